Context: an optimization exercise on an open-source flow, tuned for small area. The choices shown serve that exercise and are no tape-out recipe. The RTL was checked by simulation tests, not by an equivalence proof against the original design. Order is by start time. A run may have started before the one above it ended, and the first run may already hold edits. The series may have gaps, and a smaller design here may also do less where the tests do not look. No activity file was given, so power comes from the tool's default toggle rates.

$ cat flow/design.v
package soc_bus_pkg;
	typedef logic [31:0] wb_adr_t;
	typedef logic [31:0] wb_dat_t;
	typedef logic [3:0]  wb_sel_t;
	typedef enum logic [1:0] {
		SLV_TIMER = 2'd0,
		SLV_GPIO  = 2'd1,
		SLV_NONE  = 2'd2
	} slave_sel_e;
	function automatic wb_dat_t wb_merge(wb_dat_t old_val, wb_dat_t new_val, wb_sel_t sel);
		wb_dat_t res;
		res = old_val;
		for (int i = 0; i < 4; i++) begin
			if (sel[i]) begin
				res[8*i +: 8] = new_val[8*i +: 8];
			end
		end
		wb_merge = res;
	endfunction
endpackage
package soc_periph_pkg;
	typedef enum logic [2:0] {
		TCR0 = 3'd0,
		CMP0 = 3'd1,
		CNT0 = 3'd2,
		TCR1 = 3'd4,
		CMP1 = 3'd5,
		CNT1 = 3'd6
	} timer_reg_e;
	typedef struct packed {
		logic trig;
		logic irqen;
		logic ar;
		logic en;
	} timer_ctrl_t;
	localparam int TCR_EN    = 0;
	localparam int TCR_AR    = 1;
	localparam int TCR_IRQEN = 2;
	localparam int TCR_TRIG  = 3;
	typedef enum logic [2:0] {
		GPIO_IN       = 3'd0,
		GPIO_OUT      = 3'd1,
		GPIO_OE       = 3'd2,
		GPIO_IRQ_MASK = 3'd3,
		GPIO_IRQ_STAT = 3'd4
	} gpio_reg_e;
endpackage
module wb_slave_mux
(
	input  logic    clk,
	input  logic    rst_n_i,
	input  soc_bus_pkg::wb_adr_t wb_adr_i,
	input  logic    wb_cyc_i,
	input  logic    wb_stb_i,
	output logic    tmr_stb_o,
	output logic    gpio_stb_o,
	input  logic    tmr_ack_i,
	input  logic    gpio_ack_i,
	input  soc_bus_pkg::wb_dat_t tmr_dat_i,
	input  soc_bus_pkg::wb_dat_t gpio_dat_i,
	output soc_bus_pkg::wb_dat_t wb_dat_o,
	output logic    wb_ack_o
);
	logic [31-17:0] dec_field;
	soc_bus_pkg::slave_sel_e slv_sel;
	logic       bus_req;
	logic       none_ack;
	assign dec_field = wb_adr_i[31:17];
	always_comb begin
		if (dec_field == 15'h7001) begin
			slv_sel = soc_bus_pkg::SLV_TIMER;
		end else if (dec_field == 15'h7002) begin
			slv_sel = soc_bus_pkg::SLV_GPIO;
		end else begin
			slv_sel = soc_bus_pkg::SLV_NONE;
		end
	end
	assign bus_req = wb_cyc_i & wb_stb_i;
	assign tmr_stb_o  = bus_req && (slv_sel == soc_bus_pkg::SLV_TIMER);
	assign gpio_stb_o = bus_req && (slv_sel == soc_bus_pkg::SLV_GPIO);
	always_ff @(posedge clk or negedge rst_n_i) begin
		if (!rst_n_i) begin
			none_ack <= 1'b0;
		end else begin
			none_ack <= bus_req && (slv_sel == soc_bus_pkg::SLV_NONE) && !none_ack;
		end
	end
	assign wb_ack_o = tmr_ack_i | gpio_ack_i | none_ack;
	always_comb begin
		if (tmr_ack_i) begin
			wb_dat_o = tmr_dat_i;
		end else if (gpio_ack_i) begin
			wb_dat_o = gpio_dat_i;
		end else begin
			wb_dat_o = '0;
		end
	end
endmodule
module wb_timer
(
	input  logic                       clk,
	input  logic                       rst_n_i,
	input  logic                       stb_i,
	input  logic                       wb_we_i,
	input  soc_bus_pkg::wb_adr_t                    wb_adr_i,
	input  soc_bus_pkg::wb_dat_t                    wb_dat_i,
	input  soc_bus_pkg::wb_sel_t                    wb_sel_i,
	output soc_bus_pkg::wb_dat_t                    wb_dat_o,
	output logic                       ack_o,
	output logic [2-1:0] irq_o
);
	soc_periph_pkg::timer_reg_e  reg_sel;
	logic [3:0]  wr_ctrl;
	logic        bus_acc;
	logic        bus_wr;
	logic [2-1:0][3:0]  tcr;
	logic [2-1:0][31:0] cmp;
	logic [2-1:0][31:0] cnt;
	logic [2-1:0] hit;
	logic [2-1:0] wr_tcr;
	logic [2-1:0] wr_cmp;
	logic [2-1:0] wr_cnt;
	assign reg_sel = soc_periph_pkg::timer_reg_e'(wb_adr_i[4:2]);
	assign wr_ctrl = wb_dat_i[3:0];
	assign bus_acc = stb_i & ~ack_o;
	assign bus_wr  = bus_acc & wb_we_i;
	always_comb begin
		wr_tcr = '0;
		wr_cmp = '0;
		wr_cnt = '0;
		if (bus_wr) begin
			case (reg_sel)
				soc_periph_pkg::TCR0: wr_tcr[0] = 1'b1;
				soc_periph_pkg::CMP0: wr_cmp[0] = 1'b1;
				soc_periph_pkg::CNT0: wr_cnt[0] = 1'b1;
				soc_periph_pkg::TCR1: wr_tcr[1] = 1'b1;
				soc_periph_pkg::CMP1: wr_cmp[1] = 1'b1;
				soc_periph_pkg::CNT1: wr_cnt[1] = 1'b1;
				default: ;
			endcase
		end
	end
	always_ff @(posedge clk or negedge rst_n_i) begin
		if (!rst_n_i) begin
			ack_o <= 1'b0;
		end else begin
			ack_o <= bus_acc;
		end
	end
	always_comb begin
		for (int ch = 0; ch < 2; ch++) begin
			hit[ch] = tcr[ch][soc_periph_pkg::TCR_EN] && (cnt[ch] == cmp[ch]);
			irq_o[ch] = tcr[ch][soc_periph_pkg::TCR_TRIG] & tcr[ch][soc_periph_pkg::TCR_IRQEN];
		end
	end
	always_ff @(posedge clk or negedge rst_n_i) begin
		if (!rst_n_i) begin
			for (int ch = 0; ch < 2; ch++) begin
				tcr[ch] <= '0;
				cmp[ch] <= '0;
				cnt[ch] <= '0;
			end
		end else begin
			for (int ch = 0; ch < 2; ch++) begin
				if (wr_tcr[ch] && wb_sel_i[0]) begin
					tcr[ch][soc_periph_pkg::TCR_EN]    <= wr_ctrl[soc_periph_pkg::TCR_EN];
					tcr[ch][soc_periph_pkg::TCR_AR]    <= wr_ctrl[soc_periph_pkg::TCR_AR];
					tcr[ch][soc_periph_pkg::TCR_IRQEN] <= wr_ctrl[soc_periph_pkg::TCR_IRQEN];
				end else if (hit[ch] && !tcr[ch][soc_periph_pkg::TCR_AR]) begin
					tcr[ch][soc_periph_pkg::TCR_EN] <= 1'b0;
				end
				tcr[ch][soc_periph_pkg::TCR_TRIG] <= hit[ch] |
					(tcr[ch][soc_periph_pkg::TCR_TRIG] & ~(wr_tcr[ch] & wb_sel_i[0] & wr_ctrl[soc_periph_pkg::TCR_TRIG]));
				if (wr_cmp[ch]) begin
					cmp[ch] <= soc_bus_pkg::wb_merge(cmp[ch], wb_dat_i, wb_sel_i);
				end
				if (wr_cnt[ch]) begin
					cnt[ch] <= soc_bus_pkg::wb_merge(cnt[ch], wb_dat_i, wb_sel_i);
				end else if (hit[ch]) begin
					if (tcr[ch][soc_periph_pkg::TCR_AR]) begin
						cnt[ch] <= '0;
					end
				end else if (tcr[ch][soc_periph_pkg::TCR_EN]) begin
					cnt[ch] <= cnt[ch] + 32'd1;
				end
			end
		end
	end
	always_ff @(posedge clk) begin
		if (bus_acc) begin
			case (reg_sel)
				soc_periph_pkg::TCR0: wb_dat_o <= {28'h0, tcr[0]};
				soc_periph_pkg::CMP0: wb_dat_o <= cmp[0];
				soc_periph_pkg::CNT0: wb_dat_o <= cnt[0];
				soc_periph_pkg::TCR1: wb_dat_o <= {28'h0, tcr[1]};
				soc_periph_pkg::CMP1: wb_dat_o <= cmp[1];
				soc_periph_pkg::CNT1: wb_dat_o <= cnt[1];
				default: wb_dat_o <= '0;
			endcase
		end
	end
endmodule
module wb_gpio
(
	input  logic        clk,
	input  logic        rst_n_i,
	input  logic        stb_i,
	input  logic        wb_we_i,
	input  soc_bus_pkg::wb_adr_t     wb_adr_i,
	input  soc_bus_pkg::wb_dat_t     wb_dat_i,
	input  soc_bus_pkg::wb_sel_t     wb_sel_i,
	output soc_bus_pkg::wb_dat_t     wb_dat_o,
	output logic        ack_o,
	input  logic [31:0] gpio_in_i,
	output logic [31:0] gpio_out_o,
	output logic [31:0] gpio_oe_o,
	output logic        irq_o
);
	soc_periph_pkg::gpio_reg_e   reg_sel;
	logic        bus_acc;
	logic        bus_wr;
	logic [31:0] in_meta;
	logic [31:0] in_sync;
	logic [31:0] in_prev;
	logic [31:0] irq_mask;
	logic [31:0] irq_stat;
	logic [31:0] rise;
	logic [31:0] stat_clr;
	assign reg_sel = soc_periph_pkg::gpio_reg_e'(wb_adr_i[4:2]);
	assign bus_acc = stb_i & ~ack_o;
	assign bus_wr  = bus_acc & wb_we_i;
	always_ff @(posedge clk or negedge rst_n_i) begin
		if (!rst_n_i) begin
			ack_o <= 1'b0;
		end else begin
			ack_o <= bus_acc;
		end
	end
	always_ff @(posedge clk or negedge rst_n_i) begin
		if (!rst_n_i) begin
			in_meta <= '0;
			in_sync <= '0;
			in_prev <= '0;
		end else begin
			in_meta <= gpio_in_i;
			in_sync <= in_meta;
			in_prev <= in_sync;
		end
	end
	assign rise = in_sync & ~in_prev & irq_mask;
	assign stat_clr = (bus_wr && reg_sel == soc_periph_pkg::GPIO_IRQ_STAT) ?
		soc_bus_pkg::wb_merge('0, wb_dat_i, wb_sel_i) : '0;
	always_ff @(posedge clk or negedge rst_n_i) begin
		if (!rst_n_i) begin
			gpio_out_o <= '0;
			gpio_oe_o  <= '0;
			irq_mask   <= '0;
			irq_stat   <= '0;
		end else begin
			if (bus_wr) begin
				case (reg_sel)
					soc_periph_pkg::GPIO_OUT:      gpio_out_o <= soc_bus_pkg::wb_merge(gpio_out_o, wb_dat_i, wb_sel_i);
					soc_periph_pkg::GPIO_OE:       gpio_oe_o  <= soc_bus_pkg::wb_merge(gpio_oe_o, wb_dat_i, wb_sel_i);
					soc_periph_pkg::GPIO_IRQ_MASK: irq_mask   <= soc_bus_pkg::wb_merge(irq_mask, wb_dat_i, wb_sel_i);
					default: ;
				endcase
			end
			irq_stat <= (irq_stat & ~stat_clr) | rise;
		end
	end
	assign irq_o = |irq_stat;
	always_ff @(posedge clk) begin
		if (bus_acc) begin
			case (reg_sel)
				soc_periph_pkg::GPIO_IN:       wb_dat_o <= in_sync;
				soc_periph_pkg::GPIO_OUT:      wb_dat_o <= gpio_out_o;
				soc_periph_pkg::GPIO_OE:       wb_dat_o <= gpio_oe_o;
				soc_periph_pkg::GPIO_IRQ_MASK: wb_dat_o <= irq_mask;
				soc_periph_pkg::GPIO_IRQ_STAT: wb_dat_o <= irq_stat;
				default:       wb_dat_o <= '0;
			endcase
		end
	end
endmodule
module periph_subsys
(
	input  logic        clk,
	input  logic        rst_n_i,
	input  soc_bus_pkg::wb_adr_t     wb_adr_i,
	input  soc_bus_pkg::wb_dat_t     wb_dat_i,
	input  soc_bus_pkg::wb_sel_t     wb_sel_i,
	input  logic        wb_we_i,
	input  logic        wb_cyc_i,
	input  logic        wb_stb_i,
	output soc_bus_pkg::wb_dat_t     wb_dat_o,
	output logic        wb_ack_o,
	input  logic [31:0] gpio_in_i,
	output logic [31:0] gpio_out_o,
	output logic [31:0] gpio_oe_o,
	output logic [2:0]  irq_n_o
);
	logic       tmr_stb;
	logic       gpio_stb;
	logic       tmr_ack;
	logic       gpio_ack;
	soc_bus_pkg::wb_dat_t    tmr_dat;
	soc_bus_pkg::wb_dat_t    gpio_dat;
	logic [1:0] tmr_irq;
	logic       gpio_irq;
	wb_slave_mux slave_mux0 (
		.clk        (clk),
		.rst_n_i    (rst_n_i),
		.wb_adr_i   (wb_adr_i),
		.wb_cyc_i   (wb_cyc_i),
		.wb_stb_i   (wb_stb_i),
		.tmr_stb_o  (tmr_stb),
		.gpio_stb_o (gpio_stb),
		.tmr_ack_i  (tmr_ack),
		.gpio_ack_i (gpio_ack),
		.tmr_dat_i  (tmr_dat),
		.gpio_dat_i (gpio_dat),
		.wb_dat_o   (wb_dat_o),
		.wb_ack_o   (wb_ack_o)
	);
	wb_timer timer0 (
		.clk      (clk),
		.rst_n_i  (rst_n_i),
		.stb_i    (tmr_stb),
		.wb_we_i  (wb_we_i),
		.wb_adr_i (wb_adr_i),
		.wb_dat_i (wb_dat_i),
		.wb_sel_i (wb_sel_i),
		.wb_dat_o (tmr_dat),
		.ack_o    (tmr_ack),
		.irq_o    (tmr_irq)
	);
	wb_gpio gpio0 (
		.clk        (clk),
		.rst_n_i    (rst_n_i),
		.stb_i      (gpio_stb),
		.wb_we_i    (wb_we_i),
		.wb_adr_i   (wb_adr_i),
		.wb_dat_i   (wb_dat_i),
		.wb_sel_i   (wb_sel_i),
		.wb_dat_o   (gpio_dat),
		.ack_o      (gpio_ack),
		.gpio_in_i  (gpio_in_i),
		.gpio_out_o (gpio_out_o),
		.gpio_oe_o  (gpio_oe_o),
		.irq_o      (gpio_irq)
	);
	assign irq_n_o = {~tmr_irq[1], ~gpio_irq, ~tmr_irq[0]};
endmodule
$ cat flow/run.sh
#!/bin/bash
# synth_recipe.tcl (not shown) runs the flow's synth.tcl, then flattens the netlist and writes it again
# the make line also repeats each setting of config.mk as NAME=value (left out here)
make -C /OpenROAD-flow-scripts/flow DESIGN_CONFIG=/design/flow/config.mk WORK_HOME=/design/flow/orfs CLKGATE_MAP_FILE= SYNTH_SCRIPT=/design/flow/synth_recipe.tcl finish
$ cat flow/config.mk
export PLATFORM = sky130hd
export DESIGN_NAME = periph_subsys
export DESIGN_NICKNAME = periph_subsys
export VERILOG_FILES = /design/flow/design.v
export SDC_FILE = /design/flow/constraint.sdc
export NUM_CORES = 4
export LEC_CHECK = 0
export CAP_MARGIN = 20
export CORE_MARGIN = 2
export CORE_UTILIZATION = 40
export SLEW_MARGIN = 20
$ cat flow/constraint.sdc
create_clock -name core_clock -period 5.0 [get_ports {clk}]
set_input_delay 1.0000 -clock core_clock [delete_from_list [all_inputs] [get_ports {clk}]]
set_output_delay 1.0000 -clock core_clock [all_outputs]
set_load 0.01 [all_outputs]
==> report_table.html, run 1 <==
<table>
<tr><th>Metric</th><th>Value</th></tr>
<tr><th colspan="2">Status</th></tr>
<tr><td>Run status</td><td>timing/DRC/antenna clean</td></tr>
<tr><th colspan="2">Finish</th></tr>
<tr><td>Fillers</td><td>4233</td></tr>
<tr><td>Area growth syn-to-layout</td><td>21.45%</td></tr>
<tr><td>Layout Cell Area excl Fill</td><td>around 24000 sq um</td></tr>
<tr><td>Leading cell type in the layout, fill and taps excluded</td><td>dfrtp_1</td></tr>
<tr><td>Top library cells by usage in the layout, fill and taps aside</td><td>dfrtp_1, clkdlybuf4s50_1, nand2_1</td></tr>
<tr><td>Share of cells above drive strength 1</td><td>roughly 15%</td></tr>
<tr><td>Storage cell area</td><td>roughly 11000 sq um</td></tr>
<tr><td>Net total in the final layout</td><td>1958</td></tr>
<tr><td>Area used by multi-input combinational logic</td><td>7903 sq um</td></tr>
<tr><th colspan="2">Hold path</th></tr>
<tr><td>Worst Hold Class</td><td>reg -&gt; reg</td></tr>
<tr><th colspan="2">CTS</th></tr>
<tr><td>H-Tree Depth</td><td>2</td></tr>
<tr><td>Clock transition time at the flip-flop clock pins of the worst setup and hold paths</td><td>around 60 ps</td></tr>
<tr><td>CTS Buffer Depth</td><td>3</td></tr>
<tr><td>Count of hold-fix buffers inserted at cts</td><td>0</td></tr>
<tr><td>Clock buffer count from CTS</td><td>47</td></tr>
<tr><td>TritonCTS clock tree</td><td>built</td></tr>
<tr><td>Clock Sinks</td><td>around 430</td></tr>
<tr><td>Quantity of gates resized following cts</td><td>0</td></tr>
<tr><td>Number of setup buffers added after CTS</td><td>0</td></tr>
<tr><td>Clock tree root buffer cell</td><td>clkbuf_16</td></tr>
<tr><td>Insertion delay of the later-clocked pin in the worst-skew pair</td><td>slightly below 600 ps</td></tr>
<tr><th colspan="2">Timing</th></tr>
<tr><td>Setup skew after layout</td><td>19.82 ps</td></tr>
<tr><td>Measured slew at the worst slew-check pin</td><td>roughly 1000 ps</td></tr>
<tr><td>Setup tns final</td><td>0 ps</td></tr>
<tr><td>Final Max Slew Viols</td><td>0</td></tr>
<tr><td>RSZ-0062 raised after global routing</td><td>no</td></tr>
<tr><td>Worst relative slew slack</td><td>~30%</td></tr>
<tr><td>Final Critical Period</td><td>between 3000 and 4000 ps</td></tr>
<tr><td>Final clock period utilization by the worst path</td><td>between 70 and 80%</td></tr>
<tr><td>Final hold violations</td><td>0</td></tr>
<tr><td>Timing-limited maximum frequency</td><td>250.9 MHz</td></tr>
<tr><td>Number of setup violations in the final report</td><td>0</td></tr>
<tr><th colspan="2">Yosys</th></tr>
<tr><td>Top FF cell, synth</td><td>dfrtp_1</td></tr>
<tr><td>Async set or reset register ratio after synthesis</td><td>about 85%</td></tr>
<tr><td>Synthesized area</td><td>a little under 20000 sq um</td></tr>
<tr><td>Number of enable flip-flop cells after synthesis</td><td>64</td></tr>
<tr><td>Post-synthesis instance total</td><td>about 1700</td></tr>
<tr><td>Unique cell type count in the Yosys netlist</td><td>70</td></tr>
<tr><td>Sequential cell area fraction in the yosys report</td><td>roughly 56%</td></tr>
<tr><td>Synthesis-stage register bit count</td><td>about 430</td></tr>
<tr><td>Synthesis warning total</td><td>3</td></tr>
<tr><td>Synth Area per Inst</td><td>roughly 12 sq um</td></tr>
<tr><td>Syn_nets</td><td>1775</td></tr>
<tr><th colspan="2">Route</th></tr>
<tr><td>Via count</td><td>approximately 15000</td></tr>
<tr><td>Number of optimization iterations in the first detailed-route pass</td><td>5</td></tr>
<tr><td>Number of DRC markers after the initial detailed-route iteration</td><td>1396</td></tr>
<tr><td>Average detailed-routed wire length per instance</td><td>between 20 and 25 um</td></tr>
<tr><td>Vias per inst</td><td>5.878</td></tr>
<tr><td>Post-route DRC</td><td>0</td></tr>
<tr><td>Total wire length after detailed routing</td><td>roughly 60000 um</td></tr>
<tr><td>Post-route ant nets</td><td>0</td></tr>
<tr><th colspan="2">Floorplanning</th></tr>
<tr><td>Width of the die</td><td>~220 um</td></tr>
<tr><td>DIE AREA</td><td>roughly 51000 sq um</td></tr>
<tr><td>Height of the chip</td><td>225.0 um</td></tr>
<tr><td>Number of top-level pins</td><td>205</td></tr>
<tr><td>Core Footprint</td><td>47950 sq um</td></tr>
<tr><td>Effective utilization at floorplan</td><td>40.74%</td></tr>
<tr><td>Std cell rows</td><td>80</td></tr>
<tr><th colspan="2">Power</th></tr>
<tr><td>Reg power frac</td><td>approximately 49%</td></tr>
<tr><td>Share of total power consumed by net switching</td><td>around 22%</td></tr>
<tr><td>Clock Power Share</td><td>about 48%</td></tr>
<tr><td>Cell internal pwr</td><td>5.739 mW</td></tr>
<tr><td>Peak supply drop</td><td>about 0.00023 V</td></tr>
<tr><td>P_leak</td><td>roughly 10 nW</td></tr>
<tr><td>Power density cells</td><td>between 300 and 400 nW/um^2</td></tr>
<tr><td>Net switching power figure</td><td>between 1.5 and 2 mW</td></tr>
<tr><td>Logic pwr share</td><td>about 4.0%</td></tr>
<tr><th colspan="2">Worst setup path</th></tr>
<tr><td>Data required time of the worst path</td><td>~4000 ps</td></tr>
<tr><td>Kind of cell adding the most delay to the critical path</td><td>simple AND/OR/NAND/NOR gates</td></tr>
<tr><td>Worst stage delay on the critical path</td><td>630 ps</td></tr>
<tr><td>Crit path buffers/inverters</td><td>1</td></tr>
<tr><td>Max Fanout on Critical Path</td><td>3</td></tr>
<tr><td>Master of the slowest instance on the critical path</td><td>nor4_1</td></tr>
<tr><td>Kind of capture point of the worst setup path</td><td>primary output</td></tr>
<tr><td>Flop-to-flop setup slack</td><td>between 1500 and 2000 ps</td></tr>
<tr><td>Critical Path Start Type</td><td>flip-flop</td></tr>
<tr><td>Kind of critical path</td><td>reg -&gt; out</td></tr>
<tr><td>Chain of cells forming the critical path</td><td>nor4_1 &gt; nand4_1 &gt; nor2_1 &gt; clkdlybuf4s50_1</td></tr>
<tr><td>Worst path arrival time</td><td>between 2000 and 3000 ps</td></tr>
<tr><th colspan="2">Global route</th></tr>
<tr><td>Via count of the first global-routing pass</td><td>roughly 15000</td></tr>
<tr><td>Pin count of the biggest net entering global routing</td><td>85</td></tr>
<tr><td>Global-route wire length before repair</td><td>approximately 92000 um</td></tr>
<tr><td>Number of antenna violations at the first check in global routing</td><td>1</td></tr>
<tr><td>Overall routing resource usage</td><td>about a quarter</td></tr>
<tr><td>GR Overflow Total</td><td>0</td></tr>
<tr><th colspan="2">Placement</th></tr>
<tr><td>Routability-driven placement congestion ratio</td><td>0.9396</td></tr>
<tr><td>Count of buffers inserted at the top-level ports</td><td>190</td></tr>
<tr><td>HPWL after detailed placement</td><td>about 42000 um</td></tr>
<tr><td>Cell area reported after detailed placement</td><td>between 20000 and 25000 sq um</td></tr>
<tr><th colspan="2">Flow run</th></tr>
<tr><td>Max-Cap Viols</td><td>0</td></tr>
</table>
==> area by class of cell <==
class | count | share of cell area [%]
sequential | 427 | 46.39
tap | 615 | 3.244
inverter | 50 | 0.7911
antenna | 1 | 0.01055
timing repair buffer | 240 | 9.705
clock inverter | 17 | 0.5327
multi-input combinational | 1085 | 33.31
clock buffer | 70 | 6.013
==> registers in the layout, indices dropped and copies added, names as in the netlist <==
signal and cells:
timer0.cnt 64, timer0.tcr 8, gpio0.gpio_oe_o 32, gpio0.in_prev 32, timer0.cmp 64, gpio0.irq_stat 32
timer0.ack_o 1, gpio0.in_meta 32, gpio0.ack_o 1, gpio0.gpio_out_o 32, slave_mux0.none_ack 1, gpio0.wb_dat_o 32
timer0.wb_dat_o 32, gpio0.irq_mask 32, gpio0.in_sync 32
==> routing by layer <==
metal	up-vias	share of wire, %	GRT usage [%]
met1	7469	45	34.07
met2	565	45	36.80
met4	0	3.1	8.759
li1	6593	-	-
met3	98	7.0	4.589
met5	-	0	0
==> final timing paths <==
check / start / end / cells after the start
setup reg to reg: timer0.ack_o / timer0.cnt[11] / 7
hold reg to reg: gpio0.in_meta[17] / gpio0.in_sync[17] / 0
hold / removal: gpio0.in_meta[17] / gpio0.in_sync[17] / 0
min in group asynchronous: rst_n_i / gpio0.gpio_out_o[9] / 1
max in group asynchronous: rst_n_i / gpio0.gpio_oe_o[4] / 2
setup / recovery: gpio0.irq_stat[14] / irq_n_o[1] / 4
==> through the flow <==
stage               utilization, %  setup WS, ps  hold slack (ps)  power [mW]  instances
finish                       49.48          1015            340.4       7.386       2505
global route                 49.47          1007            348.8       7.601       2504
CTS                          49.47          1102            347.4       7.450       2504
detailed placement           46.23         816.6            334.7       3.947       2417
global placement             46.23         876.1            333.9       3.943       2417
floorplan                        -          1530            331.2       3.724       1668
==> cell families after synthesis <==
group,Yosys count,share of synthesized area (%)
buffers and inverters,156,3.388
adder cells (fa/ha/maj),2,0.1281
AND/OR/NAND/NOR,412,10.13
AO/OA/AOI/OAI,398,15.08
flip-flops,427,56.34
multiplexers,208,12.02
XOR/XNOR,65,2.914
==> synthesized netlist by cell type (41+ instances only) <==
cell type | count | area share, %
dfrtp_1 | 363 | 47
nand2_1 | 185 | 3.6
mux2_2 | 140 | 8.1
a22oi_1 | 73 | 2.8
clkbuf_1 | 71 | 1.4
edfxtp_1 | 64 | 9.8
xor2_1 | 62 | 2.8
a22o_1 | 53 | 2.4
inv_1 | 49 | 0.94
o21ai_0 | 47 | 1.2
nor2_1 | 44 | 0.85
o2bb2ai_1 | 41 | 1.8
==> power groups by stage <==
stage | clock network, mW | registers [mW] | logic, mW
5_1_grt | 3.69 | 3.59 | 0.322
4_1_cts | 3.57 | 3.59 | 0.299
6_report | 3.51 | 3.58 | 0.294
3_3_place_gp | 0 | 3.65 | 0.295
3_5_place_dp | 0 | 3.65 | 0.298
2_1_floorplan | 0 | 3.64 | 0.0799
==> run 2: changes to the inputs <==
==> flow/design.v (replaced) <==
package soc_bus_pkg;
	typedef logic [31:0] wb_adr_t;
	typedef logic [31:0] wb_dat_t;
	typedef logic [3:0]  wb_sel_t;
	typedef enum logic [1:0] {
		SLV_TIMER = 2'd0,
		SLV_GPIO  = 2'd1,
		SLV_NONE  = 2'd2
	} slave_sel_e;
	function automatic wb_dat_t wb_merge(wb_dat_t old_val, wb_dat_t new_val, wb_sel_t sel);
		wb_dat_t res;
		res = old_val;
		for (int i = 0; i < 4; i++) begin
			if (sel[i]) begin
				res[8*i +: 8] = new_val[8*i +: 8];
			end
		end
		wb_merge = res;
	endfunction
endpackage
package soc_periph_pkg;
	typedef enum logic [2:0] {
		TCR0 = 3'd0,
		CMP0 = 3'd1,
		CNT0 = 3'd2,
		TCR1 = 3'd4,
		CMP1 = 3'd5,
		CNT1 = 3'd6
	} timer_reg_e;
	typedef struct packed {
		logic trig;
		logic irqen;
		logic ar;
		logic en;
	} timer_ctrl_t;
	localparam int TCR_EN    = 0;
	localparam int TCR_AR    = 1;
	localparam int TCR_IRQEN = 2;
	localparam int TCR_TRIG  = 3;
	typedef enum logic [2:0] {
		GPIO_IN       = 3'd0,
		GPIO_OUT      = 3'd1,
		GPIO_OE       = 3'd2,
		GPIO_IRQ_MASK = 3'd3,
		GPIO_IRQ_STAT = 3'd4
	} gpio_reg_e;
endpackage
module periph_subsys
(
	input  logic        clk,
	input  logic        rst_n_i,
	input  soc_bus_pkg::wb_adr_t     wb_adr_i,
	input  soc_bus_pkg::wb_dat_t     wb_dat_i,
	input  soc_bus_pkg::wb_sel_t     wb_sel_i,
	input  logic        wb_we_i,
	input  logic        wb_cyc_i,
	input  logic        wb_stb_i,
	output soc_bus_pkg::wb_dat_t     wb_dat_o,
	output logic        wb_ack_o,
	input  logic [31:0] gpio_in_i,
	output logic [31:0] gpio_out_o,
	output logic [31:0] gpio_oe_o,
	output logic [2:0]  irq_n_o
);
	logic        sel_tmr, sel_gpio;
	logic        acc, wr;
	logic [2:0]  ri;
	logic [31:0] bmask;
	assign sel_tmr  = wb_adr_i[31:17] == 15'h7001;
	assign sel_gpio = wb_adr_i[31:17] == 15'h7002;
	assign ri       = wb_adr_i[4:2];
	assign acc      = wb_cyc_i & wb_stb_i & ~wb_ack_o;
	assign wr       = acc & wb_we_i;
	assign bmask    = {{8{wb_sel_i[3]}}, {8{wb_sel_i[2]}}, {8{wb_sel_i[1]}}, {8{wb_sel_i[0]}}};
	always_ff @(posedge clk or negedge rst_n_i) begin
		if (!rst_n_i) wb_ack_o <= 1'b0;
		else          wb_ack_o <= acc;
	end
	logic [1:0]       t_en, t_ar, t_ie, t_trig;
	logic [1:0][31:0] cmp, cnt;
	logic [1:0]       hit, w_tcr, w_cmp, w_cnt;
	always_comb begin
		for (int ch = 0; ch < 2; ch++) begin
			hit[ch]   = t_en[ch] && (cnt[ch] == cmp[ch]);
			w_tcr[ch] = wr & sel_tmr & (ri == {ch[0], 2'd0}) & wb_sel_i[0];
			w_cmp[ch] = wr & sel_tmr & (ri == {ch[0], 2'd1});
			w_cnt[ch] = wr & sel_tmr & (ri == {ch[0], 2'd2});
		end
	end
	always_ff @(posedge clk or negedge rst_n_i) begin
		if (!rst_n_i) begin
			t_en   <= '0;
			t_ar   <= '0;
			t_ie   <= '0;
			t_trig <= '0;
			cmp    <= '0;
			cnt    <= '0;
		end else begin
			for (int ch = 0; ch < 2; ch++) begin
				if (w_tcr[ch]) begin
					t_en[ch] <= wb_dat_i[0];
					t_ar[ch] <= wb_dat_i[1];
					t_ie[ch] <= wb_dat_i[2];
				end else if (hit[ch] && !t_ar[ch]) begin
					t_en[ch] <= 1'b0;
				end
				t_trig[ch] <= hit[ch] | (t_trig[ch] & ~(w_tcr[ch] & wb_dat_i[3]));
				if (w_cmp[ch])
					cmp[ch] <= (cmp[ch] & ~bmask) | (wb_dat_i & bmask);
				if (w_cnt[ch])
					cnt[ch] <= (cnt[ch] & ~bmask) | (wb_dat_i & bmask);
				else if (hit[ch] && t_ar[ch])
					cnt[ch] <= '0;
				else
					cnt[ch] <= cnt[ch] + {31'd0, t_en[ch] & ~hit[ch]};
			end
		end
	end
	logic [31:0] in_meta, in_sync, in_prev, irq_mask, irq_stat, stat_clr;
	logic        w_out, w_oe, w_mask;
	assign w_out    = wr & sel_gpio & (ri == 3'd1);
	assign w_oe     = wr & sel_gpio & (ri == 3'd2);
	assign w_mask   = wr & sel_gpio & (ri == 3'd3);
	assign stat_clr = (wr & sel_gpio & (ri == 3'd4)) ? (wb_dat_i & bmask) : '0;
	always_ff @(posedge clk or negedge rst_n_i) begin
		if (!rst_n_i) begin
			in_meta    <= '0;
			in_sync    <= '0;
			in_prev    <= '0;
			gpio_out_o <= '0;
			gpio_oe_o  <= '0;
			irq_mask   <= '0;
			irq_stat   <= '0;
		end else begin
			in_meta <= gpio_in_i;
			in_sync <= in_meta;
			in_prev <= in_sync;
			if (w_out)  gpio_out_o <= (gpio_out_o & ~bmask) | (wb_dat_i & bmask);
			if (w_oe)   gpio_oe_o  <= (gpio_oe_o & ~bmask) | (wb_dat_i & bmask);
			if (w_mask) irq_mask   <= (irq_mask & ~bmask) | (wb_dat_i & bmask);
			irq_stat <= (irq_stat & ~stat_clr) | (in_sync & ~in_prev & irq_mask);
		end
	end
	assign irq_n_o = {~(t_trig[1] & t_ie[1]), ~|irq_stat, ~(t_trig[0] & t_ie[0])};
	logic [31:0] rd;
	always_comb begin
		rd = '0;
		if (sel_tmr) begin
			case (ri)
				3'd0: rd = {28'd0, t_trig[0], t_ie[0], t_ar[0], t_en[0]};
				3'd1: rd = cmp[0];
				3'd2: rd = cnt[0];
				3'd4: rd = {28'd0, t_trig[1], t_ie[1], t_ar[1], t_en[1]};
				3'd5: rd = cmp[1];
				3'd6: rd = cnt[1];
				default: ;
			endcase
		end else if (sel_gpio) begin
			case (ri)
				3'd0: rd = in_sync;
				3'd1: rd = gpio_out_o;
				3'd2: rd = gpio_oe_o;
				3'd3: rd = irq_mask;
				3'd4: rd = irq_stat;
				default: ;
			endcase
		end
	end
	always_ff @(posedge clk) begin
		wb_dat_o <= rd;
	end
endmodule
--- a/flow/config.mk
+++ b/flow/config.mk
@@ -8,4 +8,5 @@
 export CAP_MARGIN = 20
 export CORE_MARGIN = 2
 export CORE_UTILIZATION = 40
+export CTS_BUF_LIST = sky130_fd_sc_hd__clkbuf_4 sky130_fd_sc_hd__clkbuf_8
 export SLEW_MARGIN = 20
==> report_table.html, run 2 <==
<table>
<tr><th>Metric</th><th>Value</th></tr>
<tr><th colspan="2">Placement</th></tr>
<tr><td>Count of buffers inserted at the top-level ports</td><td>190 (unchanged)</td></tr>
<tr><td>HPWL after detailed placement</td><td>43670 um (+3.9%)</td></tr>
<tr><td>Routability-driven placement congestion ratio</td><td>0.9089 (-3.3%)</td></tr>
<tr><td># placed instances</td><td>2397 (-0.83%)</td></tr>
<tr><td>Cell area reported after detailed placement</td><td>21060 sq um (-5.0%)</td></tr>
<tr><th colspan="2">Floorplanning</th></tr>
<tr><td>Core Footprint</td><td>45580 sq um (-4.9%)</td></tr>
<tr><td>Height of the chip</td><td>219.3 um (-2.5%)</td></tr>
<tr><td>Number of top-level pins</td><td>205 (unchanged)</td></tr>
<tr><td>Effective utilization at floorplan</td><td>40.70% (-0.045 points)</td></tr>
<tr><td>Std cell rows</td><td>78 (-2.5%)</td></tr>
<tr><td>DIE AREA</td><td>48110 sq um (-5.0%)</td></tr>
<tr><td>Width of the die</td><td>219.3 um (-2.5%)</td></tr>
<tr><th colspan="2">Hold path</th></tr>
<tr><td>Number of stages on the worst hold path</td><td>0 (unchanged)</td></tr>
<tr><td>Worst hold start</td><td>in_meta[16]</td></tr>
<tr><td>Worst-case hold path end point</td><td>in_sync[16]</td></tr>
<tr><td>Worst Hold Class</td><td>reg -&gt; reg</td></tr>
<tr><th colspan="2">Worst setup path</th></tr>
<tr><td>Critical path origin</td><td>irq_stat[18]</td></tr>
<tr><td>Crit path buffers/inverters</td><td>1 (unchanged)</td></tr>
<tr><td>Master of the slowest instance on the critical path</td><td>nor4_1</td></tr>
<tr><td>Flop-to-flop setup slack</td><td>1410 ps (-390 ps)</td></tr>
<tr><td>Kind of critical path</td><td>reg -&gt; out</td></tr>
<tr><td>Cells on worst reg2reg path</td><td>12 (+5)</td></tr>
<tr><td>Max Fanout on Critical Path</td><td>3 (unchanged)</td></tr>
<tr><td>Data required time of the worst path</td><td>4000 ps (about the same)</td></tr>
<tr><td>Worst path arrival time</td><td>2630 ps (-360 ps)</td></tr>
<tr><td>Chain of cells forming the critical path</td><td>nor4_1 &gt; nand4_1 &gt; nor2_1 &gt; clkdlybuf4s50_1</td></tr>
<tr><td>Kind of cell adding the most delay to the critical path</td><td>simple AND/OR/NAND/NOR gates</td></tr>
<tr><td>Worst stage delay on the critical path</td><td>600 ps (-30 ps)</td></tr>
<tr><td>Critical Path Start Type</td><td>flip-flop</td></tr>
<tr><td>Kind of capture point of the worst setup path</td><td>primary output</td></tr>
<tr><th colspan="2">Finish</th></tr>
<tr><td>Storage cell area</td><td>9674 sq um (-12%)</td></tr>
<tr><td>Fillers</td><td>4128 (-2.5%)</td></tr>
<tr><td>Area used by multi-input combinational logic</td><td>8309 sq um (+5.1%)</td></tr>
<tr><td>Share of cells above drive strength 1</td><td>19.38% (+4.2 points)</td></tr>
<tr><td>Leading cell type in the layout, fill and taps excluded</td><td>dfrtp_1</td></tr>
<tr><td>Ant. Diodes</td><td>0 (-1)</td></tr>
<tr><td>Area growth syn-to-layout</td><td>22.29%</td></tr>
<tr><td>Net total in the final layout</td><td>1980 (+1.1%)</td></tr>
<tr><td>Final Non-Filler Cells</td><td>2530 (+1.0%)</td></tr>
<tr><td>Top library cells by usage in the layout, fill and taps aside</td><td>dfrtp_1, clkdlybuf4s50_1, nand2_1</td></tr>
<tr><td>Layout Cell Area excl Fill</td><td>22680 sq um (-4.4%)</td></tr>
<tr><th colspan="2">CTS</th></tr>
<tr><td>Number of setup buffers added after CTS</td><td>0 (unchanged)</td></tr>
<tr><td>Clock transition time at the flip-flop clock pins of the worst setup and hold paths</td><td>60 ps (about the same)</td></tr>
<tr><td>Quantity of gates resized following cts</td><td>0 (unchanged)</td></tr>
<tr><td>Count of hold-fix buffers inserted at cts</td><td>0 (unchanged)</td></tr>
<tr><td>Insertion delay of the later-clocked pin in the worst-skew pair</td><td>660 ps (+70 ps)</td></tr>
<tr><td>Clock tree root buffer cell</td><td>clkbuf_8</td></tr>
<tr><td>Clock buffer count from CTS</td><td>72 (+53%)</td></tr>
<tr><td>CTS Buffer Depth</td><td>3 (unchanged)</td></tr>
<tr><td>H-Tree Depth</td><td>3 (+1)</td></tr>
<tr><td>TritonCTS clock tree</td><td>built</td></tr>
<tr><td>Clock Sinks</td><td>393 (-8.0%)</td></tr>
<tr><th colspan="2">Yosys</th></tr>
<tr><td>Synthesis warning total</td><td>1 (-2)</td></tr>
<tr><td>Syn_nets</td><td>1786 (+0.62%)</td></tr>
<tr><td>Async set or reset register ratio after synthesis</td><td>91.86% (+6.8 points)</td></tr>
<tr><td>Share of the synthesized area in the top cell type</td><td>48.70% (+2.2 points)</td></tr>
<tr><td>Synthesized area</td><td>18550 sq um (-5.0%)</td></tr>
<tr><td>Commonest cells in the netlist</td><td>dfrtp_1, nand2_1, o21ai_0, mux2_2, clkbuf_1</td></tr>
<tr><td>Sequential cell area fraction in the yosys report</td><td>52.16% (-4.2 points)</td></tr>
<tr><td>Post-synthesis instance total</td><td>1677 (+0.54%)</td></tr>
<tr><td>Cell accounting for the most synthesized area</td><td>dfrtp_1</td></tr>
<tr><td>Synthesis-stage register bit count</td><td>393 (-8.0%)</td></tr>
<tr><td>Top FF cell, synth</td><td>dfrtp_1</td></tr>
<tr><td>Number of enable flip-flop cells after synthesis</td><td>0 (-100%)</td></tr>
<tr><td>Top cells by area, synth</td><td>dfrtp_1, mux2_2, o21ai_0, xnor2_1, dfxtp_1</td></tr>
<tr><td>Unique cell type count in the Yosys netlist</td><td>72 (+2.9%)</td></tr>
<tr><td>Dominant cell by count in the synthesized netlist</td><td>dfrtp_1</td></tr>
<tr><td>Synth Area per Inst</td><td>11.06 sq um (-5.6%)</td></tr>
<tr><th colspan="2">Global route</th></tr>
<tr><td>Via count of the first global-routing pass</td><td>14668 (-0.36%)</td></tr>
<tr><td>Global-route wire length before repair</td><td>92450 um (+0.50%)</td></tr>
<tr><td>Pin count of the biggest net entering global routing</td><td>113 (+33%)</td></tr>
<tr><td>Overall routing resource usage</td><td>25.79% (+1.7 points)</td></tr>
<tr><td>Number of antenna violations at the first check in global routing</td><td>2 (+1)</td></tr>
<tr><td>GR Overflow Total</td><td>0 (unchanged)</td></tr>
<tr><th colspan="2">Timing</th></tr>
<tr><td>Minimum hold slack</td><td>341.2 ps (+0.7330 ps)</td></tr>
<tr><td>Setup tns final</td><td>0 ps (unchanged)</td></tr>
<tr><td>Final clock period utilization by the worst path</td><td>72.65% (-7.1 points)</td></tr>
<tr><td>Final hold violations</td><td>0 (unchanged)</td></tr>
<tr><td>Final Critical Period</td><td>3632 ps (-353.0 ps)</td></tr>
<tr><td>RSZ-0062 raised after global routing</td><td>no</td></tr>
<tr><td>Number of setup violations in the final report</td><td>0 (unchanged)</td></tr>
<tr><td>Measured slew at the worst slew-check pin</td><td>949.8 ps (-81.60 ps)</td></tr>
<tr><td>Worst relative slew slack</td><td>36.68% (+6.0 points)</td></tr>
<tr><td>Final Max Slew Viols</td><td>0 (unchanged)</td></tr>
<tr><td>Setup skew after layout</td><td>36.65 ps (+16.83 ps)</td></tr>
<tr><td>Timing-limited maximum frequency</td><td>275.3 MHz (+9.7%)</td></tr>
<tr><th colspan="2">Route</th></tr>
<tr><td>Number of optimization iterations in the first detailed-route pass</td><td>5 (unchanged)</td></tr>
<tr><td>Average detailed-routed wire length per instance</td><td>24.29 um (+0.65%)</td></tr>
<tr><td>Via count</td><td>14767 (+0.29%)</td></tr>
<tr><td>Total wire length after detailed routing</td><td>61460 um (+1.7%)</td></tr>
<tr><td>Post-route DRC</td><td>0 (unchanged)</td></tr>
<tr><td>Vias per inst</td><td>5.837 (-0.71%)</td></tr>
<tr><td>Post-route ant nets</td><td>0 (unchanged)</td></tr>
<tr><td>Number of DRC markers after the initial detailed-route iteration</td><td>1419 (+1.6%)</td></tr>
<tr><th colspan="2">Flow run</th></tr>
<tr><td>Max-Cap Viols</td><td>0 (unchanged)</td></tr>
<tr><th colspan="2">Power</th></tr>
<tr><td>Peak supply drop</td><td>0.0002142 V (-5.9%)</td></tr>
<tr><td>Total Power</td><td>6.948 mW (-5.9%)</td></tr>
<tr><td>P_leak</td><td>9.598 nW (-6.4%)</td></tr>
<tr><td>Power density cells</td><td>306.3 nW/um^2 (-1.6%)</td></tr>
<tr><th colspan="2">Status</th></tr>
<tr><td>Run status</td><td>timing/DRC/antenna clean</td></tr>
</table>
-- run 2: changes by cell type in the layout (fill, tap and decap cells not counted), sizes merged, moves of 32 or more --
cell / delta
clkbuf: +54
dfxtp: +32
xnor2: +72
a31oi: +38
a221oi: +35
a22oi: -65
xor2: -56
edfxtp: -64
o21ai: +73
-- run 2: kinds of logic after synthesis --
kind of cell | after synthesis | synth area share [%]
AO/OA/AOI/OAI | 369 | 13.05
XOR/XNOR | 81 | 3.825
AND/OR/NAND/NOR | 472 | 13.94
adder cells (fa/ha/maj) | 4 | 0.2698
multiplexers | 218 | 13.59
flip-flops | 393 | 52.16
buffers and inverters | 140 | 3.164
-- run 2: how the worst max path moves through the flow --
stage / slack (ps) / endpoint / depth (start not counted)
after floorplan: 2190 / flip-flop / 7
after global placement: 1230 / flip-flop / 7
after detailed placement: 1210 / flip-flop / 7
after CTS: 1260 / irq_n_o[1] / 4
after global routing: 1240 / irq_n_o[1] / 4
final: 1370 / irq_n_o[1] / 4
-- run 2: layer usage --
metal	GRT usage, %	share of wire, %
met1	36.85	45
met2	39.21	45
met3	5.447	7.0
met4	7.928	2.6
met5	0	0.021
-- run 2: where the power goes --
group / switching, mW / internal (mW) / total, mW / leakage [nW]
combinational: 0.217 / 0.106 / 0.323 / 3.83
clock: 1.42 / 1.97 / 3.39 / 0.864
sequential: 0.0204 / 3.22 / 3.24 / 4.90
-- run 2: metrics by stage --
| stage | util, % | setup slack [ps] |
|---|---|---|
| floorplan | - | 2190 |
| global route | 49.77 | 1241 |
| global placement | 46.20 | 1229 |
| finish | 49.77 | 1368 |
| CTS | 49.77 | 1261 |
| detailed placement | 46.20 | 1206 |
-- run 2: cell type report --
cell class | instances | share of cell area (%)
tap | 600 | 3.310
timing repair buffer | 217 | 9.532
clock inverter | 9 | 0.4910
clock buffer | 124 | 6.669
multi-input combinational | 1144 | 36.63
sequential | 393 | 42.65
inverter | 43 | 0.7116
-- run 2: worst reg2reg max path: stages (launching register included) --
cell and delay (ps):
dfrtp_1 500, xnor2_1 350, nand4_1 130, nor4_1 780, a31oi_1 200, ha_1 250
ha_1 220, nand3_1 230, nor2_1 180, nand4_1 160, nor2_1 50, and3_1 180
a221o_1 250
==> run 3: changes to the inputs <==
==> flow/flow/run.sh (new file) <==
#!/bin/bash
# Own layout flow: the standard ORFS flow (standard.sh) with
#  - synthesis as synth_recipe.tcl, but ABC maps the logic with an area script
#  - minimum-size buffers on the ports
#  - a clock tree without dummy loads
# Each tool's output goes to a log file in this folder (orfs/logs holds the per-step logs).
set -euo pipefail
W=$PWD
F=$W/flow
export AREA_ABC_SCRIPT=$F/area.abc
bash standard.sh \
  SYNTH_SCRIPT=$F/synth.tcl \
  "BUFFER_PORTS_ARGS=-buffer_cell sky130_fd_sc_hd__buf_1" \
  "CTS_ARGS=-sink_clustering_enable -repair_clock_nets -dont_use_dummy_load -buf_list {sky130_fd_sc_hd__clkbuf_4 sky130_fd_sc_hd__clkbuf_8}" \
  finish > $W/orfs_make.log 2>&1
==> flow/flow/area.abc (new file) <==
strash
&get -n
&st
&syn2
&dch -f
&nf -a -R 1000
&put
==> flow/flow/synth.tcl (new file) <==
# The standard synthesis script (synth_recipe.tcl), with ABC run on an
# area-oriented script in place of ORFS's delay-oriented one. Registers
# are mapped before ABC runs, so their names and cells are unchanged.
proc synth {args} { yosys synth -nofsm -noshare {*}$args }
proc abc {args} {
  set i [lsearch -exact $args -script]
  if {$i >= 0} { lset args [expr {$i + 1}] $::env(AREA_ABC_SCRIPT) }
  yosys abc {*}$args
}
source $::env(SCRIPTS_DIR)/synth.tcl
# left out here: clear keep_hierarchy, flatten, clean up, hide names made inside functions, write 1_2_yosys.v
==> flow/standard.sh (new file) <==
#!/bin/bash
# synth_recipe.tcl (not shown) runs the flow's synth.tcl, then flattens the netlist and writes it again
# the make line also repeats each setting of config.mk as NAME=value (left out here)
make -C /OpenROAD-flow-scripts/flow DESIGN_CONFIG=/design/flow/config.mk WORK_HOME=/design/flow/orfs CLKGATE_MAP_FILE= SYNTH_SCRIPT=/design/flow/synth_recipe.tcl "${@:-finish}"
--- a/flow/config.mk
+++ b/flow/config.mk
@@ -8,5 +8,4 @@
 export CAP_MARGIN = 20
 export CORE_MARGIN = 2
 export CORE_UTILIZATION = 40
-export CTS_BUF_LIST = sky130_fd_sc_hd__clkbuf_4 sky130_fd_sc_hd__clkbuf_8
 export SLEW_MARGIN = 20
removed: flow/run.sh
==> report_table.html, run 3 <==
<table>
<tr><th>Metric</th><th>Value</th></tr>
<tr><th colspan="2">Yosys</th></tr>
<tr><td>Adder-cell share of the synthesized area</td><td>0.2956% (+0.026 points)</td></tr>
<tr><td>Synth Area per Inst</td><td>11.53 sq um (+4.2%)</td></tr>
<tr><td>Commonest cells in the netlist</td><td>dfrtp_1, nand2_1, mux2_1, o21ai_0, xor2_1</td></tr>
<tr><td>Main combinational cell family by area after synthesis</td><td>compound AO/OA/AOI/OAI gates</td></tr>
<tr><td>Top FF cell, synth</td><td>dfrtp_1</td></tr>
<tr><td>Syn_nets</td><td>1578 (-12%)</td></tr>
<tr><td>Dominant cell by count in the synthesized netlist</td><td>dfrtp_1</td></tr>
<tr><td>Number of enable flip-flop cells after synthesis</td><td>0 (unchanged)</td></tr>
<tr><td>Sequential cell area fraction in the yosys report</td><td>57.14% (+5.0 points)</td></tr>
<tr><td>Multiplexer share of the synthesized area</td><td>11.72% (-1.9 points)</td></tr>
<tr><td>Compound-cell area share of the yosys netlist</td><td>13.58% (+0.53 points)</td></tr>
<tr><td>Top cells by area, synth</td><td>dfrtp_1, mux2_1, nand2_1, xor2_1, dfxtp_1</td></tr>
<tr><td>Async set or reset register ratio after synthesis</td><td>91.86% (unchanged)</td></tr>
<tr><td>Share of the synthesized netlist area taken by xor and xnor gates</td><td>4.863% (+1.0 points)</td></tr>
<tr><td>Synthesized area</td><td>16930 sq um (-8.7%)</td></tr>
<tr><td>Area share of and/or/nand/nor cells after synthesis</td><td>12.20% (-1.7 points)</td></tr>
<tr><td>Synthesis warning total</td><td>1 (unchanged)</td></tr>
<tr><td>Cell accounting for the most synthesized area</td><td>dfrtp_1</td></tr>
<tr><td>Post-synthesis instance total</td><td>1469 (-12%)</td></tr>
<tr><td>Share of the synthesized area in the top cell type</td><td>53.36% (+4.7 points)</td></tr>
<tr><td>Synthesis-stage register bit count</td><td>393 (unchanged)</td></tr>
<tr><td>Unique cell type count in the Yosys netlist</td><td>42 (-42%)</td></tr>
<tr><th colspan="2">CTS</th></tr>
<tr><td>Insertion delay of the later-clocked pin in the worst-skew pair</td><td>630 ps (-30 ps)</td></tr>
<tr><td>Clock buffer count from CTS</td><td>71 (-1.4%)</td></tr>
<tr><td>Clock tree root buffer cell</td><td>clkbuf_8</td></tr>
<tr><td>Number of setup buffers added after CTS</td><td>0 (unchanged)</td></tr>
<tr><td>CTS Buffer Depth</td><td>3 (unchanged)</td></tr>
<tr><td>Quantity of gates resized following cts</td><td>0 (unchanged)</td></tr>
<tr><td>Clock transition time at the flip-flop clock pins of the worst setup and hold paths</td><td>60 ps (about the same)</td></tr>
<tr><td>TritonCTS clock tree</td><td>built</td></tr>
<tr><td>H-Tree Depth</td><td>3 (unchanged)</td></tr>
<tr><td>Clock Sinks</td><td>393 (unchanged)</td></tr>
<tr><td>Count of hold-fix buffers inserted at cts</td><td>0 (unchanged)</td></tr>
<tr><th colspan="2">Worst setup path</th></tr>
<tr><td>Critical Path Start Type</td><td>flip-flop</td></tr>
<tr><td>Kind of critical path</td><td>reg -&gt; reg</td></tr>
<tr><td>Chain of cells forming the critical path</td><td>xor2_1 &gt; nor4_1 &gt; nand4_1 &gt; nor2_1 &gt; nor2b_1 &gt; ha_1 &gt; ha_1 &gt; and3_1 &gt; and3_1 &gt; and3_1 &gt; nand3_1 &gt; xor2_1 &gt; nor2_1 &gt; nor2_1 &gt; a31oi_1</td></tr>
<tr><td>Max Fanout on Critical Path</td><td>7 (+4)</td></tr>
<tr><td>Master of the slowest instance on the critical path</td><td>nor4_1</td></tr>
<tr><td>Data required time of the worst path</td><td>5480 ps (+1480 ps)</td></tr>
<tr><td>Kind of capture point of the worst setup path</td><td>flip-flop</td></tr>
<tr><td>Worst stage delay on the critical path</td><td>710 ps (+110 ps)</td></tr>
<tr><td>Worst path arrival time</td><td>4260 ps (+1630 ps)</td></tr>
<tr><td>Crit path buffers/inverters</td><td>0 (-1)</td></tr>
<tr><td>Kind of cell adding the most delay to the critical path</td><td>simple AND/OR/NAND/NOR gates</td></tr>
<tr><th colspan="2">Timing</th></tr>
<tr><td>Final Max Slew Viols</td><td>0 (unchanged)</td></tr>
<tr><td>Final Critical Period</td><td>3780 ps (+147.2 ps)</td></tr>
<tr><td>Measured slew at the worst slew-check pin</td><td>993.3 ps (+43.56 ps)</td></tr>
<tr><td>Worst relative slew slack</td><td>33.78% (-2.9 points)</td></tr>
<tr><td>Final hold violations</td><td>0 (unchanged)</td></tr>
<tr><td>Timing-limited maximum frequency</td><td>264.6 MHz (-3.9%)</td></tr>
<tr><td>Setup tns final</td><td>0 ps (unchanged)</td></tr>
<tr><td>Setup skew after layout</td><td>61.90 ps (+25.25 ps)</td></tr>
<tr><td>Final clock period utilization by the worst path</td><td>75.59% (+2.9 points)</td></tr>
<tr><td>Number of setup violations in the final report</td><td>0 (unchanged)</td></tr>
<tr><td>RSZ-0062 raised after global routing</td><td>no</td></tr>
<tr><th colspan="2">Global route</th></tr>
<tr><td>Pin count of the biggest net entering global routing</td><td>108 (-4.4%)</td></tr>
<tr><td>Via count of the first global-routing pass</td><td>13599 (-7.3%)</td></tr>
<tr><td>Overall routing resource usage</td><td>23.08% (-2.7 points)</td></tr>
<tr><td>Number of antenna violations at the first check in global routing</td><td>0 (-2)</td></tr>
<tr><td>Global-route wire length before repair</td><td>78520 um (-15%)</td></tr>
<tr><td>GR Overflow Total</td><td>0 (unchanged)</td></tr>
<tr><th colspan="2">Route</th></tr>
<tr><td>Via count</td><td>13331 (-9.7%)</td></tr>
<tr><td>Vias per inst</td><td>5.768 (-1.2%)</td></tr>
<tr><td>Average detailed-routed wire length per instance</td><td>21.84 um (-10%)</td></tr>
<tr><td>Post-route DRC</td><td>0 (unchanged)</td></tr>
<tr><td>Post-route ant nets</td><td>0 (unchanged)</td></tr>
<tr><td>Number of DRC markers after the initial detailed-route iteration</td><td>1023 (-28%)</td></tr>
<tr><td>Total wire length after detailed routing</td><td>50470 um (-18%)</td></tr>
<tr><td>Number of optimization iterations in the first detailed-route pass</td><td>7 (+2)</td></tr>
<tr><th colspan="2">Finish</th></tr>
<tr><td>Net total in the final layout</td><td>1883 (-4.9%)</td></tr>
<tr><td>Leading cell type in the layout, fill and taps excluded</td><td>dfrtp_1</td></tr>
<tr><td>Share of cells above drive strength 1</td><td>6.828% (-13 points)</td></tr>
<tr><td>Ant. Diodes</td><td>0 (unchanged)</td></tr>
<tr><td>Top library cells by usage in the layout, fill and taps aside</td><td>dfrtp_1, nand2_1, buf_1</td></tr>
<tr><td>Layout Cell Area excl Fill</td><td>19700 sq um (-13%)</td></tr>
<tr><td>Area growth syn-to-layout</td><td>16.33%</td></tr>
<tr><th colspan="2">Flow run</th></tr>
<tr><td>Max-Cap Viols</td><td>0 (unchanged)</td></tr>
<tr><th colspan="2">Floorplanning</th></tr>
<tr><td>Height of the chip</td><td>209.7 um (-4.4%)</td></tr>
<tr><td>Core Footprint</td><td>41850 sq um (-8.2%)</td></tr>
<tr><td>DIE AREA</td><td>43990 sq um (-8.6%)</td></tr>
<tr><td>Std cell rows</td><td>75 (-3.8%)</td></tr>
<tr><td>Width of the die</td><td>209.7 um (-4.4%)</td></tr>
<tr><td>Effective utilization at floorplan</td><td>40.45% (-0.24 points)</td></tr>
<tr><td>Number of top-level pins</td><td>205 (unchanged)</td></tr>
<tr><th colspan="2">Placement</th></tr>
<tr><td>Count of buffers inserted at the top-level ports</td><td>190 (unchanged)</td></tr>
<tr><td>Cell area reported after detailed placement</td><td>18720 sq um (-11%)</td></tr>
<tr><td>HPWL after detailed placement</td><td>34090 um (-22%)</td></tr>
<tr><td>Routability-driven placement congestion ratio</td><td>0.8553 (-5.9%)</td></tr>
<tr><th colspan="2">Power</th></tr>
<tr><td>Total Power</td><td>5.904 mW (-15%)</td></tr>
<tr><td>Power density cells</td><td>299.8 nW/um^2 (-2.1%)</td></tr>
<tr><td>P_leak</td><td>9.011 nW (-6.1%)</td></tr>
<tr><td>Peak supply drop</td><td>0.0002054 V (-4.1%)</td></tr>
<tr><th colspan="2">Status</th></tr>
<tr><td>Run status</td><td>timing/DRC/antenna clean</td></tr>
<tr><th colspan="2">Hold path</th></tr>
<tr><td>Worst Hold Class</td><td>reg -&gt; reg</td></tr>
</table>
==> run 3: through the flow <==
step | util (%) | setup slack, ps | instances | hold WS (ps)
4_1_cts | 47.06 | 1188 | 2311 | 333.7
5_1_grt | 47.06 | 864.0 | 2311 | 343.0
6_report | 47.06 | 1220 | 2311 | 331.1
3_3_place_gp | 44.73 | 870.5 | 2240 | 332.9
2_1_floorplan | - | 370.7 | 1469 | 331.2
3_5_place_dp | 44.73 | 761.3 | 2240 | 334.7
==> run 3: worst reg2reg max path, delay by kind of cell, from the launching register on <==
| family | cells | cell delay (ps) |
|---|---|---|
| fa+ha+maj | 2 | 420 |
| xor+xnor | 2 | 380 |
| simple gates | 10 | 2380 |
| flops | 1 | 450 |
| compound gates | 1 | 50 |
==> run 3: cell type report <==
cell class                      instances  area (sq um)
Timing Repair Buffer                  232          1084
Fill cell                            3980         22160
Inverter                                9         33.78
Multi-Input combinational cell       1067          7253
Sequential cell                       393          9674
Tap cell                              539         674.4
Clock buffer                           71         977.2
==> run 3: metal layers <==
| layer | part of all wire, % | global-route usage [%] | up-vias |
|---|---|---|---|
| met5 | 0 | 0 | - |
| met2 | 47 | 37.46 | 454 |
| met4 | 2.7 | 8.731 | 0 |
| li1 | - | - | 6098 |
| met3 | 6.4 | 4.639 | 81 |
| met1 | 43 | 30.65 | 6698 |
==> run 3: path summary, 6_finish.rpt <==
kind / startpoint / to / slack [ps] / cells past startpoint
hold reg to reg: in_meta[6] / in_sync[6] / 330 / 0
setup reg to reg: flip-flop / flip-flop / 1220 / 15
setup / recovery: flip-flop / flip-flop / 1220 / 15
hold / removal: in_meta[6] / in_sync[6] / 330 / 0
min in group asynchronous: rst_n_i / async pin / 480 / 1
max in group asynchronous: rst_n_i / async pin / 3440 / 2
==> run 3: cells by family (layout without fill, tap and decap cells) <==
kind of cell             after synthesis  count (layout)
flip-flops                           393             393
AO/OA/AOI/OAI                        347             347
multiplexers                         179             179
buffers and inverters                  9             312
AND/OR/NAND/NOR                      443             443
adder cells (fa/ha/maj)                4               4
XOR/XNOR                              94              94
==> run 3: where the power goes <==
group	internal (mW)	switching, mW
clock network	1.25	1.18
logic	0.0564	0.179
registers	3.22	0.0173
==> run 4: changes to the inputs <==
--- a/flow/design.v
+++ b/flow/design.v
@@ -87,6 +87,16 @@
 			w_cnt[ch] = wr & sel_tmr & (ri == {ch[0], 2'd2});
 		end
 	end
+	logic [32:0] cy0, cy1;
+	logic [1:0][31:0] cnt_nx;
+	assign cy0[0] = t_en[0] & ~hit[0];
+	assign cy1[0] = t_en[1] & ~hit[1];
+	assign cy0[32:1] = cy0[31:0] & cnt[0];
+	assign cy1[32:1] = cy1[31:0] & cnt[1];
+	assign cnt_nx[0] = w_cnt[0] ? ((cnt[0] & ~bmask) | (wb_dat_i & bmask))
+	                            : ((cnt[0] ^ cy0[31:0]) & ~{32{hit[0] & t_ar[0]}});
+	assign cnt_nx[1] = w_cnt[1] ? ((cnt[1] & ~bmask) | (wb_dat_i & bmask))
+	                            : ((cnt[1] ^ cy1[31:0]) & ~{32{hit[1] & t_ar[1]}});
 	always_ff @(posedge clk or negedge rst_n_i) begin
 		if (!rst_n_i) begin
 			t_en   <= '0;
@@ -107,12 +117,7 @@
 				t_trig[ch] <= hit[ch] | (t_trig[ch] & ~(w_tcr[ch] & wb_dat_i[3]));
 				if (w_cmp[ch])
 					cmp[ch] <= (cmp[ch] & ~bmask) | (wb_dat_i & bmask);
-				if (w_cnt[ch])
-					cnt[ch] <= (cnt[ch] & ~bmask) | (wb_dat_i & bmask);
-				else if (hit[ch] && t_ar[ch])
-					cnt[ch] <= '0;
-				else
-					cnt[ch] <= cnt[ch] + {31'd0, t_en[ch] & ~hit[ch]};
+				cnt[ch] <= cnt_nx[ch];
 			end
 		end
 	end
@@ -143,28 +148,26 @@
 	end
 	assign irq_n_o = {~(t_trig[1] & t_ie[1]), ~|irq_stat, ~(t_trig[0] & t_ie[0])};
 	logic [31:0] rd;
+	logic [10:0] rs;
 	always_comb begin
-		rd = '0;
-		if (sel_tmr) begin
-			case (ri)
-				3'd0: rd = {28'd0, t_trig[0], t_ie[0], t_ar[0], t_en[0]};
-				3'd1: rd = cmp[0];
-				3'd2: rd = cnt[0];
-				3'd4: rd = {28'd0, t_trig[1], t_ie[1], t_ar[1], t_en[1]};
-				3'd5: rd = cmp[1];
-				3'd6: rd = cnt[1];
-				default: ;
-			endcase
-		end else if (sel_gpio) begin
-			case (ri)
-				3'd0: rd = in_sync;
-				3'd1: rd = gpio_out_o;
-				3'd2: rd = gpio_oe_o;
-				3'd3: rd = irq_mask;
-				3'd4: rd = irq_stat;
-				default: ;
-			endcase
-		end
+		rs[0]  = sel_tmr  & (ri == 3'd0);
+		rs[1]  = sel_tmr  & (ri == 3'd1);
+		rs[2]  = sel_tmr  & (ri == 3'd2);
+		rs[3]  = sel_tmr  & (ri == 3'd4);
+		rs[4]  = sel_tmr  & (ri == 3'd5);
+		rs[5]  = sel_tmr  & (ri == 3'd6);
+		rs[6]  = sel_gpio & (ri == 3'd0);
+		rs[7]  = sel_gpio & (ri == 3'd1);
+		rs[8]  = sel_gpio & (ri == 3'd2);
+		rs[9]  = sel_gpio & (ri == 3'd3);
+		rs[10] = sel_gpio & (ri == 3'd4);
+		rd = ({32{rs[1]}}  & cmp[0])     | ({32{rs[2]}} & cnt[0])
+		   | ({32{rs[4]}}  & cmp[1])     | ({32{rs[5]}} & cnt[1])
+		   | ({32{rs[6]}}  & in_sync)    | ({32{rs[7]}} & gpio_out_o)
+		   | ({32{rs[8]}}  & gpio_oe_o)  | ({32{rs[9]}} & irq_mask)
+		   | ({32{rs[10]}} & irq_stat)
+		   | ({32{rs[0]}}  & {28'd0, t_trig[0], t_ie[0], t_ar[0], t_en[0]})
+		   | ({32{rs[3]}}  & {28'd0, t_trig[1], t_ie[1], t_ar[1], t_en[1]});
 	end
 	always_ff @(posedge clk) begin
 		wb_dat_o <= rd;
--- a/flow/flow/run.sh
+++ b/flow/flow/run.sh
@@ -11,5 +11,5 @@
 bash standard.sh \
   SYNTH_SCRIPT=$F/synth.tcl \
   "BUFFER_PORTS_ARGS=-buffer_cell sky130_fd_sc_hd__buf_1" \
-  "CTS_ARGS=-sink_clustering_enable -repair_clock_nets -dont_use_dummy_load -buf_list {sky130_fd_sc_hd__clkbuf_4 sky130_fd_sc_hd__clkbuf_8}" \
+  "CTS_ARGS=-sink_clustering_enable -repair_clock_nets -dont_use_dummy_load -buf_list {sky130_fd_sc_hd__clkbuf_8} -sink_clustering_size 20 -sink_clustering_max_diameter 60" \
   finish > $W/orfs_make.log 2>&1
==> report_table.html, run 4 <==
<table>
<tr><th>Metric</th><th>Value</th></tr>
<tr><th colspan="2">Floorplanning</th></tr>
<tr><td>Core Footprint</td><td>40740 sq um (-2.7%)</td></tr>
<tr><td>Number of top-level pins</td><td>205 (unchanged)</td></tr>
<tr><td>Effective utilization at floorplan</td><td>40.50% (+0.043 points)</td></tr>
<tr><td>DIE AREA</td><td>42890 sq um (-2.5%)</td></tr>
<tr><td>Std cell rows</td><td>74 (-1.3%)</td></tr>
<tr><td>Width of the die</td><td>207.1 um (-1.3%)</td></tr>
<tr><td>Height of the chip</td><td>207.1 um (-1.3%)</td></tr>
<tr><th colspan="2">Timing</th></tr>
<tr><td>Measured slew at the worst slew-check pin</td><td>1021 ps (+27.89 ps)</td></tr>
<tr><td>Setup skew after layout</td><td>65.18 ps (+3.284 ps)</td></tr>
<tr><td>Final Max Slew Viols</td><td>0 (unchanged)</td></tr>
<tr><td>Setup tns final</td><td>-24530 ps (-24530 ps)</td></tr>
<tr><td>RSZ-0062 raised after global routing</td><td>yes</td></tr>
<tr><td>Minimum hold slack</td><td>343.9 ps (+12.78 ps)</td></tr>
<tr><td>Final Critical Period</td><td>6827 ps (+3047 ps)</td></tr>
<tr><td>Timing-limited maximum frequency</td><td>146.5 MHz (-45%)</td></tr>
<tr><td>Final clock period utilization by the worst path</td><td>136.5% (+61 points)</td></tr>
<tr><td>Worst relative slew slack</td><td>31.92% (-1.9 points)</td></tr>
<tr><td>Number of setup violations in the final report</td><td>25 (+25)</td></tr>
<tr><td>Final hold violations</td><td>0 (unchanged)</td></tr>
<tr><td>Setup slack of the critical path after layout</td><td>-1827 ps (-3047 ps)</td></tr>
<tr><th colspan="2">Global route</th></tr>
<tr><td>Number of antenna violations at the first check in global routing</td><td>3 (+3)</td></tr>
<tr><td>Overall routing resource usage</td><td>24.69% (+1.6 points)</td></tr>
<tr><td>Pin count of the biggest net entering global routing</td><td>101 (-6.5%)</td></tr>
<tr><td>Global-route wire length before repair</td><td>81700 um (+4.0%)</td></tr>
<tr><td>GR Overflow Total</td><td>0 (unchanged)</td></tr>
<tr><td>Via count of the first global-routing pass</td><td>13191 (-3.0%)</td></tr>
<tr><th colspan="2">Yosys</th></tr>
<tr><td>Share of the synthesized area in the top cell type</td><td>54.76% (+1.4 points)</td></tr>
<tr><td>Synthesized area</td><td>16500 sq um (-2.6%)</td></tr>
<tr><td>Number of enable flip-flop cells after synthesis</td><td>0 (unchanged)</td></tr>
<tr><td>Post-synthesis instance total</td><td>1294 (-12%)</td></tr>
<tr><td>Commonest cells in the netlist</td><td>dfrtp_1, mux2_1, nand2_1, o21ai_0, a22oi_1</td></tr>
<tr><td>Top cells by area, synth</td><td>dfrtp_1, mux2_1, ha_1, a22oi_1, o21ai_0</td></tr>
<tr><td>Cell accounting for the most synthesized area</td><td>dfrtp_1</td></tr>
<tr><td>Synth Area per Inst</td><td>12.75 sq um (+11%)</td></tr>
<tr><td>Sequential cell area fraction in the yosys report</td><td>58.64% (+1.5 points)</td></tr>
<tr><td>Top FF cell, synth</td><td>dfrtp_1</td></tr>
<tr><td>Synthesis warning total</td><td>1 (unchanged)</td></tr>
<tr><td>Synthesis-stage register bit count</td><td>393 (unchanged)</td></tr>
<tr><td>Syn_nets</td><td>1461 (-7.4%)</td></tr>
<tr><td>Unique cell type count in the Yosys netlist</td><td>33 (-21%)</td></tr>
<tr><td>Async set or reset register ratio after synthesis</td><td>91.86% (unchanged)</td></tr>
<tr><td>Dominant cell by count in the synthesized netlist</td><td>dfrtp_1</td></tr>
<tr><th colspan="2">Status</th></tr>
<tr><td>Run status</td><td>complete, but fails checks</td></tr>
<tr><td>Layout violations</td><td>setup timing</td></tr>
<tr><th colspan="2">CTS</th></tr>
<tr><td>CTS Buffer Depth</td><td>3 (unchanged)</td></tr>
<tr><td>Clock buffer count from CTS</td><td>35 (-51%)</td></tr>
<tr><td>Clock Sinks</td><td>393 (unchanged)</td></tr>
<tr><td>H-Tree Depth</td><td>2 (-1)</td></tr>
<tr><td>Insertion delay of the later-clocked pin in the worst-skew pair</td><td>630 ps (about the same)</td></tr>
<tr><td>Clock transition time at the flip-flop clock pins of the worst setup and hold paths</td><td>100 ps (+40 ps)</td></tr>
<tr><td>TritonCTS clock tree</td><td>built</td></tr>
<tr><td>Clock tree root buffer cell</td><td>clkbuf_8</td></tr>
<tr><th colspan="2">Finish</th></tr>
<tr><td>Leading cell type in the layout, fill and taps excluded</td><td>dfrtp_1</td></tr>
<tr><td>Net total in the final layout</td><td>1856 (-1.4%)</td></tr>
<tr><td>Area growth syn-to-layout</td><td>25.12%</td></tr>
<tr><td>Layout Cell Area excl Fill</td><td>20640 sq um (+4.8%)</td></tr>
<tr><td>Share of cells above drive strength 1</td><td>18.49% (+12 points)</td></tr>
<tr><td>Top library cells by usage in the layout, fill and taps aside</td><td>dfrtp_1, buf_1, buf_4</td></tr>
<tr><th colspan="2">Worst setup path</th></tr>
<tr><td>Kind of cell adding the most delay to the critical path</td><td>adder cells</td></tr>
<tr><td>Worst stage delay on the critical path</td><td>400 ps (-310 ps)</td></tr>
<tr><td>Cells on worst reg2reg path</td><td>40 (+25)</td></tr>
<tr><td>Critical Path Start Type</td><td>flip-flop</td></tr>
<tr><td>WP depth</td><td>40 (+25)</td></tr>
<tr><td>Crit path buffers/inverters</td><td>1 (+1)</td></tr>
<tr><td>Kind of capture point of the worst setup path</td><td>flip-flop</td></tr>
<tr><td>Crit-path most repeated cell</td><td>ha_4</td></tr>
<tr><td>Worst path arrival time</td><td>7330 ps (+3070 ps)</td></tr>
<tr><td>Flop-to-flop setup slack</td><td>-1830 ps (-3050 ps)</td></tr>
<tr><td>Kind of critical path</td><td>reg -&gt; reg</td></tr>
<tr><td>Max Fanout on Critical Path</td><td>2 (-5)</td></tr>
<tr><td>Master of the slowest instance on the critical path</td><td>dfrtp_1</td></tr>
<tr><td>Data required time of the worst path</td><td>5500 ps (+20 ps)</td></tr>
<tr><th colspan="2">Route</th></tr>
<tr><td>Via count</td><td>12707 (-4.7%)</td></tr>
<tr><td>Number of optimization iterations in the first detailed-route pass</td><td>8 (+1)</td></tr>
<tr><td>Number of DRC markers after the initial detailed-route iteration</td><td>1137 (+11%)</td></tr>
<tr><td>Total wire length after detailed routing</td><td>52750 um (+4.5%)</td></tr>
<tr><td>Post-route ant nets</td><td>0 (unchanged)</td></tr>
<tr><td>Vias per inst</td><td>5.719 (-0.86%)</td></tr>
<tr><td>Post-route DRC</td><td>0 (unchanged)</td></tr>
<tr><td>Average detailed-routed wire length per instance</td><td>23.74 um (+8.7%)</td></tr>
<tr><th colspan="2">Hold path</th></tr>
<tr><td>Worst Hold Class</td><td>reg -&gt; reg</td></tr>
<tr><td>Worst hold start</td><td>in_meta[17]</td></tr>
<tr><th colspan="2">Placement</th></tr>
<tr><td>Cell area reported after detailed placement</td><td>19950 sq um (+6.6%)</td></tr>
<tr><td>HPWL after detailed placement</td><td>35700 um (+4.7%)</td></tr>
<tr><td>Count of buffers inserted at the top-level ports</td><td>190 (unchanged)</td></tr>
<tr><td>Placement Setup Slack</td><td>-2119 ps (-2880 ps)</td></tr>
<tr><td>Routability-driven placement congestion ratio</td><td>0.8695 (+1.7%)</td></tr>
<tr><th colspan="2">Power</th></tr>
<tr><td>Power density cells</td><td>246.2 nW/um^2 (-18%)</td></tr>
<tr><td>P_leak</td><td>9.580 nW (+6.3%)</td></tr>
<tr><td>Peak supply drop</td><td>0.0001642 V (-20%)</td></tr>
<tr><th colspan="2">Flow run</th></tr>
<tr><td>Max-Cap Viols</td><td>0 (unchanged)</td></tr>
</table>
-- run 4: worst min-delay path by stage --
stage | slack (ps) | cells past startpoint | end
2_1_floorplan | 330 | 0 | in_sync[0]
3_3_place_gp | 330 | 0 | in_sync[18]
3_5_place_dp | 330 | 0 | in_sync[15]
4_1_cts | 350 | 0 | in_sync[17]
5_1_grt | 360 | 0 | in_sync[15]
6_report | 340 | 0 | in_sync[17]
-- run 4: area by class of cell --
type                            count  area, sq um
Sequential cell                   393         9674
Antenna cell                        3        7.507
Tap cell                          532        665.6
Timing Repair Buffer              358         2032
Multi-Input combinational cell    896         7764
Inverter                            5        18.77
Clock buffer                       35        481.7
Fill cell                        3662        20100
-- run 4: routing by layer --
metal	GRT usage (%)	vias up	share of wire, %
li1	-	5677	-
met2	38.31	494	46
met4	8.202	0	2.7
met3	5.170	76	7.3
met1	34.57	6460	44
met5	0	-	0
-- run 4: per-stage QoR --
| step | util (%) | total power, mW | instances |
|---|---|---|---|
| 6_report | 50.67 | 5.082 | 2222 |
| 5_1_grt | 50.66 | 5.289 | 2220 |
| 4_1_cts | 50.52 | 5.142 | 2216 |
| 3_5_place_dp | 48.96 | 3.479 | 2179 |
| 3_3_place_gp | 48.96 | 3.476 | 2179 |
| 2_1_floorplan | - | 3.320 | 1294 |
-- run 4: power breakdown --
group | total (mW) | switching [mW] | internal [mW]
combinational | 0.182 | 0.136 | 0.0467
sequential | 3.23 | 0.0195 | 3.21
clock | 1.67 | 1.04 | 0.629
total | 5.08 | 1.19 | 3.89
-- run 4: what timing repair did --
action | in CTS | in global routing
pin swaps | 8 | 12
hold buffers | 0 | 0
setup buffers | 2 | 3
setup endpoints to repair | 27 | 28
resized for setup | 36 | 10
-- run 4: logic make-up (layout without fill, tap and decap cells) --
group / after synthesis / after routing / share of synthesized area [%]
AND/OR/NAND/NOR: 274 / 274 / 7.682
flip-flops: 393 / 393 / 58.64
AO/OA/AOI/OAI: 282 / 282 / 11.28
other: 0 / 3 / 0
adder cells (fa/ha/maj): 62 / 62 / 4.702
XOR/XNOR: 64 / 64 / 3.398
multiplexers: 214 / 214 / 14.19
buffers and inverters: 5 / 398 / 0.1138
==> run 5: changes to the inputs <==
--- a/flow/config.mk
+++ b/flow/config.mk
@@ -7,5 +7,5 @@
 export LEC_CHECK = 0
 export CAP_MARGIN = 20
 export CORE_MARGIN = 2
-export CORE_UTILIZATION = 40
+export CORE_UTILIZATION = 65
 export SLEW_MARGIN = 20
==> report_table.html, run 5 <==
<table>
<tr><th>Metric</th><th>Value</th></tr>
<tr><th colspan="2">Worst setup path</th></tr>
<tr><td>Flop-to-flop setup slack</td><td>-1770 ps (+60 ps)</td></tr>
<tr><td>Critical Path Start Type</td><td>flip-flop</td></tr>
<tr><td>Kind of capture point of the worst setup path</td><td>flip-flop</td></tr>
<tr><td>Master of the slowest instance on the critical path</td><td>dfrtp_1</td></tr>
<tr><td>Worst path arrival time</td><td>7280 ps (-50 ps)</td></tr>
<tr><td>Worst stage delay on the critical path</td><td>400 ps (about the same)</td></tr>
<tr><td>Max Fanout on Critical Path</td><td>2 (unchanged)</td></tr>
<tr><td>Crit-path most repeated cell</td><td>ha_4</td></tr>
<tr><td>Data required time of the worst path</td><td>5510 ps (about the same)</td></tr>
<tr><td>Kind of critical path</td><td>reg -&gt; reg</td></tr>
<tr><th colspan="2">Yosys</th></tr>
<tr><td>Synth Area per Inst</td><td>12.75 sq um (unchanged)</td></tr>
<tr><td>Share of the synthesized area in the top cell type</td><td>54.76% (unchanged)</td></tr>
<tr><td>Async set or reset register ratio after synthesis</td><td>91.86% (unchanged)</td></tr>
<tr><td>Dominant cell by count in the synthesized netlist</td><td>dfrtp_1</td></tr>
<tr><td>Unique cell type count in the Yosys netlist</td><td>33 (unchanged)</td></tr>
<tr><td>Cell accounting for the most synthesized area</td><td>dfrtp_1</td></tr>
<tr><td>Number of enable flip-flop cells after synthesis</td><td>0 (unchanged)</td></tr>
<tr><td>Sequential cell area fraction in the yosys report</td><td>58.64% (unchanged)</td></tr>
<tr><td>Top FF cell, synth</td><td>dfrtp_1</td></tr>
<tr><td>Post-synthesis instance total</td><td>1294 (unchanged)</td></tr>
<tr><td>Top cells by area, synth</td><td>dfrtp_1, mux2_1, ha_1, a22oi_1, o21ai_0</td></tr>
<tr><td>Synthesis warning total</td><td>1 (unchanged)</td></tr>
<tr><td>Synthesized area</td><td>16500 sq um (unchanged)</td></tr>
<tr><td>Syn_nets</td><td>1461 (unchanged)</td></tr>
<tr><td>Commonest cells in the netlist</td><td>dfrtp_1, mux2_1, nand2_1, o21ai_0, a22oi_1</td></tr>
<tr><td>Synthesis-stage register bit count</td><td>393 (unchanged)</td></tr>
<tr><th colspan="2">Route</th></tr>
<tr><td>Number of DRC markers after the initial detailed-route iteration</td><td>1407 (+24%)</td></tr>
<tr><td>Number of optimization iterations in the first detailed-route pass</td><td>7 (-1)</td></tr>
<tr><td>Via count</td><td>13123 (+3.3%)</td></tr>
<tr><td>Post-route ant nets</td><td>0 (unchanged)</td></tr>
<tr><td>Total wire length after detailed routing</td><td>49360 um (-6.4%)</td></tr>
<tr><td>Post-route DRC</td><td>0 (unchanged)</td></tr>
<tr><td>Vias per inst</td><td>6.516 (+14%)</td></tr>
<tr><td>Average detailed-routed wire length per instance</td><td>24.51 um (+3.2%)</td></tr>
<tr><th colspan="2">Timing</th></tr>
<tr><td>Setup skew after layout</td><td>43.85 ps (-21.33 ps)</td></tr>
<tr><td>Final hold violations</td><td>0 (unchanged)</td></tr>
<tr><td>Final clock period utilization by the worst path</td><td>135.4% (-1.2 points)</td></tr>
<tr><td>Setup slack of the critical path after layout</td><td>-1768 ps (+59.08 ps)</td></tr>
<tr><td>Final Critical Period</td><td>6768 ps (-59.08 ps)</td></tr>
<tr><td>Measured slew at the worst slew-check pin</td><td>1077 ps (+55.59 ps)</td></tr>
<tr><td>Number of setup violations in the final report</td><td>24 (-4.0%)</td></tr>
<tr><td>Worst relative slew slack</td><td>28.21% (-3.7 points)</td></tr>
<tr><td>RSZ-0062 raised after global routing</td><td>yes</td></tr>
<tr><td>Timing-limited maximum frequency</td><td>147.8 MHz (+0.87%)</td></tr>
<tr><td>Final Max Slew Viols</td><td>0 (unchanged)</td></tr>
<tr><td>Setup tns final</td><td>-23500 ps (+1028 ps)</td></tr>
<tr><th colspan="2">CTS</th></tr>
<tr><td>Clock tree root buffer cell</td><td>clkbuf_8</td></tr>
<tr><td>Insertion delay of the later-clocked pin in the worst-skew pair</td><td>620 ps (about the same)</td></tr>
<tr><td>Clock Sinks</td><td>393 (unchanged)</td></tr>
<tr><td>Count of hold-fix buffers inserted at cts</td><td>0 (unchanged)</td></tr>
<tr><td>Clock transition time at the flip-flop clock pins of the worst setup and hold paths</td><td>120 ps (+20 ps)</td></tr>
<tr><td>TritonCTS clock tree</td><td>built</td></tr>
<tr><td>H-Tree Depth</td><td>1 (-1)</td></tr>
<tr><td>Clock buffer count from CTS</td><td>29 (-17%)</td></tr>
<tr><td>CTS Buffer Depth</td><td>3 (unchanged)</td></tr>
<tr><th colspan="2">Global route</th></tr>
<tr><td>GR Overflow Total</td><td>0 (unchanged)</td></tr>
<tr><td>Pin count of the biggest net entering global routing</td><td>137 (+36%)</td></tr>
<tr><td>Via count of the first global-routing pass</td><td>13702 (+3.9%)</td></tr>
<tr><td>Overall routing resource usage</td><td>37.93% (+13 points)</td></tr>
<tr><td>Number of antenna violations at the first check in global routing</td><td>3 (unchanged)</td></tr>
<tr><td>Global-route wire length before repair</td><td>76910 um (-5.9%)</td></tr>
<tr><th colspan="2">Power</th></tr>
<tr><td>Reg power frac</td><td>65.9% (+2.3 points)</td></tr>
<tr><td>Net switching power figure</td><td>1.127 mW (-5.6%)</td></tr>
<tr><td>Total Power</td><td>4.901 mW (-3.6%)</td></tr>
<tr><td>Cell internal pwr</td><td>3.774 mW (-2.9%)</td></tr>
<tr><td>Logic pwr share</td><td>3.6% (about the same)</td></tr>
<tr><td>Share of total power consumed by net switching</td><td>23.00% (-0.51 points)</td></tr>
<tr><td>P_leak</td><td>9.512 nW (-0.70%)</td></tr>
<tr><td>Peak supply drop</td><td>0.0002872 V (+75%)</td></tr>
<tr><td>Power density cells</td><td>242.4 nW/um^2 (-1.5%)</td></tr>
<tr><td>Clock Power Share</td><td>30.5% (-2.3 points)</td></tr>
<tr><th colspan="2">Placement</th></tr>
<tr><td># placed instances</td><td>1976 (-9.3%)</td></tr>
<tr><td>Routability-driven placement congestion ratio</td><td>0.8765 (+0.81%)</td></tr>
<tr><td>HPWL after detailed placement</td><td>32830 um (-8.0%)</td></tr>
<tr><td>Count of buffers inserted at the top-level ports</td><td>190 (unchanged)</td></tr>
<tr><th colspan="2">Floorplanning</th></tr>
<tr><td>Core Footprint</td><td>25040 sq um (-39%)</td></tr>
<tr><td>Std cell rows</td><td>58 (-22%)</td></tr>
<tr><td>DIE AREA</td><td>26670 sq um (-38%)</td></tr>
<tr><td>Effective utilization at floorplan</td><td>65.90% (+25 points)</td></tr>
<tr><td>Height of the chip</td><td>163.3 um (-21%)</td></tr>
<tr><td>Width of the die</td><td>163.3 um (-21%)</td></tr>
<tr><td>Number of top-level pins</td><td>205 (unchanged)</td></tr>
<tr><th colspan="2">Hold path</th></tr>
<tr><td>Worst Hold Class</td><td>reg -&gt; reg</td></tr>
<tr><th colspan="2">Status</th></tr>
<tr><td>Run status</td><td>complete, but fails checks</td></tr>
<tr><td>Layout violations</td><td>setup timing</td></tr>
<tr><th colspan="2">Finish</th></tr>
<tr><td>Fillers</td><td>1541 (-58%)</td></tr>
<tr><td>Area used by multi-input combinational logic</td><td>7695 sq um (-0.89%)</td></tr>
<tr><td>Utilization after layout</td><td>80.75% (+30 points)</td></tr>
<tr><td>Share of cells above drive strength 1</td><td>17.61% (-0.89 points)</td></tr>
<tr><td>Area growth syn-to-layout</td><td>22.54%</td></tr>
<tr><td>Leading cell type in the layout, fill and taps excluded</td><td>dfrtp_1</td></tr>
<tr><td>Net total in the final layout</td><td>1850 (-0.32%)</td></tr>
<tr><td>Final Non-Filler Cells</td><td>2014 (-9.4%)</td></tr>
<tr><td>Top library cells by usage in the layout, fill and taps aside</td><td>dfrtp_1, buf_1, buf_4</td></tr>
<tr><td>Storage cell area</td><td>9674 sq um (unchanged)</td></tr>
<tr><th colspan="2">Flow run</th></tr>
<tr><td>Max-Cap Viols</td><td>0 (unchanged)</td></tr>
</table>
[run 5: final cells by class]
class,count,share of cell area [%]
tap,330,2.042
multi-input combinational,896,38.06
clock buffer,29,1.974
antenna,3,0.03713
timing repair buffer,358,9.939
inverter,5,0.09283
sequential,393,47.85
[run 5: kinds of logic after synthesis]
group / Yosys count / synth area share [%]
flip-flops: 393 / 58.64
AND/OR/NAND/NOR: 274 / 7.682
multiplexers: 214 / 14.19
adder cells (fa/ha/maj): 62 / 4.702
XOR/XNOR: 64 / 3.398
AO/OA/AOI/OAI: 282 / 11.28
buffers and inverters: 5 / 0.1138
[run 5: layer usage]
| metal | wire (um) | share of wire (%) | GRT usage [%] |
|---|---|---|---|
| met5 | 0 | 0 | 0 |
| met4 | 2114 | 4.3 | 16.65 |
| met3 | 4772 | 9.7 | 9.192 |
| met2 | 22600 | 46 | 58.78 |
| met1 | 19870 | 40 | 51.43 |
[run 5: worst paths after layout]
path / start / depth (start not counted) / to
max: flip-flop / 40 / flip-flop
min: in_meta[8] / 0 / in_sync[8]
max reg2reg: flip-flop / 40 / flip-flop
min reg2reg: in_meta[8] / 0 / in_sync[8]
max in group asynchronous: rst_n_i / 2 / async pin
min in group asynchronous: rst_n_i / 2 / irq_stat[10]
[run 5: critical path, delay by kind of cell (launching register included)]
kind                       cells  cell delay (ps)
AOI/OAI and AO/OA              2              220
buffers and inverters          1              170
DFF                            1              400
xor gates and xnor gates       1              180
and+or+nand+nor                5              780
adders and majority gates     31             4910
[run 5: timing repair]
action	in CTS	in global routing
pin swaps	16	14
setup endpoints to repair	26	27
hold endpoints to repair	0	0
resized for setup	17	14
setup buffers	3	3
[run 5: power groups by stage]
stage / clock, mW / combinational, mW / sequential, mW
floorplan: 0 / 0.0330 / 3.29
global placement: 0 / 0.172 / 3.29
detailed placement: 0 / 0.176 / 3.29
CTS: 1.50 / 0.177 / 3.23
global route: 1.62 / 0.197 / 3.24
finish: 1.49 / 0.176 / 3.23
[run 5: metrics by stage]
| stage | hold WS [ps] | setup slack (ps) | area [sq um] |
|---|---|---|---|
| final | 320.3 | -1768 | 20220 |
| after global routing | 318.7 | -2008 | 20220 |
| after CTS | 321.7 | -1789 | 20130 |
| after detailed placement | 334.7 | -1854 | 19660 |
| after global placement | 331.8 | -1754 | 19660 |
| after floorplan | 331.2 | -1254 | 17250 |
==> run 6: changes to the inputs <==
--- a/flow/design.v
+++ b/flow/design.v
@@ -87,16 +87,17 @@
 			w_cnt[ch] = wr & sel_tmr & (ri == {ch[0], 2'd2});
 		end
 	end
-	logic [32:0] cy0, cy1;
 	logic [1:0][31:0] cnt_nx;
-	assign cy0[0] = t_en[0] & ~hit[0];
-	assign cy1[0] = t_en[1] & ~hit[1];
-	assign cy0[32:1] = cy0[31:0] & cnt[0];
-	assign cy1[32:1] = cy1[31:0] & cnt[1];
-	assign cnt_nx[0] = w_cnt[0] ? ((cnt[0] & ~bmask) | (wb_dat_i & bmask))
-	                            : ((cnt[0] ^ cy0[31:0]) & ~{32{hit[0] & t_ar[0]}});
-	assign cnt_nx[1] = w_cnt[1] ? ((cnt[1] & ~bmask) | (wb_dat_i & bmask))
-	                            : ((cnt[1] ^ cy1[31:0]) & ~{32{hit[1] & t_ar[1]}});
+	always_comb begin
+		for (int ch = 0; ch < 2; ch++) begin
+			if (w_cnt[ch])
+				cnt_nx[ch] = (cnt[ch] & ~bmask) | (wb_dat_i & bmask);
+			else if (hit[ch] && t_ar[ch])
+				cnt_nx[ch] = '0;
+			else
+				cnt_nx[ch] = cnt[ch] + {31'd0, t_en[ch] & ~hit[ch]};
+		end
+	end
 	always_ff @(posedge clk or negedge rst_n_i) begin
 		if (!rst_n_i) begin
 			t_en   <= '0;
--- a/flow/flow/run.sh
+++ b/flow/flow/run.sh
@@ -11,5 +11,5 @@
 bash standard.sh \
   SYNTH_SCRIPT=$F/synth.tcl \
   "BUFFER_PORTS_ARGS=-buffer_cell sky130_fd_sc_hd__buf_1" \
-  "CTS_ARGS=-sink_clustering_enable -repair_clock_nets -dont_use_dummy_load -buf_list {sky130_fd_sc_hd__clkbuf_8} -sink_clustering_size 20 -sink_clustering_max_diameter 60" \
+  "CTS_ARGS=-sink_clustering_enable -repair_clock_nets -dont_use_dummy_load -buf_list {sky130_fd_sc_hd__clkbuf_8 sky130_fd_sc_hd__clkbuf_16} -sink_clustering_size 24 -sink_clustering_max_diameter 80" \
   finish > $W/orfs_make.log 2>&1
==> flow/flow/area.abc (replaced) <==
strash
&get -n
&st
&syn2
&dch -f
&nf -a -R 1000
&put
strash
&get -n
&st
&dch -f
&nf -a -R 1000
&put
--- a/flow/config.mk
+++ b/flow/config.mk
@@ -7,5 +7,5 @@
 export LEC_CHECK = 0
 export CAP_MARGIN = 20
 export CORE_MARGIN = 2
-export CORE_UTILIZATION = 65
+export CORE_UTILIZATION = 55
 export SLEW_MARGIN = 20
==> report_table.html, run 6 <==
<table>
<tr><th>Metric</th><th>Value</th></tr>
<tr><th colspan="2">Status</th></tr>
<tr><td>Run status</td><td>timing/DRC/antenna clean</td></tr>
<tr><th colspan="2">Finish</th></tr>
<tr><td>Net total in the final layout</td><td>1739 (-6.0%)</td></tr>
<tr><td>Leading cell type in the layout, fill and taps excluded</td><td>dfrtp_1</td></tr>
<tr><td>Top library cells by usage in the layout, fill and taps aside</td><td>dfrtp_1, buf_1, nand2_1</td></tr>
<tr><td>Share of cells above drive strength 1</td><td>3.870% (-14 points)</td></tr>
<tr><td>Storage cell area</td><td>9674 sq um (unchanged)</td></tr>
<tr><td>Fillers</td><td>2549 (+65%)</td></tr>
<tr><td>Area used by multi-input combinational logic</td><td>6828 sq um (-11%)</td></tr>
<tr><td>Area growth syn-to-layout</td><td>12.37%</td></tr>
<tr><td>Ant. Diodes</td><td>0 (-3)</td></tr>
<tr><th colspan="2">Timing</th></tr>
<tr><td>Setup tns final</td><td>0 ps (+23500 ps)</td></tr>
<tr><td>Worst relative slew slack</td><td>36.04% (+7.8 points)</td></tr>
<tr><td>Final Critical Period</td><td>4089 ps (-2679 ps)</td></tr>
<tr><td>Setup skew after layout</td><td>33.62 ps (-10.23 ps)</td></tr>
<tr><td>Final Max Slew Viols</td><td>0 (unchanged)</td></tr>
<tr><td>Measured slew at the worst slew-check pin</td><td>959.3 ps (-117.6 ps)</td></tr>
<tr><td>RSZ-0062 raised after global routing</td><td>no</td></tr>
<tr><td>Timing-limited maximum frequency</td><td>244.6 MHz (+66%)</td></tr>
<tr><td>Number of setup violations in the final report</td><td>0 (-100%)</td></tr>
<tr><td>Final clock period utilization by the worst path</td><td>81.77% (-54 points)</td></tr>
<tr><td>Final hold violations</td><td>0 (unchanged)</td></tr>
<tr><th colspan="2">Worst setup path</th></tr>
<tr><td>Kind of capture point of the worst setup path</td><td>flip-flop</td></tr>
<tr><td>Worst path arrival time</td><td>4530 ps (-2750 ps)</td></tr>
<tr><td>Flop-to-flop setup slack</td><td>910 ps (+2680 ps)</td></tr>
<tr><td>Cells on worst reg2reg path</td><td>15 (-63%)</td></tr>
<tr><td>Data required time of the worst path</td><td>5440 ps (-70 ps)</td></tr>
<tr><td>Kind of critical path</td><td>reg -&gt; reg</td></tr>
<tr><td>Max Fanout on Critical Path</td><td>5 (+3)</td></tr>
<tr><td>Critical Path Start Type</td><td>flip-flop</td></tr>
<tr><th colspan="2">CTS</th></tr>
<tr><td>Clock transition time at the flip-flop clock pins of the worst setup and hold paths</td><td>100 ps (-20 ps)</td></tr>
<tr><td>CTS Buffer Depth</td><td>3 (unchanged)</td></tr>
<tr><td>Number of setup buffers added after CTS</td><td>0 (-3)</td></tr>
<tr><td>TritonCTS clock tree</td><td>built</td></tr>
<tr><td>Count of hold-fix buffers inserted at cts</td><td>0 (unchanged)</td></tr>
<tr><td>H-Tree Depth</td><td>1 (unchanged)</td></tr>
<tr><td>Clock Sinks</td><td>393 (unchanged)</td></tr>
<tr><td>Clock buffer count from CTS</td><td>20 (-31%)</td></tr>
<tr><td>Clock tree root buffer cell</td><td>clkbuf_16</td></tr>
<tr><td>Insertion delay of the later-clocked pin in the worst-skew pair</td><td>550 ps (-70 ps)</td></tr>
<tr><td>Quantity of gates resized following cts</td><td>0 (-17)</td></tr>
<tr><th colspan="2">Hold path</th></tr>
<tr><td>Worst Hold Class</td><td>reg -&gt; reg</td></tr>
<tr><td>Worst-case hold path end point</td><td>in_sync[12]</td></tr>
<tr><td>Worst hold start</td><td>in_meta[12]</td></tr>
<tr><td>Number of stages on the worst hold path</td><td>0 (unchanged)</td></tr>
<tr><th colspan="2">Yosys</th></tr>
<tr><td>Syn_nets</td><td>1495 (+2.3%)</td></tr>
<tr><td>Cell accounting for the most synthesized area</td><td>dfrtp_1</td></tr>
<tr><td>Top cells by area, synth</td><td>dfrtp_1, mux2_1, a222oi_1, dfxtp_1, nand2_1</td></tr>
<tr><td>Synth Area per Inst</td><td>11.90 sq um (-6.7%)</td></tr>
<tr><td>Synthesis-stage register bit count</td><td>393 (unchanged)</td></tr>
<tr><td>Unique cell type count in the Yosys netlist</td><td>45 (+36%)</td></tr>
<tr><td>Synthesized area</td><td>16490 sq um (about the same)</td></tr>
<tr><td>Sequential cell area fraction in the yosys report</td><td>58.66% (about the same)</td></tr>
<tr><td>Synthesis warning total</td><td>1 (unchanged)</td></tr>
<tr><td>Number of enable flip-flop cells after synthesis</td><td>0 (unchanged)</td></tr>
<tr><td>Post-synthesis instance total</td><td>1386 (+7.1%)</td></tr>
<tr><td>Dominant cell by count in the synthesized netlist</td><td>dfrtp_1</td></tr>
<tr><td>Async set or reset register ratio after synthesis</td><td>91.86% (unchanged)</td></tr>
<tr><td>Share of the synthesized area in the top cell type</td><td>54.78% (about the same)</td></tr>
<tr><td>Commonest cells in the netlist</td><td>dfrtp_1, nand2_1, mux2_1, o21ai_0, a222oi_1</td></tr>
<tr><td>Top FF cell, synth</td><td>dfrtp_1</td></tr>
<tr><th colspan="2">Global route</th></tr>
<tr><td>Number of antenna violations at the first check in global routing</td><td>1 (-2)</td></tr>
<tr><td>Pin count of the biggest net entering global routing</td><td>116 (-15%)</td></tr>
<tr><td>Via count of the first global-routing pass</td><td>12653 (-7.7%)</td></tr>
<tr><td>Overall routing resource usage</td><td>31.96% (-6.0 points)</td></tr>
<tr><td>GR Overflow Total</td><td>0 (unchanged)</td></tr>
<tr><td>Global-route wire length before repair</td><td>75620 um (-1.7%)</td></tr>
<tr><th colspan="2">Placement</th></tr>
<tr><td>HPWL after detailed placement</td><td>33460 um (+1.9%)</td></tr>
<tr><td>Routability-driven placement congestion ratio</td><td>0.9040 (+3.1%)</td></tr>
<tr><td>Count of buffers inserted at the top-level ports</td><td>190 (unchanged)</td></tr>
<tr><th colspan="2">Flow run</th></tr>
<tr><td>Max-Cap Viols</td><td>0 (unchanged)</td></tr>
<tr><th colspan="2">Power</th></tr>
<tr><td>P_leak</td><td>8.273 nW (-13%)</td></tr>
<tr><td>Power density cells</td><td>274.5 nW/um^2 (+13%)</td></tr>
<tr><td>Total Power</td><td>5.086 mW (+3.8%)</td></tr>
<tr><td>Peak supply drop</td><td>0.0002971 V (+3.5%)</td></tr>
<tr><th colspan="2">Route</th></tr>
<tr><td>Number of optimization iterations in the first detailed-route pass</td><td>6 (-1)</td></tr>
<tr><td>Post-route ant nets</td><td>0 (unchanged)</td></tr>
<tr><td>Post-route DRC</td><td>0 (unchanged)</td></tr>
<tr><td>Via count</td><td>13111 (-0.091%)</td></tr>
<tr><td>Number of DRC markers after the initial detailed-route iteration</td><td>1571 (+12%)</td></tr>
<tr><td>Average detailed-routed wire length per instance</td><td>24.86 um (+1.4%)</td></tr>
<tr><td>Total wire length after detailed routing</td><td>50160 um (+1.6%)</td></tr>
<tr><td>Vias per inst</td><td>6.497 (-0.29%)</td></tr>
<tr><th colspan="2">Floorplanning</th></tr>
<tr><td>DIE AREA</td><td>31380 sq um (+18%)</td></tr>
<tr><td>Effective utilization at floorplan</td><td>55.79% (-10 points)</td></tr>
<tr><td>Std cell rows</td><td>63 (+8.6%)</td></tr>
<tr><td>Height of the chip</td><td>177.2 um (+8.5%)</td></tr>
<tr><td>Number of top-level pins</td><td>205 (unchanged)</td></tr>
<tr><td>Width of the die</td><td>177.2 um (+8.5%)</td></tr>
<tr><td>Core Footprint</td><td>29560 sq um (+18%)</td></tr>
</table>
## run 6: cells by family after synthesis
kind of cell	after synthesis	share of synthesized area (%)
flops	393	58.66
mux	166	11.28
xor+xnor	81	4.302
fa+ha+maj	4	0.3035
buf+inv	12	0.2731
simple gates	402	11.27
compound gates	328	13.91
## run 6: worst max-delay path by stage
| stage | from | endpoint | slack [ps] | cells past startpoint |
|---|---|---|---|---|
| final | flip-flop | flip-flop | 910 | 15 |
| after global routing | flip-flop | flip-flop | 850 | 15 |
| after CTS | flip-flop | flip-flop | 1040 | 15 |
| after detailed placement | wb_adr_i[26] | flip-flop | 550 | 9 |
| after global placement | wb_adr_i[26] | flip-flop | 580 | 9 |
| after floorplan | wb_adr_i[26] | flip-flop | 90 | 10 |
## run 6: critical path, stage by stage (launching register included)
cell and delay [ps]:
dfrtp_1 460, xor2_1 230, nor4_1 690, nand4_1 360, nor3_1 420, nor2b_1 100, ha_1 230, ha_1 220
nand3_1 130, nor2_1 110, nand3_1 210, nor2_1 120, and4_1 220, o21ai_0 140, a21oi_1 60, a211o_1 260
## run 6: area by class of cell
cell class / count / share of cell area (%)
Multi-Input combinational cell: 981 / 36.85
Sequential cell: 393 / 52.21
Clock buffer: 20 / 2.701
Timing Repair Buffer: 222 / 5.368
Tap cell: 390 / 2.633
Inverter: 12 / 0.2431
## run 6: stage by stage
step                      worst slack, ps  util (%)  instance area (sq um)  std cells  hold slack, ps
after floorplan                     94.63         -                  16510       1386           331.2
after global placement              583.3     60.99                  18030       1998           331.4
after detailed placement            550.2     60.99                  18030       1998           335.6
after CTS                            1040     62.69                  18530       2018           354.7
after global routing                853.0     62.69                  18530       2018           361.5
final                               911.4     62.69                  18530       2018           352.0
## run 6: routing by layer
metal  track usage, %  part of all wire, %
met5                0                0.024
met4            13.12                  4.2
met3            4.897                  8.0
met2            51.15                   47
met1            43.83                   41
## run 6: report_power, final
part	total [mW]	switching [mW]	internal, mW
registers	3.23	0.0188	3.21
logic	0.160	0.125	0.0351
clock network	1.70	0.977	0.718
==> run 7: changes to the inputs <==
==> flow/flow/run.sh (replaced) <==
#!/bin/bash
# Own layout flow, built on the standard flow (standard.sh):
#  1. the standard synthesis, kept as std_synth.v for its register names
#  2. synthesis again with flow/synth.tcl (area-oriented ABC mapping)
#  3. flow/rename_flops.py gives the registers of 2 the names they have in 1
#     (if anything does not match, the standard netlist is used unchanged)
#  4. the rest of the standard flow, with minimum-size port buffers and a
#     clock tree without dummy loads
# Each step's output goes to a log file in this folder; ORFS's own per-step
# logs are under orfs/logs.
set -euo pipefail
W=$PWD
F=$W/flow
R=$W/orfs/results/$FLOW_PLATFORM/periph_subsys/base

bash standard.sh synth > $W/log_1_std_synth.log 2>&1
cp $R/1_2_yosys.v $W/std_synth.v

rm -f $R/1_2_yosys.v $R/1_2_yosys.sdc $R/1_synth.odb $R/1_synth.sdc
if AREA_ABC_SCRIPT=$F/area.abc bash standard.sh SYNTH_SCRIPT=$F/synth.tcl synth > $W/log_2_area_synth.log 2>&1 \
   && python3 $F/rename_flops.py $W/std_synth.v $R/1_2_yosys.v $W/area_synth.v > $W/log_3_rename.log 2>&1; then
  cp $W/area_synth.v $R/1_2_yosys.v
else
  echo "area synthesis not used" >> $W/log_3_rename.log
  cp $W/std_synth.v $R/1_2_yosys.v
fi
rm -f $R/1_synth.odb $R/1_synth.sdc
touch $R/1_2_yosys.sdc $R/1_2_yosys.v

bash standard.sh \
  "BUFFER_PORTS_ARGS=-buffer_cell sky130_fd_sc_hd__buf_1" \
  "CTS_ARGS=-sink_clustering_enable -repair_clock_nets -dont_use_dummy_load -buf_list {sky130_fd_sc_hd__clkbuf_8 sky130_fd_sc_hd__clkbuf_16} -sink_clustering_size 24 -sink_clustering_max_diameter 80" \
  finish > $W/log_4_layout.log 2>&1
==> flow/flow/rename_flops.py (new file) <==
#!/usr/bin/env python3
"""rename_flops.py STD.v MINE.v OUT.v

Gives each register of MINE.v (a netlist of the same RTL, synthesized with a
different combinational mapping) the instance name that the standard synthesis
STD.v gives the register driving the same output net, so that the registers of
the two netlists pair by name. Auto-numbered names in MINE.v (_123_) are first
moved out of the way (_m123_). Exits non-zero, writing nothing, unless both
netlists hold the same registers: the same output nets, each in the same cell
type (drive strength aside)."""
import re
import sys

HDR = re.compile(r'^(\s*)(sky130_fd_sc_hd__\w+)\s+(\S+)(\s*\()', re.M)
FLOP = re.compile(r'sky130_fd_sc_hd__(e?df\w+|sdf\w+|dl\w+)_(\d+)$')


def flops(text):
    res = {}
    for m in HDR.finditer(text):
        typ, name = m.group(2), m.group(3)
        f = FLOP.match(typ)
        if not f:
            continue
        body = text[m.end():text.index(');', m.end())]
        q = re.search(r'\.Q\(\s*(\S+)\s*\)', body)
        if not q:
            sys.exit(f'no Q pin on {name}')
        if q.group(1) in res:
            sys.exit(f'two registers drive {q.group(1)}')
        res[q.group(1)] = (f.group(1), name)
    return res


std = open(sys.argv[1]).read()
mine = open(sys.argv[2]).read()
mine = re.sub(r'(?<![\w$\\])_(\d+)_(?![\w$])', r'_m\1_', mine)
fs, fm = flops(std), flops(mine)
if set(fs) != set(fm):
    sys.exit(f'register outputs differ: {sorted(set(fs) ^ set(fm))[:10]}')
for q in fs:
    if fs[q][0] != fm[q][0]:
        sys.exit(f'register on {q}: cell {fm[q][0]} here, {fs[q][0]} in the standard synthesis')
new = {fm[q][1]: fs[q][1] for q in fs}
taken = set(re.findall(r'(?:wire|input|output)\s+(?:\[[^\]]*\]\s*)?(\S+)\s*;', mine))
clash = taken & set(new.values())
if clash:
    sys.exit(f'names already used: {sorted(clash)[:10]}')


def sub(m):
    name = m.group(3)
    return m.group(1) + m.group(2) + ' ' + new.get(name, name) + m.group(4)


out = HDR.sub(sub, mine)
if set(n for _, n in flops(out).values()) != set(n for _, n in fs.values()):
    sys.exit('renaming failed')
open(sys.argv[3], 'w').write(out)
print(f'renamed {sum(1 for a, b in new.items() if a != b)} of {len(new)} registers')
==> flow/flow/synth.tcl (replaced) <==
# Synthesis for the layout: the standard script (synth_recipe.tcl) with two
# changes to the combinational logic only. ABC maps with an area script
# (area.abc) in place of ORFS's delay script, and the opt passes that ORFS runs
# after Yosys's synth command do not fold register enables into the flip-flops
# (opt -nodffe -nosdff), which leaves the enable logic in a form ABC maps
# smaller. Registers keep their cells (no flip-flop with both enable and
# asynchronous reset exists here); run.sh gives them the standard names.
proc synth {args} { yosys synth -nofsm -noshare {*}$args }
proc opt {args} { yosys opt -nodffe -nosdff {*}$args }
proc abc {args} {
  set i [lsearch -exact $args -script]
  if {$i >= 0} { lset args [expr {$i + 1}] $::env(AREA_ABC_SCRIPT) }
  yosys abc {*}$args
}
source $::env(SCRIPTS_DIR)/synth.tcl
# left out here: clear keep_hierarchy, flatten, clean up, hide names made inside functions, write 1_2_yosys.v
==> report_table.html, run 7 <==
<table>
<tr><th>Metric</th><th>Value</th></tr>
<tr><th colspan="2">Status</th></tr>
<tr><td>Run status</td><td>timing/DRC/antenna clean</td></tr>
<tr><th colspan="2">Floorplanning</th></tr>
<tr><td>Std cell rows</td><td>63 (unchanged)</td></tr>
<tr><td>Effective utilization at floorplan</td><td>55.50% (-0.29 points)</td></tr>
<tr><td>Height of the chip</td><td>176.2 um (-0.52%)</td></tr>
<tr><td>Core Footprint</td><td>29400 sq um (-0.53%)</td></tr>
<tr><td>Number of top-level pins</td><td>205 (unchanged)</td></tr>
<tr><td>DIE AREA</td><td>31060 sq um (-1.0%)</td></tr>
<tr><td>Width of the die</td><td>176.2 um (-0.52%)</td></tr>
<tr><th colspan="2">Power</th></tr>
<tr><td>Logic pwr share</td><td>3.5% (+0.3 points)</td></tr>
<tr><td>P_leak</td><td>7.577 nW (-8.4%)</td></tr>
<tr><td>Total Power</td><td>5.158 mW (+1.4%)</td></tr>
<tr><td>Power density cells</td><td>278.7 nW/um^2 (+1.5%)</td></tr>
<tr><td>Reg power frac</td><td>62.6% (-0.9 points)</td></tr>
<tr><td>Peak supply drop</td><td>0.0003613 V (+22%)</td></tr>
<tr><td>Clock Power Share</td><td>33.9% (+0.6 points)</td></tr>
<tr><td>Cell internal pwr</td><td>4.006 mW (+1.1%)</td></tr>
<tr><td>Share of total power consumed by net switching</td><td>22.33% (+0.28 points)</td></tr>
<tr><td>Net switching power figure</td><td>1.152 mW (+2.7%)</td></tr>
<tr><th colspan="2">Timing</th></tr>
<tr><td>RSZ-0062 raised after global routing</td><td>no</td></tr>
<tr><td>Final Max Slew Viols</td><td>0 (unchanged)</td></tr>
<tr><td>Final clock period utilization by the worst path</td><td>86.88% (+5.1 points)</td></tr>
<tr><td>Worst relative slew slack</td><td>40.05% (+4.0 points)</td></tr>
<tr><td>Final Critical Period</td><td>4344 ps (+255.1 ps)</td></tr>
<tr><td>Minimum hold slack</td><td>340.3 ps (-11.61 ps)</td></tr>
<tr><td>Measured slew at the worst slew-check pin</td><td>899.3 ps (-59.99 ps)</td></tr>
<tr><td>Setup skew after layout</td><td>35.54 ps (+1.920 ps)</td></tr>
<tr><td>Final hold violations</td><td>0 (unchanged)</td></tr>
<tr><td>Timing-limited maximum frequency</td><td>230.2 MHz (-5.9%)</td></tr>
<tr><td>Number of setup violations in the final report</td><td>0 (unchanged)</td></tr>
<tr><th colspan="2">Yosys</th></tr>
<tr><td>Unique cell type count in the Yosys netlist</td><td>47 (+4.4%)</td></tr>
<tr><td>Dominant cell by count in the synthesized netlist</td><td>dfrtp_1</td></tr>
<tr><td>Async set or reset register ratio after synthesis</td><td>91.86% (unchanged)</td></tr>
<tr><td>Top cells by area, synth</td><td>dfrtp_1, o21ai_0, nand2_1, a22oi_1, dfxtp_1</td></tr>
<tr><td>Sequential cell area fraction in the yosys report</td><td>59.29% (+0.63 points)</td></tr>
<tr><td>Synth Area per Inst</td><td>10.68 sq um (-10%)</td></tr>
<tr><td>Syn_nets</td><td>1637 (+9.5%)</td></tr>
<tr><td>Post-synthesis instance total</td><td>1528 (+10%)</td></tr>
<tr><td>Commonest cells in the netlist</td><td>dfrtp_1, o21ai_0, nand2_1, a22oi_1, xnor2_1</td></tr>
<tr><td>Cell accounting for the most synthesized area</td><td>dfrtp_1</td></tr>
<tr><td>Top FF cell, synth</td><td>dfrtp_1</td></tr>
<tr><td>Synthesis-stage register bit count</td><td>393 (unchanged)</td></tr>
<tr><td>Synthesis warning total</td><td>1 (unchanged)</td></tr>
<tr><td>Number of enable flip-flop cells after synthesis</td><td>0 (unchanged)</td></tr>
<tr><td>Share of the synthesized area in the top cell type</td><td>55.36% (+0.58 points)</td></tr>
<tr><td>Synthesized area</td><td>16320 sq um (-1.1%)</td></tr>
<tr><th colspan="2">CTS</th></tr>
<tr><td>Clock tree root buffer cell</td><td>clkbuf_16</td></tr>
<tr><td>Insertion delay of the later-clocked pin in the worst-skew pair</td><td>550 ps (about the same)</td></tr>
<tr><td>CTS Buffer Depth</td><td>3 (unchanged)</td></tr>
<tr><td>Clock Sinks</td><td>393 (unchanged)</td></tr>
<tr><td>Count of hold-fix buffers inserted at cts</td><td>0 (unchanged)</td></tr>
<tr><td>Clock transition time at the flip-flop clock pins of the worst setup and hold paths</td><td>90 ps (about the same)</td></tr>
<tr><td>Clock buffer count from CTS</td><td>21 (+5.0%)</td></tr>
<tr><td>H-Tree Depth</td><td>1 (unchanged)</td></tr>
<tr><td>Quantity of gates resized following cts</td><td>0 (unchanged)</td></tr>
<tr><td>TritonCTS clock tree</td><td>built</td></tr>
<tr><td>Number of setup buffers added after CTS</td><td>0 (unchanged)</td></tr>
<tr><th colspan="2">Route</th></tr>
<tr><td>Number of optimization iterations in the first detailed-route pass</td><td>7 (+1)</td></tr>
<tr><td>Vias per inst</td><td>6.348 (-2.3%)</td></tr>
<tr><td>Total wire length after detailed routing</td><td>49810 um (-0.71%)</td></tr>
<tr><td>Post-route ant nets</td><td>0 (unchanged)</td></tr>
<tr><td>Number of DRC markers after the initial detailed-route iteration</td><td>1386 (-12%)</td></tr>
<tr><td>Via count</td><td>13801 (+5.3%)</td></tr>
<tr><td>Post-route DRC</td><td>0 (unchanged)</td></tr>
<tr><td>Average detailed-routed wire length per instance</td><td>22.91 um (-7.8%)</td></tr>
<tr><th colspan="2">Global route</th></tr>
<tr><td>Number of antenna violations at the first check in global routing</td><td>0 (-1)</td></tr>
<tr><td>GR Overflow Total</td><td>0 (unchanged)</td></tr>
<tr><td>Overall routing resource usage</td><td>32.43% (+0.47 points)</td></tr>
<tr><td>Global-route wire length before repair</td><td>77270 um (+2.2%)</td></tr>
<tr><td>Via count of the first global-routing pass</td><td>13181 (+4.2%)</td></tr>
<tr><td>Pin count of the biggest net entering global routing</td><td>74 (-36%)</td></tr>
<tr><th colspan="2">Finish</th></tr>
<tr><td>Fillers</td><td>2562 (+0.51%)</td></tr>
<tr><td>Top library cells by usage in the layout, fill and taps aside</td><td>dfrtp_1, o21ai_0, nand2_1</td></tr>
<tr><td>Utilization after layout</td><td>62.95% (+0.26 points)</td></tr>
<tr><td>Ant. Diodes</td><td>0 (unchanged)</td></tr>
<tr><td>Net total in the final layout</td><td>1895 (+9.0%)</td></tr>
<tr><td>Leading cell type in the layout, fill and taps excluded</td><td>dfrtp_1</td></tr>
<tr><td>Share of cells above drive strength 1</td><td>4.316% (+0.45 points)</td></tr>
<tr><td>Final Non-Filler Cells</td><td>2174 (+7.7%)</td></tr>
<tr><td>Area growth syn-to-layout</td><td>13.43%</td></tr>
<tr><th colspan="2">Placement</th></tr>
<tr><td>HPWL after detailed placement</td><td>34260 um (+2.4%)</td></tr>
<tr><td>Count of buffers inserted at the top-level ports</td><td>190 (unchanged)</td></tr>
<tr><td># placed instances</td><td>2153 (+7.8%)</td></tr>
<tr><td>Routability-driven placement congestion ratio</td><td>0.8960 (-0.88%)</td></tr>
<tr><th colspan="2">Worst setup path</th></tr>
<tr><td>Max Fanout on Critical Path</td><td>7 (+2)</td></tr>
<tr><td>Master of the slowest instance on the critical path</td><td>nor3_1</td></tr>
<tr><td>Worst stage delay on the critical path</td><td>570 ps (-120 ps)</td></tr>
<tr><td>Chain of cells forming the critical path</td><td>xnor2_1 &gt; nand4_1 &gt; nor3_1 &gt; a31oi_1 &gt; ha_1 &gt; ha_1 &gt; and3_1 &gt; and3_1 &gt; and3_1 &gt; and3_1 &gt; and3_1 &gt; and3_1 &gt; or3_1 &gt; o21ai_0</td></tr>
<tr><td>Kind of capture point of the worst setup path</td><td>flip-flop</td></tr>
<tr><td>Crit-path most repeated cell</td><td>and3_1</td></tr>
<tr><td>Crit path buffers/inverters</td><td>0 (unchanged)</td></tr>
<tr><td>Worst path arrival time</td><td>4800 ps (+270 ps)</td></tr>
<tr><td>Kind of cell adding the most delay to the critical path</td><td>simple AND/OR/NAND/NOR gates</td></tr>
<tr><td>Critical Path Start Type</td><td>flip-flop</td></tr>
<tr><td>Data required time of the worst path</td><td>5450 ps (about the same)</td></tr>
<tr><td>Kind of critical path</td><td>reg -&gt; reg</td></tr>
<tr><th colspan="2">Flow run</th></tr>
<tr><td>Max-Cap Viols</td><td>0 (unchanged)</td></tr>
<tr><th colspan="2">Hold path</th></tr>
<tr><td>Worst Hold Class</td><td>reg -&gt; reg</td></tr>
</table>
[run 7: cell types whose count changed after synthesis, sizes merged, moves of 22 or more]
cell | before | now
o21ai | 111 | 277
mux2 | 159 | 12
nand2 | 160 | 272
a22oi | 9 | 92
a222oi | 88 | 32
nand4 | 18 | 59
nor2 | 67 | 31
nand3 | 63 | 36
xnor2 | 39 | 61
[run 7: area by class of cell]
cell class	instances	area, sq um	area share [%]
Sequential cell	393	9674	52.27
Inverter	4	15.01	0.08112
Multi-Input combinational cell	1131	6700	36.20
Tap cell	390	488.0	2.636
Clock buffer	21	525.5	2.839
Timing Repair Buffer	235	1106	5.976
[run 7: worst register-to-register path, delay by kind of cell, from the launching register on]
family | cells | cell delay [ps]
AO/OA/AOI/OAI | 2 | 280
adder cells (fa/ha/maj) | 2 | 470
flip-flops | 1 | 430
XOR/XNOR | 1 | 330
AND/OR/NAND/NOR | 9 | 2760
[run 7: logic make-up (layout without fill, tap and decap cells)]
kind of cell,after synthesis,after routing,share of synthesized area (%)
AND/OR/NAND/NOR,500,500,14.44
multiplexers,37,37,2.362
flip-flops,393,393,59.29
XOR/XNOR,85,85,4.563
adder cells (fa/ha/maj),4,4,0.3067
buffers and inverters,4,260,0.09199
AO/OA/AOI/OAI,505,505,18.95
[run 7: worst paths after layout]
| check | start | cells past startpoint | to | slack [ps] |
|---|---|---|---|---|
| worst max-delay path | flip-flop | 14 | flip-flop | 660 |
| worst min-delay path | in_meta[11] | 0 | in_sync[11] | 340 |
| worst max register to register | flip-flop | 14 | flip-flop | 660 |
| worst min register to register | in_meta[11] | 0 | in_sync[11] | 340 |
| max in group asynchronous | rst_n_i | 2 | async pin | 3320 |
| min in group asynchronous | rst_n_i | 1 | in_sync[19] | 600 |
[run 7: power by group through the flow]
stage	Clock [mW]	Sequential (mW)	Combinational, mW
floorplan	0	3.29	0.0382
global placement	0	3.29	0.184
detailed placement	0	3.29	0.185
CTS	1.79	3.23	0.185
global route	1.90	3.23	0.207
finish	1.75	3.23	0.182
[run 7: per-stage QoR]
step	TNS [ps]	worst slack (ps)	area, sq um
floorplan	-7513	-238.7	16340
global placement	0	742.0	17980
detailed placement	0	667.9	17980
CTS	0	780.8	18500
global route	0	519.0	18510
finish	0	656.2	18510
[run 7: layer usage]
layer	part of all wire, %	wire length [um]	track usage, %
met1	43	21600	48.85
met2	45	22380	49.26
met4	2.8	1411	9.263
met5	0	0	0
met3	8.9	4414	4.823
==> run 8: changes to the inputs <==
--- a/flow/design.v
+++ b/flow/design.v
@@ -87,15 +87,25 @@
 			w_cnt[ch] = wr & sel_tmr & (ri == {ch[0], 2'd2});
 		end
 	end
-	logic [1:0][31:0] cnt_nx;
+	logic [1:0][31:0] cnt_nx, cy;
+	logic [1:0][3:0]  gci;
+	logic [1:0][2:0]  g1s;
 	always_comb begin
 		for (int ch = 0; ch < 2; ch++) begin
+			for (int g = 0; g < 3; g++)
+				g1s[ch][g] = &cnt[ch][8*g +: 8];
+			gci[ch][0] = t_en[ch] & ~hit[ch];
+			gci[ch][1] = gci[ch][0] & g1s[ch][0];
+			gci[ch][2] = gci[ch][0] & g1s[ch][0] & g1s[ch][1];
+			gci[ch][3] = gci[ch][0] & g1s[ch][0] & g1s[ch][1] & g1s[ch][2];
+			for (int i = 0; i < 32; i++)
+				cy[ch][i] = (i % 8 == 0) ? gci[ch][i / 8] : (cy[ch][i-1] & cnt[ch][i-1]);
 			if (w_cnt[ch])
 				cnt_nx[ch] = (cnt[ch] & ~bmask) | (wb_dat_i & bmask);
 			else if (hit[ch] && t_ar[ch])
 				cnt_nx[ch] = '0;
 			else
-				cnt_nx[ch] = cnt[ch] + {31'd0, t_en[ch] & ~hit[ch]};
+				cnt_nx[ch] = cnt[ch] ^ cy[ch];
 		end
 	end
 	always_ff @(posedge clk or negedge rst_n_i) begin
--- a/flow/flow/run.sh
+++ b/flow/flow/run.sh
@@ -29,5 +29,5 @@
 
 bash standard.sh \
   "BUFFER_PORTS_ARGS=-buffer_cell sky130_fd_sc_hd__buf_1" \
-  "CTS_ARGS=-sink_clustering_enable -repair_clock_nets -dont_use_dummy_load -buf_list {sky130_fd_sc_hd__clkbuf_8 sky130_fd_sc_hd__clkbuf_16} -sink_clustering_size 24 -sink_clustering_max_diameter 80" \
+  "CTS_ARGS=-sink_clustering_enable -repair_clock_nets -dont_use_dummy_load -buf_list {sky130_fd_sc_hd__clkbuf_8 sky130_fd_sc_hd__clkbuf_16} -root_buf sky130_fd_sc_hd__clkbuf_16 -sink_clustering_buffer sky130_fd_sc_hd__clkbuf_8 -sink_clustering_size 18 -sink_clustering_max_diameter 70" \
   finish > $W/log_4_layout.log 2>&1
--- a/flow/config.mk
+++ b/flow/config.mk
@@ -5,7 +5,7 @@
 export SDC_FILE = /design/flow/constraint.sdc
 export NUM_CORES = 4
 export LEC_CHECK = 0
-export CAP_MARGIN = 20
+export CAP_MARGIN = 0
 export CORE_MARGIN = 2
 export CORE_UTILIZATION = 55
-export SLEW_MARGIN = 20
+export SLEW_MARGIN = 0
==> report_table.html, run 8 <==
<table>
<tr><th>Metric</th><th>Value</th></tr>
<tr><th colspan="2">Status</th></tr>
<tr><td>Run status</td><td>timing/DRC/antenna clean</td></tr>
<tr><th colspan="2">Yosys</th></tr>
<tr><td>Dominant cell by count in the synthesized netlist</td><td>dfrtp_1</td></tr>
<tr><td>Commonest cells in the netlist</td><td>dfrtp_1, o21ai_0, nand2_1, a22oi_1, ha_1</td></tr>
<tr><td>Number of enable flip-flop cells after synthesis</td><td>0 (unchanged)</td></tr>
<tr><td>Top FF cell, synth</td><td>dfrtp_1</td></tr>
<tr><td>Sequential cell area fraction in the yosys report</td><td>60.58% (+1.3 points)</td></tr>
<tr><td>Syn_nets</td><td>1594 (-2.6%)</td></tr>
<tr><td>Unique cell type count in the Yosys netlist</td><td>33 (-30%)</td></tr>
<tr><td>Synthesis-stage register bit count</td><td>393 (unchanged)</td></tr>
<tr><td>Async set or reset register ratio after synthesis</td><td>91.86% (unchanged)</td></tr>
<tr><td>Share of the synthesized area in the top cell type</td><td>56.57% (+1.2 points)</td></tr>
<tr><td>Cell accounting for the most synthesized area</td><td>dfrtp_1</td></tr>
<tr><td>Synthesis warning total</td><td>1 (unchanged)</td></tr>
<tr><td>Top cells by area, synth</td><td>dfrtp_1, o21ai_0, a22oi_1, nand2_1, ha_1</td></tr>
<tr><td>Synth Area per Inst</td><td>11.14 sq um (+4.4%)</td></tr>
<tr><td>Synthesized area</td><td>15970 sq um (-2.1%)</td></tr>
<tr><td>Post-synthesis instance total</td><td>1433 (-6.2%)</td></tr>
<tr><th colspan="2">Placement</th></tr>
<tr><td>HPWL after detailed placement</td><td>32740 um (-4.4%)</td></tr>
<tr><td># placed instances</td><td>2035 (-5.5%)</td></tr>
<tr><td>Routability-driven placement congestion ratio</td><td>0.9213 (+2.8%)</td></tr>
<tr><td>Count of buffers inserted at the top-level ports</td><td>190 (unchanged)</td></tr>
<tr><td>Placement Setup Slack</td><td>871.6 ps (+203.7 ps)</td></tr>
<tr><td>Cell area reported after detailed placement</td><td>17480 sq um (-2.8%)</td></tr>
<tr><th colspan="2">Route</th></tr>
<tr><td>Average detailed-routed wire length per instance</td><td>24.46 um (+6.8%)</td></tr>
<tr><td>Met2 wire len</td><td>22290 um (-0.41%)</td></tr>
<tr><td>Topmost layer with routed signal wires</td><td>met5</td></tr>
<tr><td>Number of optimization iterations in the first detailed-route pass</td><td>9 (+2)</td></tr>
<tr><td>Post-route DRC</td><td>0 (unchanged)</td></tr>
<tr><td>Vias per inst</td><td>6.400 (+0.82%)</td></tr>
<tr><td>Post-route ant nets</td><td>0 (unchanged)</td></tr>
<tr><td>Detailed-routed wire length on met3</td><td>5073 um (+15%)</td></tr>
<tr><td>Number of DRC markers after the initial detailed-route iteration</td><td>1644 (+19%)</td></tr>
<tr><td>Total wire length after detailed routing</td><td>50440 um (+1.3%)</td></tr>
<tr><td>Via count</td><td>13197 (-4.4%)</td></tr>
<tr><td>Sum of routed wire segments on met1</td><td>21170 um (-2.0%)</td></tr>
<tr><th colspan="2">Floorplanning</th></tr>
<tr><td>Number of top-level pins</td><td>205 (unchanged)</td></tr>
<tr><td>Core Footprint</td><td>28630 sq um (-2.6%)</td></tr>
<tr><td>Std cell rows</td><td>62 (-1.6%)</td></tr>
<tr><td>DIE AREA</td><td>30420 sq um (-2.1%)</td></tr>
<tr><td>Width of the die</td><td>174.4 um (-1.0%)</td></tr>
<tr><td>Effective utilization at floorplan</td><td>55.79% (+0.30 points)</td></tr>
<tr><td>Height of the chip</td><td>174.4 um (-1.0%)</td></tr>
<tr><th colspan="2">Worst setup path</th></tr>
<tr><td>Worst path arrival time</td><td>4750 ps (-50 ps)</td></tr>
<tr><td>Worst stage delay on the critical path</td><td>860 ps (+290 ps)</td></tr>
<tr><td>Data required time of the worst path</td><td>5420 ps (-30 ps)</td></tr>
<tr><td>Chain of cells forming the critical path</td><td>xor2_1 &gt; nor4_1 &gt; nand4_1 &gt; o21ai_0 &gt; nor3_1 &gt; nand2_1 &gt; nor3_1 &gt; ha_1 &gt; ha_1 &gt; ha_1 &gt; ha_1 &gt; ha_1 &gt; ha_1 &gt; ha_1 &gt; a22oi_1 &gt; o21ai_0</td></tr>
<tr><td>Max Fanout on Critical Path</td><td>5 (-2)</td></tr>
<tr><td>Master of the slowest instance on the critical path</td><td>nor4_1</td></tr>
<tr><td>Critical Path Start Type</td><td>flip-flop</td></tr>
<tr><td>Kind of critical path</td><td>reg -&gt; reg</td></tr>
<tr><td>Kind of capture point of the worst setup path</td><td>flip-flop</td></tr>
<tr><td>Crit-path most repeated cell</td><td>ha_1</td></tr>
<tr><td>Crit path buffers/inverters</td><td>0 (unchanged)</td></tr>
<tr><td>Kind of cell adding the most delay to the critical path</td><td>simple AND/OR/NAND/NOR gates</td></tr>
<tr><th colspan="2">CTS</th></tr>
<tr><td>Clock Sinks</td><td>393 (unchanged)</td></tr>
<tr><td>Count of hold-fix buffers inserted at cts</td><td>0 (unchanged)</td></tr>
<tr><td>Insertion delay of the later-clocked pin in the worst-skew pair</td><td>540 ps (about the same)</td></tr>
<tr><td>Number of setup buffers added after CTS</td><td>0 (unchanged)</td></tr>
<tr><td>Clock transition time at the flip-flop clock pins of the worst setup and hold paths</td><td>120 ps (+30 ps)</td></tr>
<tr><td>Clock buffer count from CTS</td><td>26 (+24%)</td></tr>
<tr><td>Clock tree root buffer cell</td><td>clkbuf_16</td></tr>
<tr><td>CTS Buffer Depth</td><td>3 (unchanged)</td></tr>
<tr><td>H-Tree Depth</td><td>1 (unchanged)</td></tr>
<tr><td>Quantity of gates resized following cts</td><td>0 (unchanged)</td></tr>
<tr><td>TritonCTS clock tree</td><td>built</td></tr>
<tr><th colspan="2">Timing</th></tr>
<tr><td>Final Max Slew Viols</td><td>0 (unchanged)</td></tr>
<tr><td>RSZ-0062 raised after global routing</td><td>no</td></tr>
<tr><td>Final hold violations</td><td>0 (unchanged)</td></tr>
<tr><td>Final Critical Period</td><td>4324 ps (-20.01 ps)</td></tr>
<tr><td>Setup slack of the critical path after layout</td><td>676.2 ps (+20.01 ps)</td></tr>
<tr><td>Number of setup violations in the final report</td><td>0 (unchanged)</td></tr>
<tr><td>Setup skew after layout</td><td>29.57 ps (-5.969 ps)</td></tr>
<tr><td>Timing-limited maximum frequency</td><td>231.3 MHz (+0.46%)</td></tr>
<tr><td>Setup tns final</td><td>0 ps (unchanged)</td></tr>
<tr><td>Worst relative slew slack</td><td>31.83% (-8.2 points)</td></tr>
<tr><td>Final clock period utilization by the worst path</td><td>86.48% (-0.40 points)</td></tr>
<tr><td>Measured slew at the worst slew-check pin</td><td>1019 ps (+119.7 ps)</td></tr>
<tr><th colspan="2">Global route</th></tr>
<tr><td>Pin count of the biggest net entering global routing</td><td>117 (+58%)</td></tr>
<tr><td>GR Overflow Total</td><td>0 (unchanged)</td></tr>
<tr><td>Via count of the first global-routing pass</td><td>12618 (-4.3%)</td></tr>
<tr><td>Number of antenna violations at the first check in global routing</td><td>3 (+3)</td></tr>
<tr><td>Global-route wire length before repair</td><td>77040 um (-0.30%)</td></tr>
<tr><td>Overall routing resource usage</td><td>33.32% (+0.88 points)</td></tr>
<tr><th colspan="2">Hold path</th></tr>
<tr><td>Worst Hold Class</td><td>in -&gt; async</td></tr>
<tr><th colspan="2">Finish</th></tr>
<tr><td>Net total in the final layout</td><td>1840 (-2.9%)</td></tr>
<tr><td>Leading cell type in the layout, fill and taps excluded</td><td>dfrtp_1</td></tr>
<tr><td>Share of cells above drive strength 1</td><td>4.055% (-0.26 points)</td></tr>
<tr><td>Utilization after layout</td><td>62.44% (-0.52 points)</td></tr>
<tr><td>Layout Cell Area excl Fill</td><td>17870 sq um (-3.4%)</td></tr>
<tr><td>Fillers</td><td>2471 (-3.6%)</td></tr>
<tr><td>Top library cells by usage in the layout, fill and taps aside</td><td>dfrtp_1, o21ai_0, nand2_1</td></tr>
<tr><td>Area growth syn-to-layout</td><td>11.91%</td></tr>
<tr><td>Final Non-Filler Cells</td><td>2062 (-5.2%)</td></tr>
<tr><th colspan="2">Flow run</th></tr>
<tr><td>Max-Cap Viols</td><td>0 (unchanged)</td></tr>
<tr><th colspan="2">Power</th></tr>
<tr><td>Peak supply drop</td><td>0.0002215 V (-39%)</td></tr>
<tr><td>P_leak</td><td>7.698 nW (+1.6%)</td></tr>
<tr><td>Power density cells</td><td>272.6 nW/um^2 (-2.2%)</td></tr>
</table>
-- run 8: cell count changes in the layout (fill, tap and decap cells not counted), moves of 16 or more --
cell,change
clkbuf_8,+23
xnor2_1,-37
a22oi_1,+56
mux2i_1,-25
and3_1,-23
a21oi_1,-29
clkbuf_16,-18
buf_4,-18
xor2_1,+16
nand3_1,-29
o22ai_1,-26
ha_1,+52
-- run 8: path summary, 6_finish.rpt --
check	startpoint	to	slack (ps)	depth (start not counted)
setup / recovery	flip-flop	flip-flop	680	16
hold / removal	rst_n_i	async pin	330	1
setup reg to reg	flip-flop	flip-flop	680	16
hold reg to reg	in_meta[10]	in_sync[10]	330	0
max in group asynchronous	rst_n_i	in_sync[12]	3700	2
min in group core_clock	in_meta[10]	in_sync[10]	330	0
-- run 8: metrics by stage --
stage	hold WS (ps)	power, mW
global route	313.9	5.043
floorplan	331.2	3.313
finish	333.0	4.872
CTS	314.5	4.908
detailed placement	334.7	3.440
global placement	331.9	3.438
-- run 8: cell type report --
class / instances / area (sq um) / share of cell area, %
Multi-Input combinational cell: 1032 / 6304 / 35.27
Tap cell: 384 / 480.5 / 2.688
Clock buffer: 26 / 391.6 / 2.191
Sequential cell: 393 / 9674 / 54.13
Inverter: 8 / 30.03 / 0.1680
Timing Repair Buffer: 218 / 989.7 / 5.538
Antenna cell: 1 / 2.502 / 0.01400
-- run 8: cell families (layout without fill, tap and decap cells) --
family	count (synthesis)	after routing	synth area share (%)
AOI/OAI and AO/OA	486	486	18.96
xor gates and xnor gates	64	64	3.510
adders and majority gates	56	56	4.387
buffers and inverters	8	252	0.1880
DFF	393	393	60.58
muxes	9	9	0.6346
other	0	1	0
and+or+nand+nor	417	417	11.74
-- run 8: layer usage --
layer	global-route usage, %	vias up
li1	-	5836
met4	11.45	4
met1	48.62	6558
met5	0	-
met3	7.196	115
met2	49.74	684
-- run 8: report_power, final --
part           internal (mW)  switching [mW]
sequential              3.21          0.0184
clock                  0.526           0.972
combinational         0.0280           0.115
==> run 9: changes to the inputs <==
--- a/flow/flow/run.sh
+++ b/flow/flow/run.sh
@@ -29,5 +29,5 @@
 
 bash standard.sh \
   "BUFFER_PORTS_ARGS=-buffer_cell sky130_fd_sc_hd__buf_1" \
-  "CTS_ARGS=-sink_clustering_enable -repair_clock_nets -dont_use_dummy_load -buf_list {sky130_fd_sc_hd__clkbuf_8 sky130_fd_sc_hd__clkbuf_16} -root_buf sky130_fd_sc_hd__clkbuf_16 -sink_clustering_buffer sky130_fd_sc_hd__clkbuf_8 -sink_clustering_size 18 -sink_clustering_max_diameter 70" \
+  "CTS_ARGS=-sink_clustering_enable -repair_clock_nets -dont_use_dummy_load -buf_list {sky130_fd_sc_hd__clkbuf_8 sky130_fd_sc_hd__clkbuf_16} -sink_clustering_size 24 -sink_clustering_max_diameter 80" \
   finish > $W/log_4_layout.log 2>&1
--- a/flow/config.mk
+++ b/flow/config.mk
@@ -5,7 +5,7 @@
 export SDC_FILE = /design/flow/constraint.sdc
 export NUM_CORES = 4
 export LEC_CHECK = 0
-export CAP_MARGIN = 0
+export CAP_MARGIN = 20
 export CORE_MARGIN = 2
 export CORE_UTILIZATION = 55
-export SLEW_MARGIN = 0
+export SLEW_MARGIN = 20
==> report_table.html, run 9 <==
<table>
<tr><th>Metric</th><th>Value</th></tr>
<tr><th colspan="2">Floorplanning</th></tr>
<tr><td>Core Footprint</td><td>28630 sq um (unchanged)</td></tr>
<tr><td>DIE AREA</td><td>30420 sq um (unchanged)</td></tr>
<tr><td>Width of the die</td><td>174.4 um (unchanged)</td></tr>
<tr><td>Height of the chip</td><td>174.4 um (unchanged)</td></tr>
<tr><td>Std cell rows</td><td>62 (unchanged)</td></tr>
<tr><td>Number of top-level pins</td><td>205 (unchanged)</td></tr>
<tr><td>Effective utilization at floorplan</td><td>55.79% (unchanged)</td></tr>
<tr><th colspan="2">CTS</th></tr>
<tr><td>H-Tree Depth</td><td>1 (unchanged)</td></tr>
<tr><td>TritonCTS clock tree</td><td>built</td></tr>
<tr><td>CTS Buffer Depth</td><td>3 (unchanged)</td></tr>
<tr><td>Clock Sinks</td><td>393 (unchanged)</td></tr>
<tr><td>Clock buffer count from CTS</td><td>20 (-23%)</td></tr>
<tr><td>Insertion delay of the later-clocked pin in the worst-skew pair</td><td>550 ps (about the same)</td></tr>
<tr><td>Count of hold-fix buffers inserted at cts</td><td>0 (unchanged)</td></tr>
<tr><td>Clock tree root buffer cell</td><td>clkbuf_16</td></tr>
<tr><td>Number of setup buffers added after CTS</td><td>0 (unchanged)</td></tr>
<tr><td>Quantity of gates resized following cts</td><td>0 (unchanged)</td></tr>
<tr><td>Clock transition time at the flip-flop clock pins of the worst setup and hold paths</td><td>100 ps (-20 ps)</td></tr>
<tr><th colspan="2">Placement</th></tr>
<tr><td>HPWL after detailed placement</td><td>32740 um (unchanged)</td></tr>
<tr><td>Cell area reported after detailed placement</td><td>17480 sq um (unchanged)</td></tr>
<tr><td>Routability-driven placement congestion ratio</td><td>0.9213 (unchanged)</td></tr>
<tr><td>Placement Setup Slack</td><td>871.6 ps (unchanged)</td></tr>
<tr><td>Count of buffers inserted at the top-level ports</td><td>190 (unchanged)</td></tr>
<tr><th colspan="2">Yosys</th></tr>
<tr><td>Synthesized area</td><td>15970 sq um (unchanged)</td></tr>
<tr><td>Async set or reset register ratio after synthesis</td><td>91.86% (unchanged)</td></tr>
<tr><td>Synthesis-stage register bit count</td><td>393 (unchanged)</td></tr>
<tr><td>Commonest cells in the netlist</td><td>dfrtp_1, o21ai_0, nand2_1, a22oi_1, ha_1</td></tr>
<tr><td>Dominant cell by count in the synthesized netlist</td><td>dfrtp_1</td></tr>
<tr><td>Syn_nets</td><td>1594 (unchanged)</td></tr>
<tr><td>Synth Area per Inst</td><td>11.14 sq um (unchanged)</td></tr>
<tr><td>Share of the synthesized area in the top cell type</td><td>56.57% (unchanged)</td></tr>
<tr><td>Unique cell type count in the Yosys netlist</td><td>33 (unchanged)</td></tr>
<tr><td>Synthesis warning total</td><td>1 (unchanged)</td></tr>
<tr><td>Sequential cell area fraction in the yosys report</td><td>60.58% (unchanged)</td></tr>
<tr><td>Cell accounting for the most synthesized area</td><td>dfrtp_1</td></tr>
<tr><td>Top cells by area, synth</td><td>dfrtp_1, o21ai_0, a22oi_1, nand2_1, ha_1</td></tr>
<tr><td>Number of enable flip-flop cells after synthesis</td><td>0 (unchanged)</td></tr>
<tr><td>Post-synthesis instance total</td><td>1433 (unchanged)</td></tr>
<tr><td>Top FF cell, synth</td><td>dfrtp_1</td></tr>
<tr><th colspan="2">Worst setup path</th></tr>
<tr><td>Worst path arrival time</td><td>4720 ps (-30 ps)</td></tr>
<tr><td>Critical Path Start Type</td><td>flip-flop</td></tr>
<tr><td>Kind of critical path</td><td>reg -&gt; reg</td></tr>
<tr><td>Kind of capture point of the worst setup path</td><td>flip-flop</td></tr>
<tr><td>Flop-to-flop setup slack</td><td>680 ps (about the same)</td></tr>
<tr><td>Cells on worst reg2reg path</td><td>16 (unchanged)</td></tr>
<tr><td>Max Fanout on Critical Path</td><td>5 (unchanged)</td></tr>
<tr><td>Data required time of the worst path</td><td>5390 ps (-30 ps)</td></tr>
<tr><th colspan="2">Route</th></tr>
<tr><td>Number of DRC markers after the initial detailed-route iteration</td><td>1528 (-7.1%)</td></tr>
<tr><td>Total wire length after detailed routing</td><td>50260 um (-0.36%)</td></tr>
<tr><td>Post-route ant nets</td><td>0 (unchanged)</td></tr>
<tr><td>Via count</td><td>13107 (-0.68%)</td></tr>
<tr><td>Average detailed-routed wire length per instance</td><td>24.43 um (-0.11%)</td></tr>
<tr><td>Number of optimization iterations in the first detailed-route pass</td><td>6 (-3)</td></tr>
<tr><td>Post-route DRC</td><td>0 (unchanged)</td></tr>
<tr><td>Vias per inst</td><td>6.372 (-0.44%)</td></tr>
<tr><th colspan="2">Global route</th></tr>
<tr><td>Via count of the first global-routing pass</td><td>12621 (+0.024%)</td></tr>
<tr><td>Number of antenna violations at the first check in global routing</td><td>2 (-1)</td></tr>
<tr><td>GR Overflow Total</td><td>0 (unchanged)</td></tr>
<tr><td>Pin count of the biggest net entering global routing</td><td>117 (unchanged)</td></tr>
<tr><td>Global-route wire length before repair</td><td>76820 um (-0.28%)</td></tr>
<tr><td>Overall routing resource usage</td><td>33.21% (-0.11 points)</td></tr>
<tr><th colspan="2">Timing</th></tr>
<tr><td>Final hold violations</td><td>0 (unchanged)</td></tr>
<tr><td>RSZ-0062 raised after global routing</td><td>no</td></tr>
<tr><td>Final clock period utilization by the worst path</td><td>86.42% (about the same)</td></tr>
<tr><td>Timing-limited maximum frequency</td><td>231.4 MHz (about the same)</td></tr>
<tr><td>Final Max Slew Viols</td><td>0 (unchanged)</td></tr>
<tr><td>Setup skew after layout</td><td>29.27 ps (-0.3062 ps)</td></tr>
<tr><td>Number of setup violations in the final report</td><td>0 (unchanged)</td></tr>
<tr><td>Setup tns final</td><td>0 ps (unchanged)</td></tr>
<tr><td>Worst relative slew slack</td><td>30.87% (-0.96 points)</td></tr>
<tr><td>Setup slack of the critical path after layout</td><td>678.8 ps (+2.581 ps)</td></tr>
<tr><td>Final Critical Period</td><td>4321 ps (-2.581 ps)</td></tr>
<tr><td>Measured slew at the worst slew-check pin</td><td>1033 ps (+14.31 ps)</td></tr>
<tr><th colspan="2">Flow run</th></tr>
<tr><td>Max-Cap Viols</td><td>0 (unchanged)</td></tr>
<tr><th colspan="2">Hold path</th></tr>
<tr><td>Worst Hold Class</td><td>reg -&gt; reg</td></tr>
<tr><th colspan="2">Finish</th></tr>
<tr><td>Leading cell type in the layout, fill and taps excluded</td><td>dfrtp_1</td></tr>
<tr><td>Share of cells above drive strength 1</td><td>3.710% (-0.34 points)</td></tr>
<tr><td>Top library cells by usage in the layout, fill and taps aside</td><td>dfrtp_1, o21ai_0, nand2_1</td></tr>
<tr><td>Net total in the final layout</td><td>1834 (-0.33%)</td></tr>
<tr><td>Utilization after layout</td><td>62.82% (+0.39 points)</td></tr>
<tr><td>Layout Cell Area excl Fill</td><td>17980 sq um (+0.62%)</td></tr>
<tr><td>Area growth syn-to-layout</td><td>12.61%</td></tr>
<tr><td>Fillers</td><td>2443 (-1.1%)</td></tr>
<tr><th colspan="2">Power</th></tr>
<tr><td>Total Power</td><td>5.073 mW (+4.1%)</td></tr>
<tr><td>Peak supply drop</td><td>0.0002710 V (+22%)</td></tr>
<tr><td>Power density cells</td><td>282.1 nW/um^2 (+3.5%)</td></tr>
<tr><td>P_leak</td><td>7.742 nW (+0.57%)</td></tr>
<tr><th colspan="2">Status</th></tr>
<tr><td>Run status</td><td>timing/DRC/antenna clean</td></tr>
</table>
==> run 9: cell counts after synthesis <==
Identical to the previous run, type by type.
==> run 9: metal layers <==
metal  GRT usage, %  part of all wire, %
met1          48.57                   42
met2          49.67                   44
met3          7.087                  9.8
met4          11.13                  3.7
met5              0                0.054
==> run 9: metrics by stage <==
step | hold slack, ps | std cells
6_report | 322.8 | 2057
5_1_grt | 329.9 | 2055
4_1_cts | 324.7 | 2055
3_5_place_dp | 334.7 | 2035
3_3_place_gp | 331.9 | 2035
2_1_floorplan | 331.2 | 1433
==> run 9: where the power goes <==
group | total [mW] | switching, mW | internal [mW]
logic | 0.144 | 0.116 | 0.0280
registers | 3.23 | 0.0184 | 3.21
clock network | 1.70 | 0.981 | 0.718
total | 5.07 | 1.12 | 3.96
==> run 9: logic make-up (layout without fill, tap and decap cells) <==
group                      after synthesis  in the layout  share of synthesized area (%)
AOI/OAI and AO/OA                      486            486                          18.96
xor gates and xnor gates                64             64                          3.510
adders and majority gates               56             56                          4.387
buffers and inverters                    8            246                         0.1880
DFF                                    393            393                          60.58
muxes                                    9              9                         0.6346
other                                    0              2                              0
and+or+nand+nor                        417            417                          11.74
==> run 9: area by class of cell <==
| class | count | area [sq um] | share of cell area, % |
|---|---|---|---|
| antenna | 2 | 5.005 | 0.02783 |
| inverter | 8 | 30.03 | 0.1670 |
| timing repair buffer | 218 | 989.7 | 5.503 |
| tap | 384 | 480.5 | 2.672 |
| clock buffer | 20 | 500.5 | 2.783 |
| sequential | 393 | 9674 | 53.80 |
| multi-input combinational | 1032 | 6304 | 35.05 |
==> run 9: critical path, stage by stage, from the launching register on <==
cell,delay (ps)
dfrtp_1,460
xor2_1,170
nor4_1,840
nand4_1,220
o21ai_0,360
nor3_1,160
nand2_1,180
nor3_1,110
ha_1,200
ha_1,190
ha_1,190
ha_1,180
ha_1,210
ha_1,190
ha_1,270
a22oi_1,150
o21ai_0,110
==> run 9: how the worst min path moves through the flow <==
stage | slack, ps | cells after the start | endpoint | from
2_1_floorplan | 330 | 0 | in_sync[0] | in_meta[0]
3_3_place_gp | 330 | 0 | in_sync[28] | in_meta[28]
3_5_place_dp | 330 | 0 | in_sync[0] | in_meta[0]
4_1_cts | 320 | 1 | irq_stat[28] | rst_n_i
5_1_grt | 330 | 1 | irq_stat[28] | rst_n_i
6_report | 320 | 0 | in_sync[0] | in_meta[0]
==> run 10: changes to the inputs <==
--- a/flow/config.mk
+++ b/flow/config.mk
@@ -7,5 +7,5 @@
 export LEC_CHECK = 0
 export CAP_MARGIN = 20
 export CORE_MARGIN = 2
-export CORE_UTILIZATION = 55
+export CORE_UTILIZATION = 65
 export SLEW_MARGIN = 20
==> report_table.html, run 10 <==
<table>
<tr><th>Metric</th><th>Value</th></tr>
<tr><th colspan="2">Finish</th></tr>
<tr><td>Share of cells above drive strength 1</td><td>3.657% (-0.053 points)</td></tr>
<tr><td>Layout Cell Area excl Fill</td><td>17870 sq um (-0.65%)</td></tr>
<tr><td>Area growth syn-to-layout</td><td>11.87%</td></tr>
<tr><td>Fillers</td><td>1763 (-28%)</td></tr>
<tr><td>Utilization after layout</td><td>73.68% (+11 points)</td></tr>
<tr><td>Leading cell type in the layout, fill and taps excluded</td><td>dfrtp_1</td></tr>
<tr><td>Top library cells by usage in the layout, fill and taps aside</td><td>dfrtp_1, o21ai_0, nand2_1</td></tr>
<tr><td>Net total in the final layout</td><td>1831 (-0.16%)</td></tr>
<tr><th colspan="2">Timing</th></tr>
<tr><td>Measured slew at the worst slew-check pin</td><td>1013 ps (-20.21 ps)</td></tr>
<tr><td>Setup tns final</td><td>0 ps (unchanged)</td></tr>
<tr><td>Number of setup violations in the final report</td><td>0 (unchanged)</td></tr>
<tr><td>Final Max Slew Viols</td><td>0 (unchanged)</td></tr>
<tr><td>Setup skew after layout</td><td>33.34 ps (+4.072 ps)</td></tr>
<tr><td>Final Critical Period</td><td>4339 ps (+18.31 ps)</td></tr>
<tr><td>RSZ-0062 raised after global routing</td><td>no</td></tr>
<tr><td>Final clock period utilization by the worst path</td><td>86.79% (+0.37 points)</td></tr>
<tr><td>Minimum hold slack</td><td>317.2 ps (-5.548 ps)</td></tr>
<tr><td>Timing-limited maximum frequency</td><td>230.4 MHz (-0.42%)</td></tr>
<tr><td>Setup slack of the critical path after layout</td><td>660.5 ps (-18.31 ps)</td></tr>
<tr><td>Final hold violations</td><td>0 (unchanged)</td></tr>
<tr><td>Worst relative slew slack</td><td>32.46% (+1.6 points)</td></tr>
<tr><th colspan="2">CTS</th></tr>
<tr><td>Clock transition time at the flip-flop clock pins of the worst setup and hold paths</td><td>100 ps (about the same)</td></tr>
<tr><td>Clock buffer count from CTS</td><td>20 (unchanged)</td></tr>
<tr><td>Count of hold-fix buffers inserted at cts</td><td>0 (unchanged)</td></tr>
<tr><td>Insertion delay of the later-clocked pin in the worst-skew pair</td><td>530 ps (-20 ps)</td></tr>
<tr><td>Clock Sinks</td><td>393 (unchanged)</td></tr>
<tr><td>TritonCTS clock tree</td><td>built</td></tr>
<tr><td>H-Tree Depth</td><td>1 (unchanged)</td></tr>
<tr><td>CTS Buffer Depth</td><td>3 (unchanged)</td></tr>
<tr><td>Number of setup buffers added after CTS</td><td>0 (unchanged)</td></tr>
<tr><td>Clock tree root buffer cell</td><td>clkbuf_16</td></tr>
<tr><td>Quantity of gates resized following cts</td><td>0 (unchanged)</td></tr>
<tr><th colspan="2">Hold path</th></tr>
<tr><td>Worst Hold Class</td><td>reg -&gt; reg</td></tr>
<tr><td>Worst-case hold path end point</td><td>in_sync[12]</td></tr>
<tr><td>Worst hold start</td><td>in_meta[12]</td></tr>
<tr><td>Number of stages on the worst hold path</td><td>0 (unchanged)</td></tr>
<tr><th colspan="2">Placement</th></tr>
<tr><td>Count of buffers inserted at the top-level ports</td><td>190 (unchanged)</td></tr>
<tr><td>Placement Setup Slack</td><td>896.6 ps (+25.00 ps)</td></tr>
<tr><td>HPWL after detailed placement</td><td>31490 um (-3.8%)</td></tr>
<tr><td>Routability-driven placement congestion ratio</td><td>0.9604 (+4.2%)</td></tr>
<tr><td>Cell area reported after detailed placement</td><td>17360 sq um (-0.69%)</td></tr>
<tr><th colspan="2">Yosys</th></tr>
<tr><td>Number of enable flip-flop cells after synthesis</td><td>0 (unchanged)</td></tr>
<tr><td>Commonest cells in the netlist</td><td>dfrtp_1, o21ai_0, nand2_1, a22oi_1, ha_1</td></tr>
<tr><td>Synthesized area</td><td>15970 sq um (unchanged)</td></tr>
<tr><td>Post-synthesis instance total</td><td>1433 (unchanged)</td></tr>
<tr><td>Dominant cell by count in the synthesized netlist</td><td>dfrtp_1</td></tr>
<tr><td>Synth Area per Inst</td><td>11.14 sq um (unchanged)</td></tr>
<tr><td>Synthesis-stage register bit count</td><td>393 (unchanged)</td></tr>
<tr><td>Top FF cell, synth</td><td>dfrtp_1</td></tr>
<tr><td>Synthesis warning total</td><td>1 (unchanged)</td></tr>
<tr><td>Share of the synthesized area in the top cell type</td><td>56.57% (unchanged)</td></tr>
<tr><td>Cell accounting for the most synthesized area</td><td>dfrtp_1</td></tr>
<tr><td>Unique cell type count in the Yosys netlist</td><td>33 (unchanged)</td></tr>
<tr><td>Sequential cell area fraction in the yosys report</td><td>60.58% (unchanged)</td></tr>
<tr><td>Top cells by area, synth</td><td>dfrtp_1, o21ai_0, a22oi_1, nand2_1, ha_1</td></tr>
<tr><td>Syn_nets</td><td>1594 (unchanged)</td></tr>
<tr><td>Async set or reset register ratio after synthesis</td><td>91.86% (unchanged)</td></tr>
<tr><th colspan="2">Power</th></tr>
<tr><td>Peak supply drop</td><td>0.0002572 V (-5.1%)</td></tr>
<tr><td>P_leak</td><td>7.721 nW (-0.28%)</td></tr>
<tr><td>Power density cells</td><td>283.0 nW/um^2 (+0.33%)</td></tr>
<tr><th colspan="2">Route</th></tr>
<tr><td>Number of optimization iterations in the first detailed-route pass</td><td>6 (unchanged)</td></tr>
<tr><td>Via count</td><td>13445 (+2.6%)</td></tr>
<tr><td>Post-route ant nets</td><td>0 (unchanged)</td></tr>
<tr><td>Average detailed-routed wire length per instance</td><td>24.43 um (about the same)</td></tr>
<tr><td>Post-route DRC</td><td>0 (unchanged)</td></tr>
<tr><td>Vias per inst</td><td>6.739 (+5.8%)</td></tr>
<tr><td>Number of DRC markers after the initial detailed-route iteration</td><td>2001 (+31%)</td></tr>
<tr><td>Total wire length after detailed routing</td><td>48740 um (-3.0%)</td></tr>
<tr><th colspan="2">Global route</th></tr>
<tr><td>Global-route wire length before repair</td><td>76000 um (-1.1%)</td></tr>
<tr><td>Overall routing resource usage</td><td>38.25% (+5.0 points)</td></tr>
<tr><td>Pin count of the biggest net entering global routing</td><td>143 (+22%)</td></tr>
<tr><td>Via count of the first global-routing pass</td><td>13210 (+4.7%)</td></tr>
<tr><td>Number of antenna violations at the first check in global routing</td><td>2 (unchanged)</td></tr>
<tr><td>GR Overflow Total</td><td>0 (unchanged)</td></tr>
<tr><th colspan="2">Worst setup path</th></tr>
<tr><td>Cells on worst reg2reg path</td><td>19 (+3)</td></tr>
<tr><td>Kind of capture point of the worst setup path</td><td>flip-flop</td></tr>
<tr><td>Worst stage delay on the critical path</td><td>460 ps (-380 ps)</td></tr>
<tr><td>Critical Path Start Type</td><td>flip-flop</td></tr>
<tr><td>Worst path arrival time</td><td>4740 ps (+20 ps)</td></tr>
<tr><td>Crit path buffers/inverters</td><td>1 (+1)</td></tr>
<tr><td>Max Fanout on Critical Path</td><td>5 (unchanged)</td></tr>
<tr><td>Chain of cells forming the critical path</td><td>xnor2_1 &gt; nand4_1 &gt; nor4_1 &gt; nand3_1 &gt; nor3_1 &gt; buf_4 &gt; nor2b_1 &gt; nand2_1 &gt; nor3_1 &gt; and2_0 &gt; ha_1 &gt; ha_1 &gt; ha_1 &gt; ha_1 &gt; ha_1 &gt; ha_1 &gt; ha_1 &gt; a22oi_1 &gt; o21ai_0</td></tr>
<tr><td>Data required time of the worst path</td><td>5400 ps (about the same)</td></tr>
<tr><td>Kind of critical path</td><td>reg -&gt; reg</td></tr>
<tr><td>Kind of cell adding the most delay to the critical path</td><td>simple AND/OR/NAND/NOR gates</td></tr>
<tr><td>Crit-path most repeated cell</td><td>ha_1</td></tr>
<tr><td>Flop-to-flop setup slack</td><td>660 ps (-20 ps)</td></tr>
<tr><td>Master of the slowest instance on the critical path</td><td>dfrtp_1</td></tr>
<tr><th colspan="2">Floorplanning</th></tr>
<tr><td>Std cell rows</td><td>57 (-8.1%)</td></tr>
<tr><td>Number of top-level pins</td><td>205 (unchanged)</td></tr>
<tr><td>Core Footprint</td><td>24250 sq um (-15%)</td></tr>
<tr><td>Width of the die</td><td>160.7 um (-7.8%)</td></tr>
<tr><td>DIE AREA</td><td>25840 sq um (-15%)</td></tr>
<tr><td>Effective utilization at floorplan</td><td>65.86% (+10 points)</td></tr>
<tr><td>Height of the chip</td><td>160.7 um (-7.8%)</td></tr>
<tr><th colspan="2">Status</th></tr>
<tr><td>Run status</td><td>timing/DRC/antenna clean</td></tr>
<tr><th colspan="2">Flow run</th></tr>
<tr><td>Max-Cap Viols</td><td>0 (unchanged)</td></tr>
</table>
==> run 10: cell count changes in the layout (fill, tap and decap cells not counted) <==
cell	previous run	this run
buf_12	5	3
and3_1	1	0
and3_2	0	1
buf_4	23	22
diode_2	2	3
o21a_1	2	1
o21a_2	0	1
==> run 10: kinds of logic after synthesis <==
kind of cell / count (synthesis) / synth area share, %
muxes: 9 / 0.6346
buffers and inverters: 8 / 0.1880
xor gates and xnor gates: 64 / 3.510
adders and majority gates: 56 / 4.387
and+or+nand+nor: 417 / 11.74
AOI/OAI and AO/OA: 486 / 18.96
DFF: 393 / 60.58
==> run 10: final cells by class <==
cell class                 instances  area [sq um]  area share [%]
tap                              324         405.4           2.269
antenna                            3         7.507         0.04202
inverter                           8         30.03          0.1681
sequential                       393          9674           54.15
timing repair buffer             215         942.2           5.273
clock buffer                      20         500.5           2.801
multi-input combinational       1032          6306           35.30
==> run 10: where the power goes <==
| group | leakage, nW | switching [mW] | internal [mW] |
|---|---|---|---|
| logic | 2.57 | 0.115 | 0.0274 |
| registers | 4.91 | 0.0188 | 3.21 |
| clock network | 0.246 | 0.966 | 0.717 |
==> run 10: worst max-delay path by stage <==
stage,to,slack [ps],cells after the start
2_1_floorplan,flip-flop,1480,8
3_3_place_gp,flip-flop,1000,16
3_5_place_dp,flip-flop,900,19
4_1_cts,flip-flop,780,19
5_1_grt,flip-flop,560,19
6_report,flip-flop,660,19
==> run 10: metrics by stage <==
step,power [mW],cells
2_1_floorplan,3.313,1433
3_3_place_gp,3.434,1972
3_5_place_dp,3.437,1972
4_1_cts,5.069,1992
5_1_grt,5.211,1994
6_report,5.056,1995
==> run 10: metal layers <==
layer,vias up,GRT usage (%),share of wire (%)
met5,-,0,0
met2,839,58.76,46
met3,151,8.471,11
met1,6613,53.97,39
li1,5842,-,-
met4,0,15.30,4.4
==> run 11: changes to the inputs <==
--- a/flow/flow/run.sh
+++ b/flow/flow/run.sh
@@ -29,5 +29,5 @@
 
 bash standard.sh \
   "BUFFER_PORTS_ARGS=-buffer_cell sky130_fd_sc_hd__buf_1" \
-  "CTS_ARGS=-sink_clustering_enable -repair_clock_nets -dont_use_dummy_load -buf_list {sky130_fd_sc_hd__clkbuf_8 sky130_fd_sc_hd__clkbuf_16} -sink_clustering_size 24 -sink_clustering_max_diameter 80" \
+  "CTS_ARGS=-sink_clustering_enable -repair_clock_nets -dont_use_dummy_load -buf_list {sky130_fd_sc_hd__clkbuf_8} -sink_clustering_size 16 -sink_clustering_max_diameter 60" \
   finish > $W/log_4_layout.log 2>&1
--- a/flow/config.mk
+++ b/flow/config.mk
@@ -7,5 +7,5 @@
 export LEC_CHECK = 0
 export CAP_MARGIN = 20
 export CORE_MARGIN = 2
-export CORE_UTILIZATION = 65
+export CORE_UTILIZATION = 55
 export SLEW_MARGIN = 20
==> report_table.html, run 11 <==
<table>
<tr><th>Metric</th><th>Value</th></tr>
<tr><th colspan="2">Yosys</th></tr>
<tr><td>Dominant cell by count in the synthesized netlist</td><td>dfrtp_1</td></tr>
<tr><td>Synthesis-stage register bit count</td><td>393 (unchanged)</td></tr>
<tr><td>Top FF cell, synth</td><td>dfrtp_1</td></tr>
<tr><td>Async set or reset register ratio after synthesis</td><td>91.86% (unchanged)</td></tr>
<tr><td>Synthesized area</td><td>15970 sq um (unchanged)</td></tr>
<tr><td>Synth Area per Inst</td><td>11.14 sq um (unchanged)</td></tr>
<tr><td>Unique cell type count in the Yosys netlist</td><td>33 (unchanged)</td></tr>
<tr><td>Share of the synthesized area in the top cell type</td><td>56.57% (unchanged)</td></tr>
<tr><td>Cell accounting for the most synthesized area</td><td>dfrtp_1</td></tr>
<tr><td>Synthesis warning total</td><td>1 (unchanged)</td></tr>
<tr><td>Post-synthesis instance total</td><td>1433 (unchanged)</td></tr>
<tr><td>Syn_nets</td><td>1594 (unchanged)</td></tr>
<tr><td>Top cells by area, synth</td><td>dfrtp_1, o21ai_0, a22oi_1, nand2_1, ha_1</td></tr>
<tr><td>Number of enable flip-flop cells after synthesis</td><td>0 (unchanged)</td></tr>
<tr><td>Commonest cells in the netlist</td><td>dfrtp_1, o21ai_0, nand2_1, a22oi_1, ha_1</td></tr>
<tr><td>Sequential cell area fraction in the yosys report</td><td>60.58% (unchanged)</td></tr>
<tr><th colspan="2">Global route</th></tr>
<tr><td>Via count of the first global-routing pass</td><td>12686 (-4.0%)</td></tr>
<tr><td>GR Overflow Total</td><td>0 (unchanged)</td></tr>
<tr><td>Global-route wire length before repair</td><td>77290 um (+1.7%)</td></tr>
<tr><td>Pin count of the biggest net entering global routing</td><td>117 (-18%)</td></tr>
<tr><td>Number of antenna violations at the first check in global routing</td><td>4 (+2)</td></tr>
<tr><td>Overall routing resource usage</td><td>33.43% (-4.8 points)</td></tr>
<tr><th colspan="2">CTS</th></tr>
<tr><td>TritonCTS clock tree</td><td>built</td></tr>
<tr><td>CTS Buffer Depth</td><td>3 (unchanged)</td></tr>
<tr><td>Count of hold-fix buffers inserted at cts</td><td>0 (unchanged)</td></tr>
<tr><td>Quantity of gates resized following cts</td><td>0 (unchanged)</td></tr>
<tr><td>Insertion delay of the later-clocked pin in the worst-skew pair</td><td>570 ps (+40 ps)</td></tr>
<tr><td>Clock transition time at the flip-flop clock pins of the worst setup and hold paths</td><td>90 ps (about the same)</td></tr>
<tr><td>Clock buffer count from CTS</td><td>34 (+70%)</td></tr>
<tr><td>Clock tree root buffer cell</td><td>clkbuf_8</td></tr>
<tr><td>Number of setup buffers added after CTS</td><td>0 (unchanged)</td></tr>
<tr><td>Clock Sinks</td><td>393 (unchanged)</td></tr>
<tr><td>H-Tree Depth</td><td>2 (+1)</td></tr>
<tr><th colspan="2">Floorplanning</th></tr>
<tr><td>Std cell rows</td><td>62 (+8.8%)</td></tr>
<tr><td>Core Footprint</td><td>28630 sq um (+18%)</td></tr>
<tr><td>Width of the die</td><td>174.4 um (+8.5%)</td></tr>
<tr><td>DIE AREA</td><td>30420 sq um (+18%)</td></tr>
<tr><td>Effective utilization at floorplan</td><td>55.79% (-10 points)</td></tr>
<tr><td>Number of top-level pins</td><td>205 (unchanged)</td></tr>
<tr><td>Height of the chip</td><td>174.4 um (+8.5%)</td></tr>
<tr><th colspan="2">Route</th></tr>
<tr><td>Post-route DRC</td><td>0 (unchanged)</td></tr>
<tr><td>Number of optimization iterations in the first detailed-route pass</td><td>6 (unchanged)</td></tr>
<tr><td>Number of DRC markers after the initial detailed-route iteration</td><td>1643 (-18%)</td></tr>
<tr><td>Total wire length after detailed routing</td><td>50640 um (+3.9%)</td></tr>
<tr><td>Vias per inst</td><td>6.418 (-4.8%)</td></tr>
<tr><td>Average detailed-routed wire length per instance</td><td>24.47 um (+0.14%)</td></tr>
<tr><td>Via count</td><td>13285 (-1.2%)</td></tr>
<tr><td>Post-route ant nets</td><td>0 (unchanged)</td></tr>
<tr><th colspan="2">Finish</th></tr>
<tr><td>Area growth syn-to-layout</td><td>12.39%</td></tr>
<tr><td>Net total in the final layout</td><td>1848 (+0.93%)</td></tr>
<tr><td>Share of cells above drive strength 1</td><td>4.510% (+0.85 points)</td></tr>
<tr><td>Final Non-Filler Cells</td><td>2070 (+3.8%)</td></tr>
<tr><td>Leading cell type in the layout, fill and taps excluded</td><td>dfrtp_1</td></tr>
<tr><td>Top library cells by usage in the layout, fill and taps aside</td><td>dfrtp_1, o21ai_0, nand2_1</td></tr>
<tr><th colspan="2">Timing</th></tr>
<tr><td>RSZ-0062 raised after global routing</td><td>no</td></tr>
<tr><td>Final clock period utilization by the worst path</td><td>84.99% (-1.8 points)</td></tr>
<tr><td>Setup skew after layout</td><td>43.10 ps (+9.762 ps)</td></tr>
<tr><td>Measured slew at the worst slew-check pin</td><td>1019 ps (+5.490 ps)</td></tr>
<tr><td>Setup slack of the critical path after layout</td><td>750.3 ps (+89.83 ps)</td></tr>
<tr><td>Worst relative slew slack</td><td>32.09% (-0.37 points)</td></tr>
<tr><td>Final Critical Period</td><td>4250 ps (-89.83 ps)</td></tr>
<tr><td>Final Max Slew Viols</td><td>0 (unchanged)</td></tr>
<tr><td>Setup tns final</td><td>0 ps (unchanged)</td></tr>
<tr><td>Timing-limited maximum frequency</td><td>235.3 MHz (+2.1%)</td></tr>
<tr><td>Final hold violations</td><td>0 (unchanged)</td></tr>
<tr><td>Number of setup violations in the final report</td><td>0 (unchanged)</td></tr>
<tr><th colspan="2">Worst setup path</th></tr>
<tr><td>Chain of cells forming the critical path</td><td>xor2_1 &gt; nor4_1 &gt; nand4_1 &gt; o21ai_0 &gt; nor3_1 &gt; nand2_1 &gt; nor3_1 &gt; ha_1 &gt; ha_1 &gt; ha_1 &gt; ha_1 &gt; ha_1 &gt; ha_1 &gt; ha_1 &gt; a22oi_1 &gt; o21ai_0</td></tr>
<tr><td>Kind of capture point of the worst setup path</td><td>flip-flop</td></tr>
<tr><td>Max Fanout on Critical Path</td><td>5 (unchanged)</td></tr>
<tr><td>Kind of critical path</td><td>reg -&gt; reg</td></tr>
<tr><td>Critical Path Start Type</td><td>flip-flop</td></tr>
<tr><td>WP depth</td><td>16 (-3)</td></tr>
<tr><td>Worst path arrival time</td><td>4680 ps (-60 ps)</td></tr>
<tr><td>Kind of cell adding the most delay to the critical path</td><td>simple AND/OR/NAND/NOR gates</td></tr>
<tr><td>Crit-path most repeated cell</td><td>ha_1</td></tr>
<tr><td>Master of the slowest instance on the critical path</td><td>nor4_1</td></tr>
<tr><td>Cells on worst reg2reg path</td><td>16 (-3)</td></tr>
<tr><td>Data required time of the worst path</td><td>5430 ps (+30 ps)</td></tr>
<tr><td>Flop-to-flop setup slack</td><td>750 ps (+90 ps)</td></tr>
<tr><td>Worst stage delay on the critical path</td><td>740 ps (+280 ps)</td></tr>
<tr><td>Crit path buffers/inverters</td><td>0 (-1)</td></tr>
<tr><th colspan="2">Flow run</th></tr>
<tr><td>Max-Cap Viols</td><td>0 (unchanged)</td></tr>
<tr><th colspan="2">Placement</th></tr>
<tr><td>Count of buffers inserted at the top-level ports</td><td>190 (unchanged)</td></tr>
<tr><td>HPWL after detailed placement</td><td>32740 um (+4.0%)</td></tr>
<tr><td># placed instances</td><td>2035 (+3.2%)</td></tr>
<tr><td>Routability-driven placement congestion ratio</td><td>0.9213 (-4.1%)</td></tr>
<tr><td>Placement Setup Slack</td><td>871.6 ps (-25.00 ps)</td></tr>
<tr><th colspan="2">Status</th></tr>
<tr><td>Run status</td><td>timing/DRC/antenna clean</td></tr>
<tr><th colspan="2">Power</th></tr>
<tr><td>Power density cells</td><td>278.1 nW/um^2 (-1.7%)</td></tr>
<tr><td>P_leak</td><td>7.740 nW (+0.25%)</td></tr>
<tr><td>Peak supply drop</td><td>0.0002160 V (-16%)</td></tr>
<tr><th colspan="2">Hold path</th></tr>
<tr><td>Worst Hold Class</td><td>in -&gt; async</td></tr>
</table>
[run 11: changes by cell type in the layout (fill, tap and decap cells not counted), moves of 2 or more]
| cell | delta |
|---|---|
| clkbuf_16 | -20 |
| diode_2 | -2 |
| clkbuf_8 | +34 |
| buf_12 | +2 |
[run 11: worst min-delay path by stage]
stage | start | endpoint | slack, ps
after floorplan | in_meta[0] | in_sync[0] | 330
after global placement | in_meta[28] | in_sync[28] | 330
after detailed placement | in_meta[0] | in_sync[0] | 330
after CTS | rst_n_i | async pin | 310
after global routing | rst_n_i | async pin | 300
final | rst_n_i | async pin | 310
[run 11: area by class of cell]
type / count / area (sq um)
Clock buffer: 34 / 467.9
Fill cell: 2462 / 10680
Timing Repair Buffer: 218 / 989.7
Tap cell: 384 / 480.5
Sequential cell: 393 / 9674
Antenna cell: 1 / 2.502
Multi-Input combinational cell: 1032 / 6304
Inverter: 8 / 30.03
[run 11: metal layers]
layer	vias up	share of wire (%)	track usage [%]
met2	710	45	50.23
met4	6	3.0	10.61
met1	6592	43	49.15
li1	5859	-	-
met5	-	0.15	1.122
met3	118	9.6	6.671
[run 11: cells by family after synthesis]
| family | Yosys count | share of synthesized area (%) |
|---|---|---|
| and+or+nand+nor | 417 | 11.74 |
| xor gates and xnor gates | 64 | 3.510 |
| DFF | 393 | 60.58 |
| buffers and inverters | 8 | 0.1880 |
| muxes | 9 | 0.6346 |
| AOI/OAI and AO/OA | 486 | 18.96 |
| adders and majority gates | 56 | 4.387 |
[run 11: through the flow]
step	util [%]	hold WS [ps]	instance area (sq um)	power, mW
after floorplan	-	331.2	15970	3.313
after global placement	61.06	331.9	17480	3.438
after detailed placement	61.06	334.7	17480	3.440
after CTS	62.69	307.9	17950	5.018
after global routing	62.69	299.7	17950	5.154
final	62.70	309.1	17950	4.991
[run 11: power breakdown]
part	leakage [nW]	switching, mW	internal, mW
Combinational	2.59	0.116	0.0280
Clock	0.244	1.00	0.612
Sequential	4.91	0.0185	3.21
==> run 12: changes to the inputs <==
--- a/flow/config.mk
+++ b/flow/config.mk
@@ -7,5 +7,5 @@
 export LEC_CHECK = 0
 export CAP_MARGIN = 20
 export CORE_MARGIN = 2
-export CORE_UTILIZATION = 55
+export CORE_UTILIZATION = 65
 export SLEW_MARGIN = 20
==> report_table.html, run 12 <==
<table>
<tr><th>Metric</th><th>Value</th></tr>
<tr><th colspan="2">Timing</th></tr>
<tr><td>Setup skew after layout</td><td>55.74 ps (+12.64 ps)</td></tr>
<tr><td>Measured slew at the worst slew-check pin</td><td>1033 ps (+14.14 ps)</td></tr>
<tr><td>Final hold violations</td><td>0 (unchanged)</td></tr>
<tr><td>Setup tns final</td><td>0 ps (unchanged)</td></tr>
<tr><td>Final Critical Period</td><td>4288 ps (+38.76 ps)</td></tr>
<tr><td>Timing-limited maximum frequency</td><td>233.2 MHz (-0.90%)</td></tr>
<tr><td>Setup slack of the critical path after layout</td><td>711.6 ps (-38.76 ps)</td></tr>
<tr><td>RSZ-0062 raised after global routing</td><td>no</td></tr>
<tr><td>Number of setup violations in the final report</td><td>0 (unchanged)</td></tr>
<tr><td>Worst relative slew slack</td><td>31.15% (-0.94 points)</td></tr>
<tr><td>Final Max Slew Viols</td><td>0 (unchanged)</td></tr>
<tr><td>Final clock period utilization by the worst path</td><td>85.77% (+0.78 points)</td></tr>
<tr><th colspan="2">CTS</th></tr>
<tr><td>Clock buffer count from CTS</td><td>34 (unchanged)</td></tr>
<tr><td>Count of hold-fix buffers inserted at cts</td><td>0 (unchanged)</td></tr>
<tr><td>Clock tree root buffer cell</td><td>clkbuf_8</td></tr>
<tr><td>Clock transition time at the flip-flop clock pins of the worst setup and hold paths</td><td>110 ps (+20 ps)</td></tr>
<tr><td>CTS Buffer Depth</td><td>3 (unchanged)</td></tr>
<tr><td>Clock Sinks</td><td>393 (unchanged)</td></tr>
<tr><td>TritonCTS clock tree</td><td>built</td></tr>
<tr><td>Quantity of gates resized following cts</td><td>0 (unchanged)</td></tr>
<tr><td>Insertion delay of the later-clocked pin in the worst-skew pair</td><td>550 ps (-20 ps)</td></tr>
<tr><td>Number of setup buffers added after CTS</td><td>0 (unchanged)</td></tr>
<tr><td>H-Tree Depth</td><td>2 (unchanged)</td></tr>
<tr><th colspan="2">Hold path</th></tr>
<tr><td>Worst Hold Class</td><td>reg -&gt; reg</td></tr>
<tr><td>Worst hold start</td><td>in_meta[12]</td></tr>
<tr><td>Worst-case hold path end point</td><td>in_sync[12]</td></tr>
<tr><td>Number of stages on the worst hold path</td><td>0</td></tr>
<tr><th colspan="2">Placement</th></tr>
<tr><td>Placement Setup Slack</td><td>896.6 ps (+25.00 ps)</td></tr>
<tr><td># placed instances</td><td>1972 (-3.1%)</td></tr>
<tr><td>Routability-driven placement congestion ratio</td><td>0.9604 (+4.2%)</td></tr>
<tr><td>Count of buffers inserted at the top-level ports</td><td>190 (unchanged)</td></tr>
<tr><td>HPWL after detailed placement</td><td>31490 um (-3.8%)</td></tr>
<tr><th colspan="2">Floorplanning</th></tr>
<tr><td>Number of top-level pins</td><td>205 (unchanged)</td></tr>
<tr><td>Height of the chip</td><td>160.7 um (-7.8%)</td></tr>
<tr><td>DIE AREA</td><td>25840 sq um (-15%)</td></tr>
<tr><td>Core Footprint</td><td>24250 sq um (-15%)</td></tr>
<tr><td>Effective utilization at floorplan</td><td>65.86% (+10 points)</td></tr>
<tr><td>Std cell rows</td><td>57 (-8.1%)</td></tr>
<tr><td>Width of the die</td><td>160.7 um (-7.8%)</td></tr>
<tr><th colspan="2">Finish</th></tr>
<tr><td>Net total in the final layout</td><td>1845 (-0.16%)</td></tr>
<tr><td>Utilization after layout</td><td>73.53% (+11 points)</td></tr>
<tr><td>Area growth syn-to-layout</td><td>11.65%</td></tr>
<tr><td>Final Non-Filler Cells</td><td>2008 (-3.0%)</td></tr>
<tr><td>Leading cell type in the layout, fill and taps excluded</td><td>dfrtp_1</td></tr>
<tr><td>Top library cells by usage in the layout, fill and taps aside</td><td>dfrtp_1, o21ai_0, nand2_1</td></tr>
<tr><td>Share of cells above drive strength 1</td><td>4.459% (-0.051 points)</td></tr>
<tr><th colspan="2">Yosys</th></tr>
<tr><td>Top FF cell, synth</td><td>dfrtp_1</td></tr>
<tr><td>Share of the synthesized area in the top cell type</td><td>56.57% (unchanged)</td></tr>
<tr><td>Synthesis-stage register bit count</td><td>393 (unchanged)</td></tr>
<tr><td>Cell accounting for the most synthesized area</td><td>dfrtp_1</td></tr>
<tr><td>Post-synthesis instance total</td><td>1433 (unchanged)</td></tr>
<tr><td>Syn_nets</td><td>1594 (unchanged)</td></tr>
<tr><td>Dominant cell by count in the synthesized netlist</td><td>dfrtp_1</td></tr>
<tr><td>Synthesized area</td><td>15970 sq um (unchanged)</td></tr>
<tr><td>Sequential cell area fraction in the yosys report</td><td>60.58% (unchanged)</td></tr>
<tr><td>Synth Area per Inst</td><td>11.14 sq um (unchanged)</td></tr>
<tr><td>Unique cell type count in the Yosys netlist</td><td>33 (unchanged)</td></tr>
<tr><td>Number of enable flip-flop cells after synthesis</td><td>0 (unchanged)</td></tr>
<tr><td>Async set or reset register ratio after synthesis</td><td>91.86% (unchanged)</td></tr>
<tr><td>Commonest cells in the netlist</td><td>dfrtp_1, o21ai_0, nand2_1, a22oi_1, ha_1</td></tr>
<tr><td>Top cells by area, synth</td><td>dfrtp_1, o21ai_0, a22oi_1, nand2_1, ha_1</td></tr>
<tr><td>Synthesis warning total</td><td>1 (unchanged)</td></tr>
<tr><th colspan="2">Worst setup path</th></tr>
<tr><td>Master of the slowest instance on the critical path</td><td>nor4_1</td></tr>
<tr><td>Flop-to-flop setup slack</td><td>710 ps (-40 ps)</td></tr>
<tr><td>Crit-path most repeated cell</td><td>ha_1</td></tr>
<tr><td>Worst stage delay on the critical path</td><td>640 ps (-100 ps)</td></tr>
<tr><td>Cells on worst reg2reg path</td><td>16 (unchanged)</td></tr>
<tr><td>Max Fanout on Critical Path</td><td>4 (-1)</td></tr>
<tr><td>Chain of cells forming the critical path</td><td>xor2_1 &gt; nor4_1 &gt; nand4_1 &gt; o21ai_0 &gt; nor3_1 &gt; nand2_1 &gt; clkinv_1 &gt; ha_1 &gt; ha_1 &gt; ha_1 &gt; ha_1 &gt; ha_1 &gt; ha_1 &gt; ha_1 &gt; a22oi_1 &gt; o21ai_0</td></tr>
<tr><td>Kind of capture point of the worst setup path</td><td>flip-flop</td></tr>
<tr><td>Kind of critical path</td><td>reg -&gt; reg</td></tr>
<tr><td>Critical Path Start Type</td><td>flip-flop</td></tr>
<tr><td>Worst path arrival time</td><td>4700 ps (+20 ps)</td></tr>
<tr><td>Data required time of the worst path</td><td>5410 ps (-20 ps)</td></tr>
<tr><th colspan="2">Power</th></tr>
<tr><td>Power density cells</td><td>278.6 nW/um^2 (+0.19%)</td></tr>
<tr><td>Peak supply drop</td><td>0.0002612 V (+21%)</td></tr>
<tr><td>Total Power</td><td>4.968 mW (-0.46%)</td></tr>
<tr><td>P_leak</td><td>7.719 nW (-0.28%)</td></tr>
<tr><th colspan="2">Global route</th></tr>
<tr><td>Via count of the first global-routing pass</td><td>13222 (+4.2%)</td></tr>
<tr><td>Number of antenna violations at the first check in global routing</td><td>2 (-2)</td></tr>
<tr><td>Pin count of the biggest net entering global routing</td><td>143 (+22%)</td></tr>
<tr><td>Global-route wire length before repair</td><td>75520 um (-2.3%)</td></tr>
<tr><td>GR Overflow Total</td><td>0 (unchanged)</td></tr>
<tr><td>Overall routing resource usage</td><td>38.15% (+4.7 points)</td></tr>
<tr><th colspan="2">Route</th></tr>
<tr><td>Post-route DRC</td><td>0 (unchanged)</td></tr>
<tr><td>Number of optimization iterations in the first detailed-route pass</td><td>7 (+1)</td></tr>
<tr><td>Average detailed-routed wire length per instance</td><td>24.24 um (-0.93%)</td></tr>
<tr><td>Vias per inst</td><td>6.701 (+4.4%)</td></tr>
<tr><td>Number of DRC markers after the initial detailed-route iteration</td><td>1857 (+13%)</td></tr>
<tr><td>Via count</td><td>13455 (+1.3%)</td></tr>
<tr><td>Post-route ant nets</td><td>0 (unchanged)</td></tr>
<tr><td>Total wire length after detailed routing</td><td>48670 um (-3.9%)</td></tr>
<tr><th colspan="2">Status</th></tr>
<tr><td>Run status</td><td>timing/DRC/antenna clean</td></tr>
<tr><th colspan="2">Flow run</th></tr>
<tr><td>Max-Cap Viols</td><td>0 (unchanged)</td></tr>
</table>
[run 12: cell counts after synthesis]
Identical to the previous run, type by type.
[run 12: where the power goes]
part / switching (mW) / internal, mW
Clock: 0.984 / 0.612
Sequential: 0.0188 / 3.21
Combinational: 0.115 / 0.0274
[run 12: layer usage]
layer  vias to the layer above  part of all wire [%]  track usage (%)
li1                       5849                     -                -
met1                      6597                    39            53.60
met5                         -                     0                0
met2                       837                    45            57.01
met4                         0                   5.1            18.30
met3                       172                    11            8.936
[run 12: through the flow]
step	hold slack [ps]	cell area [sq um]
2_1_floorplan	331.2	15970
3_3_place_gp	331.6	17360
3_5_place_dp	334.7	17360
4_1_cts	289.9	17820
5_1_grt	283.6	17830
6_report	281.1	17830
[run 12: kinds of logic (layout without fill, tap and decap cells)]
kind of cell               count (synthesis)  after routing  synth area share (%)
AOI/OAI and AO/OA                        486            486                 18.96
xor gates and xnor gates                  64             64                 3.510
adders and majority gates                 56             56                 4.387
buffers and inverters                      8            257                0.1880
DFF                                      393            393                 60.58
muxes                                      9              9                0.6346
other                                      0              2                     0
and+or+nand+nor                          417            417                 11.74
[run 12: area by class of cell]
type | count | area (sq um)
diodes | 2 | 5.005
flip-flops and latches | 393 | 9674
inverters | 8 | 30.03
repair buffers | 215 | 942.2
well taps | 324 | 405.4
fillers | 1757 | 6417
clock buffers | 34 | 467.9
multi-input cells | 1032 | 6306
[run 12: worst max-delay path by stage]
| stage | from | endpoint | slack [ps] |
|---|---|---|---|
| floorplan | wb_adr_i[27] | flip-flop | 1480 |
| global placement | flip-flop | flip-flop | 1000 |
| detailed placement | flip-flop | flip-flop | 900 |
| CTS | flip-flop | flip-flop | 840 |
| global route | flip-flop | flip-flop | 550 |
| finish | flip-flop | flip-flop | 710 |
[run 12: worst max-delay path, delay by kind of cell, from the launching register on]
| kind | cells | cell delay [ps] |
|---|---|---|
| compound gates | 3 | 690 |
| xor+xnor | 1 | 160 |
| fa+ha+maj | 7 | 1410 |
| buf+inv | 1 | 110 |
| flops | 1 | 440 |
| simple gates | 4 | 1320 |
==> run 13: changes to the inputs <==
--- a/flow/design.v
+++ b/flow/design.v
@@ -142,7 +142,6 @@
 		if (!rst_n_i) begin
 			in_meta    <= '0;
 			in_sync    <= '0;
-			in_prev    <= '0;
 			gpio_out_o <= '0;
 			gpio_oe_o  <= '0;
 			irq_mask   <= '0;
@@ -150,12 +149,14 @@
 		end else begin
 			in_meta <= gpio_in_i;
 			in_sync <= in_meta;
-			in_prev <= in_sync;
 			if (w_out)  gpio_out_o <= (gpio_out_o & ~bmask) | (wb_dat_i & bmask);
 			if (w_oe)   gpio_oe_o  <= (gpio_oe_o & ~bmask) | (wb_dat_i & bmask);
 			if (w_mask) irq_mask   <= (irq_mask & ~bmask) | (wb_dat_i & bmask);
 			irq_stat <= (irq_stat & ~stat_clr) | (in_sync & ~in_prev & irq_mask);
 		end
+	end
+	always_ff @(posedge clk) begin
+		in_prev <= in_sync;
 	end
 	assign irq_n_o = {~(t_trig[1] & t_ie[1]), ~|irq_stat, ~(t_trig[0] & t_ie[0])};
 	logic [31:0] rd;
==> report_table.html, run 13 <==
<table>
<tr><th>Metric</th><th>Value</th></tr>
<tr><th colspan="2">Status</th></tr>
<tr><td>Run status</td><td>timing/DRC/antenna clean</td></tr>
<tr><th colspan="2">Global route</th></tr>
<tr><td>Via count of the first global-routing pass</td><td>13168 (-0.41%)</td></tr>
<tr><td>Global-route wire length before repair</td><td>75130 um (-0.51%)</td></tr>
<tr><td>GR Overflow Total</td><td>0 (unchanged)</td></tr>
<tr><td>Pin count of the biggest net entering global routing</td><td>163 (+14%)</td></tr>
<tr><td>Number of antenna violations at the first check in global routing</td><td>2 (unchanged)</td></tr>
<tr><td>Overall routing resource usage</td><td>38.03% (-0.12 points)</td></tr>
<tr><th colspan="2">Finish</th></tr>
<tr><td>Top library cells by usage in the layout, fill and taps aside</td><td>dfrtp_1, o21ai_0, nand2_1</td></tr>
<tr><td>Fillers</td><td>1845 (+5.0%)</td></tr>
<tr><td>Leading cell type in the layout, fill and taps excluded</td><td>dfrtp_1</td></tr>
<tr><td>Share of cells above drive strength 1</td><td>3.945% (-0.51 points)</td></tr>
<tr><td>Utilization after layout</td><td>73.00% (-0.53 points)</td></tr>
<tr><td>Net total in the final layout</td><td>1836 (-0.49%)</td></tr>
<tr><td>Area growth syn-to-layout</td><td>11.31%</td></tr>
<tr><td>Ant. Diodes</td><td>0 (-2)</td></tr>
<tr><td>Final Non-Filler Cells</td><td>1997 (-0.55%)</td></tr>
<tr><th colspan="2">Worst setup path</th></tr>
<tr><td>Critical Path Start Type</td><td>flip-flop</td></tr>
<tr><td>Max Fanout on Critical Path</td><td>5 (+1)</td></tr>
<tr><td>Flop-to-flop setup slack</td><td>780 ps (+70 ps)</td></tr>
<tr><td>Cells on worst reg2reg path</td><td>16 (unchanged)</td></tr>
<tr><td>Worst path arrival time</td><td>4700 ps (about the same)</td></tr>
<tr><td>Kind of capture point of the worst setup path</td><td>flip-flop</td></tr>
<tr><td>Data required time of the worst path</td><td>5490 ps (+80 ps)</td></tr>
<tr><td>Kind of critical path</td><td>reg -&gt; reg</td></tr>
<tr><th colspan="2">Route</th></tr>
<tr><td>Number of DRC markers after the initial detailed-route iteration</td><td>1602 (-14%)</td></tr>
<tr><td>Vias per inst</td><td>6.704 (about the same)</td></tr>
<tr><td>Total wire length after detailed routing</td><td>48400 um (-0.55%)</td></tr>
<tr><td>Post-route DRC</td><td>0 (unchanged)</td></tr>
<tr><td>Number of optimization iterations in the first detailed-route pass</td><td>7 (unchanged)</td></tr>
<tr><td>Via count</td><td>13388 (-0.50%)</td></tr>
<tr><td>Average detailed-routed wire length per instance</td><td>24.24 um (about the same)</td></tr>
<tr><td>Post-route ant nets</td><td>0 (unchanged)</td></tr>
<tr><th colspan="2">Timing</th></tr>
<tr><td>Final Max Slew Viols</td><td>0 (unchanged)</td></tr>
<tr><td>Setup tns final</td><td>0 ps (unchanged)</td></tr>
<tr><td>Setup skew after layout</td><td>45.83 ps (-9.908 ps)</td></tr>
<tr><td>Final hold violations</td><td>0 (unchanged)</td></tr>
<tr><td>Final clock period utilization by the worst path</td><td>84.34% (-1.4 points)</td></tr>
<tr><td>Worst relative slew slack</td><td>31.58% (+0.43 points)</td></tr>
<tr><td>Final Critical Period</td><td>4217 ps (-71.40 ps)</td></tr>
<tr><td>Number of setup violations in the final report</td><td>0 (unchanged)</td></tr>
<tr><td>Measured slew at the worst slew-check pin</td><td>1026 ps (-6.481 ps)</td></tr>
<tr><td>RSZ-0062 raised after global routing</td><td>no</td></tr>
<tr><td>Timing-limited maximum frequency</td><td>237.1 MHz (+1.7%)</td></tr>
<tr><th colspan="2">CTS</th></tr>
<tr><td>Clock tree root buffer cell</td><td>clkbuf_8</td></tr>
<tr><td>Clock buffer count from CTS</td><td>30 (-12%)</td></tr>
<tr><td>H-Tree Depth</td><td>1 (-1)</td></tr>
<tr><td>Clock transition time at the flip-flop clock pins of the worst setup and hold paths</td><td>90 ps (-20 ps)</td></tr>
<tr><td>Count of hold-fix buffers inserted at cts</td><td>0 (unchanged)</td></tr>
<tr><td>Quantity of gates resized following cts</td><td>0 (unchanged)</td></tr>
<tr><td>CTS Buffer Depth</td><td>3 (unchanged)</td></tr>
<tr><td>TritonCTS clock tree</td><td>built</td></tr>
<tr><td>Number of setup buffers added after CTS</td><td>0 (unchanged)</td></tr>
<tr><td>Clock Sinks</td><td>393 (unchanged)</td></tr>
<tr><td>Insertion delay of the later-clocked pin in the worst-skew pair</td><td>630 ps (+80 ps)</td></tr>
<tr><th colspan="2">Power</th></tr>
<tr><td>Power density cells</td><td>276.3 nW/um^2 (-0.85%)</td></tr>
<tr><td>P_leak</td><td>7.565 nW (-2.0%)</td></tr>
<tr><td>Total Power</td><td>4.862 mW (-2.1%)</td></tr>
<tr><td>Peak supply drop</td><td>0.0002417 V (-7.5%)</td></tr>
<tr><th colspan="2">Yosys</th></tr>
<tr><td>Syn_nets</td><td>1594 (unchanged)</td></tr>
<tr><td>Top cells by area, synth</td><td>dfrtp_1, o21ai_0, dfxtp_1, a22oi_1, nand2_1</td></tr>
<tr><td>Async set or reset register ratio after synthesis</td><td>83.72% (-8.1 points)</td></tr>
<tr><td>Synthesis warning total</td><td>1 (unchanged)</td></tr>
<tr><td>Top FF cell, synth</td><td>dfrtp_1</td></tr>
<tr><td>Synthesized area</td><td>15810 sq um (-1.0%)</td></tr>
<tr><td>Synthesis-stage register bit count</td><td>393 (unchanged)</td></tr>
<tr><td>Share of the synthesized area in the top cell type</td><td>52.07% (-4.5 points)</td></tr>
<tr><td>Synth Area per Inst</td><td>11.03 sq um (-1.0%)</td></tr>
<tr><td>Dominant cell by count in the synthesized netlist</td><td>dfrtp_1</td></tr>
<tr><td>Sequential cell area fraction in the yosys report</td><td>60.18% (-0.40 points)</td></tr>
<tr><td>Number of enable flip-flop cells after synthesis</td><td>0 (unchanged)</td></tr>
<tr><td>Cell accounting for the most synthesized area</td><td>dfrtp_1</td></tr>
<tr><td>Post-synthesis instance total</td><td>1433 (unchanged)</td></tr>
<tr><td>Unique cell type count in the Yosys netlist</td><td>33 (unchanged)</td></tr>
<tr><td>Commonest cells in the netlist</td><td>dfrtp_1, o21ai_0, nand2_1, a22oi_1, dfxtp_1</td></tr>
<tr><th colspan="2">Placement</th></tr>
<tr><td>Routability-driven placement congestion ratio</td><td>0.9565 (-0.41%)</td></tr>
<tr><td># placed instances</td><td>1967 (-0.25%)</td></tr>
<tr><td>Count of buffers inserted at the top-level ports</td><td>190 (unchanged)</td></tr>
<tr><td>HPWL after detailed placement</td><td>31160 um (-1.0%)</td></tr>
<tr><th colspan="2">Floorplanning</th></tr>
<tr><td>Effective utilization at floorplan</td><td>65.59% (-0.27 points)</td></tr>
<tr><td>Number of top-level pins</td><td>205 (unchanged)</td></tr>
<tr><td>Std cell rows</td><td>57 (unchanged)</td></tr>
<tr><td>Width of the die</td><td>160.0 um (-0.49%)</td></tr>
<tr><td>DIE AREA</td><td>25590 sq um (-0.97%)</td></tr>
<tr><td>Height of the chip</td><td>160.0 um (-0.49%)</td></tr>
<tr><td>Core Footprint</td><td>24110 sq um (-0.59%)</td></tr>
<tr><th colspan="2">Hold path</th></tr>
<tr><td>Worst hold start</td><td>in_meta[7]</td></tr>
<tr><td>Worst Hold Class</td><td>reg -&gt; reg</td></tr>
<tr><td>Number of stages on the worst hold path</td><td>0 (unchanged)</td></tr>
<tr><th colspan="2">Flow run</th></tr>
<tr><td>Max-Cap Viols</td><td>0 (unchanged)</td></tr>
</table>
## run 13: changes by cell type in the layout (fill, tap and decap cells not counted)
cell,change
dfxtp_1,+32
clkbuf_8,-4
dfrtp_1,-32
buf_12,+2
diode_2,-2
buf_4,-7
## run 13: metrics by stage
stage	hold slack (ps)	setup slack (ps)	area [sq um]
after floorplan	331.2	1485	15810
after global placement	331.5	924.4	17180
after detailed placement	335.6	888.2	17180
after CTS	353.7	841.6	17600
after global routing	361.2	416.4	17600
final	346.7	783.0	17600
## run 13: logic make-up (layout without fill, tap and decap cells)
| kind of cell | Yosys count | in the layout | synth area share [%] |
|---|---|---|---|
| AO/OA/AOI/OAI | 486 | 486 | 19.15 |
| XOR/XNOR | 64 | 64 | 3.545 |
| adder cells (fa/ha/maj) | 56 | 56 | 4.432 |
| buffers and inverters | 8 | 248 | 0.1899 |
| flip-flops | 393 | 393 | 60.18 |
| multiplexers | 9 | 9 | 0.6410 |
| AND/OR/NAND/NOR | 417 | 417 | 11.86 |
## run 13: layer usage
metal,routed length (um),GRT usage (%),vias to the layer above
met5,20,0,-
met4,1733,13.80,4
met3,5656,8.935,146
met2,22080,58.85,836
met1,18910,53.43,6578
li1,-,-,5824
## run 13: worst min-delay path by stage
stage	slack, ps	to
after global placement	330	in_sync[19]
final	350	in_sync[7]
after floorplan	330	in_sync[0]
after detailed placement	340	in_sync[21]
after CTS	350	in_sync[7]
after global routing	360	in_sync[9]
## run 13: critical path: stages (launching register included)
cell	delay, ps
dfrtp_1	460
xor2_1	170
nor4_1	670
nand4_1	200
o21ai_0	430
nor3_1	180
nand2_1	200
nor3_1	100
ha_1	190
ha_1	190
ha_1	180
ha_1	180
ha_1	200
ha_1	190
ha_1	270
a22oi_1	160
o21ai_0	100
## run 13: final cells by class
cell class	count	area (sq um)	share of cell area (%)
Clock buffer	30	412.9	2.346
Inverter	8	30.03	0.1706
Multi-Input combinational cell	1032	6306	35.83
Sequential cell	393	9514	54.06
Tap cell	324	405.4	2.304
Timing Repair Buffer	210	929.6	5.283
## run 13: power breakdown
group | internal [mW] | switching, mW | total, mW
clock network | 0.534 | 0.964 | 1.50
registers | 3.21 | 0.0182 | 3.23
logic | 0.0264 | 0.112 | 0.138
total | 3.77 | 1.09 | 4.86

afterwards: timing with drivers on the ports:
How much do the figures lean on ideal ports? The routed layouts below were timed once more, with nothing changed but the port constraints. Step 1 sets driving cells, clkbuf_16 on the clock port and buf_2 on the other inputs (assumed; they add their load-dependent delay and slew). Step 2 times the ports against the registers' clock, not the clock port: input delays grow and output delays shrink by t, the midpoint of the rising clock arrivals with the driver on. a / b / c = ideal ports / drivers / drivers and shift; a / b = the first two.
run	t (ns)	setup slack, ns	worst setup path at the end	worst register clock-pin slew, ns
run 1	0.641	1.015 / 0.954 / 0.759	input to register	0.06 / 0.06
run 2	0.704	1.368 / 1.310 / 1.187	input to register	0.06 / 0.06
run 3	0.647	1.220 / 1.220 / 0.681	input to register	0.06 / 0.06
run 4	0.649	-1.827 / -1.827 / -1.827	register to register	0.12 / 0.12
run 5	0.647	-1.768 / -1.768 / -1.768	register to register	0.12 / 0.12
run 6	0.587	0.911 / 0.911 / 0.490	input to register	0.10 / 0.10
run 7	0.589	0.656 / 0.656 / 0.656	register to register	0.10 / 0.10
run 8	0.577	0.676 / 0.676 / 0.676	register to register	0.12 / 0.12
run 9	0.584	0.679 / 0.679 / 0.679	register to register	0.10 / 0.10
run 10	0.568	0.661 / 0.660 / 0.660	register to register	0.10 / 0.10
run 11	0.593	0.750 / 0.750 / 0.750	register to register	0.10 / 0.10
run 12	0.574	0.712 / 0.712 / 0.712	register to register	0.11 / 0.11
run 13	0.656	0.783 / 0.783 / 0.783	register to register	0.11 / 0.11
For run 3, which loses most, drivers alone change the setup slack by 0.000 ns; drivers and shift together by -0.539 ns.
